This design comes from an exercise in tuning for small area, a short achievable clock period and few clock cycles on the open sky130 flow, not from production work.
Where RTL was checked, it was by simulation tests only, not by an equivalence proof against the original.
Runs are listed by start time; runs that overlapped did not see each other's results, and the first one shown may already differ from the original design.
Some runs may be left out. An edit can pass the tests and still lose a function that they never use.
Function not checked in runs 1 to 3, 14 and 30 to 32: the RTL went through the layout flow alone.

$ cat design/flow/constraint.sdc
create_clock -name core_clock -period 6.0 [get_ports {CLK}]
set_input_delay 1.2000 -clock core_clock [delete_from_list [all_inputs] [get_ports {CLK}]]
set_output_delay 1.2000 -clock core_clock [all_outputs]
set_load 0.01 [all_outputs]
$ cat design/flow/run.sh
#!/bin/bash
# synth_recipe.tcl (not shown) runs the flow's synth.tcl, then flattens the netlist and writes it again
# the make line also repeats each setting of config.mk as NAME=value (left out here)
make -C /OpenROAD-flow-scripts/flow DESIGN_CONFIG=/design/flow/config.mk WORK_HOME=/design/flow/orfs CLKGATE_MAP_FILE= SYNTH_SCRIPT=/design/flow/synth_recipe.tcl finish
$ cat design/flow/config.mk
export PLATFORM = sky130hd
export DESIGN_NAME = median_filter_top
export DESIGN_NICKNAME = median_filter_top
export VERILOG_FILES = /design/flow/design.v
export SDC_FILE = /design/flow/constraint.sdc
export NUM_CORES = 4
export LEC_CHECK = 0
export ABC_CLOCK_PERIOD_IN_PS = 2500
export CAP_MARGIN = 20
export CORE_MARGIN = 2
export CORE_UTILIZATION = 40
export SETUP_SLACK_MARGIN = 3.4
export SLEW_MARGIN = 20
$ cat design/flow/design.v
package median_pkg;
  localparam int IMG_W = 16;
  localparam int IMG_H = 16;
  localparam int RING = 2 * IMG_W + 3;
  typedef logic [7:0] pixel_t;
endpackage
module frame_store (
  input  logic                CLK,
  input  logic                take,
  input  logic                zero,    
  input  median_pkg::pixel_t  din,
  output median_pkg::pixel_t  tap0,    
  output median_pkg::pixel_t  tap1,    
  output median_pkg::pixel_t  tap2     
);
  localparam int W = median_pkg::IMG_W;
  median_pkg::pixel_t ring [median_pkg::RING];
  always_ff @(posedge CLK) begin
    ring[0] <= take ? din : ring[median_pkg::RING - 1];
    for (int i = 1; i < median_pkg::RING; i++) begin
      ring[i] <= ring[i - 1];
    end
    if (zero) begin
      ring[W + 1] <= '0;
    end
  end
  assign tap0 = ring[0];
  assign tap1 = ring[W];
  assign tap2 = ring[2 * W];
endmodule
module column_history (
  input  median_pkg::pixel_t a, b, c,
  output median_pkg::pixel_t lo, mid, hi
);
  min3 u_lo  (.a(a), .b(b), .c(c), .y(lo));
  med3 u_mid (.a(a), .b(b), .c(c), .y(mid));
  max3 u_hi  (.a(a), .b(b), .c(c), .y(hi));
endmodule
module max3 (
  input  median_pkg::pixel_t a, b, c,
  output median_pkg::pixel_t y
);
  logic ab, ac, bc;
  assign ab = a >= b;
  assign ac = a >= c;
  assign bc = b >= c;
  assign y = (ab && ac) ? a : (!ab && bc) ? b : c;
endmodule
module min3 (
  input  median_pkg::pixel_t a, b, c,
  output median_pkg::pixel_t y
);
  logic ab, ac, bc;
  assign ab = a <= b;
  assign ac = a <= c;
  assign bc = b <= c;
  assign y = (ab && ac) ? a : (!ab && bc) ? b : c;
endmodule
module med3 (
  input  median_pkg::pixel_t a, b, c,
  output median_pkg::pixel_t y
);
  logic ab, ac, bc;
  assign ab = a >= b;
  assign ac = a >= c;
  assign bc = b >= c;
  assign y = (ab != ac) ? a : (ab == bc) ? b : c;
endmodule
module rank_sorter (
  input  logic                CLK,
  input  logic                RST,
  input  logic                ev1,        
  input  logic                mask_bot,   
  input  logic                mask_new,   
  input  logic                mask_old,   
  input  median_pkg::pixel_t  tap0,
  input  median_pkg::pixel_t  tap1,
  input  median_pkg::pixel_t  tap2,
  output logic                out_valid,
  output median_pkg::pixel_t  dout
);
  median_pkg::pixel_t s_lo, s_mid, s_hi;
  median_pkg::pixel_t lo0, mid0, hi0, lo1, mid1, hi1, lo2, mid2, hi2;
  logic mn2, mo2, ev2, ev3;
  median_pkg::pixel_t l0, m0, h0, l2, m2, h2;
  median_pkg::pixel_t a_w, b_w, c_w, a3, b3, c3, med;
  column_history u_col (
    .a   (tap2),
    .b   (tap1),
    .c   (mask_bot ? 8'd0 : tap0),
    .lo  (s_lo),
    .mid (s_mid),
    .hi  (s_hi)
  );
  always_ff @(posedge CLK) begin
    lo0 <= s_lo;  mid0 <= s_mid; hi0 <= s_hi;
    lo1 <= lo0;   mid1 <= mid0;  hi1 <= hi0;
    lo2 <= lo1;   mid2 <= mid1;  hi2 <= hi1;
    mn2 <= mask_new;
    mo2 <= mask_old;
  end
  assign l0 = mn2 ? 8'd0 : lo0;
  assign m0 = mn2 ? 8'd0 : mid0;
  assign h0 = mn2 ? 8'd0 : hi0;
  assign l2 = mo2 ? 8'd0 : lo2;
  assign m2 = mo2 ? 8'd0 : mid2;
  assign h2 = mo2 ? 8'd0 : hi2;
  max3 u_a (.a(l2), .b(lo1),  .c(l0), .y(a_w));
  med3 u_b (.a(m2), .b(mid1), .c(m0), .y(b_w));
  min3 u_c (.a(h2), .b(hi1),  .c(h0), .y(c_w));
  always_ff @(posedge CLK) begin
    a3 <= a_w;
    b3 <= b_w;
    c3 <= c_w;
  end
  med3 u_m (.a(a3), .b(b3), .c(c3), .y(med));
  always_ff @(posedge CLK) begin
    dout <= med;
  end
  always_ff @(posedge CLK or posedge RST) begin
    if (RST) begin
      ev2       <= 1'b0;
      ev3       <= 1'b0;
      out_valid <= 1'b0;
    end else begin
      ev2       <= ev1;
      ev3       <= ev2;
      out_valid <= ev3;
    end
  end
endmodule
module scan_control (
  input  logic  CLK,
  input  logic  RST,
  input  logic  in_en,
  output logic  busy,
  output logic  take,
  output logic  ev1,
  output logic  mask_bot,
  output logic  mask_new,
  output logic  mask_old
);
  localparam int LAST_ROT = median_pkg::RING - 1;
  logic [7:0] idx;     
  logic [5:0] rot;     
  logic       pend;    
  logic [4:0] fpos;    
  logic [7:0] pos;
  logic       step;
  logic [5:0] rot_nxt;
  assign take = in_en && !busy;
  assign step = take || pend;
  assign pos  = pend ? {3'd0, fpos} : idx;
  assign rot_nxt = take ? rot : (rot == 6'(LAST_ROT)) ? 6'd0 : rot + 6'd1;
  always_ff @(posedge CLK or posedge RST) begin
    if (RST) begin
      idx  <= '0;
      rot  <= '0;
      busy <= 1'b0;
      pend <= 1'b0;
      fpos <= '0;
      ev1  <= 1'b0;
    end else begin
      if (take) begin
        idx <= idx + 8'd1;
      end
      rot  <= rot_nxt;
      busy <= (rot_nxt != 6'd0);
      if (take && idx == 8'd255) begin
        pend <= 1'b1;
        fpos <= '0;
      end else if (pend) begin
        fpos <= fpos + 5'd1;
        if (fpos == 5'd16) begin
          pend <= 1'b0;
        end
      end
      ev1 <= step && (pend || idx > 8'd16);
    end
  end
  always_ff @(posedge CLK) begin
    mask_bot <= step && (pos[7:4] == 4'd0);
    mask_new <= (pos[3:0] == 4'd0);
    mask_old <= (pos[3:0] == 4'd1);
  end
endmodule
module median_filter_top (
  input  logic   CLK,
  input  logic   RST,
  input  median_pkg::pixel_t din,
  input  logic   in_en,
  output logic   busy,
  output logic   out_valid,
  output median_pkg::pixel_t dout
);
  logic take, ev1, mask_bot, mask_new, mask_old;
  median_pkg::pixel_t tap0, tap1, tap2;
  scan_control u_scan_control (
    .CLK      (CLK),
    .RST      (RST),
    .in_en    (in_en),
    .busy     (busy),
    .take     (take),
    .ev1      (ev1),
    .mask_bot (mask_bot),
    .mask_new (mask_new),
    .mask_old (mask_old)
  );
  frame_store u_frame_store (
    .CLK  (CLK),
    .take (take),
    .zero (mask_bot),
    .din  (din),
    .tap0 (tap0),
    .tap1 (tap1),
    .tap2 (tap2)
  );
  rank_sorter u_rank_sorter (
    .CLK       (CLK),
    .RST       (RST),
    .ev1       (ev1),
    .mask_bot  (mask_bot),
    .mask_new  (mask_new),
    .mask_old  (mask_old),
    .tap0      (tap0),
    .tap1      (tap1),
    .tap2      (tap2),
    .out_valid (out_valid),
    .dout      (dout)
  );
endmodule
==> impl_metrics.ini, run 1 <==
[sta]
max_freq_ghz = 0.381
slew_headroom = 0.579
rsz0062_at_grt = true
tightest_slew_ps = 626
period_needed_ps = 2630
maxSlewViolCount = 0
finalCritPeriodShare = 0.438
finalHoldViolCount = 0
fin_setup_tns_ps = 0
setup_viol = 0
skew_ps = 14.5

[route]
detail_route.wirelength_um = 24900
drc_errors = 0
wl_per_cell_um = 15.0
drtIter0Drc = 364
via_count = 7901
ant_nets = 0
firstDrtPassIters = 7
vias_per_cell = 4.76

[logic_synthesis]
syn_area_um2 = 13500
ys_top_cells_by_count = dfxtp_1 (389), ha_1 (117), inv_1 (72)
yosysWarnings = 4
synth.area.top_cells = dfxtp_1 (58%), ha_1 (11%), dfrtp_1 (4.6%), mux2i_1 (2.8%), inv_1 (2.0%)
yosys.area_share.simple = 0.0940
synth-seq-cells = 414
synth_cell_type_count = 61
synth-edff-count = 0
yosysTopAreaCell = dfxtp_1
async_reset_ff_frac = 0.0604
ys_seq_area_frac = 0.624
netlist_instances = 1105
synth_comb_area_leader = adder cells
syn_area_per_cell_um2 = 12.2
synth_ff_type = dfxtp_1
synth-compound-area-share = 0.0960
synth-xor-area-share = 0.0137
synth_fa_ha_area_frac = 0.111
yosysMostFrequentCell = dfxtp_1
muxShareOfSynthArea = 0.0358
syn_nets = 1233
yosys.area.top_type_share = 0.578

[cts]
cts_tree = built
cts-root-buf = clkbuf_16
clk_pin_slew_ps = 60
clock_latency_ps = 530
htreeDepth = 2
cts_buffer_depth = 3
clkSinkCount = 414
numCtsBuffers = 40

[placed_design]
dpl.hpwl_um = 17100
place_inst = 1558
io_buffers = 20
place_congestion = 0.871
placed_area_um2 = 14200

[setup_path]
endpoint_kind = flip-flop
reg2reg_slack_ps = 3370
crit_path_end = u_rank_sorter.b3[1]$_DFF_P_
startpoint = u_rank_sorter.mo2$_DFF_P_
crit_family = adder cells
cp_num_buf_inv = 3
timing.rr.start = u_rank_sorter.mo2$_DFF_P_
path_depth = 11
required_ps = 6430
slowest_delay_ps = 380
reg2reg_to = u_rank_sorter.b3[1]$_DFF_P_
critPathKind = flip-flop to flip-flop
cpMaxStageDelayCell = dfxtp_4
worstPathCellList = inv_4, nand2_4, ha_4, nand2b_4, maj3_2, maj3_2, a221oi_4, buf_4, o22ai_4, buf_6, a221oi_2
r2r_cells = 11
path_common_cell = maj3_2
cp_data_arrival_time_ps = 3060
cp_max_fo = 5
worst_setup_path_start_kind = flip-flop

[floorplan]
ioPinCount = 21
die_area_um2 = 35200
die_width_um = 188
core-area_um2 = 33400
row_count = 67
start_util = 0.404
chipHeight_um = 188

[grt]
overflow = 0
grt_max_degree = 26
grt_pass1_vias = 7823
antenna_found_initial = 0
grt_pass1_wl_um = 40400
grt_usage = 0.142

[run_status]
outcome = complete, no violations

[cells_and_area]
final_cell_area_um2 = 16200
syn2layout_area_growth_pct = 20.3
largest_reg_flops = 280
nets = 1307
drive_above_1_share = 0.150
fin_cells = 1659
diodes = 0
final_core_util = 0.486
largest_register = u_frame_store.ring

[hold_path]
hp-class = flip-flop to flip-flop

[flow_run]
drv_cap = 0
-- worst register-to-register path, stage by stage, from the launching register on --
cell and delay [ps]:
dfxtp_4 380, inv_4 80, nand2_4 60, ha_4 230, nand2b_4 130, maj3_2 300
maj3_2 350, a221oi_4 370, buf_4 190, o22ai_4 60, buf_6 150, a221oi_2 240
-- timing repair --
item                                   in CTS  in global routing
setup endpoints to repair                  54                 58
hold buffers                                0                  0
resized for setup                          43                 55
setup buffers                              12                 14
endpoints found under the hold margin       0                  0
pin swaps                                   8                 28
-- cells by family (layout without fill, tap and decap cells) --
group	count (synthesis)	after routing
flip-flops	414	414
AND/OR/NAND/NOR	247	247
AO/OA/AOI/OAI	169	169
adder cells (fa/ha/maj)	120	120
buffers and inverters	89	195
multiplexers	47	47
XOR/XNOR	19	19
-- layer usage --
layer | part of all wire | routed length, µm | track usage | vias to the layer above
li1 | - | - | - | 3994
met1 | 0.47 | 11800 | 0.188 | 3725
met2 | 0.46 | 11400 | 0.228 | 122
met3 | 0.037 | 922 | 0.0275 | 60
met4 | 0.030 | 753 | 0.0569 | 0
met5 | 0 | 0 | 0 | -
-- how the worst min path moves through the flow --
stage                                                  from  cells after the start                           endpoint  slack, ps
after global routing      u_frame_store.ring[21][4]$_DFF_P_                      0  u_frame_store.ring[22][4]$_DFF_P_        320
after detailed placement    u_scan_control.mask_old$_DFF_P_                      0          u_rank_sorter.mo2$_DFF_P_        310
after global placement     u_frame_store.ring[9][5]$_DFF_P_                      0  u_frame_store.ring[10][5]$_DFF_P_        310
after floorplan             u_scan_control.mask_old$_DFF_P_                      0          u_rank_sorter.mo2$_DFF_P_        310
after CTS                 u_frame_store.ring[13][7]$_DFF_P_                      0  u_frame_store.ring[14][7]$_DFF_P_        320
final                     u_frame_store.ring[13][7]$_DFF_P_                      0  u_frame_store.ring[14][7]$_DFF_P_        320
-- cell type report --
type	count	area [µm²]
Sequential cell	414	8430
Clock inverter	21	229
Clock buffer	53	1110
Fill cell	3008	17200
Inverter	73	277
Multi-Input combinational cell	602	5110
Timing Repair Buffer	48	493
Tap cell	448	561
-- per-stage QoR --
step                hold slack, ps  setup slack, ps
floorplan                      310             3410
global placement               310             2870
detailed placement             312             2840
CTS                            322             3320
global route                   323             3260
finish                         321             3370
-- cells in the final DEF, fill, tap and decap left out, types with 4 or more instances in the layout --
cell type / instances
mux2_4: 7
buf_6: 6
a21o_1: 31
dfxtp_2: 4
nor2_4: 4
clkdlybuf4s50_1: 15
nor2_1: 47
nor4_1: 5
clkinv_2: 10
nand2b_1: 28
dfxtp_1: 382
dfrtp_1: 25
clkbuf_8: 6
xnor2_1: 10
buf_4: 17
clkbuf_16: 40
nand4_1: 13
nor3_1: 18
clkbuf_1: 7
a221oi_2: 13
ha_1: 114
a31oi_1: 7
xor2_1: 5
a211oi_1: 6
nor2b_1: 33
inv_1: 69
o22ai_1: 4
nand3_1: 10
o21ai_0: 12
a21oi_1: 34
nor2b_4: 4
nand2_1: 51
a221o_1: 18
and3_1: 8
mux2i_1: 36
a221oi_1: 4
Power of run 1 is not shown: the default activity estimate is doubtful for this run.
==> run 2, diff against run 1 <==
--- a/design/flow/design.v
+++ b/design/flow/design.v
@@ -36,34 +36,53 @@
   med3 u_mid (.a(a), .b(b), .c(c), .y(mid));
   max3 u_hi  (.a(a), .b(b), .c(c), .y(hi));
 endmodule
+module pix_ge (
+  input  median_pkg::pixel_t a, b,
+  output logic y
+);
+  logic [7:0] g1, l1;
+  logic [3:0] g2, l2;
+  logic [1:0] g3, l3;
+  assign g1 = a & ~b;
+  assign l1 = ~a & b;
+  for (genvar i = 0; i < 4; i++) begin : g_l2
+    assign g2[i] = g1[2*i+1] | (~l1[2*i+1] & g1[2*i]);
+    assign l2[i] = l1[2*i+1] | (~g1[2*i+1] & l1[2*i]);
+  end
+  for (genvar i = 0; i < 2; i++) begin : g_l3
+    assign g3[i] = g2[2*i+1] | (~l2[2*i+1] & g2[2*i]);
+    assign l3[i] = l2[2*i+1] | (~g2[2*i+1] & l2[2*i]);
+  end
+  assign y = !(l3[1] | (~g3[1] & l3[0]));
+endmodule
 module max3 (
   input  median_pkg::pixel_t a, b, c,
   output median_pkg::pixel_t y
 );
   logic ab, ac, bc;
-  assign ab = a >= b;
-  assign ac = a >= c;
-  assign bc = b >= c;
+  pix_ge u_ab (.a(a), .b(b), .y(ab));
+  pix_ge u_ac (.a(a), .b(c), .y(ac));
+  pix_ge u_bc (.a(b), .b(c), .y(bc));
   assign y = (ab && ac) ? a : (!ab && bc) ? b : c;
 endmodule
 module min3 (
   input  median_pkg::pixel_t a, b, c,
   output median_pkg::pixel_t y
 );
+  logic ba, ca, cb;
+  pix_ge u_ba (.a(b), .b(a), .y(ba));
+  pix_ge u_ca (.a(c), .b(a), .y(ca));
+  pix_ge u_cb (.a(c), .b(b), .y(cb));
+  assign y = (ba && ca) ? a : (!ba && cb) ? b : c;
+endmodule
+module med3 (
+  input  median_pkg::pixel_t a, b, c,
+  output median_pkg::pixel_t y
+);
   logic ab, ac, bc;
-  assign ab = a <= b;
-  assign ac = a <= c;
-  assign bc = b <= c;
-  assign y = (ab && ac) ? a : (!ab && bc) ? b : c;
-endmodule
-module med3 (
-  input  median_pkg::pixel_t a, b, c,
-  output median_pkg::pixel_t y
-);
-  logic ab, ac, bc;
-  assign ab = a >= b;
-  assign ac = a >= c;
-  assign bc = b >= c;
+  pix_ge u_ab (.a(a), .b(b), .y(ab));
+  pix_ge u_ac (.a(a), .b(c), .y(ac));
+  pix_ge u_bc (.a(b), .b(c), .y(bc));
   assign y = (ab != ac) ? a : (ab == bc) ? b : c;
 endmodule
 module rank_sorter (
--- a/design/flow/config.mk
+++ b/design/flow/config.mk
@@ -9,5 +9,5 @@
 export CAP_MARGIN = 20
 export CORE_MARGIN = 2
 export CORE_UTILIZATION = 40
-export SETUP_SLACK_MARGIN = 3.4
+export SETUP_SLACK_MARGIN = 3.8
 export SLEW_MARGIN = 20
==> run 2 against run 1 <==
  * Still clean on timing, DRC and antenna
  * Critical path depth is 2 lower
  * Register-to-register slack gained 290 ps
  * Die area fell by 1.7%
  * Clock-buffer cell count shrank 4
  * Design area grew 6.1%
  * Flip-flop and latch count unchanged
  * Synthesized area is 1.7% lower
  * Critical path type unchanged
==> impl_metrics.ini, run 2 <==
[setup_path]
worst_setup_path_start_kind = flip-flop
required_ps = 6410
timing.rr.start = u_frame_store.ring[16][0]$_DFF_P_
endpoint_kind = flip-flop
cp_data_arrival_time_ps = 2750
critPathKind = flip-flop to flip-flop
cp_max_fo = 9
startpoint = u_frame_store.ring[16][0]$_DFF_P_

[logic_synthesis]
ys_top_cells_by_count = dfxtp_1 (389), inv_1 (87), nand2_1 (81)
synth_fa_ha_area_frac = 0.0280
synth_cell_type_count = 83
yosysMostFrequentCell = dfxtp_1
yosysTopAreaCell = dfxtp_1
yosysWarnings = 4
synth_comb_area_leader = compound AO/OA/AOI/OAI gates
async_reset_ff_frac = 0.0604
synth-edff-count = 0
syn_area_per_cell_um2 = 11.2
yosys.area.top_type_share = 0.588
synth-xor-area-share = 0.0145
synth-seq-cells = 414
ys_seq_area_frac = 0.635
syn_area_um2 = 13200
synth.area.top_cells = dfxtp_1 (59%), dfrtp_1 (4.7%), inv_1 (2.5%), nand2_1 (2.3%), o21ai_0 (2.2%)
netlist_instances = 1185
synth_ff_type = dfxtp_1
muxShareOfSynthArea = 0.0227
syn_nets = 1202
yosys.area_share.simple = 0.103
synth-compound-area-share = 0.160

[floorplan]
die_area_um2 = 34600
start_util = 0.407
die_width_um = 186
ioPinCount = 21
core-area_um2 = 32500
row_count = 66
chipHeight_um = 186

[route]
detail_route.wirelength_um = 29600
vias_per_cell = 5.19
wl_per_cell_um = 16.5
drc_errors = 0
via_count = 9315
ant_nets = 0
firstDrtPassIters = 7
drtIter0Drc = 660

[sta]
fin_setup_tns_ps = 0
slew_headroom = 0.577
skew_ps = 22.7
max_freq_ghz = 0.428
tightest_slew_ps = 629
rsz0062_at_grt = true
finalHoldViolCount = 0
setup_viol = 0
finalCritPeriodShare = 0.389
maxSlewViolCount = 0
period_needed_ps = 2340

[grt]
grt_max_degree = 26
grt_pass1_wl_um = 46200
overflow = 0
antenna_found_initial = 1
grt_pass1_vias = 8942
grt_usage = 0.169

[cells_and_area]
syn2layout_area_growth_pct = 29.8
nets = 1338
largest_reg_flops = 280
nFillCells = 2789
largest_register = u_frame_store.ring
regArea_um2 = 8520
final_core_util = 0.529
drive_above_1_share = 0.295
final_common_cell = dfxtp_1
multi_input_area_um2 = 5160
final_cell_mix = dfxtp_1 (339), nand2_1 (80), buf_4 (79)
diodes = 0

[cts]
cts_tree = built
clkSinkCount = 414
htreeDepth = 2
clock_latency_ps = 540
cts_hold_buf = 0
cts_buffer_depth = 3
cts-root-buf = clkbuf_16
numCtsBuffers = 41
clk_pin_slew_ps = 60

[flow_run]
drv_cap = 0

[hold_path]
hp-class = flip-flop to flip-flop
hp-start = u_frame_store.ring[18][7]$_DFF_P_

[placed_design]
io_buffers = 20
place_congestion = 0.914
dpl.hpwl_um = 17900

[run_status]
outcome = complete, no violations
-- run 2: cell count changes after synthesis, sizes merged, moves of 16 or more --
cell | previous run | this run
a21o | 31 | 5
a21oi | 39 | 56
ha | 117 | 6
inv | 73 | 89
maj3 | 3 | 29
nand2 | 54 | 81
o21ai | 16 | 63
o22ai | 6 | 27
o31ai | 3 | 19
-- run 2: what timing repair did --
item	CTS	global route
pin swaps	54	63
cloned	3	1
gates resized for setup	186	128
setup endpoints to repair	75	58
setup buffers	69	27
-- run 2: cell families (layout without fill, tap and decap cells) --
| family | count (synthesis) | count (layout) |
|---|---|---|
| buffers and inverters | 121 | 288 |
| AND/OR/NAND/NOR | 273 | 273 |
| XOR/XNOR | 19 | 19 |
| multiplexers | 29 | 29 |
| adder cells (fa/ha/maj) | 35 | 35 |
| AO/OA/AOI/OAI | 294 | 295 |
| flip-flops | 414 | 414 |
-- run 2: final timing paths --
check / slack, ps / cells after the start / to
setup / recovery: 3660 / 9 / u_rank_sorter.mid0[4]$_DFF_P_
hold / removal: 310 / 0 / u_frame_store.ring[19][7]$_DFF_P_
setup reg to reg: 3660 / 9 / u_rank_sorter.mid0[4]$_DFF_P_
hold reg to reg: 310 / 0 / u_frame_store.ring[19][7]$_DFF_P_
max in group asynchronous: 4620 / 3 / u_scan_control.pend$_DFF_PP0_
min in group asynchronous: 960 / 2 / u_scan_control.idx[1]$_DFFE_PP0P_
-- run 2: final cells by class --
cell class	count	share of cell area
Multi-Input combinational cell	651	0.300
Timing Repair Buffer	123	0.0664
Tap cell	442	0.0322
Inverter	90	0.0206
Clock inverter	26	0.0209
Sequential cell	414	0.495
Clock buffer	49	0.0650
-- run 2: metal layers --
layer  track usage  vias to the layer above  routed length [µm]
li1              -                     4467                   -
met4        0.0753                        0                1000
met5             0                        -                   0
met3        0.0305                       76                1640
met2         0.277                      337               13900
met1         0.217                     4435               13000
-- run 2: per-stage QoR --
step / hold WS [ps] / worst slack, ps / instance area, µm² / std cells
floorplan: 310 / 3770 / 13300 / 1185
global placement: 310 / 2980 / 13900 / 1619
detailed placement: 312 / 2840 / 13900 / 1619
CTS: 319 / 3660 / 16400 / 1766
global route: 321 / 3550 / 17200 / 1795
finish: 314 / 3660 / 17200 / 1795
-- run 2: worst max-delay path: stages, from the launching register on --
cell and delay (ps):
dfxtp_4 410, inv_1 120, o21ai_1 190, a31oi_2 140, a22o_1 310, o31ai_4 270
nor2_4 80, buf_12 140, mux2_4 310, a222oi_1 260
Power of run 2 is not shown: the default activity estimate is doubtful for this run.
==> run 3, diff against run 2 <==
--- a/design/flow/config.mk
+++ b/design/flow/config.mk
@@ -9,5 +9,5 @@
 export CAP_MARGIN = 20
 export CORE_MARGIN = 2
 export CORE_UTILIZATION = 40
-export SETUP_SLACK_MARGIN = 3.8
+export SETUP_SLACK_MARGIN = 4.2
 export SLEW_MARGIN = 20
==> run 3 against run 2 <==
  * Die area unchanged
  * Largest cell class unchanged
  * Critical endpoint is now u_rank_sorter.mid0[0]$_DFF_P_
  * Critical path depth shrank 1
  * Design area is 1.5% higher
  * Register-to-register slack lost 50 ps
  * Synthesized cell count did not move
==> impl_metrics.ini, run 3 <==
[grt]
overflow = 0
grt_max_degree = 26
grt_usage = 0.173
grt_pass1_wl_um = 47200
antenna_found_initial = 0
grt_pass1_vias = 9115

[setup_path]
cp_max_fo = 8
required_ps = 6390
r2r_cells = 8
reg2reg_slack_ps = 3610
cp_data_arrival_time_ps = 2780
reg2reg_to = u_rank_sorter.mid0[0]$_DFF_P_
startpoint = u_frame_store.ring[16][4]$_DFF_P_
critPathKind = flip-flop to flip-flop
timing.rr.start = u_frame_store.ring[16][4]$_DFF_P_
endpoint_kind = flip-flop
worst_setup_path_start_kind = flip-flop

[sta]
fin_setup_tns_ps = 0
finalCritPeriodShare = 0.398
period_needed_ps = 2390
setup_viol = 0
skew_ps = 10.1
maxSlewViolCount = 0
max_freq_ghz = 0.418
finalHoldViolCount = 0
tightest_slew_ps = 534
rsz0062_at_grt = true
slew_headroom = 0.643

[cells_and_area]
nets = 1344
drive_above_1_share = 0.320
final_cell_mix = dfxtp_1 (333), buf_4 (82), nand2_1 (78)
largest_register = u_frame_store.ring
multi_input_area_um2 = 5380
diodes = 0
final_common_cell = dfxtp_1
largest_reg_flops = 280
nFillCells = 2730
regArea_um2 = 8550
syn2layout_area_growth_pct = 31.7

[hold_path]
hp-start = u_frame_store.ring[30][1]$_DFF_P_
worstHoldEndpoint = u_frame_store.ring[31][1]$_DFF_P_
hold_path_depth = 0
hp-class = flip-flop to flip-flop

[floorplan]
start_util = 0.407
die_width_um = 186
row_count = 66
die_area_um2 = 34600
chipHeight_um = 186
ioPinCount = 21
core-area_um2 = 32500

[logic_synthesis]
async_reset_ff_frac = 0.0604
synth-edff-count = 0
ys_seq_area_frac = 0.635
synth-seq-cells = 414
netlist_instances = 1185
yosysMostFrequentCell = dfxtp_1
yosysTopAreaCell = dfxtp_1
yosysWarnings = 4
syn_area_per_cell_um2 = 11.2
syn_nets = 1202
synth.area.top_cells = dfxtp_1 (59%), dfrtp_1 (4.7%), inv_1 (2.5%), nand2_1 (2.3%), o21ai_0 (2.2%)
synth_cell_type_count = 83
synth_ff_type = dfxtp_1
syn_area_um2 = 13200
yosys.area.top_type_share = 0.588
ys_top_cells_by_count = dfxtp_1 (389), inv_1 (87), nand2_1 (81)

[cts]
clock_latency_ps = 530
cts_tree = built
htreeDepth = 2
cts_buffer_depth = 3
cts-root-buf = clkbuf_16
numCtsBuffers = 41
cts_hold_buf = 0
clkSinkCount = 414
clk_pin_slew_ps = 70

[placed_design]
place_congestion = 0.879
dpl.hpwl_um = 18400
io_buffers = 20

[route]
met2_wirelength_um = 13600
drc_errors = 0
wl_per_cell_um = 16.5
drtIter0Drc = 778
firstDrtPassIters = 6
ant_nets = 0
routed.top_layer = met4
met1Wirelength_um = 12800
dr_wl_met3_um = 1680
vias_per_cell = 5.15
detail_route.wirelength_um = 29800
via_count = 9276

[run_status]
outcome = complete, no violations

[flow_run]
drv_cap = 0
## run 3: cell types whose count changed in the layout (fill, tap and decap cells not counted), sizes merged, moves of 2 or more
cell    before  now
clkbuf      50   57
inv         92   90
clkinv      12    7
bufinv       7    4
buf        110  120
## run 3: cell type report
cell class                      instances  share of cell area
Sequential cell                       414               0.490
Clock inverter                         17              0.0120
Tap cell                              442              0.0317
Timing Repair Buffer                  130              0.0678
Inverter                               90              0.0213
Clock buffer                           57              0.0693
Multi-Input combinational cell        650               0.308
## run 3: routing by layer
layer	vias up	track usage
met4	0	0.105
met2	325	0.278
met1	4357	0.216
met3	111	0.0325
met5	-	0
li1	4483	-
## run 3: worst max-delay path by stage
stage,cells after the start,to
global placement,8,u_rank_sorter.c3[1]$_DFF_P_
global route,8,u_rank_sorter.mid0[0]$_DFF_P_
detailed placement,8,u_rank_sorter.c3[1]$_DFF_P_
finish,8,u_rank_sorter.mid0[0]$_DFF_P_
floorplan,8,u_rank_sorter.b3[2]$_DFF_P_
CTS,7,u_rank_sorter.b3[5]$_DFF_P_
## run 3: cells by family (layout without fill, tap and decap cells)
| kind of cell | Yosys count | after routing | synth area share |
|---|---|---|---|
| DFF | 414 | 414 | 0.635 |
| AOI/OAI and AO/OA | 294 | 294 | 0.160 |
| and+or+nand+nor | 273 | 273 | 0.103 |
| buffers and inverters | 121 | 294 | 0.0360 |
| adders and majority gates | 35 | 35 | 0.0280 |
| muxes | 29 | 29 | 0.0227 |
| xor gates and xnor gates | 19 | 19 | 0.0145 |
## run 3: repair_timing
item                       4_1_cts  5_1_grt
setup endpoints to repair      122       73
gates resized for setup        217       97
cloned                           1        0
pin swaps                       61       72
setup buffers                   88       20
## run 3: critical path: stages (launching register included)
cell and delay (ps):
dfxtp_4 450, nor2b_4 60, maj3_2 300, maj3_2 330, o21ai_4 180, o31ai_4 110
and2_4 190, mux2_4 340, a222oi_1 300
## run 3: per-stage QoR
stage | hold slack (ps) | instance area, µm² | util | instances | worst slack, ps
floorplan | 310 | 13600 | - | 1185 | 3810
global placement | 310 | 14200 | 0.436 | 1617 | 2750
detailed placement | 312 | 14200 | 0.436 | 1617 | 2660
CTS | 318 | 16900 | 0.519 | 1780 | 3670
global route | 326 | 17400 | 0.536 | 1800 | 3520
finish | 319 | 17400 | 0.536 | 1800 | 3610
Power of run 3 is not shown: the default activity estimate is doubtful for this run.
==> run 4, diff against run 3 <==
--- a/design/flow/design.v
+++ b/design/flow/design.v
@@ -29,12 +29,19 @@
   assign tap2 = ring[2 * W];
 endmodule
 module column_history (
-  input  median_pkg::pixel_t a, b, c,
+  input  median_pkg::pixel_t t, m, b,
+  input  logic               no_bot,
   output median_pkg::pixel_t lo, mid, hi
 );
-  min3 u_lo  (.a(a), .b(b), .c(c), .y(lo));
-  med3 u_mid (.a(a), .b(b), .c(c), .y(mid));
-  max3 u_hi  (.a(a), .b(b), .c(c), .y(hi));
+  logic tm, tb, mb, tb_e, mb_e;
+  pix_ge u_tm (.a(t), .b(m), .y(tm));
+  pix_ge u_tb (.a(t), .b(b), .y(tb));
+  pix_ge u_mb (.a(m), .b(b), .y(mb));
+  assign tb_e = tb || no_bot;
+  assign mb_e = mb || no_bot;
+  assign lo  = (tb_e && mb_e) ? b : !tm ? t : m;
+  assign hi  = (tm && tb_e) ? t : mb_e ? m : b;
+  assign mid = (tm != tb_e) ? t : (tm == mb_e) ? m : b;
 endmodule
 module pix_ge (
   input  median_pkg::pixel_t a, b,
@@ -55,26 +62,6 @@
   end
   assign y = !(l3[1] | (~g3[1] & l3[0]));
 endmodule
-module max3 (
-  input  median_pkg::pixel_t a, b, c,
-  output median_pkg::pixel_t y
-);
-  logic ab, ac, bc;
-  pix_ge u_ab (.a(a), .b(b), .y(ab));
-  pix_ge u_ac (.a(a), .b(c), .y(ac));
-  pix_ge u_bc (.a(b), .b(c), .y(bc));
-  assign y = (ab && ac) ? a : (!ab && bc) ? b : c;
-endmodule
-module min3 (
-  input  median_pkg::pixel_t a, b, c,
-  output median_pkg::pixel_t y
-);
-  logic ba, ca, cb;
-  pix_ge u_ba (.a(b), .b(a), .y(ba));
-  pix_ge u_ca (.a(c), .b(a), .y(ca));
-  pix_ge u_cb (.a(c), .b(b), .y(cb));
-  assign y = (ba && ca) ? a : (!ba && cb) ? b : c;
-endmodule
 module med3 (
   input  median_pkg::pixel_t a, b, c,
   output median_pkg::pixel_t y
@@ -89,7 +76,8 @@
   input  logic                CLK,
   input  logic                RST,
   input  logic                ev1,        
-  input  logic                mask_bot,   
+  input  logic                no_bot,     
+  input  logic                no_low,     
   input  logic                mask_new,   
   input  logic                mask_old,   
   input  median_pkg::pixel_t  tap0,
@@ -100,16 +88,17 @@
 );
   median_pkg::pixel_t s_lo, s_mid, s_hi;
   median_pkg::pixel_t lo0, mid0, hi0, lo1, mid1, hi1, lo2, mid2, hi2;
-  logic mn2, mo2, ev2, ev3;
-  median_pkg::pixel_t l0, m0, h0, l2, m2, h2;
+  logic mn2, mo2, nl2, ev2, ev3;
+  logic lo21, lo20, lo10, md21, md20, md10, hi21, hi20, hi10;
   median_pkg::pixel_t a_w, b_w, c_w, a3, b3, c3, med;
   column_history u_col (
-    .a   (tap2),
-    .b   (tap1),
-    .c   (mask_bot ? 8'd0 : tap0),
-    .lo  (s_lo),
-    .mid (s_mid),
-    .hi  (s_hi)
+    .t      (tap2),
+    .m      (tap1),
+    .b      (tap0),
+    .no_bot (no_bot),
+    .lo     (s_lo),
+    .mid    (s_mid),
+    .hi     (s_hi)
   );
   always_ff @(posedge CLK) begin
     lo0 <= s_lo;  mid0 <= s_mid; hi0 <= s_hi;
@@ -117,16 +106,54 @@
     lo2 <= lo1;   mid2 <= mid1;  hi2 <= hi1;
     mn2 <= mask_new;
     mo2 <= mask_old;
-  end
-  assign l0 = mn2 ? 8'd0 : lo0;
-  assign m0 = mn2 ? 8'd0 : mid0;
-  assign h0 = mn2 ? 8'd0 : hi0;
-  assign l2 = mo2 ? 8'd0 : lo2;
-  assign m2 = mo2 ? 8'd0 : mid2;
-  assign h2 = mo2 ? 8'd0 : hi2;
-  max3 u_a (.a(l2), .b(lo1),  .c(l0), .y(a_w));
-  med3 u_b (.a(m2), .b(mid1), .c(m0), .y(b_w));
-  min3 u_c (.a(h2), .b(hi1),  .c(h0), .y(c_w));
+    nl2 <= no_low;
+  end
+  always_ff @(posedge CLK) begin
+    lo21 <= lo10;
+    md21 <= md10;
+    hi21 <= hi10;
+  end
+  pix_ge u_lo20 (.a(lo2),  .b(lo0),  .y(lo20));
+  pix_ge u_lo10 (.a(lo1),  .b(lo0),  .y(lo10));
+  pix_ge u_md20 (.a(mid2), .b(mid0), .y(md20));
+  pix_ge u_md10 (.a(mid1), .b(mid0), .y(md10));
+  pix_ge u_hi20 (.a(hi2),  .b(hi0),  .y(hi20));
+  pix_ge u_hi10 (.a(hi1),  .b(hi0),  .y(hi10));
+  always_comb begin
+    if (nl2) begin
+      a_w = '0;
+    end else if (!mo2 && lo21 && (lo20 || mn2)) begin
+      a_w = lo2;
+    end else if (lo10 || mn2) begin
+      a_w = lo1;
+    end else begin
+      a_w = lo0;
+    end
+  end
+  always_comb begin
+    if (mn2) begin
+      b_w = md21 ? mid1 : mid2;
+    end else if (mo2) begin
+      b_w = md10 ? mid0 : mid1;
+    end else if (md21 != md20) begin
+      b_w = mid2;
+    end else if (md21 == md10) begin
+      b_w = mid1;
+    end else begin
+      b_w = mid0;
+    end
+  end
+  always_comb begin
+    if (mn2 || mo2) begin
+      c_w = '0;
+    end else if (hi20 && hi10) begin
+      c_w = hi0;
+    end else if (!hi21) begin
+      c_w = hi2;
+    end else begin
+      c_w = hi1;
+    end
+  end
   always_ff @(posedge CLK) begin
     a3 <= a_w;
     b3 <= b_w;
@@ -155,7 +182,8 @@
   output logic  busy,
   output logic  take,
   output logic  ev1,
-  output logic  mask_bot,
+  output logic  no_bot,
+  output logic  no_low,
   output logic  mask_new,
   output logic  mask_old
 );
@@ -198,7 +226,8 @@
     end
   end
   always_ff @(posedge CLK) begin
-    mask_bot <= step && (pos[7:4] == 4'd0);
+    no_bot   <= step && (pos[7:4] == 4'd0);
+    no_low   <= pend && (fpos != 5'd0);
     mask_new <= (pos[3:0] == 4'd0);
     mask_old <= (pos[3:0] == 4'd1);
   end
@@ -212,7 +241,7 @@
   output logic   out_valid,
   output median_pkg::pixel_t dout
 );
-  logic take, ev1, mask_bot, mask_new, mask_old;
+  logic take, ev1, no_bot, no_low, mask_new, mask_old;
   median_pkg::pixel_t tap0, tap1, tap2;
   scan_control u_scan_control (
     .CLK      (CLK),
@@ -221,14 +250,15 @@
     .busy     (busy),
     .take     (take),
     .ev1      (ev1),
-    .mask_bot (mask_bot),
+    .no_bot   (no_bot),
+    .no_low   (no_low),
     .mask_new (mask_new),
     .mask_old (mask_old)
   );
   frame_store u_frame_store (
     .CLK  (CLK),
     .take (take),
-    .zero (mask_bot),
+    .zero (no_bot),
     .din  (din),
     .tap0 (tap0),
     .tap1 (tap1),
@@ -238,7 +268,8 @@
     .CLK       (CLK),
     .RST       (RST),
     .ev1       (ev1),
-    .mask_bot  (mask_bot),
+    .no_bot    (no_bot),
+    .no_low    (no_low),
     .mask_new  (mask_new),
     .mask_old  (mask_old),
     .tap0      (tap0),
--- a/design/flow/config.mk
+++ b/design/flow/config.mk
@@ -9,5 +9,6 @@
 export CAP_MARGIN = 20
 export CORE_MARGIN = 2
 export CORE_UTILIZATION = 40
+export CTS_BUF_LIST = sky130_fd_sc_hd__clkbuf_4
 export SETUP_SLACK_MARGIN = 4.2
 export SLEW_MARGIN = 20
==> run 4 against run 3 <==
  * Core utilization shrank 1.6 points
  * Worst setup slack lost 79 ps
  * Flip-flop and latch count rose by 5
  * Critical path depth fell by 7
  * Clock-buffer cell count rose by 86
  * Worst hold slack lost 34 ps
  * Sequential share of layout area grew 5.2 points
  * Clock skew rose by 42 ps
  * Largest cell class unchanged
==> impl_metrics.ini, run 4 <==
[sta]
period_needed_ps = 2470
tightest_slew_ps = 890
fin_setup_tns_ps = 0
rsz0062_at_grt = true
finalCritPeriodShare = 0.412
slew_headroom = 0.406
finalHoldViolCount = 0
skew_ps = 52.0
maxSlewViolCount = 0
setup_viol = 0
max_freq_ghz = 0.405

[logic_synthesis]
syn_area_um2 = 12400
syn_nets = 1056
yosysTopAreaCell = dfxtp_1
async_reset_ff_frac = 0.0597
synth_cell_type_count = 68
syn_area_per_cell_um2 = 11.9
yosysWarnings = 4
ys_top_cells_by_count = dfxtp_1 (394), nand2_1 (88), inv_1 (75)
synth.area.top_cells = dfxtp_1 (64%), dfrtp_1 (5.1%), nand2_1 (2.7%), mux2i_1 (2.5%), maj3_1 (2.3%)
yosys.area.top_type_share = 0.638
synth-edff-count = 0
synth_ff_type = dfxtp_1
netlist_instances = 1038
ys_seq_area_frac = 0.688
yosysMostFrequentCell = dfxtp_1
synth-seq-cells = 419

[setup_path]
endpoint_kind = output port
cp_num_buf_inv = 1
startpoint = u_scan_control.busy$_DFF_PP0_
cp_data_arrival_time_ps = 1270
critPathKind = flip-flop to output port
slowest_delay_ps = 400
worst_setup_path_start_kind = flip-flop
timing.rr.start = u_rank_sorter.b3[5]$_DFF_P_
worstPathCellList = buf_2
cpMaxStageDelayCell = dfrtp_1
required_ps = 4800
cp_max_fo = 2
crit_family = flip-flops

[cells_and_area]
drive_above_1_share = 0.348
nets = 1227
largest_register = u_frame_store.ring
syn2layout_area_growth_pct = 28.3
largest_reg_flops = 280
final_common_cell = dfxtp_1
final_cell_mix = dfxtp_1 (357), clkbuf_4 (143), nand2_1 (82)

[run_status]
outcome = complete, no violations

[grt]
antenna_found_initial = 1
grt_pass1_vias = 7935
use_met3 = 0.0393
grtUsageMet1 = 0.189
grt_max_degree = 26
overflow = 0
busiest_layer = met2
grt_pass1_wl_um = 38700
grt_usage = 0.146
gr-usage-met2 = 0.225

[hold_path]
hp-start = u_frame_store.ring[28][4]$_DFF_P_
hp-class = flip-flop to flip-flop

[floorplan]
row_count = 64
core-area_um2 = 30500
chipHeight_um = 180
die_area_um2 = 32400
start_util = 0.406
ioPinCount = 21
die_width_um = 180

[cts]
cts_tree = built
clk_pin_slew_ps = 60
clock_latency_ps = 730
cts-root-buf = clkbuf_4
cts_buffer_depth = 3
clkSinkCount = 419
htreeDepth = 3
numCtsBuffers = 99
cts_hold_buf = 0

[placed_design]
dpl.hpwl_um = 14700
io_buffers = 20
place_congestion = 0.823

[route]
drc_errors = 0
firstDrtPassIters = 4
ant_nets = 0
detail_route.wirelength_um = 23600
via_count = 7833
wl_per_cell_um = 14.1
drtIter0Drc = 366
vias_per_cell = 4.67

[flow_run]
drv_cap = 0
## run 4: routing by layer
| metal | share of wire | wire [µm] |
|---|---|---|
| met1 | 0.47 | 11100 |
| met2 | 0.46 | 11000 |
| met3 | 0.040 | 950 |
| met4 | 0.025 | 601 |
| met5 | 0 | 0 |
## run 4: final timing paths
| path | slack [ps] | end | depth (start not counted) |
|---|---|---|---|
| worst max-delay path | 3530 | busy | 1 |
| worst min-delay path | 280 | u_frame_store.ring[29][4]$_DFF_P_ | 0 |
| worst max register to register | 3650 | u_rank_sorter.dout[2]$_DFF_P_ | 9 |
| worst min register to register | 280 | u_frame_store.ring[29][4]$_DFF_P_ | 0 |
| max in group asynchronous | 4700 | u_scan_control.fpos[4]$_DFFE_PP0P_ | 2 |
| min in group asynchronous | 850 | u_scan_control.rot[2]$_DFF_PP0_ | 2 |
## run 4: layout make-up
| type | instances | area (µm²) |
|---|---|---|
| Fill cell | 2650 | 14600 |
| Sequential cell | 419 | 8600 |
| Clock inverter | 30 | 189 |
| Inverter | 75 | 284 |
| Clock buffer | 143 | 1070 |
| Multi-Input combinational cell | 528 | 4400 |
| Timing Repair Buffer | 86 | 820 |
| Antenna cell | 1 | 2.50 |
| Tap cell | 396 | 495 |
## run 4: metrics by stage
stage,instances,hold WS (ps),utilization,worst slack [ps],area (µm²)
5_1_grt,1678,305,0.520,3440,15900
3_3_place_gp,1436,310,0.438,3070,13400
2_1_floorplan,1038,309,-,3790,12800
4_1_cts,1648,302,0.499,3410,15200
3_5_place_dp,1436,312,0.438,3060,13400
6_report,1678,284,0.520,3530,15900
## run 4: cells by family (layout without fill, tap and decap cells)
logic type / Yosys count / after routing / share of synthesized area
and+or+nand+nor: 244 / 246 / 0.0895
muxes: 45 / 45 / 0.0382
buffers and inverters: 94 / 334 / 0.0293
xor gates and xnor gates: 17 / 17 / 0.0142
DFF: 419 / 419 / 0.688
AOI/OAI and AO/OA: 174 / 175 / 0.102
adders and majority gates: 45 / 45 / 0.0387
other: 0 / 1 / 0
## run 4: timing repair
action | in CTS | in global routing
setup buffers | 38 | 27
pin swaps | 53 | 60
cloned | 1 | 2
setup endpoints to repair | 80 | 86
resized for setup | 111 | 109
Testbench counts for the RTL of run 4, summed over its fixed seeds: cycles 8,360.
Power of run 4 is not shown: the default activity estimate is doubtful for this run.
==> run 5, diff against run 4 <==
--- a/design/flow/config.mk
+++ b/design/flow/config.mk
@@ -8,7 +8,7 @@
 export ABC_CLOCK_PERIOD_IN_PS = 2500
 export CAP_MARGIN = 20
 export CORE_MARGIN = 2
-export CORE_UTILIZATION = 40
-export CTS_BUF_LIST = sky130_fd_sc_hd__clkbuf_4
+export CORE_UTILIZATION = 60
+export PLACE_DENSITY = 0.7
 export SETUP_SLACK_MARGIN = 4.2
 export SLEW_MARGIN = 20
==> run 5 against run 4 <==
  * Sequential share of layout area is essentially flat
  * Worst setup slack gained 96 ps
  * Core utilization is 26 points higher
  * Wire length grew 11%
  * Critical endpoint is now u_rank_sorter.dout[5]$_DFF_P_
==> impl_metrics.ini, run 5 <==
[setup_path]
crit_family = compound AO/OA/AOI/OAI gates
critPathKind = flip-flop to flip-flop
timing.rr.start = u_rank_sorter.b3[0]$_DFF_P_
path_depth = 8
endpoint_kind = flip-flop
startpoint = u_rank_sorter.b3[0]$_DFF_P_
worstPathCellList = nand2b_4, maj3_2, a221o_1, a211oi_2, nor3_4, or3_4, nand2_8, a211oi_2
crit_path_end = u_rank_sorter.dout[5]$_DFF_P_
cp_max_fo = 8
cp_data_arrival_time_ps = 2790
reg2reg_slack_ps = 3630
slowest_delay_ps = 440
worst_setup_path_start_kind = flip-flop
cpMaxStageDelayCell = or3_4
reg2reg_to = u_rank_sorter.dout[5]$_DFF_P_
cp_num_buf_inv = 0
r2r_cells = 8
path_common_cell = a211oi_2
required_ps = 6410

[logic_synthesis]
synth-edff-count = 0
synth.area.top_cells = dfxtp_1 (64%), dfrtp_1 (5.1%), nand2_1 (2.7%), mux2i_1 (2.5%), maj3_1 (2.3%)
syn_nets = 1056
syn_area_per_cell_um2 = 11.9
async_reset_ff_frac = 0.0597
yosysMostFrequentCell = dfxtp_1
synth-seq-cells = 419
yosysTopAreaCell = dfxtp_1
synth_ff_type = dfxtp_1
ys_seq_area_frac = 0.688
yosys.area.top_type_share = 0.638
netlist_instances = 1038
ys_top_cells_by_count = dfxtp_1 (394), nand2_1 (88), inv_1 (75)
yosysWarnings = 4
synth_cell_type_count = 68
syn_area_um2 = 12400

[cells_and_area]
nFillCells = 1174
final_cell_mix = dfxtp_1 (357), nand2_1 (78), inv_1 (69)
syn2layout_area_growth_pct = 28.2
largest_reg_flops = 280
fin_cells = 1450
diodes = 0
nets = 1169
largest_register = u_frame_store.ring
drive_above_1_share = 0.307
final_common_cell = dfxtp_1

[sta]
tightest_slew_ps = 892
skew_ps = 14.6
setup_viol = 0
finalHoldViolCount = 0
max_freq_ghz = 0.421
slew_headroom = 0.405
rsz0062_at_grt = true
maxSlewViolCount = 0
worst_slack_ps = 3630
finalCritPeriodShare = 0.396
fin_setup_tns_ps = 0
period_needed_ps = 2370

[placed_design]
place_inst = 1310
place_congestion = 0.867
dp_slack_ps = 3100
io_buffers = 20
dpl.hpwl_um = 14600

[hold_path]
hp-class = flip-flop to flip-flop

[grt]
overflow = 0
grt_pass1_vias = 7703
grt_pass1_wl_um = 39400
antenna_found_initial = 0
grt_usage = 0.228
grt_max_degree = 26

[cts]
cts_tree = built
cts-root-buf = clkbuf_16
numCtsBuffers = 39
clkSinkCount = 419
cts_hold_buf = 0
cts_buffer_depth = 3
clk_pin_slew_ps = 70
clock_latency_ps = 530
htreeDepth = 2

[route]
dr_wl_met3_um = 1090
detail_route.wirelength_um = 26200
drtIter0Drc = 462
met2_wirelength_um = 13000
wl_per_cell_um = 18.1
firstDrtPassIters = 5
met1Wirelength_um = 11500
via_count = 7834
vias_per_cell = 5.40
drc_errors = 0
routed.top_layer = met4
ant_nets = 0

[floorplan]
chipHeight_um = 148
start_util = 0.611
ioPinCount = 21
core-area_um2 = 20200
die_width_um = 148
die_area_um2 = 21800
row_count = 52

[run_status]
outcome = complete, no violations

[flow_run]
drv_cap = 0
run 5: cell counts after synthesis:
Identical to the previous run, type by type.
run 5: stage by stage:
stage | cell area [µm²] | utilization | hold WS, ps
CTS | 15300 | 0.756 | 322
global route | 15900 | 0.784 | 322
finish | 15900 | 0.784 | 319
floorplan | 12800 | - | 309
detailed placement | 13200 | 0.653 | 312
global placement | 13200 | 0.653 | 310
run 5: layout make-up:
type	instances	area (µm²)	area share
multi-input cells	528	4430	0.280
inverters	75	288	0.0181
clock inverters	16	235	0.0148
well taps	270	338	0.0213
flip-flops and latches	419	8600	0.542
repair buffers	88	800	0.0504
clock buffers	54	1160	0.0734
run 5: worst min path at each step:
stage	start	to	depth (start not counted)
floorplan	u_frame_store.ring[15][3]$_DFF_P_	u_frame_store.ring[16][3]$_DFF_P_	0
finish	u_frame_store.ring[6][2]$_DFF_P_	u_frame_store.ring[7][2]$_DFF_P_	0
global route	u_frame_store.ring[15][3]$_DFF_P_	u_frame_store.ring[16][3]$_DFF_P_	0
global placement	u_frame_store.ring[15][3]$_DFF_P_	u_frame_store.ring[16][3]$_DFF_P_	0
CTS	u_frame_store.ring[15][3]$_DFF_P_	u_frame_store.ring[16][3]$_DFF_P_	0
detailed placement	u_frame_store.ring[14][0]$_DFF_P_	u_frame_store.ring[15][0]$_DFF_P_	0
run 5: kinds of logic (layout without fill, tap and decap cells):
family                     after synthesis  count (layout)  share of synthesized area
DFF                                    419             419                      0.688
and+or+nand+nor                        244             246                     0.0895
AOI/OAI and AO/OA                      174             175                      0.102
buffers and inverters                   94             233                     0.0293
adders and majority gates               45              45                     0.0387
muxes                                   45              45                     0.0382
xor gates and xnor gates                17              17                     0.0142
run 5: worst register-to-register path, cell delays in order, from the launching register on:
cell and delay, ps:
dfxtp_4 350, nand2b_4 130, maj3_2 280, a221o_1 350, a211oi_2 380, nor3_4 120
or3_4 450, nand2_8 110, a211oi_2 80
run 5: layer usage:
layer	GRT usage	vias up
met2	0.382	203
met1	0.295	3789
li1	-	3789
met4	0.0827	0
met5	0	-
met3	0.0457	53
run 5: timing repair:
item / in CTS / in global routing
endpoints found under the setup margin: 123 / 88
gates cloned: 1 / 2
resized for setup: 138 / 91
endpoints found under the hold margin: 0 / 0
setup buffers: 42 / 25
pin swaps: 47 / 48
Power of run 5 is not shown: the default activity estimate is doubtful for this run.
==> run 6, diff against run 5 <==
--- a/design/flow/config.mk
+++ b/design/flow/config.mk
@@ -8,7 +8,9 @@
 export ABC_CLOCK_PERIOD_IN_PS = 2500
 export CAP_MARGIN = 20
 export CORE_MARGIN = 2
-export CORE_UTILIZATION = 60
-export PLACE_DENSITY = 0.7
+export CORE_UTILIZATION = 55
+export CTS_CLUSTER_DIAMETER = 50
+export CTS_CLUSTER_SIZE = 25
+export PLACE_DENSITY = 0.65
 export SETUP_SLACK_MARGIN = 4.2
 export SLEW_MARGIN = 20
==> run 6 against run 5 <==
  * Non-clock buffer count decreased by 11
  * Maximum frequency decreased by 1.0%
  * Critical path type unchanged
  * Global-route usage is 3.2 points lower
  * Synthesized area did not move
  * Clock-buffer cell count fell by 19
==> impl_metrics.ini, run 6 <==
[run_status]
outcome = complete, no violations

[cts]
clock_latency_ps = 580
cts_hold_buf = 0
cts_buffer_depth = 3
clkSinkCount = 419
htreeDepth = 1
clk_pin_slew_ps = 90
cts_tree = built
numCtsBuffers = 31
cts-root-buf = clkbuf_16

[sta]
period_needed_ps = 2400
worst_slack_ps = 3600
setup_viol = 0
max_freq_ghz = 0.417
slew_headroom = 0.343
maxSlewViolCount = 0
finalCritPeriodShare = 0.400
tightest_slew_ps = 984
fin_setup_tns_ps = 0
rsz0062_at_grt = true
skew_ps = 17.0
finalHoldViolCount = 0

[route]
drc_errors = 0
firstDrtPassIters = 7
vias_per_cell = 5.23
ant_nets = 0
drtIter0Drc = 349
detail_route.wirelength_um = 23800
via_count = 7504
wl_per_cell_um = 16.6

[logic_synthesis]
ys_top_cells_by_count = dfxtp_1 (394), nand2_1 (88), inv_1 (75)
yosysTopAreaCell = dfxtp_1
synth_ff_type = dfxtp_1
synth-edff-count = 0
syn_area_um2 = 12400
netlist_instances = 1038
syn_nets = 1056
yosysWarnings = 4
yosys.area.top_type_share = 0.638
syn_area_per_cell_um2 = 11.9
synth.area.top_cells = dfxtp_1 (64%), dfrtp_1 (5.1%), nand2_1 (2.7%), mux2i_1 (2.5%), maj3_1 (2.3%)
async_reset_ff_frac = 0.0597
synth_cell_type_count = 68
ys_seq_area_frac = 0.688
synth-seq-cells = 419
yosysMostFrequentCell = dfxtp_1

[cells_and_area]
syn2layout_area_growth_pct = 25.4
fin_cells = 1435
largest_register = u_frame_store.ring
final_common_cell = dfxtp_1
final_cell_mix = dfxtp_1 (357), nand2_1 (83), inv_1 (67)
final_core_util = 0.707
largest_reg_flops = 280
drive_above_1_share = 0.283
diodes = 0
nets = 1149

[floorplan]
die_area_um2 = 23700
core-area_um2 = 22000
start_util = 0.563
chipHeight_um = 154
die_width_um = 154
row_count = 54
ioPinCount = 21

[placed_design]
dp_slack_ps = 3070
dpl.hpwl_um = 14500
place_congestion = 0.840
place_inst = 1320
io_buffers = 20

[setup_path]
cp_max_fo = 4
worst_setup_path_start_kind = flip-flop
cp_data_arrival_time_ps = 2880
required_ps = 6490
endpoint_kind = flip-flop
critPathKind = flip-flop to flip-flop

[grt]
overflow = 0
grt_pass1_vias = 7305
grt_usage = 0.196
grt_pass1_wl_um = 37500
grt_max_degree = 27
antenna_found_initial = 0

[flow_run]
drv_cap = 0

[hold_path]
hp-class = flip-flop to flip-flop
run 6: worst paths after layout:
| path | from | to | slack, ps | cells after the start |
|---|---|---|---|---|
| worst min register to register | u_frame_store.ring[22][4]$_DFF_P_ | u_frame_store.ring[23][4]$_DFF_P_ | 320 | 0 |
| worst max register to register | u_rank_sorter.a3[0]$_SDFF_PP0_ | u_rank_sorter.dout[1]$_DFF_P_ | 3600 | 10 |
| max in group asynchronous | RST | u_scan_control.busy$_DFF_PP0_ | 4640 | 2 |
| worst min-delay path | u_frame_store.ring[22][4]$_DFF_P_ | u_frame_store.ring[23][4]$_DFF_P_ | 320 | 0 |
| min in group asynchronous | RST | u_scan_control.rot[1]$_DFF_PP0_ | 1020 | 2 |
| worst max-delay path | u_rank_sorter.a3[0]$_SDFF_PP0_ | u_rank_sorter.dout[1]$_DFF_P_ | 3600 | 10 |
run 6: kinds of logic after synthesis:
kind of cell | after synthesis | synth area share
fa+ha+maj | 45 | 0.0387
buf+inv | 94 | 0.0293
mux | 45 | 0.0382
simple gates | 244 | 0.0895
flops | 419 | 0.688
compound gates | 174 | 0.102
xor+xnor | 17 | 0.0142
run 6: per-layer routing:
layer	global-route usage	wire, µm	vias up
li1	-	-	3725
met1	0.267	11100	3567
met2	0.316	11000	157
met3	0.0347	938	55
met4	0.0712	747	0
met5	0	0	-
run 6: layout make-up:
cell class | count | area, µm²
inverter | 75 | 288
timing repair buffer | 77 | 728
clock buffer | 35 | 822
tap | 280 | 350
fill | 1531 | 6440
sequential | 419 | 8600
clock inverter | 22 | 410
multi-input combinational | 527 | 4320
run 6: critical path, cell delays in order, from the launching register on:
cell      delay (ps)
dfxtp_2          330
nand2b_4         120
maj3_2           290
maj3_2           310
maj3_2           330
a311oi_4         270
buf_6            160
xnor2_4          160
buf_6            150
nor2_2            40
a211oi_2         150
run 6: stage by stage:
| stage | hold WS (ps) | cell area (µm²) |
|---|---|---|
| after global placement | 310 | 13200 |
| after global routing | 312 | 15500 |
| after floorplan | 309 | 12800 |
| after CTS | 318 | 15100 |
| final | 317 | 15500 |
| after detailed placement | 312 | 13200 |
run 6: what timing repair did:
action | CTS | global route
setup buffers | 42 | 14
gates resized for setup | 136 | 70
hold endpoints to repair | 0 | 0
endpoints found under the setup margin | 98 | 123
gates cloned | 1 | 1
pin swaps | 48 | 36
Power of run 6 is not shown: the default activity estimate is doubtful for this run.
==> run 7, diff against run 6 <==
--- a/design/flow/config.mk
+++ b/design/flow/config.mk
@@ -8,9 +8,6 @@
 export ABC_CLOCK_PERIOD_IN_PS = 2500
 export CAP_MARGIN = 20
 export CORE_MARGIN = 2
-export CORE_UTILIZATION = 55
-export CTS_CLUSTER_DIAMETER = 50
-export CTS_CLUSTER_SIZE = 25
-export PLACE_DENSITY = 0.65
+export CORE_UTILIZATION = 40
 export SETUP_SLACK_MARGIN = 4.2
 export SLEW_MARGIN = 20
==> run 7 against run 6 <==
  * Register-to-register slack gained 40 ps
  * Clock-buffer cell count grew 19
  * Die area grew 36%
  * Global-route usage shrank 5.3 points
==> impl_metrics.ini, run 7 <==
[cts]
clkSinkCount = 419
cts_buffer_depth = 3
htreeDepth = 2
cts-root-buf = clkbuf_16
numCtsBuffers = 39
clock_latency_ps = 540
cts_tree = built
clk_pin_slew_ps = 60

[route]
detail_route.wirelength_um = 23700
firstDrtPassIters = 5
wl_per_cell_um = 14.9
drc_errors = 0
ant_nets = 0
drtIter0Drc = 457
via_count = 7557
vias_per_cell = 4.76

[grt]
grt_pass1_vias = 7415
antenna_found_initial = 0
overflow = 0
grt_pass1_wl_um = 38000
use_met3 = 0.0269
grt_max_degree = 26
gr-usage-met2 = 0.223
grt_usage = 0.143
busiest_layer = met2
grtUsageMet1 = 0.197

[cells_and_area]
regArea_um2 = 8610
diodes = 0
final_cell_mix = dfxtp_1 (355), nand2_1 (74), inv_1 (67)
final_cell_area_um2 = 16100
nets = 1180
largest_reg_flops = 280
final_common_cell = dfxtp_1
syn2layout_area_growth_pct = 30.2
drive_above_1_share = 0.319
multi_input_area_um2 = 4430
nFillCells = 2563
largest_register = u_frame_store.ring

[sta]
max_freq_ghz = 0.424
rsz0062_at_grt = true
skew_ps = 16.6
maxSlewViolCount = 0
worst_slack_ps = 3640
fin_setup_tns_ps = 0
tightest_slew_ps = 916
setup_viol = 0
period_needed_ps = 2360
slew_headroom = 0.388
finalHoldViolCount = 0
finalCritPeriodShare = 0.393

[floorplan]
core-area_um2 = 30500
row_count = 64
chipHeight_um = 180
start_util = 0.406
die_area_um2 = 32400
die_width_um = 180
ioPinCount = 21

[setup_path]
endpoint_kind = flip-flop
timing.rr.start = u_rank_sorter.a3[0]$_SDFF_PP0_
reg2reg_slack_ps = 3640
critPathKind = flip-flop to flip-flop
worst_setup_path_start_kind = flip-flop
cp_max_fo = 8
r2r_cells = 9
required_ps = 6440
startpoint = u_rank_sorter.a3[0]$_SDFF_PP0_
cp_data_arrival_time_ps = 2790
reg2reg_to = u_rank_sorter.dout[4]$_DFF_P_
crit_path_end = u_rank_sorter.dout[4]$_DFF_P_

[logic_synthesis]
syn_nets = 1056
syn_area_per_cell_um2 = 11.9
ys_seq_area_frac = 0.688
async_reset_ff_frac = 0.0597
netlist_instances = 1038
ys_top_cells_by_count = dfxtp_1 (394), nand2_1 (88), inv_1 (75)
yosysWarnings = 4
synth.area.top_cells = dfxtp_1 (64%), dfrtp_1 (5.1%), nand2_1 (2.7%), mux2i_1 (2.5%), maj3_1 (2.3%)
synth_cell_type_count = 68
synth-seq-cells = 419
synth-edff-count = 0
synth_ff_type = dfxtp_1
syn_area_um2 = 12400
yosysTopAreaCell = dfxtp_1
yosys.area.top_type_share = 0.638
yosysMostFrequentCell = dfxtp_1

[flow_run]
drv_cap = 0

[hold_path]
hp-class = flip-flop to flip-flop

[placed_design]
dp_slack_ps = 3060
place_congestion = 0.823
dpl.hpwl_um = 14700
placed_area_um2 = 13400
io_buffers = 20

[run_status]
outcome = complete, no violations
run 7: cell types whose count changed in the layout (fill, tap and decap cells not counted), sizes merged:
cell / change
buf: +23
bufinv: +1
clkbuf: +19
clkinv: +7
inv: -12
run 7: per-layer routing:
metal	share of wire	wire, µm
met5	0	0
met2	0.46	10900
met3	0.039	922
met4	0.028	676
met1	0.47	11200
run 7: cell type report:
cell class,count,share of cell area
clock buffer,54,0.0678
tap,396,0.0308
timing repair buffer,100,0.0576
sequential,419,0.535
clock inverter,18,0.0163
multi-input combinational,527,0.275
inverter,75,0.0179
run 7: worst min path at each step:
| stage | from | to | slack, ps | depth (start not counted) |
|---|---|---|---|---|
| global route | u_frame_store.ring[7][6]$_DFF_P_ | u_frame_store.ring[8][6]$_DFF_P_ | 330 | 0 |
| detailed placement | u_frame_store.ring[18][5]$_DFF_P_ | u_frame_store.ring[19][5]$_DFF_P_ | 310 | 0 |
| floorplan | u_frame_store.ring[15][3]$_DFF_P_ | u_frame_store.ring[16][3]$_DFF_P_ | 310 | 0 |
| finish | u_frame_store.ring[28][4]$_DFF_P_ | u_frame_store.ring[29][4]$_DFF_P_ | 320 | 0 |
| CTS | u_frame_store.ring[15][6]$_DFF_P_ | u_frame_store.ring[16][6]$_DFF_P_ | 310 | 0 |
| global placement | u_frame_store.ring[30][1]$_DFF_P_ | u_frame_store.ring[31][1]$_DFF_P_ | 310 | 0 |
run 7: worst max-delay path, stage by stage, from the launching register on:
cell and delay (ps):
dfxtp_2 320, nand2b_4 130, maj3_2 290, maj3_2 300
maj3_2 330, a311oi_4 300, buf_4 180, or3_4 140
nand2_8 80, a211oi_4 200
run 7: cells by family after synthesis:
kind of cell,share of synthesized area
flip-flops,0.688
buffers and inverters,0.0293
multiplexers,0.0382
AO/OA/AOI/OAI,0.102
AND/OR/NAND/NOR,0.0895
adder cells (fa/ha/maj),0.0387
XOR/XNOR,0.0142
run 7: through the flow:
stage / utilization / instances / hold slack (ps)
floorplan: - / 1038 / 309
global placement: 0.438 / 1436 / 310
detailed placement: 0.438 / 1436 / 312
CTS: 0.505 / 1555 / 313
global route: 0.528 / 1589 / 329
finish: 0.528 / 1589 / 322
run 7: timing repair:
| action | CTS | global route |
|---|---|---|
| setup endpoints to repair | 122 | 83 |
| gates resized for setup | 129 | 122 |
| pin swaps | 54 | 61 |
| hold buffers | 0 | 0 |
| setup buffers | 45 | 34 |
| gates cloned | 2 | 0 |
Power of run 7 is not shown: the default activity estimate is doubtful for this run.
==> run 8, diff against run 7 <==
--- a/design/flow/config.mk
+++ b/design/flow/config.mk
@@ -8,6 +8,9 @@
 export ABC_CLOCK_PERIOD_IN_PS = 2500
 export CAP_MARGIN = 20
 export CORE_MARGIN = 2
-export CORE_UTILIZATION = 40
-export SETUP_SLACK_MARGIN = 4.2
+export CORE_UTILIZATION = 55
+export CTS_CLUSTER_DIAMETER = 50
+export CTS_CLUSTER_SIZE = 25
+export PLACE_DENSITY = 0.65
+export SETUP_SLACK_MARGIN = 3.8
 export SLEW_MARGIN = 20
==> run 8 against run 7 <==
  * First-iteration DRC count grew 7.4%
  * Synthesized cell count unchanged
  * Worst hold slack worse by 3.4 ps
  * Critical path depth shrank 1
==> impl_metrics.ini, run 8 <==
[run_status]
outcome = complete, no violations

[grt]
grt_usage = 0.187
grt_pass1_vias = 7235
grt_pass1_wl_um = 36100
antenna_found_initial = 0
busiest_layer = met2
use_met3 = 0.0285
grtUsageMet1 = 0.254
grt_max_degree = 27
gr-usage-met2 = 0.311
overflow = 0

[cells_and_area]
diodes = 0
final_core_util = 0.686
largest_reg_flops = 280
nets = 1143
syn2layout_area_growth_pct = 21.8
final_cell_mix = dfxtp_1 (361), nand2_1 (87), inv_1 (71)
largest_register = u_frame_store.ring
drive_above_1_share = 0.239
final_common_cell = dfxtp_1

[hold_path]
hp-class = flip-flop to flip-flop

[sta]
rsz0062_at_grt = true
period_needed_ps = 2370
finalHoldViolCount = 0
tightest_slew_ps = 920
finalCritPeriodShare = 0.395
slew_headroom = 0.386
setup_viol = 0
max_freq_ghz = 0.422
maxSlewViolCount = 0
fin_setup_tns_ps = 0
skew_ps = 21.2

[setup_path]
crit_family = simple AND/OR/NAND/NOR gates
slowest_delay_ps = 380
cp_max_fo = 8
worst_setup_path_start_kind = flip-flop
path_common_cell = a211oi_2
worstPathCellList = nand2b_1, maj3_1, a221o_1, a211oi_2, nor3_2, or3_1, nand2_4, a211oi_2
endpoint_kind = flip-flop
cp_data_arrival_time_ps = 2810
critPathKind = flip-flop to flip-flop
cp_num_buf_inv = 0
required_ps = 6440
cpMaxStageDelayCell = dfxtp_1

[logic_synthesis]
ys_top_cells_by_count = dfxtp_1 (394), nand2_1 (88), inv_1 (75)
synth-edff-count = 0
yosysWarnings = 4
syn_area_um2 = 12400
synth_cell_type_count = 68
yosysTopAreaCell = dfxtp_1
synth_ff_type = dfxtp_1
synth-seq-cells = 419
netlist_instances = 1038
syn_nets = 1056
synth.area.top_cells = dfxtp_1 (64%), dfrtp_1 (5.1%), nand2_1 (2.7%), mux2i_1 (2.5%), maj3_1 (2.3%)
syn_area_per_cell_um2 = 11.9
ys_seq_area_frac = 0.688
async_reset_ff_frac = 0.0597
yosys.area.top_type_share = 0.638
yosysMostFrequentCell = dfxtp_1

[cts]
cts-root-buf = clkbuf_16
cts_hold_buf = 0
numCtsBuffers = 30
cts_buffer_depth = 3
clkSinkCount = 419
clk_pin_slew_ps = 90
htreeDepth = 1
cts_tree = built
clock_latency_ps = 580

[floorplan]
ioPinCount = 21
start_util = 0.563
chipHeight_um = 154
row_count = 54
core-area_um2 = 22000
die_width_um = 154
die_area_um2 = 23700

[route]
firstDrtPassIters = 5
drc_errors = 0
vias_per_cell = 5.22
detail_route.wirelength_um = 22700
ant_nets = 0
via_count = 7432
wl_per_cell_um = 15.9
drtIter0Drc = 491

[placed_design]
io_buffers = 20
dpl.hpwl_um = 14200
place_congestion = 0.844

[flow_run]
drv_cap = 0
-- run 8: cell counts after synthesis --
Identical to the previous run, type by type.
-- run 8: final cells by class --
class | instances | area (µm²)
multi-input combinational | 526 | 4140
clock buffer | 31 | 754
tap | 280 | 350
sequential | 419 | 8590
timing repair buffer | 73 | 636
clock inverter | 21 | 318
fill | 1551 | 6890
inverter | 75 | 282
-- run 8: cell families (layout without fill, tap and decap cells) --
kind of cell,Yosys count,after routing,synth area share
simple gates,244,244,0.0895
xor+xnor,17,17,0.0142
mux,45,45,0.0382
compound gates,174,175,0.102
buf+inv,94,200,0.0293
fa+ha+maj,45,45,0.0387
flops,419,419,0.688
-- run 8: metrics by stage --
stage | worst slack, ps | instances | cell area, µm² | hold slack, ps
6_report | 3630 | 1425 | 15100 | 319
5_1_grt | 3540 | 1425 | 15100 | 317
4_1_cts | 3600 | 1414 | 14700 | 320
3_5_place_dp | 2900 | 1322 | 12900 | 312
3_3_place_gp | 2960 | 1321 | 12900 | 310
2_1_floorplan | 3800 | 1038 | 12400 | 310
-- run 8: path summary, 6_finish.rpt --
check,startpoint,to,slack (ps),depth (start not counted)
max,u_rank_sorter.b3[0]$_DFF_P_,u_rank_sorter.dout[6]$_DFF_P_,3630,8
min,u_frame_store.ring[24][6]$_DFF_P_,u_frame_store.ring[25][6]$_DFF_P_,320,0
max reg2reg,u_rank_sorter.b3[0]$_DFF_P_,u_rank_sorter.dout[6]$_DFF_P_,3630,8
min reg2reg,u_frame_store.ring[24][6]$_DFF_P_,u_frame_store.ring[25][6]$_DFF_P_,320,0
max in group asynchronous,RST,u_rank_sorter.out_valid$_DFF_PP0_,4310,2
min in group asynchronous,RST,u_scan_control.rot[1]$_DFF_PP0_,1120,2
-- run 8: layer usage --
layer / up-vias / wire, µm
met1: 3547 / 10600
met5: - / 0
met4: 0 / 589
met3: 42 / 829
li1: 3712 / -
met2: 131 / 10700
-- run 8: repair_timing --
item | CTS | global route
pin swaps | 53 | 45
setup endpoints to repair | 74 | 69
resized for setup | 152 | 70
setup buffers | 38 | 10
gates cloned | 2 | 1
endpoints found under the hold margin | 0 | 0
Power of run 8 is not shown: the default activity estimate is doubtful for this run.
==> run 9, diff against run 8 <==
==> design/flow/flow/run.sh (new file) <==
#!/bin/bash
# The standard layout, with the clock tree built from fewer, larger
# sink clusters and without dummy loads
set -euo pipefail
export CTS_ARGS="-sink_clustering_enable -repair_clock_nets -sink_clustering_size 30 -sink_clustering_max_diameter 45 -buf_list sky130_fd_sc_hd__clkbuf_16 -dont_use_dummy_load"
bash standard.sh finish > standard.log 2>&1
==> design/flow/standard.sh (new file) <==
#!/bin/bash
# synth_recipe.tcl (not shown) runs the flow's synth.tcl, then flattens the netlist and writes it again
# the make line also repeats each setting of config.mk as NAME=value (left out here)
make -C /OpenROAD-flow-scripts/flow DESIGN_CONFIG=/design/flow/config.mk WORK_HOME=/design/flow/orfs CLKGATE_MAP_FILE= SYNTH_SCRIPT=/design/flow/synth_recipe.tcl "${@:-finish}"
--- a/design/flow/config.mk
+++ b/design/flow/config.mk
@@ -12,5 +12,5 @@
 export CTS_CLUSTER_DIAMETER = 50
 export CTS_CLUSTER_SIZE = 25
 export PLACE_DENSITY = 0.65
-export SETUP_SLACK_MARGIN = 3.8
+export SETUP_SLACK_MARGIN = 4.2
 export SLEW_MARGIN = 20
removed: design/flow/run.sh
==> run 9 against run 8 <==
  * Final cell count shrank 0.35%
  * Still clean
  * Worst hold slack lost 36 ps
  * Highest routed layer unchanged
  * Core utilization grew 0.53 points
  * Die area is the same
  * Flip-flop and latch count is the same
==> impl_metrics.ini, run 9 <==
[run_status]
outcome = complete, no violations

[cells_and_area]
nets = 1160
drive_above_1_share = 0.272
final_cell_area_um2 = 15200
final_common_cell = dfxtp_1
syn2layout_area_growth_pct = 22.7
largest_register = u_frame_store.ring
largest_reg_flops = 280
diodes = 0
nFillCells = 1544
final_cell_mix = dfxtp_1 (355), nand2_1 (83), inv_1 (67)

[placed_design]
dpl.hpwl_um = 14500
placed_area_um2 = 13200
place_congestion = 0.840
dp_slack_ps = 3070
io_buffers = 20

[logic_synthesis]
netlist_instances = 1038
yosysWarnings = 4
yosysTopAreaCell = dfxtp_1
syn_area_um2 = 12400
ys_seq_area_frac = 0.688
synth_cell_type_count = 68
async_reset_ff_frac = 0.0597
synth-seq-cells = 419
ys_top_cells_by_count = dfxtp_1 (394), nand2_1 (88), inv_1 (75)
synth-edff-count = 0
synth_ff_type = dfxtp_1
syn_nets = 1056
yosysMostFrequentCell = dfxtp_1
syn_area_per_cell_um2 = 11.9
synth.area.top_cells = dfxtp_1 (64%), dfrtp_1 (5.1%), nand2_1 (2.7%), mux2i_1 (2.5%), maj3_1 (2.3%)
yosys.area.top_type_share = 0.638

[cts]
cts_tree = built
clkSinkCount = 419
cts-root-buf = clkbuf_16
cts_buffer_depth = 3
clk_pin_slew_ps = 100
cts_hold_buf = 0
numCtsBuffers = 34
htreeDepth = 2
clock_latency_ps = 520

[sta]
maxSlewViolCount = 0
slew_headroom = 0.415
max_freq_ghz = 0.424
period_needed_ps = 2360
worst_slack_ps = 3640
tightest_slew_ps = 877
fin_setup_tns_ps = 0
skew_ps = 37.3
finalCritPeriodShare = 0.393
finalHoldViolCount = 0
setup_viol = 0
rsz0062_at_grt = true

[flow_run]
drv_cap = 0

[setup_path]
worst_setup_path_start_kind = flip-flop
r2r_cells = 9
cp_data_arrival_time_ps = 2750
critPathKind = flip-flop to flip-flop
required_ps = 6390
cp_max_fo = 8
endpoint_kind = flip-flop

[route]
drc_errors = 0
firstDrtPassIters = 5
drtIter0Drc = 383
ant_nets = 0
vias_per_cell = 5.27
wl_per_cell_um = 16.4
detail_route.wirelength_um = 23300
via_count = 7482

[grt]
overflow = 0
antenna_found_initial = 0
grt_pass1_wl_um = 37300
grt_max_degree = 31
grt_usage = 0.196
grt_pass1_vias = 7237

[floorplan]
die_area_um2 = 23700
die_width_um = 154
chipHeight_um = 154
start_util = 0.563
ioPinCount = 21
core-area_um2 = 22000
row_count = 54

[hold_path]
hold_path_depth = 0
hp-class = flip-flop to flip-flop
## run 9: cell counts after synthesis
Identical to the previous run, type by type.
## run 9: kinds of logic after synthesis
logic type	count (synthesis)	synth area share
muxes	45	0.0382
adders and majority gates	45	0.0387
AOI/OAI and AO/OA	174	0.102
and+or+nand+nor	244	0.0895
xor gates and xnor gates	17	0.0142
DFF	419	0.688
buffers and inverters	94	0.0293
## run 9: cell type report
| class | count | area [µm²] | share of cell area |
|---|---|---|---|
| well taps | 280 | 350 | 0.0231 |
| flip-flops and latches | 419 | 8610 | 0.567 |
| inverters | 75 | 290 | 0.0191 |
| repair buffers | 84 | 776 | 0.0511 |
| multi-input cells | 528 | 4310 | 0.284 |
| clock buffers | 34 | 851 | 0.0560 |
## run 9: metal layers
metal,global-route usage,part of all wire,vias to the layer above
met4,0.0859,0.029,0
met3,0.0304,0.035,51
met2,0.310,0.46,146
met5,0,0,-
li1,-,-,3719
met1,0.270,0.47,3566
## run 9: path summary, 6_finish.rpt
| check | to | slack, ps | startpoint |
|---|---|---|---|
| worst min register to register | u_frame_store.ring[21][0]$_DFF_P_ | 280 | u_frame_store.ring[20][0]$_DFF_P_ |
| worst max register to register | u_rank_sorter.dout[2]$_DFF_P_ | 3640 | u_rank_sorter.a3[0]$_SDFF_PP0_ |
| worst max-delay path | u_rank_sorter.dout[2]$_DFF_P_ | 3640 | u_rank_sorter.a3[0]$_SDFF_PP0_ |
| min in group asynchronous | u_scan_control.pend$_DFF_PP0_ | 1090 | RST |
| worst min-delay path | u_frame_store.ring[21][0]$_DFF_P_ | 280 | u_frame_store.ring[20][0]$_DFF_P_ |
| max in group asynchronous | u_scan_control.rot[0]$_DFF_PP0_ | 4560 | RST |
## run 9: critical path, stage by stage, from the launching register on
cell and delay [ps]:
dfxtp_2 310, nand2b_4 120, maj3_2 290, maj3_2 300
maj3_2 340, a311oi_4 300, buf_6 160, xnor2_4 190
nor2_2 80, a211oi_2 170
## run 9: through the flow
| stage | hold slack (ps) | instances | util |
|---|---|---|---|
| after detailed placement | 312 | 1320 | 0.602 |
| after global routing | 291 | 1420 | 0.691 |
| final | 283 | 1420 | 0.691 |
| after CTS | 289 | 1403 | 0.672 |
| after global placement | 310 | 1320 | 0.602 |
| after floorplan | 309 | 1038 | - |
## run 9: what timing repair did
item / CTS / global route
resized for setup: 133 / 78
setup endpoints to repair: 123 / 77
gates cloned: 3 / 0
setup buffers: 46 / 17
pin swaps: 47 / 35
Power of run 9 is not shown: the default activity estimate is doubtful for this run.
==> run 10, diff against run 9 <==
==> design/flow/run.sh (new file) <==
#!/bin/bash
# synth_recipe.tcl (not shown) runs the flow's synth.tcl, then flattens the netlist and writes it again
# the make line also repeats each setting of config.mk as NAME=value (left out here)
make -C /OpenROAD-flow-scripts/flow DESIGN_CONFIG=/design/flow/config.mk WORK_HOME=/design/flow/orfs CLKGATE_MAP_FILE= SYNTH_SCRIPT=/design/flow/synth_recipe.tcl finish
==> design/flow/config.mk (replaced) <==
export PLATFORM = sky130hd
export DESIGN_NAME = median_filter_top
export DESIGN_NICKNAME = median_filter_top
export VERILOG_FILES = /design/flow/design.v
export SDC_FILE = /design/flow/constraint.sdc
export NUM_CORES = 4
export LEC_CHECK = 0
export CAP_MARGIN = 20
export CORE_MARGIN = 2
export CORE_UTILIZATION = 55
export CTS_CLUSTER_DIAMETER = 50
export CTS_CLUSTER_SIZE = 25
export PLACE_DENSITY = 0.65
export SETUP_SLACK_MARGIN = 3.3
export SLEW_MARGIN = 20
removed: design/flow/flow/run.sh
removed: design/flow/standard.sh
==> run 10 against run 9 <==
  * Clock skew decreased by 22 ps
  * Flip-flop and latch count unchanged
  * First-iteration DRC count increased by 25%
  * Critical path type is now flip-flop to output port
  * Highest routed layer unchanged
==> impl_metrics.ini, run 10 <==
[run_status]
outcome = complete, no violations

[cts]
cts_hold_buf = 0
htreeDepth = 1
clkSinkCount = 419
cts_tree = built
clock_latency_ps = 570
numCtsBuffers = 31
clk_pin_slew_ps = 90
cts-root-buf = clkbuf_16
cts_buffer_depth = 3

[hold_path]
hp-class = flip-flop to flip-flop

[logic_synthesis]
netlist_instances = 1038
synth-edff-count = 0
ys_top_cells_by_count = dfxtp_1 (394), nand2_1 (88), inv_1 (75)
synth-seq-cells = 419
yosys.area_share.simple = 0.0895
synth_cell_type_count = 68
synth-compound-area-share = 0.102
synth-xor-area-share = 0.0142
yosysTopAreaCell = dfxtp_1
syn_area_um2 = 12400
ys_seq_area_frac = 0.688
synth.area.top_cells = dfxtp_1 (64%), dfrtp_1 (5.1%), nand2_1 (2.7%), mux2i_1 (2.5%), maj3_1 (2.3%)
synth_comb_area_leader = compound AO/OA/AOI/OAI gates
syn_area_per_cell_um2 = 11.9
muxShareOfSynthArea = 0.0382
synth_ff_type = dfxtp_1
synth_fa_ha_area_frac = 0.0387
yosysMostFrequentCell = dfxtp_1
yosys.area.top_type_share = 0.638
syn_nets = 1056
async_reset_ff_frac = 0.0597
yosysWarnings = 4

[sta]
finalHoldViolCount = 0
tightest_slew_ps = 894
slew_headroom = 0.401
rsz0062_at_grt = true
maxSlewViolCount = 0
max_freq_ghz = 0.384
fin_setup_tns_ps = 0
period_needed_ps = 2610
finalCritPeriodShare = 0.435
setup_viol = 0
worst_slack_ps = 3390
skew_ps = 14.9
worst_hold_slack_ps = 321

[floorplan]
start_util = 0.563
row_count = 54
chipHeight_um = 154
die_area_um2 = 23700
ioPinCount = 21
die_width_um = 154
core-area_um2 = 22000

[cells_and_area]
largest_register = u_frame_store.ring
syn2layout_area_growth_pct = 14.9
largest_reg_flops = 280
final_common_cell = dfxtp_1
final_cell_mix = dfxtp_1 (392), nand2_1 (88), inv_1 (74)
diodes = 0
drive_above_1_share = 0.108
nets = 1108
fin_cells = 1392

[setup_path]
reg2reg_slack_ps = 3400
worst_setup_path_start_kind = flip-flop
cp_num_buf_inv = 1
critPathKind = flip-flop to output port
crit_path_end = out_valid
cpMaxStageDelayCell = clkdlybuf4s50_1
cp_max_fo = 1
crit_family = buffers and inverters
endpoint_kind = output port
startpoint = u_rank_sorter.out_valid$_DFF_PP0_
timing.rr.start = u_rank_sorter.mid0[7]$_DFF_P_
r2r_cells = 8
slowest_delay_ps = 520
reg2reg_to = u_rank_sorter.b3[3]$_DFF_P_
path_depth = 1
required_ps = 4800
worstPathCellList = clkdlybuf4s50_1
cp_data_arrival_time_ps = 1410

[placed_design]
place_inst = 1321
dp_slack_ps = 2900
place_congestion = 0.832
dpl.hpwl_um = 14200
io_buffers = 20

[grt]
grt_usage = 0.183
grt_pass1_wl_um = 35300
grt_pass1_vias = 6873
antenna_found_initial = 0
grt_max_degree = 27
overflow = 0

[flow_run]
drv_cap = 0

[route]
firstDrtPassIters = 5
drc_errors = 0
ant_nets = 0
via_count = 7159
vias_per_cell = 5.14
wl_per_cell_um = 15.6
drtIter0Drc = 477
detail_route.wirelength_um = 21700
[run 10: timing repair]
item / 4_1_cts / 5_1_grt
pin swaps: 2 / 3
setup buffers: 4 / 11
endpoints found under the setup margin: 29 / 36
resized for setup: 7 / 14
gates cloned: 0 / 1
[run 10: logic make-up (layout without fill, tap and decap cells)]
logic type / count (synthesis) / in the layout
muxes: 45 / 45
xor gates and xnor gates: 17 / 17
adders and majority gates: 45 / 45
buffers and inverters: 94 / 167
AOI/OAI and AO/OA: 174 / 175
and+or+nand+nor: 244 / 244
DFF: 419 / 419
[run 10: final cells by class]
type,instances,area (µm²)
clock buffer,32,779
fill,1662,7740
sequential,419,8520
multi-input combinational,526,3630
timing repair buffer,37,339
tap,280,350
clock inverter,23,320
inverter,75,282
[run 10: stage by stage]
| stage | util | instance area [µm²] |
|---|---|---|
| after floorplan | - | 12400 |
| after global placement | 0.585 | 12900 |
| after detailed placement | 0.585 | 12900 |
| after CTS | 0.639 | 14000 |
| after global routing | 0.648 | 14200 |
| final | 0.648 | 14200 |
[run 10: worst min-delay path by stage]
stage | to | cells past startpoint | from
after global routing | u_frame_store.ring[26][6]$_DFF_P_ | 0 | u_frame_store.ring[25][6]$_DFF_P_
after detailed placement | u_frame_store.ring[10][5]$_DFF_P_ | 0 | u_frame_store.ring[9][5]$_DFF_P_
after global placement | u_frame_store.ring[7][7]$_DFF_P_ | 0 | u_frame_store.ring[6][7]$_DFF_P_
after floorplan | u_frame_store.ring[10][0]$_DFF_P_ | 0 | u_frame_store.ring[9][0]$_DFF_P_
after CTS | u_frame_store.ring[19][0]$_DFF_P_ | 0 | u_frame_store.ring[18][0]$_DFF_P_
final | u_frame_store.ring[19][0]$_DFF_P_ | 0 | u_frame_store.ring[18][0]$_DFF_P_
[run 10: layer usage]
layer  part of all wire  routed length (µm)  track usage  up-vias
met5                  0                   0            0        -
met4              0.023                 501       0.0534        0
met3              0.045                 976       0.0273       33
met2               0.45                9730        0.293      135
met1               0.48               10500        0.260     3347
li1                   -                   -            -     3644
Power of run 10 is not shown: the default activity estimate is doubtful for this run.
==> run 11, diff against run 10 <==
--- a/design/flow/config.mk
+++ b/design/flow/config.mk
@@ -11,5 +11,5 @@
 export CTS_CLUSTER_DIAMETER = 50
 export CTS_CLUSTER_SIZE = 25
 export PLACE_DENSITY = 0.65
-export SETUP_SLACK_MARGIN = 3.3
+export SETUP_SLACK_MARGIN = 3.0
 export SLEW_MARGIN = 20
==> run 11 against run 10 <==
  * Highest routed layer unchanged
  * Maximum frequency is 6.3% lower
  * Clock-buffer cell count unchanged
  * Register-to-register slack worse by 180 ps
  * Clock skew barely moved
  * Sequential share of layout area up 0.89 points
==> impl_metrics.ini, run 11 <==
[run_status]
outcome = complete, no violations

[logic_synthesis]
netlist_instances = 1038
syn_area_um2 = 12400
yosysMostFrequentCell = dfxtp_1
yosysTopAreaCell = dfxtp_1
yosys.area.top_type_share = 0.638
ys_seq_area_frac = 0.688
synth_ff_type = dfxtp_1
ys_top_cells_by_count = dfxtp_1 (394), nand2_1 (88), inv_1 (75)
synth_cell_type_count = 68
syn_nets = 1056
synth-edff-count = 0
async_reset_ff_frac = 0.0597
yosysWarnings = 4
syn_area_per_cell_um2 = 11.9
synth-seq-cells = 419
synth.area.top_cells = dfxtp_1 (64%), dfrtp_1 (5.1%), nand2_1 (2.7%), mux2i_1 (2.5%), maj3_1 (2.3%)

[cts]
cts_buffer_depth = 3
clock_latency_ps = 570
htreeDepth = 1
clkSinkCount = 419
postCtsSetupBuffers = 0
cts_tree = built
cts-root-buf = clkbuf_16
numCtsBuffers = 31
clk_pin_slew_ps = 90

[route]
drtIter0Drc = 462
drc_errors = 0
ant_nets = 0
firstDrtPassIters = 5
via_count = 7021
detail_route.wirelength_um = 21300
vias_per_cell = 5.10
wl_per_cell_um = 15.5

[grt]
grt_usage = 0.183
grt_pass1_vias = 6876
grt_max_degree = 27
busiest_layer = met2
grtUsageMet1 = 0.259
grt_pass1_wl_um = 35300
use_met3 = 0.0279
gr-usage-met2 = 0.294
antenna_found_initial = 0
overflow = 0

[placed_design]
io_buffers = 20
dpl.hpwl_um = 14200
place_congestion = 0.832

[floorplan]
die_width_um = 154
ioPinCount = 21
chipHeight_um = 154
row_count = 54
core-area_um2 = 22000
die_area_um2 = 23700
start_util = 0.563

[cells_and_area]
final_cell_mix = dfxtp_1 (394), nand2_1 (88), inv_1 (74)
nets = 1092
largest_reg_flops = 280
largest_register = u_frame_store.ring
final_common_cell = dfxtp_1
diodes = 0
syn2layout_area_growth_pct = 13.2
drive_above_1_share = 0.0867

[sta]
max_freq_ghz = 0.360
rsz0062_at_grt = true
slew_headroom = 0.403
finalHoldViolCount = 0
period_needed_ps = 2780
fin_setup_tns_ps = 0
finalCritPeriodShare = 0.464
tightest_slew_ps = 890
skew_ps = 14.8
setup_viol = 0
maxSlewViolCount = 0

[setup_path]
cp_max_fo = 14
worst_setup_path_start_kind = flip-flop
required_ps = 6440
cp_data_arrival_time_ps = 3230
endpoint_kind = flip-flop
critPathKind = flip-flop to flip-flop

[hold_path]
hp-class = flip-flop to flip-flop

[flow_run]
drv_cap = 0
## run 11: cell count changes in the layout (fill, tap and decap cells not counted), sizes merged
| cell | before | now |
|---|---|---|
| o2111ai | 4 | 3 |
| dlygate4sd2 | 1 | 0 |
| clkdlybuf4s50 | 19 | 20 |
| buf | 17 | 2 |
## run 11: layout make-up
cell class	count	area (µm²)
clock buffer	32	779
tap	280	350
multi-input combinational	525	3550
timing repair buffer	22	215
fill	1691	7950
inverter	75	282
clock inverter	23	320
sequential	419	8510
## run 11: kinds of logic (layout without fill, tap and decap cells)
kind of cell,after synthesis,after routing,share of synthesized area
compound gates,174,174,0.102
xor+xnor,17,17,0.0142
fa+ha+maj,45,45,0.0387
buf+inv,94,152,0.0293
flops,419,419,0.688
mux,45,45,0.0382
simple gates,244,244,0.0895
## run 11: critical path: stages (launching register included)
cell and delay (ps):
dfxtp_1 490, nand2b_1 170, a21oi_1 90, o41ai_1 470, o21ai_0 250, o2111ai_4 300, xor2_4 410, mux2i_1 150
o21ai_1 330
## run 11: worst paths after layout
kind	startpoint	end	slack, ps	depth (start not counted)
min reg2reg	u_frame_store.ring[18][0]$_DFF_P_	u_frame_store.ring[19][0]$_DFF_P_	320	0
max	u_frame_store.ring[32][0]$_DFF_P_	u_rank_sorter.mid0[3]$_DFF_P_	3220	8
min	u_frame_store.ring[18][0]$_DFF_P_	u_frame_store.ring[19][0]$_DFF_P_	320	0
max reg2reg	u_frame_store.ring[32][0]$_DFF_P_	u_rank_sorter.mid0[3]$_DFF_P_	3220	8
max in group asynchronous	RST	u_scan_control.rot[0]$_DFF_PP0_	4570	2
min in group asynchronous	RST	u_scan_control.rot[1]$_DFF_PP0_	1010	2
## run 11: repair_timing
| action | 4_1_cts | 5_1_grt |
|---|---|---|
| hold buffers | 0 | 0 |
| endpoints found under the hold margin | 0 | 0 |
| resized for setup | 1 | 5 |
| cloned | 0 | 0 |
| endpoints found under the setup margin | 6 | 19 |
## run 11: through the flow
stage	setup slack [ps]	std cells	hold WS, ps	cell area, µm²	util
2_1_floorplan	3640	1038	310	12400	-
3_3_place_gp	3000	1321	310	12900	0.585
3_5_place_dp	2900	1321	312	12900	0.585
4_1_cts	3080	1376	320	14000	0.636
5_1_grt	2960	1376	319	14000	0.638
6_report	3220	1376	321	14000	0.638
## run 11: routing by layer
layer	wire length [µm]	part of all wire
met1	10400	0.49
met2	9540	0.45
met3	894	0.042
met4	464	0.022
met5	0	0
Power of run 11 is not shown: the default activity estimate is doubtful for this run.
==> run 12, diff against run 11 <==
--- a/design/flow/config.mk
+++ b/design/flow/config.mk
@@ -5,11 +5,12 @@
 export SDC_FILE = /design/flow/constraint.sdc
 export NUM_CORES = 4
 export LEC_CHECK = 0
+export ABC_CLOCK_PERIOD_IN_PS = 2500
 export CAP_MARGIN = 20
 export CORE_MARGIN = 2
 export CORE_UTILIZATION = 55
 export CTS_CLUSTER_DIAMETER = 50
 export CTS_CLUSTER_SIZE = 25
 export PLACE_DENSITY = 0.65
-export SETUP_SLACK_MARGIN = 3.0
+export SETUP_SLACK_MARGIN = 3.5
 export SLEW_MARGIN = 20
==> run 12 against run 11 <==
  * Largest cell class unchanged
  * Wire length is 2.8% higher
  * Still clean on timing, DRC and antenna
  * Die area did not move
  * Synthesized area stayed put
==> impl_metrics.ini, run 12 <==
[logic_synthesis]
synth-seq-cells = 419
yosysWarnings = 4
synth_fa_ha_area_frac = 0.0387
syn_area_per_cell_um2 = 11.9
yosysMostFrequentCell = dfxtp_1
synth-edff-count = 0
yosys.area_share.simple = 0.0895
synth.area.top_cells = dfxtp_1 (64%), dfrtp_1 (5.1%), nand2_1 (2.7%), mux2i_1 (2.5%), maj3_1 (2.3%)
synth-xor-area-share = 0.0142
async_reset_ff_frac = 0.0597
synth-compound-area-share = 0.102
muxShareOfSynthArea = 0.0382
ys_seq_area_frac = 0.688
synth_ff_type = dfxtp_1
synth_cell_type_count = 68
yosys.area.top_type_share = 0.638
yosysTopAreaCell = dfxtp_1
ys_top_cells_by_count = dfxtp_1 (394), nand2_1 (88), inv_1 (75)
syn_nets = 1056
syn_area_um2 = 12400
netlist_instances = 1038
synth_comb_area_leader = compound AO/OA/AOI/OAI gates

[placed_design]
io_buffers = 20
place_congestion = 0.832
dp_slack_ps = 2900
dpl.hpwl_um = 14200
place_inst = 1321

[route]
detail_route.wirelength_um = 21900
drc_errors = 0
wl_per_cell_um = 15.7
ant_nets = 0
firstDrtPassIters = 5
drtIter0Drc = 488
via_count = 7156
vias_per_cell = 5.12

[setup_path]
path_common_cell = maj3_2
worst_setup_path_start_kind = flip-flop
endpoint_kind = flip-flop
required_ps = 6470
worstPathCellList = nand2b_1, maj3_2, maj3_2, maj3_2, a311oi_4, buf_4, xnor2_4, nor2_1, a211oi_1
slowest_delay_ps = 340
timing.rr.start = u_rank_sorter.a3[0]$_SDFF_PP0_
reg2reg_to = u_rank_sorter.dout[2]$_DFF_P_
r2r_cells = 9
cpMaxStageDelayCell = dfxtp_2
critPathKind = flip-flop to flip-flop
cp_max_fo = 8
startpoint = u_rank_sorter.a3[0]$_SDFF_PP0_
reg2reg_slack_ps = 3540
cp_data_arrival_time_ps = 2930

[sta]
slew_headroom = 0.403
fin_setup_tns_ps = 0
rsz0062_at_grt = true
finalCritPeriodShare = 0.410
tightest_slew_ps = 891
skew_ps = 15.1
finalHoldViolCount = 0
period_needed_ps = 2460
max_freq_ghz = 0.407
setup_viol = 0
worst_slack_ps = 3540
maxSlewViolCount = 0

[cells_and_area]
final_common_cell = dfxtp_1
nets = 1113
largest_register = u_frame_store.ring
regArea_um2 = 8530
fin_cells = 1397
final_cell_mix = dfxtp_1 (381), nand2_1 (88), inv_1 (74)
drive_above_1_share = 0.138
final_core_util = 0.655
syn2layout_area_growth_pct = 16.3
multi_input_area_um2 = 3730
diodes = 0
nFillCells = 1658
largest_reg_flops = 280

[hold_path]
hp-start = u_frame_store.ring[18][0]$_DFF_P_
hp-class = flip-flop to flip-flop
hold_path_depth = 0
worstHoldEndpoint = u_frame_store.ring[19][0]$_DFF_P_

[grt]
antenna_found_initial = 0
grt_usage = 0.185
grt_max_degree = 27
grt_pass1_vias = 6958
grt_pass1_wl_um = 35600
overflow = 0

[floorplan]
core-area_um2 = 22000
die_width_um = 154
row_count = 54
die_area_um2 = 23700
chipHeight_um = 154
start_util = 0.563
ioPinCount = 21

[run_status]
outcome = complete, no violations

[cts]
htreeDepth = 1
numCtsBuffers = 31
clock_latency_ps = 570
clk_pin_slew_ps = 90
cts-root-buf = clkbuf_16
clkSinkCount = 419
cts_buffer_depth = 3
cts_tree = built

[flow_run]
drv_cap = 0
## run 12: cell counts after synthesis
Identical to the previous run, type by type.
## run 12: area by class of cell
class,instances,area share
flip-flops and latches,419,0.593
multi-input cells,525,0.259
clock buffers,32,0.0542
repair buffers,43,0.0276
well taps,280,0.0243
clock inverters,23,0.0223
inverters,75,0.0196
## run 12: per-layer routing
metal  vias to the layer above  global-route usage  part of all wire
met3                        32              0.0276             0.036
met2                       131               0.298              0.45
met5                         -                   0                 0
met1                      3348               0.261              0.49
li1                       3645                   -                 -
met4                         0              0.0534             0.021
## run 12: worst max-delay path by stage
stage,end,slack (ps)
2_1_floorplan,u_rank_sorter.mid0[5]$_DFF_P_,3640
3_3_place_gp,u_rank_sorter.b3[1]$_DFF_P_,3000
3_5_place_dp,u_rank_sorter.b3[4]$_DFF_P_,2900
4_1_cts,u_rank_sorter.b3[3]$_DFF_P_,3500
5_1_grt,u_rank_sorter.dout[2]$_DFF_P_,3440
6_report,u_rank_sorter.dout[2]$_DFF_P_,3540
## run 12: cell families after synthesis
family / count (synthesis)
flip-flops: 419
AND/OR/NAND/NOR: 244
AO/OA/AOI/OAI: 174
buffers and inverters: 94
multiplexers: 45
adder cells (fa/ha/maj): 45
XOR/XNOR: 17
## run 12: through the flow
stage / instance area [µm²] / hold WS (ps)
2_1_floorplan: 12400 / 310
3_3_place_gp: 12900 / 310
3_5_place_dp: 12900 / 312
4_1_cts: 14200 / 320
5_1_grt: 14400 / 319
6_report: 14400 / 321
## run 12: worst max-delay path: cells and delay by family, from the launching register on
kind            cells  cell delay (ps)
xor+xnor            1              170
simple gates        2              220
compound gates      2              510
buf+inv             1              190
flops               1              340
fa+ha+maj           3              930
## run 12: timing repair
action,4_1_cts,5_1_grt
gates cloned,0,0
pin swaps,6,18
endpoints found under the setup margin,56,42
hold endpoints to repair,0,0
resized for setup,28,39
hold buffers,0,0
setup buffers,12,9
Power of run 12 is not shown: the default activity estimate is doubtful for this run.
==> run 13, diff against run 12 <==
==> design/flow/config.mk (replaced) <==
export PLATFORM = sky130hd
export DESIGN_NAME = median_filter_top
export DESIGN_NICKNAME = median_filter_top
export VERILOG_FILES = /design/flow/design.v
export SDC_FILE = /design/flow/constraint.sdc
export NUM_CORES = 4
export LEC_CHECK = 0
export CAP_MARGIN = 20
export CORE_MARGIN = 2
export CORE_UTILIZATION = 70
export CTS_CLUSTER_DIAMETER = 50
export CTS_CLUSTER_SIZE = 25
export PLACE_DENSITY = 0.8
export SETUP_SLACK_MARGIN = 3.6
export SLEW_MARGIN = 20
==> run 13 against run 12 <==
  * Worst setup slack worse by 10 ps
  * Synthesized cell count unchanged
  * Critical path depth unchanged
  * Synthesized area unchanged
  * Wire length up 21%
  * Worst hold slack worse by 1.0 ps
  * Final cell count down 3.1%
==> impl_metrics.ini, run 13 <==
[grt]
grt_usage = 0.274
gr-usage-met2 = 0.484
grtUsageMet1 = 0.350
antenna_found_initial = 0
grt_pass1_wl_um = 39900
overflow = 0
grt_max_degree = 27
grt_pass1_vias = 7650
use_met3 = 0.0363
busiest_layer = met2

[cts]
cts_buffer_depth = 3
cts-root-buf = clkbuf_16
numCtsBuffers = 26
clk_pin_slew_ps = 90
clock_latency_ps = 540
cts_tree = built
clkSinkCount = 419
htreeDepth = 1

[logic_synthesis]
ys_top_cells_by_count = dfxtp_1 (394), nand2_1 (88), inv_1 (75)
yosys.area.top_type_share = 0.638
yosysTopAreaCell = dfxtp_1
yosysMostFrequentCell = dfxtp_1
syn_area_um2 = 12400
synth_cell_type_count = 68
yosysWarnings = 4
syn_nets = 1056
synth_ff_type = dfxtp_1
synth-seq-cells = 419
ys_seq_area_frac = 0.688
syn_area_per_cell_um2 = 11.9
netlist_instances = 1038
async_reset_ff_frac = 0.0597
synth.area.top_cells = dfxtp_1 (64%), dfrtp_1 (5.1%), nand2_1 (2.7%), mux2i_1 (2.5%), maj3_1 (2.3%)
synth-edff-count = 0

[route]
drtIter0Drc = 721
vias_per_cell = 5.82
detail_route.wirelength_um = 26500
ant_nets = 0
wl_per_cell_um = 19.6
via_count = 7870
firstDrtPassIters = 8
drc_errors = 0

[floorplan]
ioPinCount = 21
chipHeight_um = 137
core-area_um2 = 17300
die_area_um2 = 18800
start_util = 0.715
die_width_um = 137
row_count = 48

[sta]
tightest_slew_ps = 951
max_freq_ghz = 0.405
skew_ps = 18.5
slew_headroom = 0.360
setup_viol = 0
finalCritPeriodShare = 0.411
fin_setup_tns_ps = 0
maxSlewViolCount = 0
period_needed_ps = 2470
rsz0062_at_grt = true
finalHoldViolCount = 0

[setup_path]
worstPathCellList = nand2b_4, maj3_2, maj3_2, maj3_2, a311oi_4, buf_6, xnor2_4, nor2_1, a211oi_1
crit_family = adder cells
slowest_delay_ps = 340
cp_data_arrival_time_ps = 2910
cpMaxStageDelayCell = maj3_2
worst_setup_path_start_kind = flip-flop
required_ps = 6440
cp_max_fo = 8
cp_num_buf_inv = 1
critPathKind = flip-flop to flip-flop
endpoint_kind = flip-flop
path_common_cell = maj3_2

[cells_and_area]
largest_register = u_frame_store.ring
nets = 1128
final_common_cell = dfxtp_1
drive_above_1_share = 0.189
largest_reg_flops = 280
syn2layout_area_growth_pct = 17.6
final_cell_mix = dfxtp_1 (368), nand2_1 (87), inv_1 (73)

[flow_run]
drv_cap = 0

[run_status]
outcome = complete, no violations

[placed_design]
dpl.hpwl_um = 14600
io_buffers = 20
place_congestion = 0.878

[hold_path]
hp-class = flip-flop to flip-flop
-- run 13: cell counts after synthesis --
Identical to the previous run, type by type.
-- run 13: final timing paths --
| path | slack, ps | start | to | depth (start not counted) |
|---|---|---|---|---|
| worst max-delay path | 3530 | u_rank_sorter.a3[0]$_SDFF_PP0_ | u_rank_sorter.dout[1]$_DFF_P_ | 9 |
| worst min-delay path | 320 | u_frame_store.ring[15][2]$_DFF_P_ | u_frame_store.ring[16][2]$_DFF_P_ | 0 |
| worst max register to register | 3530 | u_rank_sorter.a3[0]$_SDFF_PP0_ | u_rank_sorter.dout[1]$_DFF_P_ | 9 |
| worst min register to register | 320 | u_frame_store.ring[15][2]$_DFF_P_ | u_frame_store.ring[16][2]$_DFF_P_ | 0 |
| max in group asynchronous | 4300 | RST | u_scan_control.fpos[2]$_DFFE_PP0P_ | 2 |
| min in group asynchronous | 1150 | RST | u_scan_control.rot[0]$_DFF_PP0_ | 2 |
-- run 13: layout make-up --
cell class              instances  area [µm²]
flip-flops and latches        419        8560
inverters                      75         284
repair buffers                 61         538
fillers                       837        2740
well taps                     225         282
clock inverters                14         174
diodes                          1        2.50
multi-input cells             527        4000
clock buffers                  31         722
-- run 13: per-stage QoR --
stage               utilization  worst slack, ps  instances  hold slack, ps  area (µm²)
detailed placement        0.739             2910       1266             312       12800
global route              0.841             3440       1352             322       14600
CTS                       0.816             3600       1338             319       14100
global placement          0.739             3100       1266             310       12800
floorplan                     -             3640       1038             310       12400
finish                    0.842             3530       1353             320       14600
-- run 13: cells by family after synthesis --
logic type,synth area share
flops,0.688
simple gates,0.0895
compound gates,0.102
buf+inv,0.0293
mux,0.0382
fa+ha+maj,0.0387
xor+xnor,0.0142
-- run 13: timing repair --
item                       4_1_cts  5_1_grt
setup endpoints to repair       63       55
resized for setup               58       87
cloned                           2        1
setup buffers                   25       13
hold endpoints to repair         0        0
hold buffers                     0        0
pin swaps                       19       47
-- run 13: layer usage --
layer  vias to the layer above  wire (µm)
met3                        85       1360
li1                       3681          -
met4                         0        881
met5                         -          0
met1                      3768      10900
met2                       336      13300
Power of run 13 is not shown: the default activity estimate is doubtful for this run.
==> run 14, diff against run 13 <==
--- a/design/flow/design.v
+++ b/design/flow/design.v
@@ -165,14 +165,15 @@
   end
   always_ff @(posedge CLK or posedge RST) begin
     if (RST) begin
-      ev2       <= 1'b0;
-      ev3       <= 1'b0;
-      out_valid <= 1'b0;
-    end else begin
-      ev2       <= ev1;
-      ev3       <= ev2;
-      out_valid <= ev3;
-    end
+      ev2 <= 1'b0;
+      ev3 <= 1'b0;
+    end else begin
+      ev2 <= ev1;
+      ev3 <= ev2;
+    end
+  end
+  always_ff @(posedge CLK) begin
+    out_valid <= ev3;
   end
 endmodule
 module scan_control (
@@ -198,31 +199,33 @@
   assign take = in_en && !busy;
   assign step = take || pend;
   assign pos  = pend ? {3'd0, fpos} : idx;
-  assign rot_nxt = take ? rot : (rot == 6'(LAST_ROT)) ? 6'd0 : rot + 6'd1;
+  assign rot_nxt = busy ? ((rot == 6'(LAST_ROT)) ? 6'd0 : rot + 6'd1) : {5'd0, !in_en};
   always_ff @(posedge CLK or posedge RST) begin
     if (RST) begin
       idx  <= '0;
       rot  <= '0;
       busy <= 1'b0;
       pend <= 1'b0;
-      fpos <= '0;
       ev1  <= 1'b0;
     end else begin
       if (take) begin
         idx <= idx + 8'd1;
       end
       rot  <= rot_nxt;
-      busy <= (rot_nxt != 6'd0);
+      busy <= busy ? (rot != 6'(LAST_ROT)) : !in_en;
       if (take && idx == 8'd255) begin
         pend <= 1'b1;
-        fpos <= '0;
-      end else if (pend) begin
-        fpos <= fpos + 5'd1;
-        if (fpos == 5'd16) begin
-          pend <= 1'b0;
-        end
+      end else if (pend && fpos == 5'd16) begin
+        pend <= 1'b0;
       end
       ev1 <= step && (pend || idx > 8'd16);
+    end
+  end
+  always_ff @(posedge CLK) begin
+    if (!pend) begin
+      fpos <= '0;
+    end else begin
+      fpos <= fpos + 5'd1;
     end
   end
   always_ff @(posedge CLK) begin
--- a/design/flow/config.mk
+++ b/design/flow/config.mk
@@ -7,9 +7,9 @@
 export LEC_CHECK = 0
 export CAP_MARGIN = 20
 export CORE_MARGIN = 2
-export CORE_UTILIZATION = 70
+export CORE_UTILIZATION = 55
 export CTS_CLUSTER_DIAMETER = 50
 export CTS_CLUSTER_SIZE = 25
-export PLACE_DENSITY = 0.8
-export SETUP_SLACK_MARGIN = 3.6
+export PLACE_DENSITY = 0.65
+export SETUP_SLACK_MARGIN = 3.5
 export SLEW_MARGIN = 20
==> run 14 against run 13 <==
  * Non-clock buffer count is 12 lower
  * Flip-flop and latch count is the same
  * Worst setup slack worse by 150 ps
  * Via count shrank 11%
  * Critical path depth unchanged
  * Sequential share of layout area shrank 0.60 points
  * Clock skew is 4.3 ps higher
  * Clock-buffer cell count stayed put
  * Synthesized area is 0.47% lower
  * Maximum frequency decreased by 5.7%
  * Largest cell class unchanged
==> impl_metrics.ini, run 14 <==
[cells_and_area]
diodes = 0
regArea_um2 = 8520
final_cell_mix = dfxtp_1 (378), nand2_1 (80), inv_1 (73)
largest_reg_flops = 280
final_common_cell = dfxtp_1
drive_above_1_share = 0.189
nFillCells = 1664
nets = 1102
multi_input_area_um2 = 3910
syn2layout_area_growth_pct = 18.9
largest_register = u_frame_store.ring

[sta]
skew_ps = 22.7
period_needed_ps = 2620
rsz0062_at_grt = true
max_freq_ghz = 0.382
setup_viol = 0
slew_headroom = 0.367
tightest_slew_ps = 937
maxSlewViolCount = 0
finalHoldViolCount = 0
fin_setup_tns_ps = 0
finalCritPeriodShare = 0.436

[route]
detail_route.wirelength_um = 21300
firstDrtPassIters = 4
vias_per_cell = 5.05
drc_errors = 0
via_count = 6995
wl_per_cell_um = 15.4
drtIter0Drc = 332
ant_nets = 0

[logic_synthesis]
synth-seq-cells = 419
synth_ff_type = dfxtp_1
yosys.area.top_type_share = 0.650
yosysTopAreaCell = dfxtp_1
syn_area_um2 = 12300
syn_area_per_cell_um2 = 12.1
synth_cell_type_count = 70
ys_top_cells_by_count = dfxtp_1 (400), nand2_1 (81), inv_1 (73)
async_reset_ff_frac = 0.0453
netlist_instances = 1020
synth.area.top_cells = dfxtp_1 (65%), mux2i_1 (4.1%), dfrtp_1 (3.9%), nand2_1 (2.5%), inv_1 (2.2%)
synth-edff-count = 0
yosysWarnings = 4
syn_nets = 1038
ys_seq_area_frac = 0.689
yosysMostFrequentCell = dfxtp_1

[hold_path]
hp-start = u_frame_store.ring[21][2]$_DFF_P_
hp-class = flip-flop to flip-flop

[setup_path]
cp_data_arrival_time_ps = 3080
critPathKind = flip-flop to flip-flop
reg2reg_to = u_rank_sorter.dout[0]$_DFF_P_
path_common_cell = maj3_2
cpMaxStageDelayCell = dfxtp_2
cp_max_fo = 3
crit_path_end = u_rank_sorter.dout[0]$_DFF_P_
required_ps = 6460
r2r_cells = 9
startpoint = u_rank_sorter.b3[0]$_DFF_P_
endpoint_kind = flip-flop
slowest_delay_ps = 350
reg2reg_slack_ps = 3380
timing.rr.start = u_rank_sorter.b3[0]$_DFF_P_
worstPathCellList = nor2b_4, maj3_2, maj3_2, maj3_2, a21oi_2, maj3_4, xnor2_4, mux2_4, mux2_4
worst_setup_path_start_kind = flip-flop

[cts]
cts_tree = built
htreeDepth = 1
cts-root-buf = clkbuf_16
clk_pin_slew_ps = 90
numCtsBuffers = 31
cts_buffer_depth = 3
cts_hold_buf = 0
clkSinkCount = 419
clock_latency_ps = 570

[placed_design]
io_buffers = 20
place_congestion = 0.858
dpl.hpwl_um = 13700

[floorplan]
die_area_um2 = 23600
chipHeight_um = 154
start_util = 0.563
die_width_um = 154
row_count = 54
ioPinCount = 21
core-area_um2 = 21900

[grt]
antenna_found_initial = 0
grt_usage = 0.179
overflow = 0
grt_max_degree = 26
grt_pass1_wl_um = 34500
grt_pass1_vias = 6768

[run_status]
outcome = complete, no violations

[flow_run]
drv_cap = 0
## run 14: cell types whose count changed after synthesis, sizes merged, moves of 6 or more
cell    change
a22oi       +7
o21a        -6
nand2       -8
dfxtp       +6
clkbuf      +6
nand2b      -9
nand3       -8
mux2i      +17
dfrtp       -6
o221ai     -10
## run 14: worst min path at each step
| stage | end | cells after the start |
|---|---|---|
| CTS | u_frame_store.ring[30][7]$_DFF_P_ | 0 |
| global route | u_frame_store.ring[23][7]$_DFF_P_ | 0 |
| detailed placement | u_frame_store.ring[18][5]$_DFF_P_ | 0 |
| finish | u_frame_store.ring[22][2]$_DFF_P_ | 0 |
| global placement | u_frame_store.ring[3][6]$_DFF_P_ | 0 |
| floorplan | u_frame_store.ring[10][0]$_DFF_P_ | 0 |
## run 14: cells by family (layout without fill, tap and decap cells)
kind of cell,Yosys count,count (layout),share of synthesized area
adder cells (fa/ha/maj),47,47,0.0414
XOR/XNOR,20,20,0.0170
buffers and inverters,95,179,0.0297
AO/OA/AOI/OAI,154,154,0.0894
multiplexers,62,62,0.0519
flip-flops,419,419,0.689
AND/OR/NAND/NOR,223,225,0.0818
## run 14: area by class of cell
| type | count | area share |
|---|---|---|
| Inverter | 75 | 0.0192 |
| Tap cell | 280 | 0.0239 |
| Clock inverter | 24 | 0.0245 |
| Timing Repair Buffer | 49 | 0.0304 |
| Clock buffer | 31 | 0.0530 |
| Multi-Input combinational cell | 508 | 0.267 |
| Sequential cell | 419 | 0.582 |
## run 14: layer usage
layer	routed length (µm)	track usage
met1	10100	0.248
met2	9850	0.289
met3	915	0.0327
met4	493	0.0559
met5	0	0
## run 14: per-stage QoR
| stage | instance area, µm² | setup slack, ps | utilization | hold WS, ps | instances |
|---|---|---|---|---|---|
| detailed placement | 12800 | 2890 | 0.585 | 312 | 1301 |
| CTS | 14200 | 3330 | 0.649 | 325 | 1371 |
| finish | 14600 | 3380 | 0.669 | 321 | 1386 |
| global route | 14600 | 3300 | 0.669 | 330 | 1386 |
| global placement | 12800 | 2950 | 0.585 | 310 | 1301 |
| floorplan | 12300 | 3460 | - | 310 | 1020 |
## run 14: critical path: cells and delay by family, from the launching register on
kind	cells	cell delay, ps
compound gates	1	160
xor+xnor	1	150
flops	1	350
simple gates	1	120
fa+ha+maj	4	1160
mux	2	560
## run 14: repair_timing
action                     CTS  global route
setup endpoints to repair   58            48
pin swaps                   19            33
cloned                       1             1
setup buffers               14            14
resized for setup           51            72
Power of run 14 is not shown: the default activity estimate is doubtful for this run.
==> run 15, diff against run 14 <==
--- a/design/flow/design.v
+++ b/design/flow/design.v
@@ -165,15 +165,14 @@
   end
   always_ff @(posedge CLK or posedge RST) begin
     if (RST) begin
-      ev2 <= 1'b0;
-      ev3 <= 1'b0;
-    end else begin
-      ev2 <= ev1;
-      ev3 <= ev2;
-    end
-  end
-  always_ff @(posedge CLK) begin
-    out_valid <= ev3;
+      ev2       <= 1'b0;
+      ev3       <= 1'b0;
+      out_valid <= 1'b0;
+    end else begin
+      ev2       <= ev1;
+      ev3       <= ev2;
+      out_valid <= ev3;
+    end
   end
 endmodule
 module scan_control (
@@ -199,33 +198,31 @@
   assign take = in_en && !busy;
   assign step = take || pend;
   assign pos  = pend ? {3'd0, fpos} : idx;
-  assign rot_nxt = busy ? ((rot == 6'(LAST_ROT)) ? 6'd0 : rot + 6'd1) : {5'd0, !in_en};
+  assign rot_nxt = take ? rot : (rot == 6'(LAST_ROT)) ? 6'd0 : rot + 6'd1;
   always_ff @(posedge CLK or posedge RST) begin
     if (RST) begin
       idx  <= '0;
       rot  <= '0;
       busy <= 1'b0;
       pend <= 1'b0;
+      fpos <= '0;
       ev1  <= 1'b0;
     end else begin
       if (take) begin
         idx <= idx + 8'd1;
       end
       rot  <= rot_nxt;
-      busy <= busy ? (rot != 6'(LAST_ROT)) : !in_en;
+      busy <= (rot_nxt != 6'd0);
       if (take && idx == 8'd255) begin
         pend <= 1'b1;
-      end else if (pend && fpos == 5'd16) begin
-        pend <= 1'b0;
+        fpos <= '0;
+      end else if (pend) begin
+        fpos <= fpos + 5'd1;
+        if (fpos == 5'd16) begin
+          pend <= 1'b0;
+        end
       end
       ev1 <= step && (pend || idx > 8'd16);
-    end
-  end
-  always_ff @(posedge CLK) begin
-    if (!pend) begin
-      fpos <= '0;
-    end else begin
-      fpos <= fpos + 5'd1;
     end
   end
   always_ff @(posedge CLK) begin
--- a/design/flow/config.mk
+++ b/design/flow/config.mk
@@ -11,5 +11,5 @@
 export CTS_CLUSTER_DIAMETER = 50
 export CTS_CLUSTER_SIZE = 25
 export PLACE_DENSITY = 0.65
-export SETUP_SLACK_MARGIN = 3.5
+export SETUP_SLACK_MARGIN = 3.65
 export SLEW_MARGIN = 20
==> run 15 against run 14 <==
  * Worst setup slack improved by 230 ps
  * Register-to-register slack improved by 230 ps
  * Critical path depth did not move
  * Core utilization rose by 0.30 points
  * Flip-flop and latch count did not move
  * Synthesized cell count rose by 1.8%
  * Non-clock buffer count rose by 17
  * Synthesized area rose by 0.47%
  * Design area rose by 0.76%
  * Maximum frequency rose by 9.7%
==> impl_metrics.ini, run 15 <==
[cells_and_area]
drive_above_1_share = 0.200
final_cell_area_um2 = 14800
final_common_cell = dfxtp_1
largest_register = u_frame_store.ring
nets = 1133
final_cell_mix = dfxtp_1 (365), nand2_1 (87), inv_1 (71)
largest_reg_flops = 280
syn2layout_area_growth_pct = 19.3

[logic_synthesis]
synth.area.top_cells = dfxtp_1 (64%), dfrtp_1 (5.1%), nand2_1 (2.7%), mux2i_1 (2.5%), maj3_1 (2.3%)
synth_ff_type = dfxtp_1
yosysWarnings = 4
muxShareOfSynthArea = 0.0382
yosys.area_share.simple = 0.0895
ys_seq_area_frac = 0.688
async_reset_ff_frac = 0.0597
synth_cell_type_count = 68
synth-seq-cells = 419
ys_top_cells_by_count = dfxtp_1 (394), nand2_1 (88), inv_1 (75)
syn_area_um2 = 12400
synth-compound-area-share = 0.102
synth_comb_area_leader = compound AO/OA/AOI/OAI gates
synth_fa_ha_area_frac = 0.0387
netlist_instances = 1038
synth-edff-count = 0
syn_area_per_cell_um2 = 11.9
yosysMostFrequentCell = dfxtp_1
yosys.area.top_type_share = 0.638
synth-xor-area-share = 0.0142
syn_nets = 1056
yosysTopAreaCell = dfxtp_1

[sta]
skew_ps = 14.7
finalCritPeriodShare = 0.398
slew_headroom = 0.382
finalHoldViolCount = 0
maxSlewViolCount = 0
period_needed_ps = 2390
max_freq_ghz = 0.419
fin_setup_tns_ps = 0
rsz0062_at_grt = true
tightest_slew_ps = 926
setup_viol = 0

[cts]
clock_latency_ps = 560
numCtsBuffers = 28
clk_pin_slew_ps = 80
cts_tree = built
clkSinkCount = 419
htreeDepth = 1
cts-root-buf = clkbuf_16
cts_buffer_depth = 3

[setup_path]
cp_data_arrival_time_ps = 2850
required_ps = 6470
timing.rr.start = u_rank_sorter.a3[0]$_SDFF_PP0_
endpoint_kind = flip-flop
reg2reg_to = u_rank_sorter.dout[7]$_DFF_P_
critPathKind = flip-flop to flip-flop
r2r_cells = 9
reg2reg_slack_ps = 3610
cp_max_fo = 8
worst_setup_path_start_kind = flip-flop

[route]
drc_errors = 0
ant_nets = 0
drtIter0Drc = 394
via_count = 7327
firstDrtPassIters = 7
detail_route.wirelength_um = 21900
vias_per_cell = 5.18
wl_per_cell_um = 15.5

[grt]
grt_pass1_vias = 7080
grt_pass1_wl_um = 35500
grt_usage = 0.184
antenna_found_initial = 0
grt_max_degree = 26
overflow = 0

[floorplan]
ioPinCount = 21
chipHeight_um = 154
row_count = 54
die_area_um2 = 23700
start_util = 0.563
die_width_um = 154
core-area_um2 = 22000

[placed_design]
place_congestion = 0.844
io_buffers = 20
placed_area_um2 = 12900
dpl.hpwl_um = 13900

[hold_path]
hp-start = u_frame_store.ring[29][6]$_DFF_P_
worstHoldEndpoint = u_frame_store.ring[30][6]$_DFF_P_
hold_path_depth = 0
hp-class = flip-flop to flip-flop

[flow_run]
drv_cap = 0

[run_status]
outcome = complete, no violations
[run 15: cell types whose count changed in the layout (fill, tap and decap cells not counted), sizes merged, moves of 6 or more]
cell         delta
nand3           +8
nand2           +7
inv             -6
nand2b          +9
dlygate4sd2     -7
dfxtp           -6
o21a            +6
a22oi           -7
dfrtp           +6
mux2i          -17
o221ai         +10
buf            +19
[run 15: metrics by stage]
stage | setup slack, ps | hold WS, ps | util | instances
2_1_floorplan | 3660 | 310 | - | 1038
3_3_place_gp | 3050 | 310 | 0.585 | 1321
3_5_place_dp | 3020 | 312 | 0.586 | 1321
4_1_cts | 3640 | 325 | 0.655 | 1403
5_1_grt | 3540 | 319 | 0.672 | 1413
6_report | 3610 | 321 | 0.672 | 1414
[run 15: worst max path at each step]
stage                                                 start                             to  slack [ps]  cells after the start
final                        u_rank_sorter.a3[0]$_SDFF_PP0_  u_rank_sorter.dout[7]$_DFF_P_        3610                      9
after detailed placement                              in_en  u_scan_control.busy$_DFF_PP0_        3020                      7
after global placement                                in_en  u_scan_control.busy$_DFF_PP0_        3050                      7
after floorplan           u_frame_store.ring[32][0]$_DFF_P_   u_rank_sorter.hi0[4]$_DFF_P_        3660                      9
after CTS                    u_rank_sorter.a3[0]$_SDFF_PP0_  u_rank_sorter.dout[6]$_DFF_P_        3640                      9
after global routing         u_rank_sorter.a3[0]$_SDFF_PP0_  u_rank_sorter.dout[7]$_DFF_P_        3540                      9
[run 15: cells by family after synthesis]
| kind of cell | count (synthesis) |
|---|---|
| AOI/OAI and AO/OA | 174 |
| xor gates and xnor gates | 17 |
| adders and majority gates | 45 |
| buffers and inverters | 94 |
| DFF | 419 |
| muxes | 45 |
| and+or+nand+nor | 244 |
[run 15: layer usage]
layer  share of wire  global-route usage
met1            0.47               0.254
met5               0                   0
met3           0.037              0.0268
met2            0.46               0.299
met4           0.033              0.0623
[run 15: layout make-up]
type	instances	area, µm²
Antenna cell	1	2.50
Fill cell	1609	7200
Inverter	75	282
Multi-Input combinational cell	525	3930
Clock buffer	28	701
Sequential cell	419	8560
Tap cell	280	350
Timing Repair Buffer	66	616
Clock inverter	20	313
[run 15: critical path: stages (launching register included)]
cell,delay [ps]
dfxtp_2,330
nand2b_4,130
maj3_2,310
maj3_2,310
maj3_2,330
a311oi_4,300
buf_4,180
xnor2_4,160
nor2_1,100
a211oi_2,160
[run 15: what timing repair did]
item / 4_1_cts / 5_1_grt
setup buffers: 33 / 9
hold buffers: 0 / 0
resized for setup: 77 / 81
setup endpoints to repair: 66 / 60
pin swaps: 26 / 53
gates cloned: 1 / 1
Testbench counts for the RTL of run 15, summed over its fixed seeds: cycles 8,360.
Power of run 15 is not shown: the default activity estimate is doubtful for this run.
==> run 16, diff against run 15 <==
==> design/flow/flow/run.sh (new file) <==
#!/bin/bash
# The standard layout (standard.sh), with two changes:
#  - the clock tree is built without dummy loads
#  - ports are buffered with a small buffer (every port still gets one)
set -euo pipefail
export CTS_ARGS="-sink_clustering_enable -repair_clock_nets -sink_clustering_size 25 -sink_clustering_max_diameter 50 -dont_use_dummy_load"
export BUFFER_PORTS_ARGS="-buffer_cell sky130_fd_sc_hd__buf_2"
bash standard.sh finish > standard.log 2>&1
==> design/flow/standard.sh (new file) <==
#!/bin/bash
# synth_recipe.tcl (not shown) runs the flow's synth.tcl, then flattens the netlist and writes it again
# the make line also repeats each setting of config.mk as NAME=value (left out here)
make -C /OpenROAD-flow-scripts/flow DESIGN_CONFIG=/design/flow/config.mk WORK_HOME=/design/flow/orfs CLKGATE_MAP_FILE= SYNTH_SCRIPT=/design/flow/synth_recipe.tcl "${@:-finish}"
--- a/design/flow/config.mk
+++ b/design/flow/config.mk
@@ -8,8 +8,6 @@
 export CAP_MARGIN = 20
 export CORE_MARGIN = 2
 export CORE_UTILIZATION = 55
-export CTS_CLUSTER_DIAMETER = 50
-export CTS_CLUSTER_SIZE = 25
 export PLACE_DENSITY = 0.65
 export SETUP_SLACK_MARGIN = 3.65
 export SLEW_MARGIN = 20
removed: design/flow/run.sh
==> run 16 against run 15 <==
  * Design area shrank 3.7%
  * Final cell count down 2.0%
  * Clock skew up 36 ps
  * Clock-buffer cell count increased by 1
  * Global-route usage shrank 0.12 points
  * Worst setup slack lost 46 ps
  * Synthesized area did not move
  * Maximum frequency decreased by 1.9%
  * Critical path depth unchanged
  * Synthesized cell count is the same
  * Core utilization is 2.5 points lower
  * Die area unchanged
  * Largest cell class unchanged
==> impl_metrics.ini, run 16 <==
[run_status]
outcome = complete, no violations

[floorplan]
core-area_um2 = 22000
die_width_um = 154
die_area_um2 = 23700
ioPinCount = 21
start_util = 0.563
chipHeight_um = 154
row_count = 54

[grt]
overflow = 0
grt_pass1_vias = 6835
grt_max_degree = 26
grt_usage = 0.183
antenna_found_initial = 0
grt_pass1_wl_um = 35100

[logic_synthesis]
yosys.area_share.simple = 0.0895
yosysWarnings = 4
syn_area_per_cell_um2 = 11.9
synth_cell_type_count = 68
ys_top_cells_by_count = dfxtp_1 (394), nand2_1 (88), inv_1 (75)
synth_fa_ha_area_frac = 0.0387
syn_nets = 1056
netlist_instances = 1038
synth-compound-area-share = 0.102
yosys.area.top_type_share = 0.638
async_reset_ff_frac = 0.0597
ys_seq_area_frac = 0.688
synth-edff-count = 0
synth-xor-area-share = 0.0142
muxShareOfSynthArea = 0.0382
syn_area_um2 = 12400
yosysTopAreaCell = dfxtp_1
synth-seq-cells = 419
synth_ff_type = dfxtp_1
synth_comb_area_leader = compound AO/OA/AOI/OAI gates
synth.area.top_cells = dfxtp_1 (64%), dfrtp_1 (5.1%), nand2_1 (2.7%), mux2i_1 (2.5%), maj3_1 (2.3%)
yosysMostFrequentCell = dfxtp_1

[sta]
slew_headroom = 0.418
worst_hold_slack_ps = 295
max_freq_ghz = 0.411
maxSlewViolCount = 0
period_needed_ps = 2430
fin_setup_tns_ps = 0
setup_viol = 0
finalHoldViolCount = 0
tightest_slew_ps = 872
finalCritPeriodShare = 0.405
skew_ps = 50.7
rsz0062_at_grt = true
worst_slack_ps = 3570

[setup_path]
cp_max_fo = 8
worst_setup_path_start_kind = flip-flop
cpMaxStageDelayCell = maj3_2
cp_data_arrival_time_ps = 2850
slowest_delay_ps = 320
crit_family = adder cells
cp_num_buf_inv = 1
critPathKind = flip-flop to flip-flop
endpoint_kind = flip-flop
path_common_cell = maj3_2
required_ps = 6410
r2r_cells = 9
worstPathCellList = nand2b_4, maj3_2, maj3_2, maj3_2, a311oi_4, buf_6, xnor2_4, nor2_1, a211oi_2
reg2reg_slack_ps = 3570
reg2reg_to = u_rank_sorter.dout[4]$_DFF_P_
timing.rr.start = u_rank_sorter.a3[0]$_SDFF_PP0_

[cts]
cts-root-buf = clkbuf_16
clk_pin_slew_ps = 80
numCtsBuffers = 29
cts_buffer_depth = 3
htreeDepth = 1
cts_tree = built
clock_latency_ps = 560
cts_hold_buf = 0
clkSinkCount = 419

[cells_and_area]
nFillCells = 1690
nets = 1126
multi_input_area_um2 = 3850
largest_reg_flops = 280
largest_register = u_frame_store.ring
final_core_util = 0.647
diodes = 0
syn2layout_area_growth_pct = 14.9
drive_above_1_share = 0.181
regArea_um2 = 8560
final_common_cell = dfxtp_1
final_cell_mix = dfxtp_1 (368), nand2_1 (87), inv_1 (75)

[hold_path]
hp-start = u_frame_store.ring[28][0]$_DFF_P_
hp-class = flip-flop to flip-flop
hold_path_depth = 0
worstHoldEndpoint = u_frame_store.ring[29][0]$_DFF_P_

[flow_run]
drv_cap = 0

[placed_design]
place_congestion = 0.847
dpl.hpwl_um = 14200
dp_slack_ps = 3220
io_buffers = 20

[route]
via_count = 7256
wl_per_cell_um = 15.7
drtIter0Drc = 372
vias_per_cell = 5.24
ant_nets = 0
detail_route.wirelength_um = 21700
firstDrtPassIters = 5
drc_errors = 0
[run 16: area by class of cell]
type	instances	share of cell area
timing repair buffer	58	0.0317
inverter	75	0.0198
multi-input combinational	525	0.271
clock buffer	29	0.0510
sequential	419	0.602
tap	280	0.0246
[run 16: worst max-delay path by stage]
| stage | startpoint | to | slack [ps] | depth (start not counted) |
|---|---|---|---|---|
| after detailed placement | u_frame_store.ring[16][2]$_DFF_P_ | u_rank_sorter.lo0[2]$_DFF_P_ | 3220 | 7 |
| after global placement | u_frame_store.ring[16][2]$_DFF_P_ | u_rank_sorter.lo0[0]$_DFF_P_ | 3260 | 7 |
| final | u_rank_sorter.a3[0]$_SDFF_PP0_ | u_rank_sorter.dout[4]$_DFF_P_ | 3570 | 9 |
| after floorplan | u_frame_store.ring[32][0]$_DFF_P_ | u_rank_sorter.hi0[4]$_DFF_P_ | 3660 | 9 |
| after CTS | u_rank_sorter.mid1[4]$_DFF_P_ | u_rank_sorter.b3[0]$_DFF_P_ | 3650 | 9 |
| after global routing | u_rank_sorter.a3[0]$_SDFF_PP0_ | u_rank_sorter.dout[4]$_DFF_P_ | 3480 | 9 |
[run 16: repair_timing]
action | 4_1_cts | 5_1_grt
setup buffers | 20 | 14
endpoints found under the setup margin | 55 | 50
gates cloned | 1 | 0
gates resized for setup | 42 | 61
pin swaps | 21 | 41
[run 16: worst register-to-register path, stage by stage, from the launching register on]
cell,delay (ps)
dfxtp_2,310
nand2b_4,130
maj3_2,300
maj3_2,290
maj3_2,320
a311oi_4,310
buf_6,170
xnor2_4,160
nor2_1,110
a211oi_2,230
[run 16: through the flow]
| stage | area, µm² | instances |
|---|---|---|
| CTS | 13900 | 1371 |
| floorplan | 12400 | 1038 |
| global placement | 12800 | 1321 |
| detailed placement | 12800 | 1321 |
| finish | 14200 | 1386 |
| global route | 14200 | 1386 |
[run 16: cells by family after synthesis]
| kind of cell | count (synthesis) |
|---|---|
| AO/OA/AOI/OAI | 174 |
| XOR/XNOR | 17 |
| adder cells (fa/ha/maj) | 45 |
| buffers and inverters | 94 |
| flip-flops | 419 |
| multiplexers | 45 |
| AND/OR/NAND/NOR | 244 |
[run 16: layer usage]
metal | GRT usage | routed length, µm | vias up
met5 | 0 | 0 | -
met4 | 0.0574 | 657 | 0
met3 | 0.0313 | 899 | 46
met2 | 0.291 | 9850 | 136
met1 | 0.256 | 10300 | 3429
li1 | - | - | 3645
Power of run 16 is not shown: the default activity estimate is doubtful for this run.
==> run 17, diff against run 16 <==
==> design/flow/flow/run.sh (replaced) <==
#!/bin/bash
# The standard layout (standard.sh), with two changes:
#  - the clock tree is built without dummy loads
#  - ports are buffered with a small buffer (every port still gets one)
set -euo pipefail
export CTS_ARGS="-sink_clustering_enable -repair_clock_nets -sink_clustering_size 35 -sink_clustering_max_diameter 45 -dont_use_dummy_load"
export BUFFER_PORTS_ARGS="-buffer_cell sky130_fd_sc_hd__buf_2"
bash standard.sh finish > standard.log 2>&1
--- a/design/flow/config.mk
+++ b/design/flow/config.mk
@@ -9,5 +9,5 @@
 export CORE_MARGIN = 2
 export CORE_UTILIZATION = 55
 export PLACE_DENSITY = 0.65
-export SETUP_SLACK_MARGIN = 3.65
+export SETUP_SLACK_MARGIN = 3.5
 export SLEW_MARGIN = 20
==> run 17 against run 16 <==
  * Still clean on timing, DRC and antenna
  * Non-clock buffer count down 11
  * Wire length down 1.1%
  * Worst hold slack worse by 1.8 ps
  * Worst setup slack worse by 16 ps
  * Core utilization down 0.59 points
  * Die area unchanged
  * Via count down 1.4%
  * Synthesized cell count unchanged
  * Sequential share of layout area up 0.32 points
  * Global-route usage down 0.14 points
  * Maximum frequency down 0.66%
  * First-iteration DRC count up 11%
==> impl_metrics.ini, run 17 <==
[run_status]
outcome = complete, no violations

[grt]
grt_max_degree = 33
overflow = 0
grt_pass1_wl_um = 34500
antenna_found_initial = 0
grt_pass1_vias = 6837
grt_usage = 0.181

[setup_path]
slowest_delay_ps = 330
r2r_cells = 9
worstPathCellList = nand2b_1, maj3_2, maj3_2, maj3_2, a311oi_4, buf_6, xnor2_4, nor2_1, a211oi_1
crit_family = adder cells
path_common_cell = maj3_2
cp_data_arrival_time_ps = 2810
endpoint_kind = flip-flop
cp_num_buf_inv = 1
cp_max_fo = 8
required_ps = 6360
cpMaxStageDelayCell = dfxtp_2
path_depth = 9
critPathKind = flip-flop to flip-flop
worst_setup_path_start_kind = flip-flop

[route]
drc_errors = 0
wl_per_cell_um = 15.5
ant_nets = 0
drtIter0Drc = 414
via_count = 7153
firstDrtPassIters = 7
detail_route.wirelength_um = 21500
vias_per_cell = 5.17

[sta]
fin_setup_tns_ps = 0
period_needed_ps = 2450
setup_viol = 0
finalHoldViolCount = 0
finalCritPeriodShare = 0.408
max_freq_ghz = 0.408
rsz0062_at_grt = true
slew_headroom = 0.461
maxSlewViolCount = 0
tightest_slew_ps = 807
skew_ps = 82.4

[logic_synthesis]
ys_seq_area_frac = 0.688
synth-edff-count = 0
yosysWarnings = 4
synth_ff_type = dfxtp_1
yosysMostFrequentCell = dfxtp_1
synth_cell_type_count = 68
ys_top_cells_by_count = dfxtp_1 (394), nand2_1 (88), inv_1 (75)
yosysTopAreaCell = dfxtp_1
syn_nets = 1056
syn_area_per_cell_um2 = 11.9
yosys.area.top_type_share = 0.638
async_reset_ff_frac = 0.0597
synth-seq-cells = 419
syn_area_um2 = 12400
synth.area.top_cells = dfxtp_1 (64%), dfrtp_1 (5.1%), nand2_1 (2.7%), mux2i_1 (2.5%), maj3_1 (2.3%)
netlist_instances = 1038

[cts]
cts_tree = built
htreeDepth = 2
clkSinkCount = 419
numCtsBuffers = 36
cts-root-buf = clkbuf_16
cts_buffer_depth = 3
clk_pin_slew_ps = 70
cts_hold_buf = 0
clock_latency_ps = 540

[hold_path]
hold_path_depth = 0
hp-class = flip-flop to flip-flop

[floorplan]
core-area_um2 = 22000
start_util = 0.563
chipHeight_um = 154
die_area_um2 = 23700
die_width_um = 154
row_count = 54
ioPinCount = 21

[cells_and_area]
final_common_cell = dfxtp_1
final_cell_area_um2 = 14100
drive_above_1_share = 0.135
diodes = 0
syn2layout_area_growth_pct = 13.9
final_cell_mix = dfxtp_1 (388), nand2_1 (87), inv_1 (75)
largest_register = u_frame_store.ring
largest_reg_flops = 280
nFillCells = 1688
fin_cells = 1383
nets = 1123

[placed_design]
place_congestion = 0.850
dpl.hpwl_um = 14100
placed_area_um2 = 12800
io_buffers = 20
place_inst = 1321

[flow_run]
drv_cap = 0
==> run 17: cell counts after synthesis <==
Identical to the previous run, type by type.
==> run 17: metal layers <==
layer | vias to the layer above | GRT usage | part of all wire
li1 | 3637 | - | -
met5 | - | 0 | 0
met4 | 0 | 0.0583 | 0.019
met1 | 3352 | 0.253 | 0.49
met2 | 132 | 0.290 | 0.46
met3 | 32 | 0.0307 | 0.038
==> run 17: final timing paths <==
check / from / end / slack [ps]
setup / recovery: u_rank_sorter.a3[0]$_SDFF_PP0_ / u_rank_sorter.dout[3]$_DFF_P_ / 3550
hold / removal: u_frame_store.ring[23][6]$_DFF_P_ / u_frame_store.ring[24][6]$_DFF_P_ / 290
setup reg to reg: u_rank_sorter.a3[0]$_SDFF_PP0_ / u_rank_sorter.dout[3]$_DFF_P_ / 3550
hold reg to reg: u_frame_store.ring[23][6]$_DFF_P_ / u_frame_store.ring[24][6]$_DFF_P_ / 290
max in group asynchronous: RST / u_scan_control.pend$_DFF_PP0_ / 4800
min in group asynchronous: RST / u_scan_control.idx[6]$_DFFE_PP0P_ / 730
==> run 17: cell type report <==
class / count / area, µm² / share of cell area
flip-flops and latches: 419 / 8520 / 0.605
clock buffers: 36 / 901 / 0.0639
well taps: 280 / 350 / 0.0249
repair buffers: 47 / 314 / 0.0223
multi-input cells: 526 / 3720 / 0.264
inverters: 75 / 282 / 0.0200
==> run 17: repair_timing <==
| item | CTS | global route |
|---|---|---|
| setup buffers | 15 | 9 |
| gates cloned | 0 | 1 |
| pin swaps | 6 | 12 |
| endpoints found under the setup margin | 47 | 38 |
| gates resized for setup | 14 | 31 |
==> run 17: logic make-up (layout without fill, tap and decap cells) <==
logic type / Yosys count / count (layout) / share of synthesized area
DFF: 419 / 419 / 0.688
and+or+nand+nor: 244 / 244 / 0.0895
AOI/OAI and AO/OA: 174 / 175 / 0.102
buffers and inverters: 94 / 158 / 0.0293
adders and majority gates: 45 / 45 / 0.0387
muxes: 45 / 45 / 0.0382
xor gates and xnor gates: 17 / 17 / 0.0142
==> run 17: per-stage QoR <==
stage,hold slack (ps),util,setup slack [ps]
floorplan,310,-,3640
global placement,310,0.581,3110
detailed placement,312,0.581,3070
CTS,297,0.632,3480
global route,289,0.642,3470
finish,293,0.642,3550
Power of run 17 is not shown: the default activity estimate is doubtful for this run.
==> run 18, diff against run 17 <==
==> design/flow/flow/run.sh (replaced) <==
#!/bin/bash
# The standard layout (standard.sh), with two changes:
#  - the clock tree is built without dummy loads
#  - ports are buffered with a small buffer (every port still gets one)
set -euo pipefail
export CTS_ARGS="-sink_clustering_enable -repair_clock_nets -sink_clustering_size 25 -sink_clustering_max_diameter 50 -dont_use_dummy_load"
export BUFFER_PORTS_ARGS="-buffer_cell sky130_fd_sc_hd__buf_2"
bash standard.sh finish > standard.log 2>&1
--- a/design/flow/config.mk
+++ b/design/flow/config.mk
@@ -5,9 +5,12 @@
 export SDC_FILE = /design/flow/constraint.sdc
 export NUM_CORES = 4
 export LEC_CHECK = 0
+export ABC_CLOCK_PERIOD_IN_PS = 2500
 export CAP_MARGIN = 20
 export CORE_MARGIN = 2
 export CORE_UTILIZATION = 55
+export CTS_CLUSTER_DIAMETER = 50
+export CTS_CLUSTER_SIZE = 25
 export PLACE_DENSITY = 0.65
 export SETUP_SLACK_MARGIN = 3.5
 export SLEW_MARGIN = 20
==> run 18 against run 17 <==
  * Clock-buffer cell count shrank 6
  * Global-route usage fell by 0.086 points
  * Critical path depth unchanged
  * Synthesized cell count is the same
  * Worst hold slack improved by 5.3 ps
  * Non-clock buffer count up 5
  * Core utilization decreased by 0.54 points
  * Synthesized area is the same
  * Design area decreased by 0.84%
  * Highest routed layer unchanged
==> impl_metrics.ini, run 18 <==
[run_status]
outcome = complete, no violations

[cells_and_area]
drive_above_1_share = 0.137
largest_register = u_frame_store.ring
nets = 1122
syn2layout_area_growth_pct = 12.9
final_cell_mix = dfxtp_1 (385), nand2_1 (88), inv_1 (75)
final_common_cell = dfxtp_1
final_core_util = 0.636
diodes = 0
largest_reg_flops = 280

[flow_run]
drv_cap = 0

[cts]
htreeDepth = 1
clock_latency_ps = 570
cts_tree = built
clkSinkCount = 419
cts_buffer_depth = 3
clk_pin_slew_ps = 70
cts-root-buf = clkbuf_16
numCtsBuffers = 30

[setup_path]
cp_max_fo = 8
worstPathCellList = nand2b_1, maj3_2, maj3_2, maj3_2, a311oi_4, buf_6, xnor2_4, nor2_1, a211oi_1
endpoint_kind = flip-flop
worst_setup_path_start_kind = flip-flop
required_ps = 6400
cpMaxStageDelayCell = dfxtp_2
critPathKind = flip-flop to flip-flop
cp_data_arrival_time_ps = 2850
path_common_cell = maj3_2
slowest_delay_ps = 330

[grt]
grt_pass1_vias = 6857
grt_usage = 0.180
antenna_found_initial = 0
overflow = 0
grt_pass1_wl_um = 34700
grt_max_degree = 26

[logic_synthesis]
yosys.area.top_type_share = 0.638
synth-compound-area-share = 0.102
ys_top_cells_by_count = dfxtp_1 (394), nand2_1 (88), inv_1 (75)
ys_seq_area_frac = 0.688
yosysMostFrequentCell = dfxtp_1
netlist_instances = 1038
syn_area_per_cell_um2 = 11.9
syn_nets = 1056
synth-seq-cells = 419
yosysWarnings = 4
synth_comb_area_leader = compound AO/OA/AOI/OAI gates
muxShareOfSynthArea = 0.0382
synth.area.top_cells = dfxtp_1 (64%), dfrtp_1 (5.1%), nand2_1 (2.7%), mux2i_1 (2.5%), maj3_1 (2.3%)
synth-xor-area-share = 0.0142
syn_area_um2 = 12400
async_reset_ff_frac = 0.0597
synth_ff_type = dfxtp_1
yosys.area_share.simple = 0.0895
yosysTopAreaCell = dfxtp_1
synth_fa_ha_area_frac = 0.0387
synth-edff-count = 0
synth_cell_type_count = 68

[route]
drtIter0Drc = 452
drc_errors = 0
met2_wirelength_um = 9690
ant_nets = 0
routed.top_layer = met4
met1Wirelength_um = 10400
firstDrtPassIters = 5
detail_route.wirelength_um = 21300
via_count = 7157
vias_per_cell = 5.18
wl_per_cell_um = 15.4
dr_wl_met3_um = 752

[sta]
maxSlewViolCount = 0
rsz0062_at_grt = true
slew_headroom = 0.511
finalCritPeriodShare = 0.408
max_freq_ghz = 0.409
fin_setup_tns_ps = 0
skew_ps = 69.3
finalHoldViolCount = 0
setup_viol = 0
period_needed_ps = 2450
tightest_slew_ps = 732

[floorplan]
chipHeight_um = 154
die_area_um2 = 23700
row_count = 54
start_util = 0.563
ioPinCount = 21
die_width_um = 154
core-area_um2 = 22000

[placed_design]
io_buffers = 20
place_congestion = 0.850
dpl.hpwl_um = 14100

[hold_path]
hp-class = flip-flop to flip-flop
==> run 18: what timing repair did <==
item	CTS	global route
setup buffers	19	10
gates cloned	0	1
hold buffers	0	0
resized for setup	10	35
endpoints found under the setup margin	49	44
pin swaps	7	12
==> run 18: per-stage QoR <==
step	worst slack, ps	hold slack [ps]	std cells	instance area (µm²)
after global placement	3110	310	1321	12800
final	3550	299	1382	14000
after CTS	3420	298	1370	13700
after floorplan	3640	310	1038	12400
after detailed placement	3070	312	1321	12800
after global routing	3470	314	1382	14000
==> run 18: metal layers <==
metal,global-route usage,up-vias
li1,-,3640
met1,0.254,3355
met2,0.293,127
met3,0.0276,35
met4,0.0481,0
met5,0,-
==> run 18: path summary, 6_finish.rpt <==
check	startpoint	endpoint	slack, ps	cells after the start
max	u_rank_sorter.a3[0]$_SDFF_PP0_	u_rank_sorter.dout[3]$_DFF_P_	3550	9
min	u_frame_store.ring[9][0]$_DFF_P_	u_frame_store.ring[10][0]$_DFF_P_	300	0
max reg2reg	u_rank_sorter.a3[0]$_SDFF_PP0_	u_rank_sorter.dout[3]$_DFF_P_	3550	9
min reg2reg	u_frame_store.ring[9][0]$_DFF_P_	u_frame_store.ring[10][0]$_DFF_P_	300	0
max in group asynchronous	RST	u_scan_control.fpos[1]$_DFFE_PP0P_	4860	3
min in group asynchronous	RST	u_scan_control.rot[5]$_DFF_PP0_	650	2
==> run 18: cells by family (layout without fill, tap and decap cells) <==
group / Yosys count / after routing
AOI/OAI and AO/OA: 174 / 175
xor gates and xnor gates: 17 / 17
adders and majority gates: 45 / 45
buffers and inverters: 94 / 157
DFF: 419 / 419
muxes: 45 / 45
and+or+nand+nor: 244 / 244
==> run 18: cell type report <==
cell class | count | area, µm²
clock buffers | 30 | 751
fillers | 1698 | 7990
inverters | 75 | 282
multi-input cells | 526 | 3710
flip-flops and latches | 419 | 8530
well taps | 280 | 350
repair buffers | 52 | 352
==> run 18: critical path: cells and delay by family, from the launching register on <==
| kind | cells | cell delay [ps] |
|---|---|---|
| adders and majority gates | 3 | 950 |
| and+or+nand+nor | 2 | 210 |
| xor gates and xnor gates | 1 | 170 |
| buffers and inverters | 1 | 160 |
| AOI/OAI and AO/OA | 2 | 510 |
| DFF | 1 | 330 |
Power of run 18 is not shown: the default activity estimate is doubtful for this run.
==> run 19, diff against run 18 <==
==> design/flow/config.mk (replaced) <==
export PLATFORM = sky130hd
export DESIGN_NAME = median_filter_top
export DESIGN_NICKNAME = median_filter_top
export VERILOG_FILES = /design/flow/design.v
export SDC_FILE = /design/flow/constraint.sdc
export NUM_CORES = 4
export LEC_CHECK = 0
export CAP_MARGIN = 20
export CORE_MARGIN = 2
export CORE_UTILIZATION = 65
export PLACE_DENSITY = 0.75
export SETUP_SLACK_MARGIN = 3.55
export SLEW_MARGIN = 20
==> run 19 against run 18 <==
  * Still clean on timing, DRC and antenna
  * Design area decreased by 1.4%
  * Worst setup slack better by 8.3 ps
  * First-iteration DRC count is 6.4% higher
  * Maximum frequency increased by 0.34%
  * Core utilization increased by 10 points
  * Critical path depth unchanged
  * Sequential share of layout area up 0.89 points
  * Synthesized cell count unchanged
  * Synthesized area is the same
  * Global-route usage increased by 3.7 points
  * Wire length increased by 1.2%
==> impl_metrics.ini, run 19 <==
[setup_path]
worstPathCellList = nand2b_1, maj3_1, maj3_1, nor2_2, a221oi_4, buf_4, mux2i_4, o221ai_1, o221ai_1
cpMaxStageDelayCell = maj3_1
cp_data_arrival_time_ps = 2880
cp_max_fo = 6
crit_family = adder cells
cp_num_buf_inv = 1
slowest_delay_ps = 380
critPathKind = flip-flop to flip-flop
worst_setup_path_start_kind = flip-flop
endpoint_kind = flip-flop
required_ps = 6440

[grt]
grt_max_degree = 26
grt_pass1_wl_um = 35000
busiest_layer = met2
grt_pass1_vias = 7007
antenna_found_initial = 0
overflow = 0
gr-usage-met2 = 0.373
grtUsageMet1 = 0.288
grt_usage = 0.218
use_met3 = 0.0353

[logic_synthesis]
ys_seq_area_frac = 0.688
yosysWarnings = 4
yosysMostFrequentCell = dfxtp_1
syn_area_per_cell_um2 = 11.9
syn_area_um2 = 12400
yosys.area.top_type_share = 0.638
yosysTopAreaCell = dfxtp_1
synth-edff-count = 0
syn_nets = 1056
async_reset_ff_frac = 0.0597
synth_ff_type = dfxtp_1
netlist_instances = 1038
synth.area.top_cells = dfxtp_1 (64%), dfrtp_1 (5.1%), nand2_1 (2.7%), mux2i_1 (2.5%), maj3_1 (2.3%)
ys_top_cells_by_count = dfxtp_1 (394), nand2_1 (88), inv_1 (75)
synth-seq-cells = 419
synth_cell_type_count = 68

[sta]
finalHoldViolCount = 0
setup_viol = 0
period_needed_ps = 2440
maxSlewViolCount = 0
tightest_slew_ps = 882
rsz0062_at_grt = true
slew_headroom = 0.408
fin_setup_tns_ps = 0
max_freq_ghz = 0.410
finalCritPeriodShare = 0.407
skew_ps = 51.9

[route]
vias_per_cell = 5.47
detail_route.wirelength_um = 21600
wl_per_cell_um = 16.3
via_count = 7235
ant_nets = 0
drc_errors = 0
drtIter0Drc = 481
firstDrtPassIters = 5

[floorplan]
start_util = 0.661
core-area_um2 = 18700
chipHeight_um = 142
ioPinCount = 21
row_count = 50
die_width_um = 142
die_area_um2 = 20200

[cells_and_area]
nFillCells = 1247
largest_reg_flops = 280
drive_above_1_share = 0.126
final_cell_mix = dfxtp_1 (385), nand2_1 (87), inv_1 (74)
nets = 1109
diodes = 0
syn2layout_area_growth_pct = 11.3
largest_register = u_frame_store.ring
final_common_cell = dfxtp_1

[cts]
clk_pin_slew_ps = 90
cts_buffer_depth = 3
htreeDepth = 1
cts-root-buf = clkbuf_16
cts_hold_buf = 0
clkSinkCount = 419
cts_tree = built
numCtsBuffers = 28
clock_latency_ps = 550

[placed_design]
place_congestion = 0.862
io_buffers = 20
dpl.hpwl_um = 13900

[run_status]
outcome = complete, no violations

[hold_path]
hp-class = flip-flop to flip-flop

[flow_run]
drv_cap = 0
-- run 19: cell count changes in the layout (fill, tap and decap cells not counted), sizes merged --
| cell | delta |
|---|---|
| clkinv | +1 |
| buf | -11 |
| clkbuf | -2 |
| inv | -1 |
-- run 19: worst paths after layout --
kind | cells past startpoint | start | to | slack [ps]
worst max-delay path | 9 | u_rank_sorter.mid1[4]$_DFF_P_ | u_rank_sorter.b3[2]$_DFF_P_ | 3560
worst min-delay path | 0 | u_frame_store.ring[27][7]$_DFF_P_ | u_frame_store.ring[28][7]$_DFF_P_ | 280
worst min register to register | 0 | u_frame_store.ring[27][7]$_DFF_P_ | u_frame_store.ring[28][7]$_DFF_P_ | 280
max in group asynchronous | 2 | RST | u_scan_control.busy$_DFF_PP0_ | 4860
min in group asynchronous | 2 | RST | u_rank_sorter.ev3$_DFF_PP0_ | 730
worst max register to register | 9 | u_rank_sorter.mid1[4]$_DFF_P_ | u_rank_sorter.b3[2]$_DFF_P_ | 3560
-- run 19: layout make-up --
class                   instances  area (µm²)  share of cell area
inverters                      75         282              0.0204
multi-input cells             526        3700               0.269
repair buffers                 41         269              0.0195
flip-flops and latches        419        8530               0.619
well taps                     234         293              0.0213
clock buffers                  28         701              0.0509
-- run 19: routing by layer --
metal  up-vias  routed length (µm)
met5         -                   0
met1      3428                9880
met3        34                 919
li1       3616                   -
met4         0                 411
met2       157               10400
-- run 19: per-stage QoR --
stage | setup WS [ps] | utilization | area, µm² | cells | hold slack [ps]
2_1_floorplan | 3640 | - | 12400 | 1038 | 310
3_3_place_gp | 2950 | 0.679 | 12700 | 1275 | 310
3_5_place_dp | 2890 | 0.679 | 12700 | 1275 | 312
4_1_cts | 3540 | 0.729 | 13600 | 1316 | 283
5_1_grt | 3470 | 0.736 | 13800 | 1323 | 289
6_report | 3560 | 0.736 | 13800 | 1323 | 282
-- run 19: kinds of logic after synthesis --
| family | share of synthesized area |
|---|---|
| multiplexers | 0.0382 |
| adder cells (fa/ha/maj) | 0.0387 |
| AO/OA/AOI/OAI | 0.102 |
| flip-flops | 0.688 |
| AND/OR/NAND/NOR | 0.0895 |
| buffers and inverters | 0.0293 |
| XOR/XNOR | 0.0142 |
-- run 19: what timing repair did --
action / 4_1_cts / 5_1_grt
pin swaps: 8 / 28
resized for setup: 21 / 26
setup buffers: 13 / 6
setup endpoints to repair: 47 / 44
cloned: 0 / 1
Power of run 19 is not shown: the default activity estimate is doubtful for this run.
==> run 20, diff against run 19 <==
--- a/design/flow/config.mk
+++ b/design/flow/config.mk
@@ -7,7 +7,7 @@
 export LEC_CHECK = 0
 export CAP_MARGIN = 20
 export CORE_MARGIN = 2
-export CORE_UTILIZATION = 65
-export PLACE_DENSITY = 0.75
+export CORE_UTILIZATION = 75
+export PLACE_DENSITY = 0.85
 export SETUP_SLACK_MARGIN = 3.55
 export SLEW_MARGIN = 20
==> run 20 against run 19 <==
  * Core utilization up 14 points
  * Clock-buffer cell count down 2
  * Flip-flop and latch count unchanged
  * Maximum frequency down 4.2%
  * Final cell count down 0.53%
  * Synthesized cell count unchanged
  * Worst setup slack worse by 110 ps
  * Global-route usage up 10 points
  * Clock skew up 27 ps
  * Critical path type unchanged
==> impl_metrics.ini, run 20 <==
[run_status]
outcome = complete, no violations

[logic_synthesis]
yosysWarnings = 4
synth_cell_type_count = 68
synth-seq-cells = 419
yosysTopAreaCell = dfxtp_1
synth-edff-count = 0
syn_area_um2 = 12400
ys_seq_area_frac = 0.688
syn_area_per_cell_um2 = 11.9
ys_top_cells_by_count = dfxtp_1 (394), nand2_1 (88), inv_1 (75)
async_reset_ff_frac = 0.0597
netlist_instances = 1038
syn_nets = 1056
synth_ff_type = dfxtp_1
yosys.area.top_type_share = 0.638
synth.area.top_cells = dfxtp_1 (64%), dfrtp_1 (5.1%), nand2_1 (2.7%), mux2i_1 (2.5%), maj3_1 (2.3%)
yosysMostFrequentCell = dfxtp_1

[setup_path]
cpMaxStageDelayCell = dfxtp_1
required_ps = 6410
worst_setup_path_start_kind = flip-flop
timing.rr.start = u_frame_store.ring[0][2]$_DFF_P_
critPathKind = flip-flop to flip-flop
crit_path_end = u_rank_sorter.mid0[2]$_DFF_P_
reg2reg_slack_ps = 3450
reg2reg_to = u_rank_sorter.mid0[2]$_DFF_P_
startpoint = u_frame_store.ring[0][2]$_DFF_P_
cp_max_fo = 8
cp_data_arrival_time_ps = 2950
path_common_cell = o221ai_1
cp_num_buf_inv = 1
path_depth = 8
worstPathCellList = o221ai_1, o221ai_1, maj3_2, o21ai_4, xor2_4, buf_4, mux2i_2, o21ai_2
crit_family = compound AO/OA/AOI/OAI gates
endpoint_kind = flip-flop
r2r_cells = 8
slowest_delay_ps = 470

[route]
vias_per_cell = 6.30
firstDrtPassIters = 6
via_count = 8291
detail_route.wirelength_um = 31200
ant_nets = 0
drtIter0Drc = 782
drc_errors = 0
wl_per_cell_um = 23.7

[sta]
rsz0062_at_grt = true
slew_headroom = 0.371
finalHoldViolCount = 0
maxSlewViolCount = 0
fin_setup_tns_ps = 0
period_needed_ps = 2550
skew_ps = 78.8
worst_hold_slack_ps = 308
max_freq_ghz = 0.393
finalCritPeriodShare = 0.425
setup_viol = 0
tightest_slew_ps = 941

[placed_design]
io_buffers = 20
dpl.hpwl_um = 15700
placed_area_um2 = 12700
place_congestion = 0.887
place_inst = 1258

[cells_and_area]
nets = 1119
syn2layout_area_growth_pct = 13.3
drive_above_1_share = 0.170
final_cell_mix = dfxtp_1 (374), nand2_1 (87), inv_1 (74)
fin_cells = 1316
final_cell_area_um2 = 14000
final_common_cell = dfxtp_1
largest_register = u_frame_store.ring
largest_reg_flops = 280

[grt]
grt_usage = 0.318
grt_max_degree = 26
grt_pass1_vias = 7983
grt_pass1_wl_um = 43700
antenna_found_initial = 2
overflow = 0

[cts]
cts_buffer_depth = 3
cts_hold_buf = 0
clock_latency_ps = 570
numCtsBuffers = 26
htreeDepth = 1
cts-root-buf = clkbuf_16
clk_pin_slew_ps = 100
clkSinkCount = 419
cts_tree = built

[hold_path]
hp-class = flip-flop to flip-flop

[floorplan]
row_count = 46
chipHeight_um = 132
core-area_um2 = 16000
ioPinCount = 21
start_util = 0.773
die_area_um2 = 17500
die_width_um = 132

[flow_run]
drv_cap = 0
## run 20: cell counts after synthesis
No cell type changed its count.
## run 20: kinds of logic after synthesis
family | count (synthesis) | share of synthesized area
AOI/OAI and AO/OA | 174 | 0.102
xor gates and xnor gates | 17 | 0.0142
adders and majority gates | 45 | 0.0387
buffers and inverters | 94 | 0.0293
DFF | 419 | 0.688
muxes | 45 | 0.0382
and+or+nand+nor | 244 | 0.0895
## run 20: through the flow
step | setup WS [ps] | utilization
final | 3450 | 0.876
after global routing | 3440 | 0.876
after CTS | 3460 | 0.857
after detailed placement | 3140 | 0.793
after global placement | 3170 | 0.792
after floorplan | 3640 | -
## run 20: worst min path at each step
stage	endpoint	depth (start not counted)	start	slack, ps
after floorplan	u_frame_store.ring[10][0]$_DFF_P_	0	u_frame_store.ring[9][0]$_DFF_P_	310
final	u_frame_store.ring[15][4]$_DFF_P_	0	u_frame_store.ring[14][4]$_DFF_P_	310
after global routing	u_frame_store.ring[28][4]$_DFF_P_	0	u_frame_store.ring[27][4]$_DFF_P_	310
after detailed placement	u_frame_store.ring[20][2]$_DFF_P_	0	u_frame_store.ring[19][2]$_DFF_P_	310
after global placement	u_frame_store.ring[13][2]$_DFF_P_	0	u_frame_store.ring[12][2]$_DFF_P_	310
after CTS	u_frame_store.ring[28][4]$_DFF_P_	0	u_frame_store.ring[27][4]$_DFF_P_	300
## run 20: what timing repair did
item / CTS / global route
setup buffers: 21 / 8
endpoints found under the setup margin: 54 / 49
hold endpoints to repair: 0 / 0
cloned: 1 / 0
pin swaps: 16 / 32
resized for setup: 41 / 60
## run 20: worst reg2reg max path, delay by kind of cell (launching register included)
family                   cells  cell delay (ps)
AO/OA/AOI/OAI                4              880
multiplexers                 1              300
XOR/XNOR                     1              170
buffers and inverters        1              180
flip-flops                   1              470
adder cells (fa/ha/maj)      1              380
## run 20: layout make-up
class | count | area, µm²
sequential | 419 | 8550
multi-input combinational | 526 | 3870
fill | 678 | 1990
clock buffer | 26 | 651
timing repair buffer | 53 | 394
inverter | 75 | 282
tap | 216 | 270
antenna | 1 | 2.50
## run 20: per-layer routing
| metal | GRT usage | routed length [µm] | vias to the layer above |
|---|---|---|---|
| li1 | - | - | 3639 |
| met2 | 0.553 | 15600 | 480 |
| met1 | 0.395 | 11600 | 4020 |
| met3 | 0.0506 | 2180 | 152 |
| met5 | 0 | 0 | - |
| met4 | 0.142 | 1810 | 0 |
Power of run 20 is not shown: the default activity estimate is doubtful for this run.
==> run 21, diff against run 20 <==
==> design/flow/flow/run.sh (replaced) <==
#!/bin/bash
# The standard layout (standard.sh), with two changes:
#  - the clock tree is built without dummy loads
#  - ports are buffered with a small buffer (every port still gets one)
set -euo pipefail
export CTS_ARGS="-sink_clustering_enable -repair_clock_nets -sink_clustering_size 18 -sink_clustering_max_diameter 40 -dont_use_dummy_load -root_buf sky130_fd_sc_hd__clkbuf_16 -buf_list sky130_fd_sc_hd__clkbuf_8"
export BUFFER_PORTS_ARGS="-buffer_cell sky130_fd_sc_hd__buf_2"
bash standard.sh finish > standard.log 2>&1
--- a/design/flow/config.mk
+++ b/design/flow/config.mk
@@ -7,7 +7,7 @@
 export LEC_CHECK = 0
 export CAP_MARGIN = 20
 export CORE_MARGIN = 2
-export CORE_UTILIZATION = 75
-export PLACE_DENSITY = 0.85
+export CORE_UTILIZATION = 65
+export PLACE_DENSITY = 0.75
 export SETUP_SLACK_MARGIN = 3.55
 export SLEW_MARGIN = 20
==> run 21 against run 20 <==
  * Global-route usage decreased by 10 points
  * Core utilization fell by 14 points
  * First-iteration DRC count is 31% lower
  * Non-clock buffer count fell by 6
==> impl_metrics.ini, run 21 <==
[run_status]
outcome = complete, no violations

[floorplan]
chipHeight_um = 142
row_count = 50
ioPinCount = 21
start_util = 0.661
die_area_um2 = 20200
die_width_um = 142
core-area_um2 = 18700

[cts]
cts-root-buf = clkbuf_16
cts_tree = built
cts_buffer_depth = 3
clkSinkCount = 419
clk_pin_slew_ps = 90
htreeDepth = 2
numCtsBuffers = 40
cts_hold_buf = 0
clock_latency_ps = 500

[sta]
slew_headroom = 0.415
finalCritPeriodShare = 0.405
maxSlewViolCount = 0
tightest_slew_ps = 872
period_needed_ps = 2430
setup_viol = 0
finalHoldViolCount = 0
skew_ps = 68.3
max_freq_ghz = 0.411
worst_hold_slack_ps = 304
fin_setup_tns_ps = 0
rsz0062_at_grt = true

[grt]
grt_pass1_vias = 7067
antenna_found_initial = 0
gr-usage-met2 = 0.368
grt_usage = 0.217
busiest_layer = met2
use_met3 = 0.0410
overflow = 0
grt_pass1_wl_um = 34800
grtUsageMet1 = 0.287
grt_max_degree = 26

[logic_synthesis]
syn_area_per_cell_um2 = 11.9
synth_cell_type_count = 68
synth.area.top_cells = dfxtp_1 (64%), dfrtp_1 (5.1%), nand2_1 (2.7%), mux2i_1 (2.5%), maj3_1 (2.3%)
syn_nets = 1056
synth-edff-count = 0
yosys.area.top_type_share = 0.638
synth_comb_area_leader = compound AO/OA/AOI/OAI gates
yosysMostFrequentCell = dfxtp_1
synth-xor-area-share = 0.0142
async_reset_ff_frac = 0.0597
netlist_instances = 1038
synth-seq-cells = 419
yosys.area_share.simple = 0.0895
synth-compound-area-share = 0.102
muxShareOfSynthArea = 0.0382
syn_area_um2 = 12400
synth_ff_type = dfxtp_1
yosysTopAreaCell = dfxtp_1
synth_fa_ha_area_frac = 0.0387
ys_seq_area_frac = 0.688
ys_top_cells_by_count = dfxtp_1 (394), nand2_1 (88), inv_1 (75)
yosysWarnings = 4

[route]
drc_errors = 0
ant_nets = 0
vias_per_cell = 5.42
detail_route.wirelength_um = 21200
via_count = 7267
drtIter0Drc = 543
firstDrtPassIters = 5
wl_per_cell_um = 15.8

[setup_path]
slowest_delay_ps = 340
worst_setup_path_start_kind = flip-flop
worstPathCellList = nor2b_1, maj3_2, or3_1, o22a_4, nor2_2, mux2i_4, buf_4, o221ai_2, o221ai_1
critPathKind = flip-flop to flip-flop
cpMaxStageDelayCell = dfxtp_1
reg2reg_slack_ps = 3570
cp_data_arrival_time_ps = 2770
r2r_cells = 9
required_ps = 6340
endpoint_kind = flip-flop
cp_max_fo = 4

[hold_path]
hp-class = flip-flop to flip-flop
hold_path_depth = 0

[cells_and_area]
nets = 1126
drive_above_1_share = 0.146
final_cell_mix = dfxtp_1 (385), nand2_1 (87), inv_1 (74)
largest_register = u_frame_store.ring
syn2layout_area_growth_pct = 11.3
diodes = 0
nFillCells = 1276
final_common_cell = dfxtp_1
largest_reg_flops = 280

[placed_design]
dpl.hpwl_um = 13900
place_congestion = 0.862
io_buffers = 20

[flow_run]
drv_cap = 0
## run 21: cell counts after synthesis
Identical to the previous run, type by type.
## run 21: kinds of logic (layout without fill, tap and decap cells)
family	Yosys count	count (layout)
AND/OR/NAND/NOR	244	244
flip-flops	419	419
adder cells (fa/ha/maj)	45	45
multiplexers	45	45
XOR/XNOR	17	17
AO/OA/AOI/OAI	174	174
buffers and inverters	94	162
## run 21: worst paths after layout
check                                                      to                            start
hold reg to reg                     u_rank_sorter.mo2$_DFF_P_  u_scan_control.mask_old$_DFF_P_
setup reg to reg                  u_rank_sorter.b3[0]$_DFF_P_    u_rank_sorter.mid2[6]$_DFF_P_
max in group asynchronous   u_scan_control.idx[2]$_DFFE_PP0P_                              RST
hold / removal                      u_rank_sorter.mo2$_DFF_P_  u_scan_control.mask_old$_DFF_P_
min in group asynchronous  u_scan_control.fpos[4]$_DFFE_PP0P_                              RST
setup / recovery                  u_rank_sorter.b3[0]$_DFF_P_    u_rank_sorter.mid2[6]$_DFF_P_
## run 21: timing repair
item	in CTS	in global routing
endpoints found under the hold margin	0	0
endpoints found under the setup margin	49	43
pin swaps	9	25
gates resized for setup	22	38
setup buffers	14	11
gates cloned	0	0
## run 21: critical path, delay by kind of cell, from the launching register on
kind,cells,cell delay (ps)
flip-flops,1,340
multiplexers,1,130
buffers and inverters,1,170
AO/OA/AOI/OAI,3,610
adder cells (fa/ha/maj),1,320
AND/OR/NAND/NOR,3,710
## run 21: layout make-up
cell class / count / area, µm² / share of cell area
clock buffers: 40 / 607 / 0.0441
inverters: 75 / 282 / 0.0204
flip-flops and latches: 419 / 8530 / 0.619
repair buffers: 47 / 314 / 0.0228
well taps: 234 / 293 / 0.0213
multi-input cells: 525 / 3750 / 0.272
## run 21: metal layers
| layer | wire length, µm | share of wire |
|---|---|---|
| met2 | 10200 | 0.48 |
| met1 | 9770 | 0.46 |
| met4 | 396 | 0.019 |
| met5 | 0 | 0 |
| met3 | 887 | 0.042 |
## run 21: through the flow
| step | cells | utilization | setup WS (ps) | area (µm²) |
|---|---|---|---|---|
| 2_1_floorplan | 1038 | - | 3640 | 12400 |
| 3_3_place_gp | 1275 | 0.679 | 2950 | 12700 |
| 3_5_place_dp | 1275 | 0.679 | 2890 | 12700 |
| 4_1_cts | 1329 | 0.724 | 3530 | 13500 |
| 5_1_grt | 1340 | 0.736 | 3490 | 13800 |
| 6_report | 1340 | 0.736 | 3570 | 13800 |
Power of run 21 is not shown: the default activity estimate is doubtful for this run.
==> run 22, diff against run 21 <==
==> design/flow/flow/run.sh (replaced) <==
#!/bin/bash
# The standard layout (standard.sh), with two changes:
#  - the clock tree is built without dummy loads, from clkbuf_8 leaf
#    buffers over smaller sink clusters
#  - ports are buffered with a small buffer (every port still gets one)
set -euo pipefail
export CTS_ARGS="-sink_clustering_enable -repair_clock_nets -sink_clustering_size 18 -sink_clustering_max_diameter 40 -dont_use_dummy_load -root_buf sky130_fd_sc_hd__clkbuf_16 -buf_list sky130_fd_sc_hd__clkbuf_8"
export BUFFER_PORTS_ARGS="-buffer_cell sky130_fd_sc_hd__buf_2"
bash standard.sh finish > standard.log 2>&1
==> run 22 against run 21 <==
  * Still clean
  * Non-clock buffer count unchanged
  * Flip-flop and latch count stayed put
  * Core utilization unchanged
  * Via count did not move
  * Maximum frequency stayed put
  * Register-to-register slack about the same
  * Wire length unchanged
  * Synthesized area stayed put
  * Clock-buffer cell count is the same
  * Critical path type unchanged
==> impl_metrics.ini, run 22 <==
[run_status]
outcome = complete, no violations

[cells_and_area]
final_cell_area_um2 = 13800
drive_above_1_share = 0.146
nFillCells = 1276
largest_reg_flops = 280
final_common_cell = dfxtp_1
diodes = 0
largest_register = u_frame_store.ring
multi_input_area_um2 = 3750
regArea_um2 = 8530
final_cell_mix = dfxtp_1 (385), nand2_1 (87), inv_1 (74)
syn2layout_area_growth_pct = 11.3
nets = 1126

[setup_path]
critPathKind = flip-flop to flip-flop
reg2reg_slack_ps = 3570
reg2reg_to = u_rank_sorter.b3[0]$_DFF_P_
timing.rr.start = u_rank_sorter.mid2[6]$_DFF_P_
cp_data_arrival_time_ps = 2770
worst_setup_path_start_kind = flip-flop
cp_max_fo = 4
required_ps = 6340
endpoint_kind = flip-flop
r2r_cells = 9

[cts]
clkSinkCount = 419
htreeDepth = 2
clk_pin_slew_ps = 90
clock_latency_ps = 500
cts_buffer_depth = 3
cts-root-buf = clkbuf_16
numCtsBuffers = 40
cts_hold_buf = 0
cts_tree = built

[floorplan]
start_util = 0.661
die_width_um = 142
core-area_um2 = 18700
chipHeight_um = 142
die_area_um2 = 20200
ioPinCount = 21
row_count = 50

[sta]
finalCritPeriodShare = 0.405
fin_setup_tns_ps = 0
period_needed_ps = 2430
finalHoldViolCount = 0
skew_ps = 68.3
max_freq_ghz = 0.411
setup_viol = 0
worst_hold_slack_ps = 304
slew_headroom = 0.415
maxSlewViolCount = 0
tightest_slew_ps = 872
rsz0062_at_grt = true

[grt]
gr-usage-met2 = 0.368
busiest_layer = met2
antenna_found_initial = 0
grt_pass1_wl_um = 34800
grt_pass1_vias = 7067
use_met3 = 0.0410
grtUsageMet1 = 0.287
overflow = 0
grt_usage = 0.217
grt_max_degree = 26

[logic_synthesis]
syn_area_per_cell_um2 = 11.9
synth.area.top_cells = dfxtp_1 (64%), dfrtp_1 (5.1%), nand2_1 (2.7%), mux2i_1 (2.5%), maj3_1 (2.3%)
syn_area_um2 = 12400
synth_ff_type = dfxtp_1
synth_cell_type_count = 68
netlist_instances = 1038
yosys.area.top_type_share = 0.638
synth-edff-count = 0
yosysMostFrequentCell = dfxtp_1
synth-seq-cells = 419
yosysTopAreaCell = dfxtp_1
async_reset_ff_frac = 0.0597
ys_seq_area_frac = 0.688
ys_top_cells_by_count = dfxtp_1 (394), nand2_1 (88), inv_1 (75)
yosysWarnings = 4
syn_nets = 1056

[placed_design]
dpl.hpwl_um = 13900
io_buffers = 20
placed_area_um2 = 12700
place_congestion = 0.862

[route]
detail_route.wirelength_um = 21200
vias_per_cell = 5.42
drtIter0Drc = 543
ant_nets = 0
wl_per_cell_um = 15.8
firstDrtPassIters = 5
drc_errors = 0
via_count = 7267

[hold_path]
worstHoldEndpoint = u_rank_sorter.mo2$_DFF_P_
hp-class = flip-flop to flip-flop
hp-start = u_scan_control.mask_old$_DFF_P_
hold_path_depth = 0

[flow_run]
drv_cap = 0
==> run 22: cell counts after synthesis <==
No cell type changed its count.
==> run 22: how the worst max path moves through the flow <==
stage	slack [ps]	from	depth (start not counted)	endpoint
floorplan	3640	u_frame_store.ring[32][0]$_DFF_P_	9	u_rank_sorter.mid0[5]$_DFF_P_
global placement	2950	u_rank_sorter.mid1[0]$_DFF_P_	9	u_rank_sorter.b3[0]$_DFF_P_
detailed placement	2890	u_rank_sorter.mid1[0]$_DFF_P_	9	u_rank_sorter.b3[2]$_DFF_P_
CTS	3530	u_rank_sorter.mid0[5]$_DFF_P_	9	u_rank_sorter.b3[0]$_DFF_P_
global route	3490	u_rank_sorter.lo0[0]$_DFF_P_	8	u_rank_sorter.a3[1]$_SDFF_PP0_
finish	3570	u_rank_sorter.mid2[6]$_DFF_P_	9	u_rank_sorter.b3[0]$_DFF_P_
==> run 22: critical path, stage by stage, from the launching register on <==
cell and delay, ps:
dfxtp_1 340, nor2b_1 140, maj3_2 320, or3_1 330
o22a_4 290, nor2_2 240, mux2i_4 130, buf_4 170
o221ai_2 180, o221ai_1 140
==> run 22: cells by family (layout without fill, tap and decap cells) <==
kind of cell               after synthesis  after routing  synth area share
and+or+nand+nor                        244            244            0.0895
adders and majority gates               45             45            0.0387
buffers and inverters                   94            162            0.0293
AOI/OAI and AO/OA                      174            174             0.102
muxes                                   45             45            0.0382
DFF                                    419            419             0.688
xor gates and xnor gates                17             17            0.0142
==> run 22: per-stage QoR <==
stage          worst slack (ps)   util  std cells
2_1_floorplan              3640      -       1038
3_3_place_gp               2950  0.679       1275
3_5_place_dp               2890  0.679       1275
4_1_cts                    3530  0.724       1329
5_1_grt                    3490  0.736       1340
6_report                   3570  0.736       1340
==> run 22: repair_timing <==
| action | CTS | global route |
|---|---|---|
| gates resized for setup | 22 | 38 |
| endpoints found under the setup margin | 49 | 43 |
| hold endpoints to repair | 0 | 0 |
| setup buffers | 14 | 11 |
| pin swaps | 9 | 25 |
==> run 22: area by class of cell <==
class                           count  share of cell area
Timing Repair Buffer               47              0.0228
Multi-Input combinational cell    525               0.272
Sequential cell                   419               0.619
Clock buffer                       40              0.0441
Tap cell                          234              0.0213
Inverter                           75              0.0204
==> run 22: metal layers <==
layer	routed length (µm)	vias to the layer above	part of all wire
li1	-	3649	-
met4	396	0	0.019
met5	0	-	0
met2	10200	152	0.48
met1	9770	3437	0.46
met3	887	29	0.042
Power of run 22 is not shown: the default activity estimate is doubtful for this run.
==> run 23, diff against run 22 <==
--- a/design/flow/config.mk
+++ b/design/flow/config.mk
@@ -9,5 +9,5 @@
 export CORE_MARGIN = 2
 export CORE_UTILIZATION = 65
 export PLACE_DENSITY = 0.75
-export SETUP_SLACK_MARGIN = 3.55
+export SETUP_SLACK_MARGIN = 3.45
 export SLEW_MARGIN = 20
==> run 23 against run 22 <==
  * Maximum frequency down 2.6%
  * Synthesized cell count did not move
  * Global-route usage down 0.30 points
  * Critical path depth did not move
  * Synthesized area is the same
  * Worst hold slack improved by 1.9 ps
  * Design area shrank 0.83%
  * Worst setup slack worse by 64 ps
  * Final cell count is 0.22% lower
==> impl_metrics.ini, run 23 <==
[sta]
rsz0062_at_grt = false
finalCritPeriodShare = 0.416
skew_ps = 67.5
maxSlewViolCount = 0
fin_setup_tns_ps = 0
setup_viol = 0
slew_headroom = 0.415
period_needed_ps = 2500
worst_hold_slack_ps = 306
finalHoldViolCount = 0
tightest_slew_ps = 873
max_freq_ghz = 0.401

[cts]
numCtsBuffers = 40
clkSinkCount = 419
cts_hold_buf = 0
htreeDepth = 2
cts-root-buf = clkbuf_16
clock_latency_ps = 500
clk_pin_slew_ps = 90
cts_buffer_depth = 3
cts_tree = built

[setup_path]
endpoint_kind = flip-flop
required_ps = 6310
reg2reg_to = u_rank_sorter.dout[4]$_DFF_P_
cp_max_fo = 8
reg2reg_slack_ps = 3500
worst_setup_path_start_kind = flip-flop
r2r_cells = 9
timing.rr.start = u_rank_sorter.a3[0]$_SDFF_PP0_
cp_data_arrival_time_ps = 2810
critPathKind = flip-flop to flip-flop

[logic_synthesis]
syn_area_um2 = 12400
ys_seq_area_frac = 0.688
syn_area_per_cell_um2 = 11.9
synth-xor-area-share = 0.0142
yosysWarnings = 4
yosys.area.top_type_share = 0.638
yosys.area_share.simple = 0.0895
synth_fa_ha_area_frac = 0.0387
ys_top_cells_by_count = dfxtp_1 (394), nand2_1 (88), inv_1 (75)
synth-compound-area-share = 0.102
synth_cell_type_count = 68
synth_ff_type = dfxtp_1
async_reset_ff_frac = 0.0597
yosysTopAreaCell = dfxtp_1
synth_comb_area_leader = compound AO/OA/AOI/OAI gates
synth-seq-cells = 419
synth.area.top_cells = dfxtp_1 (64%), dfrtp_1 (5.1%), nand2_1 (2.7%), mux2i_1 (2.5%), maj3_1 (2.3%)
netlist_instances = 1038
yosysMostFrequentCell = dfxtp_1
synth-edff-count = 0
muxShareOfSynthArea = 0.0382
syn_nets = 1056

[placed_design]
place_congestion = 0.862
io_buffers = 20
place_inst = 1275
dpl.hpwl_um = 13900

[hold_path]
hp-class = flip-flop to flip-flop
hold_path_depth = 0
worstHoldEndpoint = u_rank_sorter.mo2$_DFF_P_
hp-start = u_scan_control.mask_old$_DFF_P_

[route]
vias_per_cell = 5.37
via_count = 7177
drc_errors = 0
ant_nets = 0
drtIter0Drc = 530
wl_per_cell_um = 15.8
detail_route.wirelength_um = 21100
firstDrtPassIters = 5

[cells_and_area]
nFillCells = 1291
largest_reg_flops = 280
syn2layout_area_growth_pct = 10.4
fin_cells = 1337
nets = 1123
drive_above_1_share = 0.128
diodes = 0
final_common_cell = dfxtp_1
largest_register = u_frame_store.ring
final_cell_mix = dfxtp_1 (389), nand2_1 (87), inv_1 (74)
final_core_util = 0.730

[floorplan]
core-area_um2 = 18700
row_count = 50
die_area_um2 = 20200
die_width_um = 142
ioPinCount = 21
chipHeight_um = 142
start_util = 0.661

[grt]
grt_pass1_wl_um = 34200
antenna_found_initial = 0
grt_pass1_vias = 6932
grt_usage = 0.214
grt_max_degree = 26
overflow = 0

[run_status]
outcome = complete, no violations

[flow_run]
drv_cap = 0
[run 23: cell types whose count changed in the layout (fill, tap and decap cells not counted), sizes merged]
cell / delta
buf: -3
[run 23: per-layer routing]
layer  vias up  wire [µm]  GRT usage
met4         0        469     0.0705
met1      3382       9730      0.282
met5         -          0          0
li1       3627          -          -
met2       136       9970      0.357
met3        32        897     0.0434
[run 23: metrics by stage]
step / area, µm² / worst slack [ps]
floorplan: 12400 / 3640
global placement: 12700 / 2950
detailed placement: 12700 / 2890
CTS: 13400 / 3450
global route: 13700 / 3400
finish: 13700 / 3500
[run 23: final cells by class]
cell class | count | area [µm²] | share of cell area
flip-flops and latches | 419 | 8520 | 0.624
multi-input cells | 525 | 3660 | 0.268
clock buffers | 40 | 607 | 0.0444
repair buffers | 44 | 300 | 0.0220
well taps | 234 | 293 | 0.0214
inverters | 75 | 282 | 0.0206
[run 23: timing repair]
| action | 4_1_cts | 5_1_grt |
|---|---|---|
| setup buffers | 5 | 17 |
| endpoints found under the setup margin | 37 | 42 |
| gates resized for setup | 12 | 22 |
| cloned | 0 | 0 |
| pin swaps | 3 | 10 |
[run 23: worst max path at each step]
stage,endpoint,startpoint
detailed placement,u_rank_sorter.b3[2]$_DFF_P_,u_rank_sorter.mid1[0]$_DFF_P_
CTS,u_rank_sorter.b3[0]$_DFF_P_,u_rank_sorter.mid0[7]$_DFF_P_
global route,u_rank_sorter.dout[5]$_DFF_P_,u_rank_sorter.a3[0]$_SDFF_PP0_
global placement,u_rank_sorter.b3[0]$_DFF_P_,u_rank_sorter.mid1[0]$_DFF_P_
floorplan,u_rank_sorter.mid0[5]$_DFF_P_,u_frame_store.ring[32][0]$_DFF_P_
finish,u_rank_sorter.dout[4]$_DFF_P_,u_rank_sorter.a3[0]$_SDFF_PP0_
[run 23: logic make-up after synthesis]
kind of cell | after synthesis
compound gates | 174
simple gates | 244
flops | 419
xor+xnor | 17
mux | 45
fa+ha+maj | 45
buf+inv | 94
[run 23: critical path: stages (launching register included)]
cell and delay, ps:
dfxtp_1 340, nand2b_1 150, maj3_2 310, maj3_2 310, maj3_2 330, a311oi_4 290, buf_6 160, nand3_1 110
nand2_2 220, a211oi_2 100
Power of run 23 is not shown: the default activity estimate is doubtful for this run.
==> run 24, diff against run 23 <==
--- a/design/flow/config.mk
+++ b/design/flow/config.mk
@@ -9,5 +9,5 @@
 export CORE_MARGIN = 2
 export CORE_UTILIZATION = 65
 export PLACE_DENSITY = 0.75
-export SETUP_SLACK_MARGIN = 3.45
+export SETUP_SLACK_MARGIN = 3.65
 export SLEW_MARGIN = 20
==> run 24 against run 23 <==
  * Synthesized cell count unchanged
  * Global-route usage is 0.27 points higher
  * Synthesized area is the same
  * Clock-buffer cell count shrank 1
  * Critical path depth unchanged
  * Worst hold slack worse by 10 ps
  * Via count grew 3.1%
  * Critical endpoint is now u_rank_sorter.dout[1]$_DFF_P_
==> impl_metrics.ini, run 24 <==
[setup_path]
endpoint_kind = flip-flop
cpMaxStageDelayCell = dfxtp_2
worst_setup_path_start_kind = flip-flop
cp_data_arrival_time_ps = 2780
critPathKind = flip-flop to flip-flop
worstPathCellList = nand2b_4, maj3_2, maj3_2, maj3_2, a311oi_4, buf_4, xnor2_4, nor2_1, a211oi_2
required_ps = 6380
path_common_cell = maj3_2
slowest_delay_ps = 320
cp_max_fo = 8

[logic_synthesis]
syn_nets = 1056
yosysTopAreaCell = dfxtp_1
ys_seq_area_frac = 0.688
ys_top_cells_by_count = dfxtp_1 (394), nand2_1 (88), inv_1 (75)
yosysWarnings = 4
synth-seq-cells = 419
yosysMostFrequentCell = dfxtp_1
async_reset_ff_frac = 0.0597
synth.area.top_cells = dfxtp_1 (64%), dfrtp_1 (5.1%), nand2_1 (2.7%), mux2i_1 (2.5%), maj3_1 (2.3%)
syn_area_um2 = 12400
synth_cell_type_count = 68
yosys.area.top_type_share = 0.638
synth_ff_type = dfxtp_1
synth-edff-count = 0
netlist_instances = 1038
syn_area_per_cell_um2 = 11.9

[floorplan]
ioPinCount = 21
die_area_um2 = 20200
start_util = 0.661
chipHeight_um = 142
core-area_um2 = 18700
row_count = 50
die_width_um = 142

[route]
wl_per_cell_um = 16.2
detail_route.wirelength_um = 21900
drtIter0Drc = 457
firstDrtPassIters = 5
drc_errors = 0
via_count = 7396
ant_nets = 0
vias_per_cell = 5.46

[cells_and_area]
nFillCells = 1217
diodes = 0
multi_input_area_um2 = 3850
final_core_util = 0.752
drive_above_1_share = 0.187
regArea_um2 = 8550
largest_reg_flops = 280
nets = 1141
largest_register = u_frame_store.ring
final_common_cell = dfxtp_1
final_cell_mix = dfxtp_1 (371), nand2_1 (87), inv_1 (74)
syn2layout_area_growth_pct = 13.7

[sta]
tightest_slew_ps = 812
finalCritPeriodShare = 0.401
skew_ps = 61.8
fin_setup_tns_ps = 0
slew_headroom = 0.458
maxSlewViolCount = 0
rsz0062_at_grt = true
max_freq_ghz = 0.416
period_needed_ps = 2400
setup_viol = 0
worst_hold_slack_ps = 296
finalHoldViolCount = 0

[flow_run]
drv_cap = 0

[grt]
grt_max_degree = 26
grt_pass1_vias = 7004
grt_usage = 0.217
antenna_found_initial = 0
overflow = 0
grt_pass1_wl_um = 34800

[hold_path]
hp-class = flip-flop to flip-flop

[cts]
htreeDepth = 2
clkSinkCount = 419
cts_buffer_depth = 3
clk_pin_slew_ps = 100
cts_tree = built
numCtsBuffers = 39
clock_latency_ps = 500
cts-root-buf = clkbuf_16

[run_status]
outcome = complete, no violations

[placed_design]
dpl.hpwl_um = 14100
place_congestion = 0.899
io_buffers = 20
==> run 24: cell types whose count changed in the layout (fill, tap and decap cells not counted), sizes merged <==
cell and change:
buf +18, clkinv -1, inv +1
==> run 24: timing repair <==
action / 4_1_cts / 5_1_grt
cloned: 0 / 1
gates resized for setup: 50 / 50
pin swaps: 32 / 40
hold buffers: 0 / 0
endpoints found under the setup margin: 55 / 45
setup buffers: 25 / 14
==> run 24: metrics by stage <==
stage / instance area (µm²) / worst slack [ps] / cells
after floorplan: 12400 / 3660 / 1038
after global placement: 12700 / 3200 / 1275
after detailed placement: 12700 / 3170 / 1275
after CTS: 13700 / 3650 / 1339
after global routing: 14100 / 3540 / 1355
final: 14100 / 3600 / 1355
==> run 24: cell families (layout without fill, tap and decap cells) <==
kind of cell | count (synthesis) | after routing | synth area share
adders and majority gates | 45 | 45 | 0.0387
buffers and inverters | 94 | 177 | 0.0293
AOI/OAI and AO/OA | 174 | 174 | 0.102
and+or+nand+nor | 244 | 244 | 0.0895
DFF | 419 | 419 | 0.688
muxes | 45 | 45 | 0.0382
xor gates and xnor gates | 17 | 17 | 0.0142
==> run 24: area by class of cell <==
class,count,share of cell area
sequential,419,0.608
multi-input combinational,525,0.273
clock buffer,39,0.0422
timing repair buffer,63,0.0356
tap,234,0.0208
inverter,75,0.0200
==> run 24: worst max-delay path, delay by kind of cell, from the launching register on <==
kind / cells / cell delay (ps)
buffers and inverters: 1 / 180
xor gates and xnor gates: 1 / 160
adders and majority gates: 3 / 910
AOI/OAI and AO/OA: 2 / 520
and+or+nand+nor: 2 / 220
DFF: 1 / 320
==> run 24: worst paths after layout <==
kind	start	to	slack, ps	cells past startpoint
max in group asynchronous	RST	u_scan_control.pend$_DFF_PP0_	4750	3
min in group asynchronous	RST	u_scan_control.busy$_DFF_PP0_	720	2
worst max register to register	u_rank_sorter.a3[0]$_SDFF_PP0_	u_rank_sorter.dout[1]$_DFF_P_	3600	9
worst min register to register	u_frame_store.ring[11][5]$_DFF_P_	u_frame_store.ring[12][5]$_DFF_P_	300	0
worst min-delay path	u_frame_store.ring[11][5]$_DFF_P_	u_frame_store.ring[12][5]$_DFF_P_	300	0
worst max-delay path	u_rank_sorter.a3[0]$_SDFF_PP0_	u_rank_sorter.dout[1]$_DFF_P_	3600	9
==> run 24: routing by layer <==
metal / wire, µm / share of wire / up-vias / GRT usage
met2: 10300 / 0.47 / 179 / 0.348
li1: - / - / 3665 / -
met5: 0 / 0 / - / 0
met3: 885 / 0.040 / 46 / 0.0367
met4: 518 / 0.024 / 0 / 0.0795
met1: 10200 / 0.47 / 3506 / 0.299
Power of run 24 is not shown: the default activity estimate is doubtful for this run.
==> run 25, diff against run 24 <==
==> design/flow/design.v (replaced) <==
package median_pkg;
  localparam int IMG_W = 16;
  localparam int IMG_H = 16;
  localparam int RING = 2 * IMG_W + 3;
  typedef logic [7:0] pixel_t;
endpackage
module frame_store (
  input  logic                CLK,
  input  logic                take,
  input  logic                zero,    
  input  median_pkg::pixel_t  din,
  output median_pkg::pixel_t  tap0,    
  output median_pkg::pixel_t  tap1,    
  output median_pkg::pixel_t  tap2,    
  output median_pkg::pixel_t  dly0,    
  output median_pkg::pixel_t  dly1,
  output median_pkg::pixel_t  dly2
);
  localparam int W = median_pkg::IMG_W;
  median_pkg::pixel_t ring [median_pkg::RING];
  always_ff @(posedge CLK) begin
    ring[0] <= take ? din : ring[median_pkg::RING - 1];
    for (int i = 1; i < median_pkg::RING; i++) begin
      ring[i] <= ring[i - 1];
    end
    if (zero) begin
      ring[W + 2] <= '0;
    end
  end
  assign tap0 = ring[0];
  assign tap1 = ring[W];
  assign tap2 = ring[2 * W];
  assign dly0 = ring[1];
  assign dly1 = ring[W + 1];
  assign dly2 = ring[2 * W + 1];
endmodule
module column_history (
  input  logic               CLK,
  input  median_pkg::pixel_t t, m, b,         
  input  logic               no_bot,
  input  median_pkg::pixel_t t_d, m_d, b_d,   
  output median_pkg::pixel_t lo, mid, hi
);
  logic tm_c, tb_c, mb_c, tm, tb_e, mb_e;
  pix_ge u_tm (.a(t), .b(m), .y(tm_c));
  pix_ge u_tb (.a(t), .b(b), .y(tb_c));
  pix_ge u_mb (.a(m), .b(b), .y(mb_c));
  always_ff @(posedge CLK) begin
    tm   <= tm_c;
    tb_e <= tb_c || no_bot;
    mb_e <= mb_c || no_bot;
  end
  assign lo  = (tb_e && mb_e) ? b_d : !tm ? t_d : m_d;
  assign hi  = (tm && tb_e) ? t_d : mb_e ? m_d : b_d;
  assign mid = (tm != tb_e) ? t_d : (tm == mb_e) ? m_d : b_d;
endmodule
module pix_ge (
  input  median_pkg::pixel_t a, b,
  output logic y
);
  logic [7:0] g1, l1;
  logic [3:0] g2, l2;
  logic [1:0] g3, l3;
  assign g1 = a & ~b;
  assign l1 = ~a & b;
  for (genvar i = 0; i < 4; i++) begin : g_l2
    assign g2[i] = g1[2*i+1] | (~l1[2*i+1] & g1[2*i]);
    assign l2[i] = l1[2*i+1] | (~g1[2*i+1] & l1[2*i]);
  end
  for (genvar i = 0; i < 2; i++) begin : g_l3
    assign g3[i] = g2[2*i+1] | (~l2[2*i+1] & g2[2*i]);
    assign l3[i] = l2[2*i+1] | (~g2[2*i+1] & l2[2*i]);
  end
  assign y = !(l3[1] | (~g3[1] & l3[0]));
endmodule
module rank_sorter (
  input  logic                CLK,
  input  logic                RST,
  input  logic                ev1,        
  input  logic                no_bot,     
  input  logic                no_low,     
  input  logic                mask_new,   
  input  logic                mask_old,   
  input  median_pkg::pixel_t  tap0,
  input  median_pkg::pixel_t  tap1,
  input  median_pkg::pixel_t  tap2,
  input  median_pkg::pixel_t  dly0,
  input  median_pkg::pixel_t  dly1,
  input  median_pkg::pixel_t  dly2,
  output logic                out_valid,
  output median_pkg::pixel_t  dout
);
  median_pkg::pixel_t s_lo, s_mid, s_hi;
  median_pkg::pixel_t lo0, mid0, hi0, lo1, mid1, hi1, lo2, mid2, hi2, lo3, mid3, hi3;
  logic mn2, mo2, nl2, mn3, mo3, nl3, mn4, mo4, nl4;
  logic ev2, ev3, ev4, ev5, ev6;
  logic lo20, lo10, md20, md10, hi20, hi10;
  logic q_lo21, q_lo20, q_lo10, q_md21, q_md20, q_md10, q_hi21, q_hi20, q_hi10;
  logic ab, ac, bc, q_ab, q_ac, q_bc;
  median_pkg::pixel_t a_w, b_w, c_w, a4, b4, c4, a5, b5, c5, med;
  column_history u_col (
    .CLK    (CLK),
    .t      (tap2),
    .m      (tap1),
    .b      (tap0),
    .no_bot (no_bot),
    .t_d    (dly2),
    .m_d    (dly1),
    .b_d    (dly0),
    .lo     (s_lo),
    .mid    (s_mid),
    .hi     (s_hi)
  );
  always_ff @(posedge CLK) begin
    lo0 <= s_lo;  mid0 <= s_mid; hi0 <= s_hi;
    lo1 <= lo0;   mid1 <= mid0;  hi1 <= hi0;
    lo2 <= lo1;   mid2 <= mid1;  hi2 <= hi1;
    lo3 <= lo2;   mid3 <= mid2;  hi3 <= hi2;
    mn2 <= mask_new;
    mo2 <= mask_old;
    nl2 <= no_low;
    mn3 <= mn2;
    mo3 <= mo2;
    nl3 <= nl2;
    mn4 <= mn3;
    mo4 <= mo3;
    nl4 <= nl3;
  end
  pix_ge u_lo20 (.a(lo2),  .b(lo0),  .y(lo20));
  pix_ge u_lo10 (.a(lo1),  .b(lo0),  .y(lo10));
  pix_ge u_md20 (.a(mid2), .b(mid0), .y(md20));
  pix_ge u_md10 (.a(mid1), .b(mid0), .y(md10));
  pix_ge u_hi20 (.a(hi2),  .b(hi0),  .y(hi20));
  pix_ge u_hi10 (.a(hi1),  .b(hi0),  .y(hi10));
  always_ff @(posedge CLK) begin
    q_lo20 <= lo20;  q_lo10 <= lo10;  q_lo21 <= q_lo10;
    q_md20 <= md20;  q_md10 <= md10;  q_md21 <= q_md10;
    q_hi20 <= hi20;  q_hi10 <= hi10;  q_hi21 <= q_hi10;
  end
  always_comb begin
    if (nl4) begin
      a_w = '0;
    end else if (!mo4 && q_lo21 && (q_lo20 || mn4)) begin
      a_w = lo3;
    end else if (q_lo10 || mn4) begin
      a_w = lo2;
    end else begin
      a_w = lo1;
    end
  end
  always_comb begin
    if (mn4) begin
      b_w = q_md21 ? mid2 : mid3;
    end else if (mo4) begin
      b_w = q_md10 ? mid1 : mid2;
    end else if (q_md21 != q_md20) begin
      b_w = mid3;
    end else if (q_md21 == q_md10) begin
      b_w = mid2;
    end else begin
      b_w = mid1;
    end
  end
  always_comb begin
    if (mn4 || mo4) begin
      c_w = '0;
    end else if (q_hi20 && q_hi10) begin
      c_w = hi1;
    end else if (!q_hi21) begin
      c_w = hi3;
    end else begin
      c_w = hi2;
    end
  end
  always_ff @(posedge CLK) begin
    a4 <= a_w;
    b4 <= b_w;
    c4 <= c_w;
  end
  pix_ge u_ab (.a(a4), .b(b4), .y(ab));
  pix_ge u_ac (.a(a4), .b(c4), .y(ac));
  pix_ge u_bc (.a(b4), .b(c4), .y(bc));
  always_ff @(posedge CLK) begin
    q_ab <= ab;
    q_ac <= ac;
    q_bc <= bc;
    a5   <= a4;
    b5   <= b4;
    c5   <= c4;
  end
  assign med = (q_ab != q_ac) ? a5 : (q_ab == q_bc) ? b5 : c5;
  always_ff @(posedge CLK) begin
    dout <= med;
  end
  always_ff @(posedge CLK or posedge RST) begin
    if (RST) begin
      ev2 <= 1'b0;
      ev3 <= 1'b0;
      ev4 <= 1'b0;
      ev5 <= 1'b0;
      ev6 <= 1'b0;
    end else begin
      ev2 <= ev1;
      ev3 <= ev2;
      ev4 <= ev3;
      ev5 <= ev4;
      ev6 <= ev5;
    end
  end
  always_ff @(posedge CLK) begin
    out_valid <= ev6;
  end
endmodule
module scan_control (
  input  logic  CLK,
  input  logic  RST,
  input  logic  in_en,
  output logic  busy,
  output logic  take,
  output logic  ev1,
  output logic  no_bot,
  output logic  zero,
  output logic  no_low,
  output logic  mask_new,
  output logic  mask_old
);
  localparam int LAST_ROT = median_pkg::RING - 1;
  logic [7:0] idx;     
  logic [5:0] rot;     
  logic       pend;    
  logic [4:0] fpos;    
  logic [7:0] pos;
  logic       step;
  logic [5:0] rot_nxt;
  assign take = in_en && !busy;
  assign step = take || pend;
  assign pos  = pend ? {3'd0, fpos} : idx;
  assign rot_nxt = busy ? ((rot == 6'(LAST_ROT)) ? 6'd0 : rot + 6'd1) : {5'd0, !in_en};
  always_ff @(posedge CLK or posedge RST) begin
    if (RST) begin
      idx  <= '0;
      rot  <= '0;
      busy <= 1'b0;
      pend <= 1'b0;
      fpos <= '0;
      ev1  <= 1'b0;
    end else begin
      if (take) begin
        idx <= idx + 8'd1;
      end
      rot  <= rot_nxt;
      busy <= busy ? (rot != 6'(LAST_ROT)) : !in_en;
      if (take && idx == 8'd255) begin
        pend <= 1'b1;
        fpos <= '0;
      end else if (pend) begin
        fpos <= fpos + 5'd1;
        if (fpos == 5'd16) begin
          pend <= 1'b0;
        end
      end
      ev1 <= step && (pend || idx > 8'd16);
    end
  end
  always_ff @(posedge CLK) begin
    no_bot   <= step && (pos[7:4] == 4'd0);
    no_low   <= pend && (fpos != 5'd0);
    mask_new <= (pos[3:0] == 4'd0);
    mask_old <= (pos[3:0] == 4'd1);
    zero     <= no_bot;
  end
endmodule
module median_filter_top (
  input  logic   CLK,
  input  logic   RST,
  input  median_pkg::pixel_t din,
  input  logic   in_en,
  output logic   busy,
  output logic   out_valid,
  output median_pkg::pixel_t dout
);
  logic take, ev1, no_bot, zero, no_low, mask_new, mask_old;
  median_pkg::pixel_t tap0, tap1, tap2, dly0, dly1, dly2;
  scan_control u_scan_control (
    .CLK      (CLK),
    .RST      (RST),
    .in_en    (in_en),
    .busy     (busy),
    .take     (take),
    .ev1      (ev1),
    .no_bot   (no_bot),
    .zero     (zero),
    .no_low   (no_low),
    .mask_new (mask_new),
    .mask_old (mask_old)
  );
  frame_store u_frame_store (
    .CLK  (CLK),
    .take (take),
    .zero (zero),
    .din  (din),
    .tap0 (tap0),
    .tap1 (tap1),
    .tap2 (tap2),
    .dly0 (dly0),
    .dly1 (dly1),
    .dly2 (dly2)
  );
  rank_sorter u_rank_sorter (
    .CLK       (CLK),
    .RST       (RST),
    .ev1       (ev1),
    .no_bot    (no_bot),
    .no_low    (no_low),
    .mask_new  (mask_new),
    .mask_old  (mask_old),
    .tap0      (tap0),
    .tap1      (tap1),
    .tap2      (tap2),
    .dly0      (dly0),
    .dly1      (dly1),
    .dly2      (dly2),
    .out_valid (out_valid),
    .dout      (dout)
  );
endmodule
--- a/design/flow/config.mk
+++ b/design/flow/config.mk
@@ -9,5 +9,5 @@
 export CORE_MARGIN = 2
 export CORE_UTILIZATION = 65
 export PLACE_DENSITY = 0.75
-export SETUP_SLACK_MARGIN = 3.65
+export SETUP_SLACK_MARGIN = 3.9
 export SLEW_MARGIN = 20
==> run 25 against run 24 <==
  * Sequential share of layout area up 6.0 points
  * First-iteration DRC count fell by 2.2%
  * Clock-buffer cell count increased by 1
  * Highest routed layer unchanged
  * Flip-flop and latch count increased by 70
  * Critical path depth is 8 lower
  * Worst setup slack improved by 230 ps
  * Die area rose by 12%
  * Worst hold slack improved by 9.4 ps
==> impl_metrics.ini, run 25 <==
[route]
via_count = 7564
detail_route.wirelength_um = 21900
drc_errors = 0
ant_nets = 0
drtIter0Drc = 447
wl_per_cell_um = 15.2
vias_per_cell = 5.24
firstDrtPassIters = 4

[cts]
cts_buffer_depth = 3
cts-root-buf = clkbuf_16
cts_hold_buf = 0
clk_pin_slew_ps = 90
htreeDepth = 2
cts_tree = built
numCtsBuffers = 40
clkSinkCount = 489
clock_latency_ps = 510

[logic_synthesis]
synth-seq-cells = 489
syn_area_um2 = 13900
synth_fa_ha_area_frac = 0.0370
synth_ff_type = dfxtp_1
yosys.area.top_type_share = 0.666
netlist_instances = 1135
synth-edff-count = 0
syn_area_per_cell_um2 = 12.2
muxShareOfSynthArea = 0.0422
ys_seq_area_frac = 0.715
synth.area.top_cells = dfxtp_1 (67%), dfrtp_1 (4.9%), mux2i_1 (3.9%), nand2_1 (2.5%), maj3_1 (2.1%)
async_reset_ff_frac = 0.0552
yosysTopAreaCell = dfxtp_1
yosysMostFrequentCell = dfxtp_1
syn_nets = 1153
yosysWarnings = 5
yosys.area_share.simple = 0.0746
synth-compound-area-share = 0.0867
synth_comb_area_leader = compound AO/OA/AOI/OAI gates
synth_cell_type_count = 48
synth-xor-area-share = 0.0160
ys_top_cells_by_count = dfxtp_1 (462), nand2_1 (94), nor2_1 (76)

[floorplan]
die_area_um2 = 22500
chipHeight_um = 150
row_count = 53
start_util = 0.660
core-area_um2 = 21000
die_width_um = 150
ioPinCount = 21

[grt]
grt_max_degree = 32
overflow = 0
grt_pass1_vias = 7227
antenna_found_initial = 1
grt_pass1_wl_um = 35300
grt_usage = 0.197

[sta]
worst_hold_slack_ps = 305
rsz0062_at_grt = true
maxSlewViolCount = 0
setup_viol = 0
skew_ps = 51.4
period_needed_ps = 2170
slew_headroom = 0.356
finalCritPeriodShare = 0.362
finalHoldViolCount = 0
max_freq_ghz = 0.461
tightest_slew_ps = 953
fin_setup_tns_ps = 0

[hold_path]
hp-class = flip-flop to flip-flop

[placed_design]
io_buffers = 20
place_congestion = 0.846
place_inst = 1400
dpl.hpwl_um = 14800

[cells_and_area]
nets = 1188
final_core_util = 0.707
syn2layout_area_growth_pct = 7.12
final_cell_mix = dfxtp_1 (458), nand2_1 (94), nor2_1 (75)
diodes = 0
final_common_cell = dfxtp_1
largest_register = u_frame_store.ring
nFillCells = 1467
fin_cells = 1443
largest_reg_flops = 280
drive_above_1_share = 0.0788

[setup_path]
crit_family = flip-flops
worst_setup_path_start_kind = flip-flop
worstPathCellList = buf_2
slowest_delay_ps = 370
cp_num_buf_inv = 1
critPathKind = flip-flop to output port
cp_max_fo = 2
cp_data_arrival_time_ps = 970
endpoint_kind = output port
cpMaxStageDelayCell = dfrtp_1
required_ps = 4800

[flow_run]
drv_cap = 0

[run_status]
outcome = complete, no violations
run 25: cell type report:
class	instances	area, µm²	share of cell area
Inverter	72	270	0.0182
Timing Repair Buffer	23	148	0.00993
Clock buffer	40	607	0.0408
Sequential cell	489	9930	0.668
Multi-Input combinational cell	544	3570	0.240
Tap cell	275	344	0.0231
run 25: layer usage:
metal | global-route usage | vias to the layer above | routed length, µm
li1 | - | 3840 | -
met1 | 0.265 | 3528 | 10500
met3 | 0.0382 | 69 | 847
met2 | 0.320 | 127 | 9800
met5 | 0 | - | 0
met4 | 0.0750 | 0 | 763
run 25: worst paths after layout:
check                                                  from                                 to  slack, ps  depth (start not counted)
setup / recovery              u_scan_control.busy$_DFF_PP0_                               busy       3830                          1
min in group asynchronous                               RST  u_scan_control.idx[7]$_DFFE_PP0P_        800                          2
hold / removal             u_frame_store.ring[6][7]$_DFF_P_   u_frame_store.ring[7][7]$_DFF_P_        310                          0
hold reg to reg            u_frame_store.ring[6][7]$_DFF_P_   u_frame_store.ring[7][7]$_DFF_P_        310                          0
setup reg to reg                 u_rank_sorter.q_ab$_DFF_P_      u_rank_sorter.dout[7]$_DFF_P_       4120                          3
max in group asynchronous                               RST    u_scan_control.rot[3]$_DFF_PP0_       4690                          2
run 25: timing repair:
item / CTS / global route
gates resized for setup: 1 / 9
endpoints found under the setup margin: 15 / 13
setup buffers: 1 / 1
cloned: 0 / 0
run 25: cells by family after synthesis:
kind of cell	count (synthesis)
simple gates	234
mux	58
flops	489
compound gates	185
buf+inv	102
xor+xnor	19
fa+ha+maj	48
run 25: per-stage QoR:
stage / setup slack, ps / instance area, µm²
after floorplan: 3950 / 13900
after global placement: 3360 / 14200
after detailed placement: 3280 / 14200
after CTS: 3800 / 14800
after global routing: 3790 / 14900
final: 3830 / 14900
Testbench counts for the RTL of run 25, summed over its fixed seeds: cycles 8,384.
Power of run 25 is not shown: the default activity estimate is doubtful for this run.
==> run 26, diff against run 25 <==
--- a/design/flow/config.mk
+++ b/design/flow/config.mk
@@ -9,5 +9,5 @@
 export CORE_MARGIN = 2
 export CORE_UTILIZATION = 65
 export PLACE_DENSITY = 0.75
-export SETUP_SLACK_MARGIN = 3.9
+export SETUP_SLACK_MARGIN = 3.75
 export SLEW_MARGIN = 20
==> run 26 against run 25 <==
  * Still clean on timing, DRC and antenna
  * Register-to-register slack worse by 70 ps
  * Worst hold slack worse by 25 ps
  * Core utilization unchanged
  * Critical path depth unchanged
  * First-iteration DRC count up 14%
  * Synthesized cell count unchanged
  * Worst setup slack better by 0.95 ps
  * Critical path type unchanged
==> impl_metrics.ini, run 26 <==
[setup_path]
cpMaxStageDelayCell = dfrtp_1
crit_family = flip-flops
worstPathCellList = buf_2
cp_num_buf_inv = 1
slowest_delay_ps = 370
worst_setup_path_start_kind = flip-flop
required_ps = 4800
cp_max_fo = 2
endpoint_kind = output port
timing.rr.start = u_rank_sorter.q_md21$_DFF_P_
reg2reg_to = u_rank_sorter.b4[0]$_DFF_P_
r2r_cells = 5
cp_data_arrival_time_ps = 970
reg2reg_slack_ps = 4050
critPathKind = flip-flop to output port

[hold_path]
hp-class = flip-flop to flip-flop
worstHoldEndpoint = u_frame_store.ring[24][5]$_DFF_P_
hold_path_depth = 0
hp-start = u_frame_store.ring[23][5]$_DFF_P_

[floorplan]
chipHeight_um = 150
die_width_um = 150
die_area_um2 = 22500
row_count = 53
ioPinCount = 21
start_util = 0.660
core-area_um2 = 21000

[cells_and_area]
final_cell_mix = dfxtp_1 (462), nand2_1 (94), nor2_1 (76)
diodes = 0
largest_register = u_frame_store.ring
largest_reg_flops = 280
drive_above_1_share = 0.0761
syn2layout_area_growth_pct = 7.12
nets = 1190
final_common_cell = dfxtp_1

[sta]
max_freq_ghz = 0.461
finalCritPeriodShare = 0.362
maxSlewViolCount = 0
skew_ps = 53.1
tightest_slew_ps = 982
slew_headroom = 0.336
fin_setup_tns_ps = 0
worst_hold_slack_ps = 280
setup_viol = 0
period_needed_ps = 2170
finalHoldViolCount = 0
rsz0062_at_grt = false

[grt]
grt_usage = 0.201
overflow = 0
grt_max_degree = 32
antenna_found_initial = 1
grt_pass1_wl_um = 35900
grt_pass1_vias = 7272

[flow_run]
drv_cap = 0

[logic_synthesis]
syn_area_per_cell_um2 = 12.2
yosysMostFrequentCell = dfxtp_1
netlist_instances = 1135
synth_ff_type = dfxtp_1
synth_cell_type_count = 48
synth-edff-count = 0
ys_seq_area_frac = 0.715
yosysWarnings = 5
syn_nets = 1153
yosysTopAreaCell = dfxtp_1
synth.area.top_cells = dfxtp_1 (67%), dfrtp_1 (4.9%), mux2i_1 (3.9%), nand2_1 (2.5%), maj3_1 (2.1%)
synth-seq-cells = 489
syn_area_um2 = 13900
yosys.area.top_type_share = 0.666
ys_top_cells_by_count = dfxtp_1 (462), nand2_1 (94), nor2_1 (76)
async_reset_ff_frac = 0.0552

[cts]
cts_hold_buf = 0
clk_pin_slew_ps = 90
cts_buffer_depth = 3
cts_tree = built
clock_latency_ps = 510
numCtsBuffers = 42
htreeDepth = 2
clkSinkCount = 489
cts-root-buf = clkbuf_16

[route]
via_count = 7544
vias_per_cell = 5.22
drc_errors = 0
wl_per_cell_um = 15.0
drtIter0Drc = 509
ant_nets = 0
detail_route.wirelength_um = 21700
firstDrtPassIters = 5

[run_status]
outcome = complete, no violations

[placed_design]
place_congestion = 0.813
io_buffers = 20
dpl.hpwl_um = 14800
run 26: worst max path at each step:
stage                                              from                                 end  slack (ps)  cells after the start
after floorplan                                   in_en   u_scan_control.idx[7]$_DFFE_PP0P_        3860                      5
after global placement                            in_en  u_scan_control.fpos[0]$_DFFE_PP0P_        2990                      5
after detailed placement                          in_en  u_scan_control.fpos[1]$_DFFE_PP0P_        2910                      5
after CTS                                         in_en  u_scan_control.fpos[1]$_DFFE_PP0P_        3770                      5
after global routing      u_scan_control.busy$_DFF_PP0_                                busy        3790                      1
final                     u_scan_control.busy$_DFF_PP0_                                busy        3830                      1
run 26: cell families (layout without fill, tap and decap cells):
kind of cell / after synthesis / in the layout / synth area share
flops: 489 / 489 / 0.715
xor+xnor: 19 / 19 / 0.0160
fa+ha+maj: 48 / 48 / 0.0370
simple gates: 234 / 234 / 0.0746
compound gates: 185 / 185 / 0.0867
mux: 58 / 58 / 0.0422
buf+inv: 102 / 137 / 0.0285
run 26: through the flow:
stage / util / std cells / setup slack [ps] / instance area, µm²
2_1_floorplan: - / 1135 / 3860 / 13900
3_3_place_gp: 0.675 / 1400 / 2990 / 14200
3_5_place_dp: 0.675 / 1400 / 2910 / 14200
4_1_cts: 0.706 / 1443 / 3770 / 14800
5_1_grt: 0.707 / 1445 / 3790 / 14900
6_report: 0.707 / 1445 / 3830 / 14900
run 26: cell type report:
class | instances | area, µm²
clock buffers | 42 | 634
flip-flops and latches | 489 | 9920
repair buffers | 23 | 128
fillers | 1523 | 6150
inverters | 72 | 270
well taps | 275 | 344
multi-input cells | 544 | 3570
run 26: repair_timing:
item                                    in CTS  in global routing
setup buffers                                1                  0
resized for setup                            1                  1
endpoints found under the setup margin      11                  7
endpoints found under the hold margin        0                  0
run 26: per-layer routing:
layer	vias to the layer above	wire (µm)	GRT usage
met1	3517	10500	0.275
met4	0	602	0.0769
met2	133	9850	0.321
met5	-	0	0
li1	3851	-	-
met3	43	807	0.0397
Power of run 26 is not shown: the default activity estimate is doubtful for this run.
==> run 27, diff against run 26 <==
--- a/design/flow/config.mk
+++ b/design/flow/config.mk
@@ -9,5 +9,5 @@
 export CORE_MARGIN = 2
 export CORE_UTILIZATION = 65
 export PLACE_DENSITY = 0.75
-export SETUP_SLACK_MARGIN = 3.75
+export SETUP_SLACK_MARGIN = 3.6
 export SLEW_MARGIN = 20
==> run 27 against run 26 <==
  * First-iteration DRC count decreased by 7.5%
  * Clock skew about the same
  * Largest cell class unchanged
  * Core utilization fell by 0.060 points
  * Global-route usage unchanged
  * Synthesized area is the same
  * Worst hold slack about the same
  * Highest routed layer unchanged
==> impl_metrics.ini, run 27 <==
[cells_and_area]
largest_reg_flops = 280
syn2layout_area_growth_pct = 7.03
largest_register = u_frame_store.ring
final_common_cell = dfxtp_1
nFillCells = 1524
nets = 1189
regArea_um2 = 9920
final_cell_mix = dfxtp_1 (462), nand2_1 (94), nor2_1 (76)
multi_input_area_um2 = 3560
diodes = 0
drive_above_1_share = 0.0753

[logic_synthesis]
synth_cell_type_count = 48
synth.area.top_cells = dfxtp_1 (67%), dfrtp_1 (4.9%), mux2i_1 (3.9%), nand2_1 (2.5%), maj3_1 (2.1%)
async_reset_ff_frac = 0.0552
syn_nets = 1153
yosysWarnings = 5
muxShareOfSynthArea = 0.0422
yosys.area_share.simple = 0.0746
synth-edff-count = 0
synth_comb_area_leader = compound AO/OA/AOI/OAI gates
netlist_instances = 1135
syn_area_per_cell_um2 = 12.2
synth-seq-cells = 489
yosys.area.top_type_share = 0.666
synth_fa_ha_area_frac = 0.0370
ys_top_cells_by_count = dfxtp_1 (462), nand2_1 (94), nor2_1 (76)
yosysMostFrequentCell = dfxtp_1
syn_area_um2 = 13900
synth-compound-area-share = 0.0867
yosysTopAreaCell = dfxtp_1
ys_seq_area_frac = 0.715
synth-xor-area-share = 0.0160
synth_ff_type = dfxtp_1

[cts]
cts_hold_buf = 0
cts_buffer_depth = 3
htreeDepth = 2
clk_pin_slew_ps = 90
clock_latency_ps = 510
clkSinkCount = 489
cts_tree = built
postCtsSetupBuffers = 0
cts-root-buf = clkbuf_16
numCtsBuffers = 42

[sta]
period_needed_ps = 2260
setup_viol = 0
worst_slack_ps = 3740
rsz0062_at_grt = false
tightest_slew_ps = 981
finalHoldViolCount = 0
finalCritPeriodShare = 0.376
max_freq_ghz = 0.443
skew_ps = 53.3
slew_headroom = 0.338
fin_setup_tns_ps = 0
maxSlewViolCount = 0

[placed_design]
dpl.hpwl_um = 14800
place_congestion = 0.813
dp_slack_ps = 2910
io_buffers = 20

[route]
dr_wl_met3_um = 807
firstDrtPassIters = 5
drc_errors = 0
detail_route.wirelength_um = 21700
vias_per_cell = 5.21
routed.top_layer = met4
met2_wirelength_um = 9860
met1Wirelength_um = 10400
drtIter0Drc = 471
via_count = 7519
ant_nets = 0
wl_per_cell_um = 15.0

[floorplan]
die_width_um = 150
core-area_um2 = 21000
ioPinCount = 21
row_count = 53
chipHeight_um = 150
start_util = 0.660
die_area_um2 = 22500

[setup_path]
critPathKind = flip-flop to output port
required_ps = 4800
crit_family = flip-flops
worst_setup_path_start_kind = flip-flop
endpoint_kind = output port
cp_max_fo = 7
cpMaxStageDelayCell = dfrtp_1
cp_num_buf_inv = 1
worstPathCellList = buf_2
slowest_delay_ps = 430
cp_data_arrival_time_ps = 1060

[grt]
grt_pass1_wl_um = 35900
antenna_found_initial = 1
overflow = 0
grt_max_degree = 32
grt_pass1_vias = 7268
grt_usage = 0.201

[run_status]
outcome = complete, no violations

[hold_path]
hp-class = flip-flop to flip-flop

[flow_run]
drv_cap = 0
[run 27: cell counts after synthesis]
No cell type changed its count.
[run 27: routing by layer]
metal | global-route usage | up-vias
met5 | 0 | -
met3 | 0.0397 | 43
met1 | 0.275 | 3497
met2 | 0.321 | 132
li1 | - | 3847
met4 | 0.0769 | 0
[run 27: metrics by stage]
| stage | area [µm²] | hold slack [ps] | cells | utilization |
|---|---|---|---|---|
| 3_3_place_gp | 14200 | 310 | 1400 | 0.675 |
| 2_1_floorplan | 13900 | 310 | 1135 | - |
| 4_1_cts | 14800 | 292 | 1442 | 0.706 |
| 3_5_place_dp | 14200 | 312 | 1400 | 0.675 |
| 5_1_grt | 14900 | 291 | 1444 | 0.707 |
| 6_report | 14900 | 280 | 1444 | 0.707 |
[run 27: final timing paths]
check	start	endpoint	slack (ps)	depth (start not counted)
min	u_frame_store.ring[23][5]$_DFF_P_	u_frame_store.ring[24][5]$_DFF_P_	280	0
max reg2reg	u_rank_sorter.q_md21$_DFF_P_	u_rank_sorter.b4[0]$_DFF_P_	4040	5
max	u_scan_control.busy$_DFF_PP0_	busy	3740	1
max in group asynchronous	RST	u_scan_control.rot[1]$_DFF_PP0_	4860	3
min reg2reg	u_frame_store.ring[23][5]$_DFF_P_	u_frame_store.ring[24][5]$_DFF_P_	280	0
min in group asynchronous	RST	u_rank_sorter.ev6$_DFF_PP0_	650	2
[run 27: worst register-to-register path: cells and delay by family, from the launching register on]
| family | cells | cell delay, ps |
|---|---|---|
| flip-flops | 1 | 830 |
| AND/OR/NAND/NOR | 1 | 50 |
| AO/OA/AOI/OAI | 2 | 360 |
| multiplexers | 1 | 240 |
| XOR/XNOR | 1 | 290 |
[run 27: area by class of cell]
type / instances / share of cell area
flip-flops and latches: 489 / 0.668
multi-input cells: 544 / 0.240
clock buffers: 42 / 0.0427
well taps: 275 / 0.0232
inverters: 72 / 0.0182
repair buffers: 22 / 0.00809
[run 27: cells by family (layout without fill, tap and decap cells)]
family	after synthesis	after routing
simple gates	234	234
mux	58	58
compound gates	185	185
buf+inv	102	136
xor+xnor	19	19
flops	489	489
fa+ha+maj	48	48
[run 27: what timing repair did]
item	4_1_cts	5_1_grt
gates resized for setup	1	0
endpoints found under the setup margin	8	0
hold endpoints to repair	0	0
Power of run 27 is not shown: the default activity estimate is doubtful for this run.
==> run 28, diff against run 27 <==
==> design/flow/flow/run.sh (replaced) <==
#!/bin/bash
# The standard layout (standard.sh), with two changes:
#  - the clock tree is built without dummy loads, from clkbuf_8 leaf
#    buffers over smaller sink clusters
#  - ports are buffered with a small buffer (every port still gets one)
set -euo pipefail
export CTS_ARGS="-sink_clustering_enable -repair_clock_nets -sink_clustering_size 30 -sink_clustering_max_diameter 60 -sink_buffer_max_cap_derate 1.0 -dont_use_dummy_load -buf_list sky130_fd_sc_hd__clkbuf_16"
export BUFFER_PORTS_ARGS="-buffer_cell sky130_fd_sc_hd__buf_2"
bash standard.sh finish > standard.log 2>&1
--- a/design/flow/config.mk
+++ b/design/flow/config.mk
@@ -9,5 +9,5 @@
 export CORE_MARGIN = 2
 export CORE_UTILIZATION = 65
 export PLACE_DENSITY = 0.75
-export SETUP_SLACK_MARGIN = 3.6
+export SETUP_SLACK_MARGIN = 3.75
 export SLEW_MARGIN = 20
==> run 28 against run 27 <==
  * Clock-buffer cell count fell by 17
  * Wire length rose by 0.28%
  * Largest cell class unchanged
  * Worst setup slack improved by 4.7 ps
  * Die area did not move
  * Non-clock buffer count rose by 1
==> impl_metrics.ini, run 28 <==
[grt]
grt_max_degree = 32
overflow = 0
grt_pass1_wl_um = 35900
grt_pass1_vias = 7164
antenna_found_initial = 0
grt_usage = 0.200

[sta]
max_freq_ghz = 0.444
tightest_slew_ps = 978
skew_ps = 46.3
finalCritPeriodShare = 0.375
finalHoldViolCount = 0
rsz0062_at_grt = true
fin_setup_tns_ps = 0
maxSlewViolCount = 0
setup_viol = 0
slew_headroom = 0.339
period_needed_ps = 2250

[route]
firstDrtPassIters = 5
vias_per_cell = 5.22
via_count = 7457
detail_route.wirelength_um = 21800
wl_per_cell_um = 15.2
drc_errors = 0
drtIter0Drc = 449
ant_nets = 0

[logic_synthesis]
yosys.area.top_type_share = 0.666
synth.area.top_cells = dfxtp_1 (67%), dfrtp_1 (4.9%), mux2i_1 (3.9%), nand2_1 (2.5%), maj3_1 (2.1%)
yosysMostFrequentCell = dfxtp_1
synth-edff-count = 0
yosysWarnings = 5
syn_area_per_cell_um2 = 12.2
ys_top_cells_by_count = dfxtp_1 (462), nand2_1 (94), nor2_1 (76)
async_reset_ff_frac = 0.0552
syn_nets = 1153
ys_seq_area_frac = 0.715
synth_cell_type_count = 48
synth_ff_type = dfxtp_1
netlist_instances = 1135
syn_area_um2 = 13900
yosysTopAreaCell = dfxtp_1
synth-seq-cells = 489

[floorplan]
die_area_um2 = 22500
chipHeight_um = 150
row_count = 53
core-area_um2 = 21000
die_width_um = 150
ioPinCount = 21
start_util = 0.660

[cts]
clkSinkCount = 489
htreeDepth = 1
numCtsBuffers = 25
clk_pin_slew_ps = 100
cts-root-buf = clkbuf_16
cts_buffer_depth = 3
clock_latency_ps = 560
cts_hold_buf = 0
cts_tree = built

[setup_path]
cpMaxStageDelayCell = dfrtp_1
reg2reg_slack_ps = 4070
critPathKind = flip-flop to output port
timing.rr.start = u_rank_sorter.q_md21$_DFF_P_
cp_max_fo = 2
r2r_cells = 5
cp_num_buf_inv = 1
cp_data_arrival_time_ps = 1050
endpoint_kind = output port
required_ps = 4800
slowest_delay_ps = 380
worst_setup_path_start_kind = flip-flop
reg2reg_to = u_rank_sorter.b4[0]$_DFF_P_
crit_family = flip-flops
worstPathCellList = buf_2

[run_status]
outcome = complete, no violations

[cells_and_area]
final_cell_mix = dfxtp_1 (462), nand2_1 (94), nor2_1 (76)
largest_register = u_frame_store.ring
nets = 1173
drive_above_1_share = 0.0624
largest_reg_flops = 280
final_common_cell = dfxtp_1
nFillCells = 1506
syn2layout_area_growth_pct = 7.08
fin_cells = 1428
diodes = 0

[hold_path]
hp-class = flip-flop to flip-flop
worstHoldEndpoint = u_frame_store.ring[6][7]$_DFF_P_
hold_path_depth = 0
hp-start = u_frame_store.ring[5][7]$_DFF_P_

[flow_run]
drv_cap = 0

[placed_design]
place_congestion = 0.813
place_inst = 1400
io_buffers = 20
dpl.hpwl_um = 14800
==> run 28: kinds of logic (layout without fill, tap and decap cells) <==
logic type,after synthesis,count (layout),synth area share
and+or+nand+nor,234,234,0.0746
AOI/OAI and AO/OA,185,185,0.0867
buffers and inverters,102,120,0.0285
DFF,489,489,0.715
adders and majority gates,48,48,0.0370
xor gates and xnor gates,19,19,0.0160
muxes,58,58,0.0422
==> run 28: cell type report <==
class | count | area (µm²) | area share
Sequential cell | 489 | 9920 | 0.668
Multi-Input combinational cell | 544 | 3570 | 0.240
Clock buffer | 25 | 626 | 0.0421
Tap cell | 275 | 344 | 0.0232
Inverter | 72 | 270 | 0.0182
Timing Repair Buffer | 23 | 130 | 0.00876
==> run 28: what timing repair did <==
action / 4_1_cts / 5_1_grt
setup buffers: 1 / 0
resized for setup: 1 / 1
setup endpoints to repair: 10 / 7
==> run 28: through the flow <==
step	setup slack [ps]	hold WS [ps]	cell area (µm²)	util
2_1_floorplan	3860	310	13900	-
3_3_place_gp	2990	310	14200	0.675
3_5_place_dp	2910	312	14200	0.675
4_1_cts	3710	312	14800	0.706
5_1_grt	3700	314	14900	0.707
6_report	3750	308	14900	0.707
==> run 28: worst max-delay path by stage <==
stage,from,to,slack [ps],cells past startpoint
after floorplan,in_en,u_scan_control.idx[7]$_DFFE_PP0P_,3860,5
after global placement,in_en,u_scan_control.fpos[0]$_DFFE_PP0P_,2990,5
after detailed placement,in_en,u_scan_control.fpos[1]$_DFFE_PP0P_,2910,5
after CTS,u_scan_control.busy$_DFF_PP0_,busy,3710,1
after global routing,u_scan_control.busy$_DFF_PP0_,busy,3700,1
final,u_scan_control.busy$_DFF_PP0_,busy,3750,1
==> run 28: per-layer routing <==
layer	GRT usage	wire, µm	vias up
li1	-	-	3815
met1	0.277	10600	3496
met2	0.329	9930	104
met3	0.0300	674	42
met4	0.0590	513	0
met5	0	0	-
Power of run 28 is not shown: the default activity estimate is doubtful for this run.
==> run 29, diff against run 28 <==
==> design/flow/flow/run.sh (replaced) <==
#!/bin/bash
# The standard layout (standard.sh), with two changes:
#  - the clock tree is built without dummy loads, from clkbuf_8 leaf
#    buffers over smaller sink clusters
#  - ports are buffered with a small buffer (every port still gets one)
set -euo pipefail
export CTS_ARGS="-sink_clustering_enable -repair_clock_nets -sink_clustering_size 18 -sink_clustering_max_diameter 40 -dont_use_dummy_load -root_buf sky130_fd_sc_hd__clkbuf_16 -buf_list sky130_fd_sc_hd__clkbuf_8"
export BUFFER_PORTS_ARGS="-buffer_cell sky130_fd_sc_hd__buf_4"
bash standard.sh finish > standard.log 2>&1
==> run 29 against run 28 <==
  * Still clean on timing, DRC and antenna
  * Flip-flop and latch count did not move
  * Synthesized cell count did not move
  * Non-clock buffer count fell by 1
  * Clock-buffer cell count rose by 17
  * Maximum frequency rose by 3.6%
  * Critical path depth did not move
  * Worst setup slack improved by 78 ps
  * Die area did not move
  * Register-to-register slack barely moved
  * Critical path type unchanged
==> impl_metrics.ini, run 29 <==
[cells_and_area]
final_core_util = 0.709
nets = 1189
syn2layout_area_growth_pct = 7.37
final_common_cell = dfxtp_1
fin_cells = 1444
largest_register = u_frame_store.ring
drive_above_1_share = 0.0761
final_cell_mix = dfxtp_1 (462), nand2_1 (94), nor2_1 (76)
diodes = 0
largest_reg_flops = 280

[logic_synthesis]
yosysTopAreaCell = dfxtp_1
synth.area.top_cells = dfxtp_1 (67%), dfrtp_1 (4.9%), mux2i_1 (3.9%), nand2_1 (2.5%), maj3_1 (2.1%)
yosys.area.top_type_share = 0.666
yosysWarnings = 5
syn_nets = 1153
syn_area_um2 = 13900
netlist_instances = 1135
synth_ff_type = dfxtp_1
async_reset_ff_frac = 0.0552
synth_cell_type_count = 48
yosysMostFrequentCell = dfxtp_1
ys_seq_area_frac = 0.715
synth-edff-count = 0
syn_area_per_cell_um2 = 12.2
synth-seq-cells = 489
ys_top_cells_by_count = dfxtp_1 (462), nand2_1 (94), nor2_1 (76)

[placed_design]
dpl.hpwl_um = 15000
place_congestion = 0.834
io_buffers = 20
place_inst = 1400

[grt]
busiest_layer = met2
grt_pass1_wl_um = 35500
grt_pass1_vias = 7353
grt_max_degree = 32
antenna_found_initial = 0
gr-usage-met2 = 0.337
grtUsageMet1 = 0.262
use_met3 = 0.0364
grt_usage = 0.200
overflow = 0

[setup_path]
slowest_delay_ps = 370
cp_max_fo = 2
cpMaxStageDelayCell = dfrtp_1
worst_setup_path_start_kind = flip-flop
required_ps = 4800
endpoint_kind = output port
worstPathCellList = buf_4
crit_family = flip-flops
critPathKind = flip-flop to output port
cp_data_arrival_time_ps = 980
cp_num_buf_inv = 1

[route]
detail_route.wirelength_um = 22000
firstDrtPassIters = 5
via_count = 7499
ant_nets = 0
drtIter0Drc = 352
drc_errors = 0
wl_per_cell_um = 15.2
vias_per_cell = 5.19

[floorplan]
row_count = 53
ioPinCount = 21
start_util = 0.660
chipHeight_um = 150
die_width_um = 150
core-area_um2 = 21000
die_area_um2 = 22500

[run_status]
outcome = complete, no violations

[sta]
max_freq_ghz = 0.460
finalCritPeriodShare = 0.363
finalHoldViolCount = 0
fin_setup_tns_ps = 0
period_needed_ps = 2180
setup_viol = 0
maxSlewViolCount = 0
skew_ps = 53.2
tightest_slew_ps = 940
rsz0062_at_grt = false
slew_headroom = 0.365

[flow_run]
drv_cap = 0

[cts]
cts_tree = built
numCtsBuffers = 42
clock_latency_ps = 510
cts_buffer_depth = 3
clkSinkCount = 489
htreeDepth = 2
clk_pin_slew_ps = 100
cts-root-buf = clkbuf_16

[hold_path]
hp-class = flip-flop to flip-flop
-- run 29: timing repair --
item | CTS | global route
gates resized for setup | 1 | 1
gates cloned | 0 | 0
hold buffers | 0 | 0
setup endpoints to repair | 10 | 6
pin swaps | 0 | 0
setup buffers | 1 | 0
-- run 29: per-stage QoR --
| step | hold slack (ps) | setup WS (ps) | area, µm² |
|---|---|---|---|
| after floorplan | 310 | 3860 | 13900 |
| after global placement | 310 | 3000 | 14200 |
| final | 301 | 3820 | 14900 |
| after CTS | 301 | 3800 | 14900 |
| after detailed placement | 312 | 3000 | 14200 |
| after global routing | 304 | 3790 | 14900 |
-- run 29: layer usage --
metal  wire length (µm)  part of all wire
met5                  0                 0
met4                401             0.018
met3                745             0.034
met2              10300              0.47
met1              10500              0.48
-- run 29: cell type report --
type                            instances  area [µm²]
Tap cell                              275         344
Timing Repair Buffer                   22         163
Fill cell                            1476        6120
Sequential cell                       489        9920
Inverter                               72         270
Clock buffer                           42         634
Multi-Input combinational cell        544        3570
-- run 29: cells by family after synthesis --
logic type / count (synthesis) / synth area share
compound gates: 185 / 0.0867
flops: 489 / 0.715
fa+ha+maj: 48 / 0.0370
simple gates: 234 / 0.0746
buf+inv: 102 / 0.0285
mux: 58 / 0.0422
xor+xnor: 19 / 0.0160
-- run 29: final timing paths --
kind	slack, ps	to	start	depth (start not counted)
max	3820	busy	u_scan_control.busy$_DFF_PP0_	1
min	300	u_frame_store.ring[29][2]$_DFF_P_	u_frame_store.ring[28][2]$_DFF_P_	0
max reg2reg	4080	u_rank_sorter.b4[6]$_DFF_P_	u_rank_sorter.q_md21$_DFF_P_	5
min reg2reg	300	u_frame_store.ring[29][2]$_DFF_P_	u_frame_store.ring[28][2]$_DFF_P_	0
max in group asynchronous	4830	u_scan_control.rot[4]$_DFF_PP0_	RST	2
min in group asynchronous	760	u_rank_sorter.ev5$_DFF_PP0_	RST	2
Power of run 29 is not shown: the default activity estimate is doubtful for this run.
==> run 30, diff against run 29 <==
--- a/design/flow/design.v
+++ b/design/flow/design.v
@@ -1,7 +1,7 @@
 package median_pkg;
   localparam int IMG_W = 16;
   localparam int IMG_H = 16;
-  localparam int RING = 2 * IMG_W + 3;
+  localparam int RING = 2 * IMG_W + 2;
   typedef logic [7:0] pixel_t;
 endpackage
 module frame_store (
--- a/design/flow/flow/run.sh
+++ b/design/flow/flow/run.sh
@@ -5,5 +5,5 @@
 #  - ports are buffered with a small buffer (every port still gets one)
 set -euo pipefail
 export CTS_ARGS="-sink_clustering_enable -repair_clock_nets -sink_clustering_size 18 -sink_clustering_max_diameter 40 -dont_use_dummy_load -root_buf sky130_fd_sc_hd__clkbuf_16 -buf_list sky130_fd_sc_hd__clkbuf_8"
-export BUFFER_PORTS_ARGS="-buffer_cell sky130_fd_sc_hd__buf_4"
+export BUFFER_PORTS_ARGS="-buffer_cell sky130_fd_sc_hd__buf_2"
 bash standard.sh finish > standard.log 2>&1
==> run 30 against run 29 <==
  * Highest routed layer unchanged
  * Final cell count down 0.97%
  * Via count is 1.7% higher
  * Clock skew decreased by 4.2 ps
  * Design area decreased by 1.4%
  * Non-clock buffer count up 1
  * Still clean
  * Sequential share of layout area shrank 0.13 points
  * Global-route usage rose by 1.1 points
==> impl_metrics.ini, run 30 <==
[route]
via_count = 7630
vias_per_cell = 5.34
met2_wirelength_um = 10500
met1Wirelength_um = 10500
routed.top_layer = met4
detail_route.wirelength_um = 22500
firstDrtPassIters = 8
drc_errors = 0
ant_nets = 0
wl_per_cell_um = 15.8
drtIter0Drc = 487
dr_wl_met3_um = 932

[logic_synthesis]
ys_top_cells_by_count = dfxtp_1 (454), nand2_1 (97), nor2_1 (60)
yosys.area.top_type_share = 0.663
syn_nets = 1138
syn_area_um2 = 13700
yosysWarnings = 5
ys_seq_area_frac = 0.712
yosysMostFrequentCell = dfxtp_1
synth_ff_type = dfxtp_1
synth_cell_type_count = 55
yosysTopAreaCell = dfxtp_1
netlist_instances = 1120
synth.area.top_cells = dfxtp_1 (66%), dfrtp_1 (4.9%), mux2i_1 (3.9%), nand2_1 (2.7%), o21ai_0 (1.7%)
synth-edff-count = 0
async_reset_ff_frac = 0.0561
synth-seq-cells = 481
syn_area_per_cell_um2 = 12.2

[cells_and_area]
final_common_cell = dfxtp_1
drive_above_1_share = 0.0711
final_cell_mix = dfxtp_1 (454), nand2_1 (97), nor2_1 (60)
regArea_um2 = 9770
syn2layout_area_growth_pct = 7.18
largest_register = u_frame_store.ring
nFillCells = 1531
nets = 1173
multi_input_area_um2 = 3640
final_cell_area_um2 = 14700
largest_reg_flops = 272

[sta]
worst_slack_ps = 3790
setup_viol = 0
max_freq_ghz = 0.452
maxSlewViolCount = 0
finalCritPeriodShare = 0.369
rsz0062_at_grt = false
tightest_slew_ps = 1020
finalHoldViolCount = 0
slew_headroom = 0.314
period_needed_ps = 2210
skew_ps = 49.1
fin_setup_tns_ps = 0

[floorplan]
ioPinCount = 21
die_width_um = 149
die_area_um2 = 22300
chipHeight_um = 149
row_count = 53
start_util = 0.656
core-area_um2 = 20900

[setup_path]
required_ps = 4800
reg2reg_slack_ps = 4100
cp_num_buf_inv = 1
crit_family = flip-flops
worst_setup_path_start_kind = flip-flop
worstPathCellList = buf_2
cp_max_fo = 2
slowest_delay_ps = 400
critPathKind = flip-flop to output port
cpMaxStageDelayCell = dfrtp_2
cp_data_arrival_time_ps = 1010
endpoint_kind = output port

[flow_run]
drv_cap = 0

[cts]
cts_tree = built
cts-root-buf = clkbuf_16
numCtsBuffers = 41
clk_pin_slew_ps = 100
clkSinkCount = 481
htreeDepth = 2
cts_hold_buf = 0
clock_latency_ps = 490
cts_buffer_depth = 3

[placed_design]
dp_slack_ps = 2900
placed_area_um2 = 14000
io_buffers = 20
dpl.hpwl_um = 15600
place_congestion = 0.857

[grt]
antenna_found_initial = 0
grt_usage = 0.211
grt_max_degree = 32
overflow = 0
grt_pass1_wl_um = 37300
grt_pass1_vias = 7556

[hold_path]
hp-class = flip-flop to flip-flop

[run_status]
outcome = complete, no violations
-- run 30: logic make-up after synthesis --
kind of cell    after synthesis  share of synthesized area
buf+inv                      83                     0.0233
mux                          59                     0.0436
flops                       481                      0.712
simple gates                272                     0.0954
fa+ha+maj                    31                     0.0242
compound gates              175                     0.0872
xor+xnor                     19                     0.0141
-- run 30: final timing paths --
path,start,cells after the start,end
setup / recovery,u_scan_control.busy$_DFF_PP0_,1,busy
hold / removal,u_frame_store.ring[5][0]$_DFF_P_,0,u_frame_store.ring[6][0]$_DFF_P_
setup reg to reg,u_rank_sorter.q_ab$_DFF_P_,3,u_rank_sorter.dout[7]$_DFF_P_
hold reg to reg,u_frame_store.ring[5][0]$_DFF_P_,0,u_frame_store.ring[6][0]$_DFF_P_
max in group asynchronous,RST,2,u_scan_control.busy$_DFF_PP0_
min in group asynchronous,RST,2,u_scan_control.idx[0]$_DFFE_PP0P_
-- run 30: cell type report --
| cell class | count | area share |
|---|---|---|
| Sequential cell | 481 | 0.665 |
| Multi-Input combinational cell | 556 | 0.248 |
| Clock buffer | 41 | 0.0422 |
| Tap cell | 275 | 0.0234 |
| Inverter | 52 | 0.0133 |
| Timing Repair Buffer | 23 | 0.00835 |
| Antenna cell | 2 | 0.000341 |
-- run 30: what timing repair did --
| action | CTS | global route |
|---|---|---|
| setup endpoints to repair | 11 | 8 |
| setup buffers | 1 | 1 |
| resized for setup | 2 | 1 |
-- run 30: per-layer routing --
layer,global-route usage,vias up
met4,0.0733,0
li1,-,3846
met5,0,-
met3,0.0440,49
met1,0.285,3611
met2,0.341,124
-- run 30: stage by stage --
stage               hold slack [ps]  std cells  utilization
floorplan                       310       1120            -
global placement                310       1384        0.672
detailed placement              312       1384        0.672
CTS                             283       1426        0.702
global route                    276       1428        0.703
finish                          284       1430        0.703
Power of run 30 is not shown: the default activity estimate is doubtful for this run.
==> run 31, diff against run 30 <==
--- a/design/flow/design.v
+++ b/design/flow/design.v
@@ -240,7 +240,6 @@
     if (RST) begin
       idx  <= '0;
       rot  <= '0;
-      busy <= 1'b0;
       pend <= 1'b0;
       fpos <= '0;
       ev1  <= 1'b0;
@@ -249,7 +248,6 @@
         idx <= idx + 8'd1;
       end
       rot  <= rot_nxt;
-      busy <= busy ? (rot != 6'(LAST_ROT)) : !in_en;
       if (take && idx == 8'd255) begin
         pend <= 1'b1;
         fpos <= '0;
@@ -263,6 +261,9 @@
     end
   end
   always_ff @(posedge CLK) begin
+    busy <= !RST && (busy ? (rot != 6'(LAST_ROT)) : !in_en);
+  end
+  always_ff @(posedge CLK) begin
     no_bot   <= step && (pos[7:4] == 4'd0);
     no_low   <= pend && (fpos != 5'd0);
     mask_new <= (pos[3:0] == 4'd0);
==> run 31 against run 30 <==
  * Maximum frequency increased by 0.73%
  * Die area decreased by 0.84%
  * Flip-flop and latch count unchanged
  * Final cell count up 0.28%
  * Non-clock buffer count down 1
  * Clock-buffer cell count rose by 1
  * Clock skew is 5.1 ps lower
  * Via count increased by 0.89%
  * Worst hold slack better by 11 ps
  * Global-route usage is 0.16 points lower
  * Critical endpoint unchanged
==> impl_metrics.ini, run 31 <==
[sta]
maxSlewViolCount = 0
slew_headroom = 0.380
max_freq_ghz = 0.455
tightest_slew_ps = 929
finalHoldViolCount = 0
skew_ps = 44.0
worst_slack_ps = 3800
rsz0062_at_grt = false
fin_setup_tns_ps = 0
finalCritPeriodShare = 0.366
setup_viol = 0
period_needed_ps = 2200
worst_hold_slack_ps = 295

[placed_design]
place_congestion = 0.841
io_buffers = 20
dp_slack_ps = 2850
dpl.hpwl_um = 15400
placed_area_um2 = 13900

[logic_synthesis]
yosysWarnings = 5
ys_seq_area_frac = 0.718
ys_top_cells_by_count = dfxtp_1 (455), nand2_1 (96), nor2_1 (80)
synth_cell_type_count = 49
yosys.area.top_type_share = 0.670
syn_area_um2 = 13600
synth.area.top_cells = dfxtp_1 (67%), dfrtp_1 (4.8%), mux2i_1 (3.5%), nand2_1 (2.7%), o21ai_0 (2.3%)
async_reset_ff_frac = 0.0541
syn_nets = 1149
syn_area_per_cell_um2 = 12.0
yosysTopAreaCell = dfxtp_1
synth-edff-count = 0
synth-seq-cells = 481
netlist_instances = 1131
yosysMostFrequentCell = dfxtp_1
synth_ff_type = dfxtp_1

[cts]
clock_latency_ps = 500
cts_resized = 1
htreeDepth = 2
numCtsBuffers = 42
cts_hold_buf = 0
clk_pin_slew_ps = 90
postCtsSetupBuffers = 0
cts_tree = built
cts_buffer_depth = 3
clkSinkCount = 481
cts-root-buf = clkbuf_16

[cells_and_area]
final_cell_mix = dfxtp_1 (454), nand2_1 (96), nor2_1 (80)
largest_reg_flops = 272
nets = 1184
final_cell_area_um2 = 14600
largest_register = u_frame_store.ring
drive_above_1_share = 0.0722
syn2layout_area_growth_pct = 7.33
final_common_cell = dfxtp_1
diodes = 0

[setup_path]
cp_max_fo = 6
cp_data_arrival_time_ps = 1000
r2r_cells = 3
reg2reg_slack_ps = 4120
worst_setup_path_start_kind = flip-flop
reg2reg_to = u_rank_sorter.dout[7]$_DFF_P_
critPathKind = flip-flop to output port
timing.rr.start = u_rank_sorter.q_ab$_DFF_P_
cpMaxStageDelayCell = dfxtp_2
slowest_delay_ps = 380
crit_family = flip-flops
cp_num_buf_inv = 1
worstPathCellList = buf_2
endpoint_kind = output port
required_ps = 4800

[hold_path]
hold_path_depth = 0
worstHoldEndpoint = u_frame_store.ring[32][5]$_DFF_P_
hp-class = flip-flop to flip-flop
hp-start = u_frame_store.ring[31][5]$_DFF_P_

[route]
drc_errors = 0
firstDrtPassIters = 7
detail_route.wirelength_um = 22700
via_count = 7698
wl_per_cell_um = 15.8
ant_nets = 0
drtIter0Drc = 406
vias_per_cell = 5.37

[grt]
overflow = 0
grt_usage = 0.210
grt_pass1_wl_um = 36600
grt_max_degree = 32
antenna_found_initial = 1
grt_pass1_vias = 7419

[floorplan]
die_width_um = 149
die_area_um2 = 22100
row_count = 52
start_util = 0.667
core-area_um2 = 20400
ioPinCount = 21
chipHeight_um = 149

[flow_run]
drv_cap = 0

[run_status]
outcome = complete, no violations
[run 31: cell types whose count changed in the layout (fill, tap and decap cells not counted), sizes merged, moves of 15 or more]
cell and change:
nand2b -21, nor2 +20, a21oi +19, inv +16, o21ai +15
[run 31: worst max-delay path by stage]
stage / slack (ps) / cells past startpoint / endpoint / startpoint
after floorplan: 3860 / 5 / u_scan_control.idx[7]$_DFFE_PP0P_ / in_en
after global placement: 2990 / 5 / u_scan_control.fpos[1]$_DFFE_PP0P_ / in_en
after detailed placement: 2850 / 5 / u_scan_control.fpos[4]$_DFFE_PP0P_ / in_en
after CTS: 3730 / 1 / busy / u_scan_control.busy$_DFF_P_
after global routing: 3760 / 1 / busy / u_scan_control.busy$_DFF_P_
final: 3800 / 1 / busy / u_scan_control.busy$_DFF_P_
[run 31: cell families (layout without fill, tap and decap cells)]
group,count (synthesis),count (layout),share of synthesized area
AOI/OAI and AO/OA,207,207,0.0965
DFF,481,481,0.718
adders and majority gates,37,37,0.0288
and+or+nand+nor,233,233,0.0743
buffers and inverters,98,131,0.0275
muxes,56,56,0.0420
xor gates and xnor gates,19,19,0.0128
[run 31: layout make-up]
class,instances,area (µm²)
Multi-Input combinational cell,552,3480
Sequential cell,481,9760
Tap cell,270,338
Inverter,67,251
Clock buffer,42,634
Fill cell,1407,5780
Timing Repair Buffer,22,123
[run 31: layer usage]
metal | part of all wire | vias to the layer above | global-route usage
met5 | 0 | - | 0
met4 | 0.018 | 0 | 0.0671
met3 | 0.037 | 35 | 0.0337
met2 | 0.48 | 144 | 0.352
met1 | 0.46 | 3668 | 0.281
li1 | - | 3851 | -
[run 31: per-stage QoR]
stage | cells | util
2_1_floorplan | 1131 | -
3_3_place_gp | 1390 | 0.683
3_5_place_dp | 1390 | 0.683
4_1_cts | 1432 | 0.714
5_1_grt | 1434 | 0.716
6_report | 1434 | 0.716
Power of run 31 is not shown: the default activity estimate is doubtful for this run.
==> run 32, diff against run 31 <==
--- a/design/flow/config.mk
+++ b/design/flow/config.mk
@@ -9,5 +9,5 @@
 export CORE_MARGIN = 2
 export CORE_UTILIZATION = 65
 export PLACE_DENSITY = 0.75
-export SETUP_SLACK_MARGIN = 3.75
+export SETUP_SLACK_MARGIN = 3.9
 export SLEW_MARGIN = 20
==> run 32 against run 31 <==
  * Critical endpoint unchanged
  * Worst setup slack better by 36 ps
  * Register-to-register slack got worse by 50 ps
  * Non-clock buffer count did not move
  * Worst hold slack lost 13 ps
  * Die area unchanged
  * Synthesized area did not move
  * Design area up 0.28%
  * Sequential share of layout area shrank 0.13 points
==> impl_metrics.ini, run 32 <==
[logic_synthesis]
async_reset_ff_frac = 0.0541
yosysTopAreaCell = dfxtp_1
ys_top_cells_by_count = dfxtp_1 (455), nand2_1 (96), nor2_1 (80)
syn_area_um2 = 13600
syn_area_per_cell_um2 = 12.0
yosysMostFrequentCell = dfxtp_1
synth_cell_type_count = 49
synth-seq-cells = 481
synth_ff_type = dfxtp_1
synth-edff-count = 0
ys_seq_area_frac = 0.718
netlist_instances = 1131
yosysWarnings = 5
syn_nets = 1149
yosys.area.top_type_share = 0.670
synth.area.top_cells = dfxtp_1 (67%), dfrtp_1 (4.8%), mux2i_1 (3.5%), nand2_1 (2.7%), o21ai_0 (2.3%)

[grt]
gr-usage-met2 = 0.331
grt_usage = 0.206
overflow = 0
antenna_found_initial = 1
grt_pass1_vias = 7204
busiest_layer = met2
grtUsageMet1 = 0.286
use_met3 = 0.0387
grt_pass1_wl_um = 36200
grt_max_degree = 32

[setup_path]
critPathKind = flip-flop to output port
cp_data_arrival_time_ps = 960
worstPathCellList = buf_6
slowest_delay_ps = 360
cpMaxStageDelayCell = dfxtp_4
cp_max_fo = 5
r2r_cells = 5
crit_family = flip-flops
cp_num_buf_inv = 1
endpoint_kind = output port
worst_setup_path_start_kind = flip-flop
path_depth = 1
required_ps = 4800

[floorplan]
die_width_um = 149
start_util = 0.667
die_area_um2 = 22100
ioPinCount = 21
chipHeight_um = 149
row_count = 52
core-area_um2 = 20400

[cells_and_area]
regArea_um2 = 9770
final_common_cell = dfxtp_1
largest_register = u_frame_store.ring
final_core_util = 0.718
final_cell_area_um2 = 14600
syn2layout_area_growth_pct = 7.63
nFillCells = 1403
multi_input_area_um2 = 3480
nets = 1184
largest_reg_flops = 272
drive_above_1_share = 0.0765
final_cell_mix = dfxtp_1 (449), nand2_1 (96), nor2_1 (80)

[route]
drc_errors = 0
firstDrtPassIters = 4
vias_per_cell = 5.26
via_count = 7558
drtIter0Drc = 525
detail_route.wirelength_um = 22000
wl_per_cell_um = 15.4
ant_nets = 0

[cts]
cts_hold_buf = 0
clkSinkCount = 481
cts-root-buf = clkbuf_16
clock_latency_ps = 510
cts_buffer_depth = 3
clk_pin_slew_ps = 90
htreeDepth = 2
cts_tree = built
numCtsBuffers = 42

[flow_run]
drv_cap = 0

[sta]
finalCritPeriodShare = 0.360
slew_headroom = 0.375
max_freq_ghz = 0.463
period_needed_ps = 2160
maxSlewViolCount = 0
finalHoldViolCount = 0
tightest_slew_ps = 936
skew_ps = 50.5
rsz0062_at_grt = true
fin_setup_tns_ps = 0
setup_viol = 0

[hold_path]
hp-class = flip-flop to flip-flop
hold_path_depth = 0

[placed_design]
placed_area_um2 = 13900
place_congestion = 0.846
io_buffers = 20
dpl.hpwl_um = 15000

[run_status]
outcome = complete, no violations
run 32: through the flow:
| stage | setup WS (ps) | instances | hold slack, ps |
|---|---|---|---|
| 5_1_grt | 3810 | 1434 | 289 |
| 3_5_place_dp | 3300 | 1390 | 312 |
| 2_1_floorplan | 3950 | 1131 | 310 |
| 3_3_place_gp | 3330 | 1390 | 310 |
| 4_1_cts | 3770 | 1432 | 281 |
| 6_report | 3840 | 1436 | 282 |
run 32: final timing paths:
check / startpoint / to / slack, ps
min: u_frame_store.ring[2][3]$_DFF_P_ / u_frame_store.ring[3][3]$_DFF_P_ / 280
min in group asynchronous: RST / u_scan_control.idx[0]$_DFFE_PP0P_ / 900
max reg2reg: u_rank_sorter.q_md10$_DFF_P_ / u_rank_sorter.b4[4]$_DFF_P_ / 4070
min reg2reg: u_frame_store.ring[2][3]$_DFF_P_ / u_frame_store.ring[3][3]$_DFF_P_ / 280
max: u_scan_control.busy$_DFF_P_ / busy / 3840
max in group asynchronous: RST / u_rank_sorter.ev4$_DFF_PP0_ / 4500
run 32: per-layer routing:
layer / up-vias / part of all wire / routed length (µm)
met5: - / 0 / 0
met3: 40 / 0.043 / 945
li1: 3852 / - / -
met4: 0 / 0.020 / 447
met2: 137 / 0.46 / 10000
met1: 3529 / 0.48 / 10600
run 32: cells by family (layout without fill, tap and decap cells):
logic type | Yosys count | in the layout | share of synthesized area
other | 0 | 2 | 0
and+or+nand+nor | 233 | 233 | 0.0743
AOI/OAI and AO/OA | 207 | 207 | 0.0965
adders and majority gates | 37 | 37 | 0.0288
xor gates and xnor gates | 19 | 19 | 0.0128
buffers and inverters | 98 | 131 | 0.0275
muxes | 56 | 56 | 0.0420
DFF | 481 | 481 | 0.718
run 32: area by class of cell:
| class | count | share of cell area |
|---|---|---|
| sequential | 481 | 0.668 |
| multi-input combinational | 552 | 0.238 |
| clock buffer | 42 | 0.0434 |
| tap | 270 | 0.0231 |
| inverter | 67 | 0.0172 |
| timing repair buffer | 22 | 0.0103 |
| antenna | 2 | 0.000342 |
run 32: timing repair:
item	4_1_cts	5_1_grt
setup buffers	0	1
setup endpoints to repair	25	23
pin swaps	0	0
resized for setup	2	14
Power of run 32 is not shown: the default activity estimate is doubtful for this run.
==> run 33, diff against run 32 <==
--- a/design/flow/design.v
+++ b/design/flow/design.v
@@ -232,14 +232,18 @@
   logic [7:0] pos;
   logic       step;
   logic [5:0] rot_nxt;
-  assign take = in_en && !busy;
+  logic       run;     
+  logic       busy_nxt;
+  assign take = in_en && !run;
   assign step = take || pend;
   assign pos  = pend ? {3'd0, fpos} : idx;
-  assign rot_nxt = busy ? ((rot == 6'(LAST_ROT)) ? 6'd0 : rot + 6'd1) : {5'd0, !in_en};
+  assign rot_nxt  = run ? ((rot == 6'(LAST_ROT)) ? 6'd0 : rot + 6'd1) : {5'd0, !in_en};
+  assign busy_nxt = run ? (rot != 6'(LAST_ROT)) : !in_en;
   always_ff @(posedge CLK or posedge RST) begin
     if (RST) begin
       idx  <= '0;
       rot  <= '0;
+      run  <= 1'b0;
       pend <= 1'b0;
       fpos <= '0;
       ev1  <= 1'b0;
@@ -248,6 +252,7 @@
         idx <= idx + 8'd1;
       end
       rot  <= rot_nxt;
+      run  <= busy_nxt;
       if (take && idx == 8'd255) begin
         pend <= 1'b1;
         fpos <= '0;
@@ -261,7 +266,7 @@
     end
   end
   always_ff @(posedge CLK) begin
-    busy <= !RST && (busy ? (rot != 6'(LAST_ROT)) : !in_en);
+    busy <= !RST && busy_nxt;
   end
   always_ff @(posedge CLK) begin
     no_bot   <= step && (pos[7:4] == 4'd0);
--- a/design/flow/config.mk
+++ b/design/flow/config.mk
@@ -9,5 +9,5 @@
 export CORE_MARGIN = 2
 export CORE_UTILIZATION = 65
 export PLACE_DENSITY = 0.75
-export SETUP_SLACK_MARGIN = 3.9
+export SETUP_SLACK_MARGIN = 4.0
 export SLEW_MARGIN = 20
==> run 33 against run 32 <==
  * Clock-buffer cell count unchanged
  * Wire length decreased by 0.96%
  * Maximum frequency increased by 2.1%
  * Die area increased by 1.5%
  * Synthesized cell count decreased by 0.62%
  * Synthesized area increased by 1.5%
  * Via count decreased by 0.90%
  * Clock skew decreased by 12 ps
  * Critical path depth unchanged
  * Register-to-register slack improved by 120 ps
  * Sequential share of layout area decreased by 0.55 points
  * Core utilization decreased by 1.3 points
==> impl_metrics.ini, run 33 <==
[route]
dr_wl_met3_um = 758
via_count = 7490
drc_errors = 0
detail_route.wirelength_um = 21800
met1Wirelength_um = 10600
vias_per_cell = 5.23
wl_per_cell_um = 15.3
firstDrtPassIters = 5
drtIter0Drc = 443
met2_wirelength_um = 10000
ant_nets = 0
routed.top_layer = met4

[cts]
htreeDepth = 2
cts_buffer_depth = 3
cts_tree = built
clkSinkCount = 482
numCtsBuffers = 42
cts-root-buf = clkbuf_16
cts_hold_buf = 0
clock_latency_ps = 500
clk_pin_slew_ps = 100

[setup_path]
cp_max_fo = 1
r2r_cells = 5
cpMaxStageDelayCell = dfxtp_2
cp_num_buf_inv = 1
endpoint_kind = output port
slowest_delay_ps = 320
path_depth = 1
worstPathCellList = buf_6
required_ps = 4800
crit_family = flip-flops
worst_setup_path_start_kind = flip-flop
timing.rr.start = u_rank_sorter.q_md10$_DFF_P_
critPathKind = flip-flop to output port
startpoint = u_rank_sorter.dout[7]$_DFF_P_
cp_data_arrival_time_ps = 920
reg2reg_to = u_rank_sorter.b4[6]$_DFF_P_
reg2reg_slack_ps = 4190

[logic_synthesis]
async_reset_ff_frac = 0.0560
syn_nets = 1142
synth_cell_type_count = 60
synth_ff_type = dfxtp_1
synth-compound-area-share = 0.0902
ys_top_cells_by_count = dfxtp_1 (455), nand2_1 (94), inv_1 (64)
syn_area_per_cell_um2 = 12.3
synth_fa_ha_area_frac = 0.0292
yosys.area.top_type_share = 0.660
yosys.area_share.simple = 0.0853
synth-xor-area-share = 0.0148
syn_area_um2 = 13800
yosysTopAreaCell = dfxtp_1
synth-seq-cells = 482
ys_seq_area_frac = 0.709
netlist_instances = 1124
synth.area.top_cells = dfxtp_1 (66%), dfrtp_1 (4.9%), mux2i_1 (3.7%), nand2_1 (2.6%), maj3_1 (2.0%)
yosysWarnings = 5
yosysMostFrequentCell = dfxtp_1
synth_comb_area_leader = compound AO/OA/AOI/OAI gates
synth-edff-count = 0
muxShareOfSynthArea = 0.0427

[placed_design]
place_congestion = 0.832
place_inst = 1388
dpl.hpwl_um = 14900
io_buffers = 20

[hold_path]
hp-start = u_frame_store.ring[13][0]$_DFF_P_
hp-class = flip-flop to flip-flop
worstHoldEndpoint = u_frame_store.ring[14][0]$_DFF_P_
hold_path_depth = 0

[cells_and_area]
largest_register = u_frame_store.ring
largest_reg_flops = 272
nets = 1176
final_cell_mix = dfxtp_1 (450), nand2_1 (94), inv_1 (63)
diodes = 0
final_common_cell = dfxtp_1
syn2layout_area_growth_pct = 7.14
drive_above_1_share = 0.0804
fin_cells = 1431
final_core_util = 0.705

[floorplan]
start_util = 0.658
row_count = 53
core-area_um2 = 21000
die_area_um2 = 22400
ioPinCount = 21
chipHeight_um = 150
die_width_um = 150

[sta]
skew_ps = 38.0
max_freq_ghz = 0.472
maxSlewViolCount = 0
fin_setup_tns_ps = 0
rsz0062_at_grt = true
finalCritPeriodShare = 0.353
slew_headroom = 0.464
setup_viol = 0
tightest_slew_ps = 803
finalHoldViolCount = 0
period_needed_ps = 2120

[run_status]
outcome = complete, no violations

[grt]
grt_max_degree = 32
grt_pass1_vias = 7188
antenna_found_initial = 0
overflow = 0
grt_pass1_wl_um = 35900
grt_usage = 0.203

[flow_run]
drv_cap = 0
[run 33: cell families (layout without fill, tap and decap cells)]
family | Yosys count | count (layout)
simple gates | 251 | 251
fa+ha+maj | 38 | 38
mux | 58 | 58
xor+xnor | 19 | 19
compound gates | 181 | 181
flops | 482 | 482
buf+inv | 95 | 127
[run 33: stage by stage]
| step | hold slack, ps | setup slack [ps] | instance area, µm² |
|---|---|---|---|
| 3_5_place_dp | 312 | 3290 | 14100 |
| 6_report | 287 | 3880 | 14800 |
| 2_1_floorplan | 310 | 3950 | 13800 |
| 4_1_cts | 296 | 3860 | 14700 |
| 5_1_grt | 293 | 3840 | 14800 |
| 3_3_place_gp | 310 | 3360 | 14100 |
[run 33: metal layers]
metal / GRT usage / vias to the layer above
li1: - / 3840
met2: 0.325 / 123
met5: 0 / -
met1: 0.280 / 3490
met3: 0.0421 / 37
met4: 0.0646 / 0
[run 33: cell type report]
cell class / count / area, µm²
Sequential cell: 482 / 9790
Clock buffer: 42 / 634
Fill cell: 1531 / 6170
Inverter: 64 / 244
Multi-Input combinational cell: 547 / 3630
Timing Repair Buffer: 21 / 133
Tap cell: 275 / 344
[run 33: worst max-delay path by stage]
stage and endpoint:
3_5_place_dp u_scan_control.fpos[4]$_DFFE_PP0P_, 2_1_floorplan u_scan_control.idx[7]$_DFFE_PP0P_, 4_1_cts dout[7], 5_1_grt out_valid
6_report dout[7], 3_3_place_gp u_scan_control.idx[7]$_DFFE_PP0P_
[run 33: repair_timing]
item                                    in CTS  in global routing
endpoints found under the hold margin        0                  0
setup buffers                                0                  1
endpoints found under the setup margin      23                 19
gates resized for setup                      2                  9
Testbench counts for the RTL of run 33, summed over its fixed seeds: cycles 8,384.
Power of run 33 is not shown: the default activity estimate is doubtful for this run.
==> run 34, diff against run 33 <==
==> design/flow/flow/run.sh (replaced) <==
#!/bin/bash
# The standard layout (standard.sh), with two changes:
#  - the clock tree is built without dummy loads, from clkbuf_8 leaf
#    buffers over smaller sink clusters
#  - ports are buffered with a small buffer (every port still gets one)
set -euo pipefail
export CTS_ARGS="-sink_clustering_enable -repair_clock_nets -sink_clustering_size 25 -sink_clustering_max_diameter 50 -dont_use_dummy_load"
export BUFFER_PORTS_ARGS="-buffer_cell sky130_fd_sc_hd__buf_2"
bash standard.sh finish > standard.log 2>&1
--- a/design/flow/config.mk
+++ b/design/flow/config.mk
@@ -9,5 +9,5 @@
 export CORE_MARGIN = 2
 export CORE_UTILIZATION = 65
 export PLACE_DENSITY = 0.75
-export SETUP_SLACK_MARGIN = 4.0
+export SETUP_SLACK_MARGIN = 3.9
 export SLEW_MARGIN = 20
==> run 34 against run 33 <==
  * Critical path depth did not move
  * Design area grew 1.7%
  * Synthesized cell count unchanged
  * Wire length rose by 2.5%
  * Sequential share of layout area down 1.1 points
  * Worst hold slack improved by 19 ps
  * Non-clock buffer count unchanged
  * First-iteration DRC count is 0.23% higher
  * Highest routed layer unchanged
==> impl_metrics.ini, run 34 <==
[cts]
postCtsSetupBuffers = 0
clkSinkCount = 482
clock_latency_ps = 520
cts_tree = built
htreeDepth = 2
cts-root-buf = clkbuf_16
numCtsBuffers = 35
clk_pin_slew_ps = 70
cts_buffer_depth = 3
cts_resized = 2
cts_hold_buf = 0

[sta]
rsz0062_at_grt = true
setup_viol = 0
finalCritPeriodShare = 0.352
max_freq_ghz = 0.474
period_needed_ps = 2110
fin_setup_tns_ps = 0
slew_headroom = 0.411
finalHoldViolCount = 0
skew_ps = 43.6
maxSlewViolCount = 0
tightest_slew_ps = 882

[grt]
busiest_layer = met2
grt_pass1_wl_um = 36000
use_met3 = 0.0317
grt_max_degree = 32
overflow = 0
grt_pass1_vias = 7183
grt_usage = 0.203
grtUsageMet1 = 0.278
gr-usage-met2 = 0.336
antenna_found_initial = 0

[cells_and_area]
drive_above_1_share = 0.0714
largest_reg_flops = 272
syn2layout_area_growth_pct = 8.94
final_common_cell = dfxtp_1
final_cell_mix = dfxtp_1 (452), nand2_1 (94), inv_1 (63)
largest_register = u_frame_store.ring
nets = 1169

[logic_synthesis]
async_reset_ff_frac = 0.0560
synth-edff-count = 0
syn_area_um2 = 13800
ys_top_cells_by_count = dfxtp_1 (455), nand2_1 (94), inv_1 (64)
yosysMostFrequentCell = dfxtp_1
syn_nets = 1142
yosysTopAreaCell = dfxtp_1
ys_seq_area_frac = 0.709
yosys.area.top_type_share = 0.660
synth-seq-cells = 482
synth.area.top_cells = dfxtp_1 (66%), dfrtp_1 (4.9%), mux2i_1 (3.7%), nand2_1 (2.6%), maj3_1 (2.0%)
yosysWarnings = 5
synth_cell_type_count = 60
syn_area_per_cell_um2 = 12.3
synth_ff_type = dfxtp_1
netlist_instances = 1124

[hold_path]
hp-class = flip-flop to flip-flop

[floorplan]
row_count = 53
die_area_um2 = 22400
chipHeight_um = 150
core-area_um2 = 21000
die_width_um = 150
ioPinCount = 21
start_util = 0.658

[placed_design]
place_congestion = 0.873
io_buffers = 20
dpl.hpwl_um = 15000

[setup_path]
required_ps = 4800
endpoint_kind = output port
critPathKind = flip-flop to output port
crit_family = flip-flops
cp_data_arrival_time_ps = 910
worst_setup_path_start_kind = flip-flop
cp_max_fo = 1
slowest_delay_ps = 300
worstPathCellList = buf_2
cpMaxStageDelayCell = dfxtp_1
cp_num_buf_inv = 1

[flow_run]
drv_cap = 0

[route]
firstDrtPassIters = 5
drc_errors = 0
via_count = 7545
ant_nets = 0
detail_route.wirelength_um = 22400
wl_per_cell_um = 15.7
vias_per_cell = 5.29
drtIter0Drc = 444

[run_status]
outcome = complete, no violations
==> run 34: cells by family after synthesis <==
kind of cell / count (synthesis) / share of synthesized area
AOI/OAI and AO/OA: 181 / 0.0902
xor gates and xnor gates: 19 / 0.0148
adders and majority gates: 38 / 0.0292
buffers and inverters: 95 / 0.0286
DFF: 482 / 0.709
muxes: 58 / 0.0427
and+or+nand+nor: 251 / 0.0853
==> run 34: path summary, 6_finish.rpt <==
check                                                  start                                end  slack (ps)  cells past startpoint
max reg2reg                       u_rank_sorter.q_ab$_DFF_P_      u_rank_sorter.dout[2]$_DFF_P_        4150                      3
min                        u_frame_store.ring[24][0]$_DFF_P_  u_frame_store.ring[25][0]$_DFF_P_         310                      0
max in group asynchronous                                RST  u_scan_control.idx[6]$_DFFE_PP0P_        5010                      3
max                              u_scan_control.busy$_DFF_P_                               busy        3890                      1
min in group asynchronous                                RST    u_scan_control.rot[3]$_DFF_PP0_         610                      2
min reg2reg                u_frame_store.ring[24][0]$_DFF_P_  u_frame_store.ring[25][0]$_DFF_P_         310                      0
==> run 34: area by class of cell <==
class	instances	area [µm²]
Timing Repair Buffer	21	146
Inverter	64	240
Antenna cell	1	2.50
Clock buffer	35	876
Sequential cell	482	9790
Tap cell	275	344
Fill cell	1461	5930
Multi-Input combinational cell	547	3630
==> run 34: stage by stage <==
step	hold WS (ps)	setup WS, ps	cell area [µm²]	util	instances
floorplan	310	3950	13800	-	1124
global placement	310	3340	14100	0.672	1388
detailed placement	312	3250	14100	0.672	1388
CTS	309	3870	15000	0.715	1423
global route	315	3850	15000	0.717	1424
finish	305	3890	15000	0.717	1425
==> run 34: worst register-to-register path, stage by stage (launching register included) <==
cell and delay, ps:
dfxtp_1 900, nand2_1 420, o22ai_1 270, a21oi_1 90
==> run 34: metal layers <==
layer | routed length [µm] | vias up
li1 | - | 3829
met5 | 0 | -
met3 | 644 | 36
met2 | 10500 | 108
met1 | 10800 | 3572
met4 | 490 | 0
Power of run 34 is not shown: the default activity estimate is doubtful for this run.
==> run 35, diff against run 34 <==
==> design/flow/flow/run.sh (replaced) <==
#!/bin/bash
# The standard layout (standard.sh), with two changes:
#  - the clock tree is built without dummy loads, from clkbuf_8 leaf
#    buffers over smaller sink clusters
#  - ports are buffered with a small buffer (every port still gets one)
set -euo pipefail
export CTS_ARGS="-sink_clustering_enable -repair_clock_nets -sink_clustering_size 18 -sink_clustering_max_diameter 40 -dont_use_dummy_load -buf_list sky130_fd_sc_hd__clkbuf_16"
export BUFFER_PORTS_ARGS="-buffer_cell sky130_fd_sc_hd__buf_2"
bash standard.sh finish > standard.log 2>&1
==> run 35 against run 34 <==
  * Die area is the same
  * Design area grew 1.1%
  * Wire length grew 2.9%
  * Critical path depth is the same
  * Non-clock buffer count shrank 1
  * Worst hold slack lost 1.8 ps
  * Critical path type unchanged
==> impl_metrics.ini, run 35 <==
[floorplan]
chipHeight_um = 150
ioPinCount = 21
die_area_um2 = 22400
core-area_um2 = 21000
row_count = 53
die_width_um = 150
start_util = 0.658

[grt]
grt_pass1_vias = 7485
overflow = 0
antenna_found_initial = 0
grt_pass1_wl_um = 37400
grt_max_degree = 32
use_met3 = 0.0357
grtUsageMet1 = 0.281
grt_usage = 0.210
busiest_layer = met2
gr-usage-met2 = 0.348

[placed_design]
dpl.hpwl_um = 15000
io_buffers = 20
place_congestion = 0.873
placed_area_um2 = 14100

[cts]
clkSinkCount = 482
numCtsBuffers = 42
cts_hold_buf = 0
cts-root-buf = clkbuf_16
clk_pin_slew_ps = 60
cts_tree = built
postCtsSetupBuffers = 0
clock_latency_ps = 520
htreeDepth = 2
cts_buffer_depth = 3

[route]
drtIter0Drc = 387
wl_per_cell_um = 16.1
vias_per_cell = 5.37
via_count = 7688
ant_nets = 0
detail_route.wirelength_um = 23000
drc_errors = 0
firstDrtPassIters = 5

[logic_synthesis]
ys_seq_area_frac = 0.709
synth-edff-count = 0
async_reset_ff_frac = 0.0560
synth-xor-area-share = 0.0148
synth-compound-area-share = 0.0902
syn_area_per_cell_um2 = 12.3
yosysMostFrequentCell = dfxtp_1
syn_nets = 1142
syn_area_um2 = 13800
synth.area.top_cells = dfxtp_1 (66%), dfrtp_1 (4.9%), mux2i_1 (3.7%), nand2_1 (2.6%), maj3_1 (2.0%)
ys_top_cells_by_count = dfxtp_1 (455), nand2_1 (94), inv_1 (64)
synth_cell_type_count = 60
synth_fa_ha_area_frac = 0.0292
yosys.area_share.simple = 0.0853
muxShareOfSynthArea = 0.0427
synth-seq-cells = 482
yosys.area.top_type_share = 0.660
synth_ff_type = dfxtp_1
yosysTopAreaCell = dfxtp_1
netlist_instances = 1124
synth_comb_area_leader = compound AO/OA/AOI/OAI gates
yosysWarnings = 5

[cells_and_area]
largest_reg_flops = 272
final_cell_area_um2 = 15200
nets = 1175
final_common_cell = dfxtp_1
largest_register = u_frame_store.ring
final_cell_mix = dfxtp_1 (450), nand2_1 (94), inv_1 (63)
syn2layout_area_growth_pct = 10.1
drive_above_1_share = 0.0788

[sta]
period_needed_ps = 2130
skew_ps = 38.6
slew_headroom = 0.405
finalCritPeriodShare = 0.356
setup_viol = 0
max_freq_ghz = 0.469
tightest_slew_ps = 891
maxSlewViolCount = 0
rsz0062_at_grt = true
finalHoldViolCount = 0
fin_setup_tns_ps = 0

[setup_path]
worst_setup_path_start_kind = flip-flop
timing.rr.start = u_rank_sorter.q_ab$_DFF_P_
reg2reg_to = u_rank_sorter.dout[4]$_DFF_P_
cp_data_arrival_time_ps = 930
cpMaxStageDelayCell = dfxtp_1
slowest_delay_ps = 300
r2r_cells = 3
cp_max_fo = 1
crit_path_end = busy
reg2reg_slack_ps = 4150
endpoint_kind = output port
startpoint = u_scan_control.busy$_DFF_P_
path_depth = 1
required_ps = 4800
crit_family = flip-flops
cp_num_buf_inv = 1
worstPathCellList = buf_2
critPathKind = flip-flop to output port

[run_status]
outcome = complete, no violations

[flow_run]
drv_cap = 0

[hold_path]
hp-class = flip-flop to flip-flop
run 35: cell counts after synthesis:
Identical to the previous run, type by type.
run 35: routing by layer:
metal	part of all wire	vias up
li1	-	3845
met3	0.036	53
met1	0.47	3639
met2	0.47	151
met4	0.027	0
met5	0	-
run 35: kinds of logic (layout without fill, tap and decap cells):
kind of cell	Yosys count	count (layout)
xor+xnor	19	19
other cells	0	1
fa+ha+maj	38	38
flops	482	482
buf+inv	95	126
mux	58	58
simple gates	251	251
compound gates	181	181
run 35: final cells by class:
type,count,area (µm²)
Timing Repair Buffer,20,131
Multi-Input combinational cell,547,3630
Clock buffer,42,1050
Inverter,64,240
Antenna cell,1,2.50
Tap cell,275,344
Sequential cell,482,9790
Fill cell,1419,5760
run 35: worst min path at each step:
stage | start | to | slack, ps | cells past startpoint
global route | u_frame_store.ring[4][4]$_DFF_P_ | u_frame_store.ring[5][4]$_DFF_P_ | 320 | 0
CTS | u_frame_store.ring[30][5]$_DFF_P_ | u_frame_store.ring[31][5]$_DFF_P_ | 310 | 0
detailed placement | u_frame_store.ring[11][5]$_DFF_P_ | u_frame_store.ring[12][5]$_DFF_P_ | 310 | 0
finish | u_frame_store.ring[30][5]$_DFF_P_ | u_frame_store.ring[31][5]$_DFF_P_ | 300 | 0
global placement | u_rank_sorter.nl3$_DFF_P_ | u_rank_sorter.nl4$_DFF_P_ | 310 | 0
floorplan | u_frame_store.ring[9][0]$_DFF_P_ | u_frame_store.ring[10][0]$_DFF_P_ | 310 | 0
run 35: what timing repair did:
item	4_1_cts	5_1_grt
setup endpoints to repair	20	10
endpoints found under the hold margin	0	0
cloned	0	0
gates resized for setup	2	10
run 35: per-stage QoR:
stage                      util  cells  hold slack (ps)  setup slack, ps
after global routing      0.725   1430              318             3830
after global placement    0.672   1388              310             3340
after floorplan               -   1124              310             3950
after CTS                 0.723   1430              307             3840
after detailed placement  0.672   1388              312             3250
final                     0.725   1431              304             3870
Power of run 35 is not shown: the default activity estimate is doubtful for this run.
==> run 36, diff against run 35 <==
==> design/flow/flow/run.sh (replaced) <==
#!/bin/bash
# The standard layout (standard.sh), with two changes:
#  - the clock tree is built without dummy loads, from clkbuf_8 leaf
#    buffers over smaller sink clusters
#  - ports are buffered with a small buffer (every port still gets one)
set -euo pipefail
export CTS_ARGS="-sink_clustering_enable -repair_clock_nets -sink_clustering_size 18 -sink_clustering_max_diameter 40 -dont_use_dummy_load -root_buf sky130_fd_sc_hd__clkbuf_16 -buf_list sky130_fd_sc_hd__clkbuf_8"
export BUFFER_PORTS_ARGS="-buffer_cell sky130_fd_sc_hd__buf_2"
bash standard.sh finish > standard.log 2>&1
--- a/design/flow/config.mk
+++ b/design/flow/config.mk
@@ -7,7 +7,7 @@
 export LEC_CHECK = 0
 export CAP_MARGIN = 20
 export CORE_MARGIN = 2
-export CORE_UTILIZATION = 65
-export PLACE_DENSITY = 0.75
+export CORE_UTILIZATION = 75
+export PLACE_DENSITY = 0.85
 export SETUP_SLACK_MARGIN = 3.9
 export SLEW_MARGIN = 20
==> run 36 against run 35 <==
  * Worst hold slack worse by 11 ps
  * Flip-flop and latch count unchanged
  * Global-route usage up 4.1 points
  * Final cell count down 3.2%
  * Core utilization up 9.0 points
  * Synthesized area unchanged
  * Critical endpoint is now out_valid
  * Highest routed layer unchanged
==> impl_metrics.ini, run 36 <==
[route]
wl_per_cell_um = 17.1
drtIter0Drc = 438
ant_nets = 0
vias_per_cell = 5.60
drc_errors = 0
firstDrtPassIters = 5
detail_route.wirelength_um = 23700
via_count = 7752

[sta]
max_freq_ghz = 0.469
slew_headroom = 0.418
tightest_slew_ps = 873
finalHoldViolCount = 0
worst_hold_slack_ps = 292
period_needed_ps = 2130
rsz0062_at_grt = true
setup_viol = 0
fin_setup_tns_ps = 0
skew_ps = 42.4
maxSlewViolCount = 0
finalCritPeriodShare = 0.355

[logic_synthesis]
yosysMostFrequentCell = dfxtp_1
muxShareOfSynthArea = 0.0427
ys_top_cells_by_count = dfxtp_1 (455), nand2_1 (94), inv_1 (64)
synth-seq-cells = 482
ys_seq_area_frac = 0.709
synth-edff-count = 0
netlist_instances = 1124
async_reset_ff_frac = 0.0560
syn_area_per_cell_um2 = 12.3
synth_comb_area_leader = compound AO/OA/AOI/OAI gates
syn_nets = 1142
synth-xor-area-share = 0.0148
synth.area.top_cells = dfxtp_1 (66%), dfrtp_1 (4.9%), mux2i_1 (3.7%), nand2_1 (2.6%), maj3_1 (2.0%)
synth_ff_type = dfxtp_1
yosysWarnings = 5
yosys.area.top_type_share = 0.660
synth-compound-area-share = 0.0902
synth_fa_ha_area_frac = 0.0292
syn_area_um2 = 13800
yosys.area_share.simple = 0.0853
synth_cell_type_count = 60
yosysTopAreaCell = dfxtp_1

[grt]
grt_usage = 0.251
grt_max_degree = 32
antenna_found_initial = 0
overflow = 0
grt_pass1_wl_um = 39200
grt_pass1_vias = 7924

[setup_path]
timing.rr.start = u_rank_sorter.q_md21$_DFF_P_
endpoint_kind = output port
critPathKind = flip-flop to output port
slowest_delay_ps = 330
required_ps = 4800
reg2reg_to = u_rank_sorter.b4[2]$_DFF_P_
crit_family = flip-flops
cp_num_buf_inv = 1
reg2reg_slack_ps = 4150
cpMaxStageDelayCell = dfxtp_2
cp_max_fo = 1
r2r_cells = 5
worst_setup_path_start_kind = flip-flop
cp_data_arrival_time_ps = 930
worstPathCellList = buf_6

[cts]
htreeDepth = 2
cts_buffer_depth = 3
clk_pin_slew_ps = 100
cts-root-buf = clkbuf_16
numCtsBuffers = 40
clkSinkCount = 482
cts_hold_buf = 0
cts_tree = built
clock_latency_ps = 500

[run_status]
outcome = complete, no violations

[placed_design]
place_congestion = 0.932
placed_area_um2 = 14000
io_buffers = 20
dpl.hpwl_um = 16000

[hold_path]
hp-class = flip-flop to flip-flop
hp-start = u_frame_store.ring[7][5]$_DFF_P_
worstHoldEndpoint = u_frame_store.ring[8][5]$_DFF_P_
hold_path_depth = 0

[cells_and_area]
nets = 1176
drive_above_1_share = 0.0779
final_cell_mix = dfxtp_1 (452), nand2_1 (94), inv_1 (64)
diodes = 0
final_cell_area_um2 = 14700
largest_reg_flops = 272
largest_register = u_frame_store.ring
nFillCells = 1030
syn2layout_area_growth_pct = 6.54
final_common_cell = dfxtp_1

[floorplan]
row_count = 49
chipHeight_um = 140
core-area_um2 = 18000
die_width_um = 140
die_area_um2 = 19500
ioPinCount = 21
start_util = 0.765

[flow_run]
drv_cap = 0
-- run 36: cell types whose count changed in the layout (fill, tap and decap cells not counted), sizes merged --
cell	change
clkbuf	-2
buf	+3
diode	-1
-- run 36: area by class of cell --
| type | instances | area, µm² | area share |
|---|---|---|---|
| multi-input cells | 547 | 3630 | 0.247 |
| well taps | 229 | 287 | 0.0195 |
| flip-flops and latches | 482 | 9790 | 0.666 |
| inverters | 64 | 240 | 0.0163 |
| repair buffers | 23 | 141 | 0.00962 |
| clock buffers | 40 | 607 | 0.0413 |
-- run 36: kinds of logic (layout without fill, tap and decap cells) --
family,after synthesis,after routing
xor+xnor,19,19
fa+ha+maj,38,38
compound gates,181,181
simple gates,251,251
mux,58,58
flops,482,482
buf+inv,95,127
-- run 36: stage by stage --
stage / setup WS (ps) / util / instances
floorplan: 3950 / - / 1124
global placement: 3330 / 0.779 / 1343
detailed placement: 3200 / 0.779 / 1343
CTS: 3850 / 0.813 / 1383
global route: 3830 / 0.815 / 1385
finish: 3870 / 0.815 / 1385
-- run 36: repair_timing --
action / CTS / global route
gates cloned: 0 / 0
resized for setup: 1 / 7
setup buffers: 0 / 2
endpoints found under the setup margin: 16 / 16
-- run 36: worst max-delay path by stage --
stage	start	end	slack [ps]	cells after the start
global placement	in_en	u_scan_control.fpos[4]$_DFFE_PP0P_	3330	5
detailed placement	in_en	u_scan_control.fpos[3]$_DFFE_PP0P_	3200	5
finish	u_rank_sorter.out_valid$_DFF_P_	out_valid	3870	1
CTS	u_rank_sorter.out_valid$_DFF_P_	out_valid	3850	1
global route	u_rank_sorter.out_valid$_DFF_P_	out_valid	3830	1
floorplan	RST	u_scan_control.busy$_DFF_P_	3950	2
-- run 36: metal layers --
| layer | GRT usage | wire length, µm | up-vias | share of wire |
|---|---|---|---|---|
| met2 | 0.417 | 11400 | 171 | 0.48 |
| met5 | 0 | 0 | - | 0 |
| met3 | 0.0420 | 977 | 58 | 0.041 |
| met4 | 0.0958 | 769 | 0 | 0.032 |
| li1 | - | - | 3830 | - |
| met1 | 0.334 | 10600 | 3693 | 0.45 |
Power of run 36 is not shown: the default activity estimate is doubtful for this run.
==> run 37, diff against run 36 <==
--- a/design/flow/config.mk
+++ b/design/flow/config.mk
@@ -7,7 +7,7 @@
 export LEC_CHECK = 0
 export CAP_MARGIN = 20
 export CORE_MARGIN = 2
-export CORE_UTILIZATION = 75
-export PLACE_DENSITY = 0.85
+export CORE_UTILIZATION = 55
+export PLACE_DENSITY = 0.65
 export SETUP_SLACK_MARGIN = 3.9
 export SLEW_MARGIN = 20
==> run 37 against run 36 <==
  * Still clean on timing, DRC and antenna
  * Largest cell class unchanged
  * Global-route usage shrank 7.8 points
  * Synthesized area is the same
  * Core utilization shrank 21 points
  * Design area grew 0.74%
  * Synthesized cell count is the same
  * First-iteration DRC count shrank 7.8%
  * Highest routed layer unchanged
==> impl_metrics.ini, run 37 <==
[grt]
overflow = 0
grt_pass1_wl_um = 36400
antenna_found_initial = 0
grt_max_degree = 32
grt_usage = 0.173
grt_pass1_vias = 7139

[logic_synthesis]
yosysTopAreaCell = dfxtp_1
muxShareOfSynthArea = 0.0427
syn_area_um2 = 13800
yosys.area.top_type_share = 0.660
synth-compound-area-share = 0.0902
ys_top_cells_by_count = dfxtp_1 (455), nand2_1 (94), inv_1 (64)
synth_fa_ha_area_frac = 0.0292
async_reset_ff_frac = 0.0560
yosys.area_share.simple = 0.0853
synth_ff_type = dfxtp_1
ys_seq_area_frac = 0.709
synth-xor-area-share = 0.0148
synth_comb_area_leader = compound AO/OA/AOI/OAI gates
syn_area_per_cell_um2 = 12.3
yosysWarnings = 5
synth.area.top_cells = dfxtp_1 (66%), dfrtp_1 (4.9%), mux2i_1 (3.7%), nand2_1 (2.6%), maj3_1 (2.0%)
synth-edff-count = 0
syn_nets = 1142
yosysMostFrequentCell = dfxtp_1
netlist_instances = 1124
synth-seq-cells = 482
synth_cell_type_count = 60

[floorplan]
ioPinCount = 21
chipHeight_um = 162
start_util = 0.564
row_count = 57
core-area_um2 = 24500
die_area_um2 = 26400
die_width_um = 162

[route]
drc_errors = 0
vias_per_cell = 5.02
drtIter0Drc = 404
via_count = 7421
wl_per_cell_um = 14.9
detail_route.wirelength_um = 22000
ant_nets = 0
firstDrtPassIters = 7

[cts]
numCtsBuffers = 42
postCtsSetupBuffers = 0
htreeDepth = 2
clkSinkCount = 482
clock_latency_ps = 510
cts_buffer_depth = 3
clk_pin_slew_ps = 100
cts_hold_buf = 0
cts-root-buf = clkbuf_16
cts_tree = built

[cells_and_area]
diodes = 0
nFillCells = 1973
final_cell_mix = dfxtp_1 (454), nand2_1 (94), inv_1 (63)
final_common_cell = dfxtp_1
nets = 1175
regArea_um2 = 9790
multi_input_area_um2 = 3630
syn2layout_area_growth_pct = 7.33
drive_above_1_share = 0.0762
largest_reg_flops = 272
largest_register = u_frame_store.ring

[setup_path]
cp_data_arrival_time_ps = 940
cp_max_fo = 1
cp_num_buf_inv = 1
crit_family = flip-flops
required_ps = 4800
slowest_delay_ps = 320
worstPathCellList = buf_2
endpoint_kind = output port
worst_setup_path_start_kind = flip-flop
critPathKind = flip-flop to output port
cpMaxStageDelayCell = dfxtp_1

[sta]
maxSlewViolCount = 0
setup_viol = 0
tightest_slew_ps = 869
worst_slack_ps = 3860
max_freq_ghz = 0.467
finalHoldViolCount = 0
fin_setup_tns_ps = 0
skew_ps = 44.3
slew_headroom = 0.420
period_needed_ps = 2140
rsz0062_at_grt = true
finalCritPeriodShare = 0.357

[placed_design]
dpl.hpwl_um = 15200
place_congestion = 0.807
dp_slack_ps = 3290
io_buffers = 20

[flow_run]
drv_cap = 0

[run_status]
outcome = complete, no violations

[hold_path]
hp-class = flip-flop to flip-flop
[run 37: cell types whose count changed in the layout (fill, tap and decap cells not counted), sizes merged]
cell,before,now
buf,23,20
clkbuf,40,42
[run 37: repair_timing]
item / 4_1_cts / 5_1_grt
endpoints found under the setup margin: 17 / 15
hold endpoints to repair: 0 / 0
gates resized for setup: 1 / 3
[run 37: per-layer routing]
metal  vias up  GRT usage  share of wire
met2       119      0.267           0.44
met3        46     0.0321          0.037
li1       3839          -              -
met1      3417      0.245           0.50
met4         0     0.0656          0.025
met5         -          0              0
[run 37: per-stage QoR]
step	hold WS, ps	util	std cells	instance area, µm²
2_1_floorplan	310	-	1124	13800
3_3_place_gp	310	0.578	1437	14100
3_5_place_dp	312	0.578	1437	14100
4_1_cts	276	0.605	1479	14800
5_1_grt	276	0.605	1479	14800
6_report	274	0.605	1479	14800
[run 37: logic make-up (layout without fill, tap and decap cells)]
family / after synthesis / after routing
AO/OA/AOI/OAI: 181 / 181
XOR/XNOR: 19 / 19
adder cells (fa/ha/maj): 38 / 38
buffers and inverters: 95 / 126
flip-flops: 482 / 482
multiplexers: 58 / 58
AND/OR/NAND/NOR: 251 / 251
[run 37: final timing paths]
path / start / to / slack (ps) / cells after the start
setup / recovery: u_scan_control.busy$_DFF_P_ / busy / 3860 / 1
hold / removal: u_frame_store.ring[2][7]$_DFF_P_ / u_frame_store.ring[3][7]$_DFF_P_ / 270 / 0
max in group asynchronous: RST / u_scan_control.rot[4]$_DFF_PP0_ / 4850 / 2
setup reg to reg: u_rank_sorter.q_ab$_DFF_P_ / u_rank_sorter.dout[7]$_DFF_P_ / 4190 / 3
hold reg to reg: u_frame_store.ring[2][7]$_DFF_P_ / u_frame_store.ring[3][7]$_DFF_P_ / 270 / 0
min in group asynchronous: RST / u_scan_control.idx[7]$_DFFE_PP0P_ / 740 / 2
[run 37: cell type report]
cell class / count / area share
flip-flops and latches: 482 / 0.661
multi-input cells: 547 / 0.245
inverters: 64 / 0.0162
well taps: 324 / 0.0274
clock buffers: 42 / 0.0428
repair buffers: 20 / 0.00718
Power of run 37 is not shown: the default activity estimate is doubtful for this run.

what the ideal ports hide:
In the flow no input, the clock included, has a driving cell. The finished layouts below were timed again as built, in two steps. Step 1 (the two cells are an assumption about what drives the block):
set clk [get_ports {CLK}]
set_driving_cell -lib_cell sky130_fd_sc_hd__clkbuf_16 $clk
set_driving_cell -lib_cell sky130_fd_sc_hd__buf_2 [delete_from_list [all_inputs] $clk]
Step 2 times the ports against the registers' clock, not the clock port: input delays grow and output delays shrink by t, the midpoint of the rising clock arrivals with the driver on. a / b / c = ideal / step 1 / step 2; a / b = the first two.
| run | t (ns) | slack for setup (ns) | hold slack, ns | worst setup path at the end | pins driven straight from the clock port |
|---|---|---|---|---|---|
| run 1 | 0.572 | 3.375 / 3.375 / 3.037 | 0.321 / 0.321 / 0.321 | input to register | 1 |
| run 2 | 0.578 | 3.663 / 3.663 / 3.386 | 0.314 / 0.314 / 0.314 | input to register | 1 |
| run 3 | 0.571 | 3.610 / 3.610 / 3.610 | 0.319 / 0.319 / 0.319 | register to register | 1 |
| run 4 | 0.752 | 3.530 / 3.487 / 3.528 | 0.284 / 0.284 / 0.284 | input to register | 1 |
| run 5 | 0.572 | 3.627 / 3.627 / 3.627 | 0.319 / 0.319 / 0.319 | register to register | 1 |
| run 6 | 0.617 | 3.602 / 3.602 / 3.602 | 0.317 / 0.317 / 0.317 | register to register | 1 |
| run 7 | 0.577 | 3.644 / 3.644 / 3.644 | 0.322 / 0.322 / 0.322 | register to register | 1 |
| run 8 | 0.611 | 3.629 / 3.629 / 3.570 | 0.319 / 0.319 / 0.319 | input to register | 1 |
| run 9 | 0.541 | 3.640 / 3.640 / 3.640 | 0.283 / 0.283 / 0.283 | register to register | 1 |
| run 10 | 0.606 | 3.393 / 3.346 / 3.027 | 0.321 / 0.321 / 0.321 | input to register | 1 |
| run 11 | 0.607 | 3.219 / 3.219 / 3.032 | 0.321 / 0.321 / 0.321 | input to register | 1 |
| run 12 | 0.605 | 3.542 / 3.518 / 3.102 | 0.321 / 0.321 / 0.321 | input to register | 1 |
| run 13 | 0.585 | 3.531 / 3.531 / 3.049 | 0.320 / 0.320 / 0.320 | input to register | 1 |
| run 14 | 0.611 | 3.382 / 3.382 / 3.260 | 0.321 / 0.321 / 0.321 | input to register | 1 |
| run 15 | 0.597 | 3.613 / 3.613 / 3.207 | 0.321 / 0.321 / 0.321 | input to register | 1 |
| run 16 | 0.578 | 3.568 / 3.568 / 3.330 | 0.295 / 0.295 / 0.295 | input to register | 1 |
| run 17 | 0.544 | 3.551 / 3.551 / 3.380 | 0.293 / 0.293 / 0.293 | input to register | 1 |
| run 18 | 0.580 | 3.552 / 3.552 / 3.380 | 0.299 / 0.299 / 0.299 | input to register | 1 |
| run 19 | 0.567 | 3.561 / 3.561 / 3.344 | 0.282 / 0.282 / 0.282 | input to register | 1 |
| run 20 | 0.587 | 3.453 / 3.453 / 3.119 | 0.308 / 0.308 / 0.308 | input to register | 1 |
| run 21 | 0.513 | 3.569 / 3.569 / 3.329 | 0.304 / 0.304 / 0.304 | input to register | 1 |
| run 22 | 0.513 | 3.569 / 3.569 / 3.329 | 0.304 / 0.304 / 0.304 | input to register | 1 |
| run 23 | 0.511 | 3.504 / 3.504 / 3.325 | 0.306 / 0.306 / 0.306 | input to register | 1 |
| run 24 | 0.520 | 3.595 / 3.595 / 3.402 | 0.296 / 0.296 / 0.296 | input to register | 1 |
| run 25 | 0.520 | 3.829 / 3.783 / 3.563 | 0.305 / 0.305 / 0.305 | input to register | 1 |
| run 26 | 0.524 | 3.830 / 3.783 / 3.472 | 0.280 / 0.280 / 0.280 | input to register | 1 |
| run 27 | 0.524 | 3.742 / 3.695 / 3.279 | 0.280 / 0.280 / 0.280 | input to register | 1 |
| run 28 | 0.572 | 3.747 / 3.702 / 3.482 | 0.308 / 0.308 / 0.308 | input to register | 1 |
| run 29 | 0.526 | 3.825 / 3.780 / 3.562 | 0.301 / 0.301 / 0.301 | input to register | 1 |
| run 30 | 0.522 | 3.787 / 3.741 / 3.493 | 0.284 / 0.284 / 0.284 | input to register | 1 |
| run 31 | 0.534 | 3.803 / 3.753 / 3.504 | 0.295 / 0.295 / 0.295 | input to register | 1 |
| run 32 | 0.524 | 3.839 / 3.795 / 3.548 | 0.282 / 0.282 / 0.282 | input to register | 1 |
| run 33 | 0.534 | 3.883 / 3.836 / 3.763 | 0.287 / 0.287 / 0.287 | input to register | 1 |
| run 34 | 0.544 | 3.890 / 3.843 / 3.496 | 0.305 / 0.305 / 0.305 | input to register | 1 |
| run 35 | 0.552 | 3.867 / 3.819 / 3.515 | 0.304 / 0.304 / 0.304 | input to register | 1 |
| run 36 | 0.526 | 3.868 / 3.822 / 3.695 | 0.292 / 0.292 / 0.292 | input to register | 1 |
| run 37 | 0.530 | 3.857 / 3.810 / 3.591 | 0.274 / 0.274 / 0.274 | input to register | 1 |
After both steps every run listed still meets setup and hold. For run 13, which loses most, drivers alone change the setup slack by 0.000 ns; drivers and shift together by -0.482 ns.
